This design comes from an exercise in tuning for a short achievable clock period and few clock cycles on the open sky130 flow, not from production work. In this exercise RTL edits were held to simulation tests only and were not proved equivalent to the original. Order is by start time. A run may have started before the one above it ended, and the first run may already hold edits. Not every run is shown, and edits may drop behaviour that the tests do not exercise. No activity file was given, so power comes from the tool's default toggle rates.

<file path="design.v">
`default_nettype none
package aluPkg;
    typedef enum logic [3:0] {
        ADD  = 4'b0000,
        SUB  = 4'b0001,
        MUL  = 4'b0010,
        OR   = 4'b0011,
        AND  = 4'b0100,
        XOR  = 4'b0101,
        MOVI = 4'b0110,
        MOV  = 4'b0111,
        LSR  = 4'b1000,
        LSL  = 4'b1001,
        ROR  = 4'b1010,
        CMP  = 4'b1011
    } opcodeE;
    typedef enum logic [3:0] {
        AL = 4'b0000,
        EQ = 4'b0001,
        GT = 4'b0010,
        LT = 4'b0011,
        GE = 4'b0100,
        LE = 4'b0101,
        HI = 4'b0110,
        CC = 4'b0111,
        CS = 4'b1000
    } condE;
    typedef struct packed {
        logic n;
        logic z;
        logic c;
        logic v;
    } flagsT;
    typedef struct packed {
        condE       cond;
        opcodeE     opcode;
        logic [3:0] rd;
        logic [3:0] rn;
        logic [3:0] rm;
        logic       setFlags;
        logic [5:0] spare;
        logic [4:0] shamt;
    } issueOpT;
    localparam logic [7:0] ADDR_INSTR    = 8'h00;
    localparam logic [7:0] ADDR_STATUS   = 8'h04;
    localparam logic [7:0] ADDR_FLAGS    = 8'h08;
    localparam logic [7:0] ADDR_RETIRED  = 8'h0C;
    localparam logic [7:0] ADDR_REG_BASE = 8'h40;
endpackage
`default_nettype wire
`default_nettype none
module apbIssue #(
    parameter int DEPTH = 4
) (
    input  wire logic                         clk,
    input  wire logic                         rstN,
    input  wire logic                         PSEL,
    input  wire logic                         PENABLE,
    input  wire logic                         PWRITE,
    input  wire logic [7:0]                   PADDR,
    input  wire logic [31:0]                  PWDATA,
    output logic      [31:0]                  PRDATA,
    output logic                              PREADY,
    output logic                              PSLVERR,
    output logic                              pushValid,
    input  wire logic                         pushReady,
    output aluPkg::issueOpT                   pushData,
    input  wire logic [$clog2(DEPTH+1)-1:0]   fifoCount,
    input  wire logic                         fifoEmpty,
    input  aluPkg::flagsT                     flagsIn,
    output logic                              flagsWe,
    output aluPkg::flagsT                     flagsWdata,
    input  wire logic [31:0]                  retired,
    output logic [3:0]                        hostRaddrA,
    input  wire logic [31:0]                  hostRdataA,
    output logic                              hostWe,
    output logic [3:0]                        hostWaddr,
    output logic [31:0]                       hostWdata
);
    logic       setupDone;
    logic       access;
    logic       wrAccess;
    logic       isInstr;
    logic       isStatus;
    logic       isFlags;
    logic       isRetired;
    logic       isReg;
    logic [3:0] regIdx;
    assign isInstr   = (PADDR == aluPkg::ADDR_INSTR);
    assign isStatus  = (PADDR == aluPkg::ADDR_STATUS);
    assign isFlags   = (PADDR == aluPkg::ADDR_FLAGS);
    assign isRetired = (PADDR == aluPkg::ADDR_RETIRED);
    assign isReg     = (PADDR[7:6] == aluPkg::ADDR_REG_BASE[7:6]) && (PADDR[1:0] == 2'b00);
    assign regIdx    = PADDR[5:2];
    always_ff @(posedge clk)
    begin
        if (!rstN)
            setupDone <= 1'b0;
        else if (PSEL && !PENABLE)
            setupDone <= 1'b1;
        else if (access && PREADY)
            setupDone <= 1'b0;
    end
    assign access   = PSEL && PENABLE && setupDone;
    assign wrAccess = access && PWRITE;
    always_comb
    begin
        PREADY = 1'b1;
        if (PSEL && PWRITE)
        begin
            if (isInstr && !pushReady)
                PREADY = 1'b0;
            else if ((isFlags || isReg) && !fifoEmpty)
                PREADY = 1'b0;
        end
    end
    assign PSLVERR = 1'b0;
    assign pushValid = wrAccess && isInstr;
    assign pushData  = aluPkg::issueOpT'(PWDATA);
    assign flagsWe    = wrAccess && isFlags && fifoEmpty;
    assign flagsWdata = aluPkg::flagsT'(PWDATA[3:0]);
    assign hostRaddrA = regIdx;
    assign hostWe     = wrAccess && isReg && fifoEmpty;
    assign hostWaddr  = regIdx;
    assign hostWdata  = PWDATA;
    always_comb
    begin
        PRDATA = '0;
        if (isStatus)
            PRDATA[7:0] = 8'(fifoCount);
        else if (isFlags)
            PRDATA[3:0] = flagsIn;
        else if (isRetired)
            PRDATA = retired;
        else if (isReg)
            PRDATA = hostRdataA;
    end
endmodule
`default_nettype wire
`default_nettype none
module opFifo #(
    parameter int  DEPTH    = 4,
    parameter int  WIDTH    = 32
) (
    input  wire logic                       clk,
    input  wire logic                       rstN,
    input  wire logic                       pushValid,
    output logic                            pushReady,
    input  wire logic [WIDTH-1:0]           pushData,
    output logic                            popValid,
    input  wire logic                       popReady,
    output logic      [WIDTH-1:0]           popData,
    output logic [$clog2(DEPTH+1)-1:0]      count,
    output logic                            empty
);
    localparam int PTR_W = (DEPTH > 1) ? $clog2(DEPTH) : 1;
    logic [WIDTH-1:0] mem [DEPTH];
    logic [PTR_W-1:0] wrPtr;
    logic [PTR_W-1:0] rdPtr;
    logic             doPush;
    logic             doPop;
    assign doPush = pushValid && pushReady;
    assign doPop  = popValid && popReady;
    always_ff @(posedge clk)
    begin
        if (doPush)
            mem[wrPtr] <= pushData;
    end
    always_ff @(posedge clk)
    begin
        if (!rstN)
        begin
            wrPtr <= '0;
            rdPtr <= '0;
            count <= '0;
        end
        else
        begin
            if (doPush)
                wrPtr <= (wrPtr == PTR_W'(DEPTH - 1)) ? '0 : wrPtr + 1'b1;
            if (doPop)
                rdPtr <= (rdPtr == PTR_W'(DEPTH - 1)) ? '0 : rdPtr + 1'b1;
            if (doPush && !doPop)
                count <= count + 1'b1;
            else if (doPop && !doPush)
                count <= count - 1'b1;
        end
    end
    assign empty     = (count == '0);
    assign pushReady = (count != ($clog2(DEPTH+1))'(DEPTH));
    assign popValid  = !empty;
    assign popData   = mem[rdPtr];
endmodule
`default_nettype wire
`default_nettype none
module regFile (
    input  wire logic clk,
    input  wire logic rstN,
    input  wire logic [3:0]  execRaddrA,
    input  wire logic [3:0]  execRaddrB,
    output logic      [31:0] execRdataA,
    output logic      [31:0] execRdataB,
    input  wire logic        execWe,
    input  wire logic [3:0]  execWaddr,
    input  wire logic [31:0] execWdata,
    input  wire logic [3:0]  hostRaddrA,
    output logic      [31:0] hostRdataA,
    input  wire logic        hostWe,
    input  wire logic [3:0]  hostWaddr,
    input  wire logic [31:0] hostWdata
);
    logic [31:0] regs [16];
    always_ff @(posedge clk)
    begin
        if (!rstN)
        begin
            for (int i = 0; i < 16; i++)
                regs[i] <= '0;
        end
        else if (execWe)
            regs[execWaddr] <= execWdata;
        else if (hostWe)
            regs[hostWaddr] <= hostWdata;
    end
    assign execRdataA = regs[execRaddrA];
    assign execRdataB = regs[execRaddrB];
    assign hostRdataA = regs[hostRaddrA];
endmodule
`default_nettype wire
`default_nettype none
module aluCore (
    input  aluPkg::opcodeE   opcode,
    input  wire logic [31:0] rnVal,
    input  wire logic [31:0] rmVal,
    input  wire logic [15:0] imm16,
    input  wire logic [4:0]  shamt,
    input  aluPkg::flagsT    flagsIn,
    output logic [31:0]      result,
    output aluPkg::flagsT    flagsOut,
    output logic             writesRd
);
    logic [32:0] sum;
    logic [32:0] diff;
    logic        addOvf;
    logic        subOvf;
    logic [32:0] lsrWide;
    logic [32:0] lslWide;
    logic [63:0] rorWide;
    logic        setNz;
    assign sum  = {1'b0, rnVal} + {1'b0, rmVal};
    assign diff = {1'b0, rnVal} - {1'b0, rmVal};
    assign addOvf = (rnVal[31] == rmVal[31]) && (sum[31] != rnVal[31]);
    assign subOvf = (rnVal[31] != rmVal[31]) && (diff[31] != rnVal[31]);
    assign lsrWide = {rmVal, 1'b0} >> shamt;
    assign lslWide = {1'b0, rmVal} << shamt;
    assign rorWide = {rmVal, rmVal} >> shamt;
    always_comb
    begin
        result   = '0;
        flagsOut = flagsIn;
        writesRd = 1'b1;
        setNz    = 1'b1;
        case (opcode)
            aluPkg::ADD:
            begin
                result     = sum[31:0];
                flagsOut.c = sum[32];
                flagsOut.v = addOvf;
            end
            aluPkg::SUB, aluPkg::CMP:
            begin
                result     = diff[31:0];
                flagsOut.c = !diff[32];
                flagsOut.v = subOvf;
                writesRd   = (opcode != aluPkg::CMP);
            end
            aluPkg::MUL:
                result = rnVal * rmVal;
            aluPkg::OR:
                result = rnVal | rmVal;
            aluPkg::AND:
                result = rnVal & rmVal;
            aluPkg::XOR:
                result = rnVal ^ rmVal;
            aluPkg::MOVI:
            begin
                result = {16'h0000, imm16};
                setNz  = 1'b0;
            end
            aluPkg::MOV:
            begin
                result = rmVal;
                setNz  = 1'b0;
            end
            aluPkg::LSR:
            begin
                result = lsrWide[32:1];
                if (shamt != '0)
                    flagsOut.c = lsrWide[0];
            end
            aluPkg::LSL:
            begin
                result = lslWide[31:0];
                if (shamt != '0)
                    flagsOut.c = lslWide[32];
            end
            aluPkg::ROR:
            begin
                result = rorWide[31:0];
                if (shamt != '0)
                    flagsOut.c = rorWide[31];
            end
            default:
            begin
                writesRd = 1'b0;
                setNz    = 1'b0;
            end
        endcase
        if (setNz)
        begin
            flagsOut.n = result[31];
            flagsOut.z = (result == '0);
        end
    end
endmodule
`default_nettype wire
`default_nettype none
module execUnit (
    input  wire logic             clk,
    input  wire logic             rstN,
    input  wire logic             popValid,
    output logic                  popReady,
    input  aluPkg::issueOpT       popData,
    output logic [3:0]            execRaddrA,
    output logic [3:0]            execRaddrB,
    input  wire logic [31:0]      execRdataA,
    input  wire logic [31:0]      execRdataB,
    output logic                  execWe,
    output logic [3:0]            execWaddr,
    output logic [31:0]           execWdata,
    input  wire logic             flagsWe,
    input  aluPkg::flagsT         flagsWdata,
    output aluPkg::flagsT         flags,
    output logic [31:0]           retired
);
    logic          condPass;
    logic          reserved;
    logic          fire;
    logic [31:0]   aluResult;
    aluPkg::flagsT aluFlags;
    logic          writesRd;
    assign popReady = popValid;
    assign execRaddrA = popData.rn;
    assign execRaddrB = popData.rm;
    aluCore u_aluCore (
        .opcode   (popData.opcode),
        .rnVal    (execRdataA),
        .rmVal    (execRdataB),
        .imm16    (popData[15:0]),
        .shamt    (popData.shamt),
        .flagsIn  (flags),
        .result   (aluResult),
        .flagsOut (aluFlags),
        .writesRd (writesRd)
    );
    always_comb
    begin
        case (popData.cond)
            aluPkg::AL: condPass = 1'b1;
            aluPkg::EQ: condPass = flags.z;
            aluPkg::GT: condPass = !flags.z && (flags.n == flags.v);
            aluPkg::LT: condPass = (flags.n != flags.v);
            aluPkg::GE: condPass = (flags.n == flags.v);
            aluPkg::LE: condPass = flags.z || (flags.n != flags.v);
            aluPkg::HI: condPass = flags.c && !flags.z;
            aluPkg::CC: condPass = !flags.c;
            aluPkg::CS: condPass = flags.c;
            default:    condPass = 1'b0;
        endcase
    end
    assign reserved = (popData.opcode[3:2] == 2'b11);
    assign fire     = popValid && condPass;
    assign execWe    = fire && writesRd;
    assign execWaddr = popData.rd;
    assign execWdata = aluResult;
    always_ff @(posedge clk)
    begin
        if (!rstN)
        begin
            flags   <= '0;
            retired <= '0;
        end
        else
        begin
            if (flagsWe)
                flags <= flagsWdata;
            if (fire && (popData.setFlags || popData.opcode == aluPkg::CMP))
                flags <= aluFlags;
            if (fire && !reserved)
                retired <= retired + 32'd1;
        end
    end
endmodule
`default_nettype wire
`default_nettype none
module aluExecTop #(
    parameter int FIFO_DEPTH = 4
) (
    input  wire logic        clk,
    input  wire logic        rstN,
    input  wire logic        PSEL,
    input  wire logic        PENABLE,
    input  wire logic        PWRITE,
    input  wire logic [7:0]  PADDR,
    input  wire logic [31:0] PWDATA,
    output logic      [31:0] PRDATA,
    output logic             PREADY,
    output logic             PSLVERR
);
    localparam int CNT_W = $clog2(FIFO_DEPTH + 1);
    logic            pushValid;
    logic            pushReady;
    aluPkg::issueOpT pushData;
    logic            popValid;
    logic            popReady;
    aluPkg::issueOpT popData;
    logic [CNT_W-1:0] fifoCount;
    logic            fifoEmpty;
    aluPkg::flagsT   flags;
    aluPkg::flagsT   flagsWdata;
    logic            flagsWe;
    logic [31:0]     retired;
    logic [3:0]      execRaddrA;
    logic [3:0]      execRaddrB;
    logic [31:0]     execRdataA;
    logic [31:0]     execRdataB;
    logic            execWe;
    logic [3:0]      execWaddr;
    logic [31:0]     execWdata;
    logic [3:0]      hostRaddrA;
    logic [31:0]     hostRdataA;
    logic            hostWe;
    logic [3:0]      hostWaddr;
    logic [31:0]     hostWdata;
    apbIssue #(
        .DEPTH (FIFO_DEPTH)
    ) u_apbIssue (
        .clk        (clk),
        .rstN       (rstN),
        .PSEL       (PSEL),
        .PENABLE    (PENABLE),
        .PWRITE     (PWRITE),
        .PADDR      (PADDR),
        .PWDATA     (PWDATA),
        .PRDATA     (PRDATA),
        .PREADY     (PREADY),
        .PSLVERR    (PSLVERR),
        .pushValid  (pushValid),
        .pushReady  (pushReady),
        .pushData   (pushData),
        .fifoCount  (fifoCount),
        .fifoEmpty  (fifoEmpty),
        .flagsIn    (flags),
        .flagsWe    (flagsWe),
        .flagsWdata (flagsWdata),
        .retired    (retired),
        .hostRaddrA (hostRaddrA),
        .hostRdataA (hostRdataA),
        .hostWe     (hostWe),
        .hostWaddr  (hostWaddr),
        .hostWdata  (hostWdata)
    );
    opFifo #(
        .DEPTH    (FIFO_DEPTH),
        .WIDTH    (32)
    ) u_opFifo (
        .clk       (clk),
        .rstN      (rstN),
        .pushValid (pushValid),
        .pushReady (pushReady),
        .pushData  (pushData),
        .popValid  (popValid),
        .popReady  (popReady),
        .popData   (popData),
        .count     (fifoCount),
        .empty     (fifoEmpty)
    );
    regFile u_regFile (
        .clk      (clk),
        .rstN     (rstN),
        .execRaddrA (execRaddrA),
        .execRaddrB (execRaddrB),
        .execRdataA (execRdataA),
        .execRdataB (execRdataB),
        .execWe     (execWe),
        .execWaddr  (execWaddr),
        .execWdata  (execWdata),
        .hostRaddrA (hostRaddrA),
        .hostRdataA (hostRdataA),
        .hostWe     (hostWe),
        .hostWaddr  (hostWaddr),
        .hostWdata  (hostWdata)
    );
    execUnit u_execUnit (
        .clk        (clk),
        .rstN       (rstN),
        .popValid   (popValid),
        .popReady   (popReady),
        .popData    (popData),
        .execRaddrA (execRaddrA),
        .execRaddrB (execRaddrB),
        .execRdataA (execRdataA),
        .execRdataB (execRdataB),
        .execWe     (execWe),
        .execWaddr  (execWaddr),
        .execWdata  (execWdata),
        .flagsWe    (flagsWe),
        .flagsWdata (flagsWdata),
        .flags      (flags),
        .retired    (retired)
    );
endmodule
`default_nettype wire
</file>
<file path="run.sh">
#!/bin/bash
# synth_recipe.tcl (not shown) runs the flow's synth.tcl, then flattens the netlist and writes it again
# the make line also repeats each setting of config.mk as NAME=value (left out here)
make -C /OpenROAD-flow-scripts/flow DESIGN_CONFIG=/design/flow/config.mk WORK_HOME=/design/flow/orfs CLKGATE_MAP_FILE= SYNTH_SCRIPT=/design/flow/synth_recipe.tcl finish
</file>
<file path="config.mk">
export PLATFORM = sky130hd
export DESIGN_NAME = aluExecTop
export DESIGN_NICKNAME = aluExecTop
export VERILOG_FILES = /design/flow/design.v
export SDC_FILE = /design/flow/constraint.sdc
export NUM_CORES = 4
export LEC_CHECK = 0
export CAP_MARGIN = 20
export CORE_MARGIN = 2
export CORE_UTILIZATION = 30
export SLEW_MARGIN = 20
</file>
<file path="constraint.sdc">
create_clock -name core_clock -period 13.0 [get_ports {clk}]
set_input_delay 2.6000 -clock core_clock [delete_from_list [all_inputs] [get_ports {clk}]]
set_output_delay 2.6000 -clock core_clock [all_outputs]
set_load 0.01 [all_outputs]
</file>
==> results of run 1 <==
worst max-delay path: cells and delay by family, from the launching register on:
family                   cells  cell delay [ns]
AND/OR/NAND/NOR              5             1.34
adder cells (fa/ha/maj)      8             3.76
multiplexers                 1             1.02
AO/OA/AOI/OAI                4             1.44
XOR/XNOR                    10             2.07
buffers and inverters        4             1.35
flip-flops                   1             0.46
placed cells by master, fill, tap and decap left out, types with 135 or more instances in the layout:
cell type  netlist  final
nor2_1         831    822
nand2_1        690    658
edfxtp_1       640    640
mux2i_1        503    497
fa_1           410    410
inv_1          386    386
buf_4           22    317
mux4_2         264    259
ha_1           226    226
a21oi_1        229    224
a22oi_1        197    197
o21ai_0        163    158
nor2b_1        137    135
final cells by class:
class                           count  area share [%]
Inverter                          407           2.122
Multi-Input combinational cell   4776           56.86
Timing Repair Buffer              407           4.721
Antenna cell                        3         0.01043
Tap cell                         2821           4.902
Sequential cell                   686           27.97
Clock buffer                       98           2.928
Clock inverter                     44          0.4900
per-layer routing:
metal  wire length [µm]  up-vias  share of wire [%]  GRT usage (%)
met5                104        -              0.032              0
met2             135700     4413                 42          42.47
li1                   -    22981                  -              -
met4              25790       16                8.0          19.12
met3              40670     1045                 13          8.612
met1             119600    29133                 37          36.49
cell families (layout without fill, tap and decap cells):
kind of cell	Yosys count	after routing	synth area share, %
flip-flops	686	686	31.34
adder cells (fa/ha/maj)	636	636	17.18
XOR/XNOR	125	125	1.832
buffers and inverters	884	956	5.503
multiplexers	830	830	18.19
AO/OA/AOI/OAI	1146	1146	12.35
other	1	4	0.005836
AND/OR/NAND/NOR	2038	2038	13.59
per-stage QoR:
| stage | cell area, µm² | hold slack [ns] | setup WS, ns |
|---|---|---|---|
| final | 72010 | 0.4980 | 1.172 |
| after global routing | 72000 | 0.5525 | 0.8413 |
| after CTS | 71990 | 0.5021 | 1.411 |
| after detailed placement | 69520 | 0.4888 | 1.444 |
| after global placement | 69510 | 0.4795 | 1.496 |
| after floorplan | 64250 | 0.4546 | 2.568 |
worst max path at each step:
| stage | from | end | slack (ns) | cells after the start |
|---|---|---|---|---|
| final | flip-flop | u_regFile.regs[3][31]$_SDFFCE_PN0P_ | 1.17 | 32 |
| after CTS | flip-flop | u_regFile.regs[3][31]$_SDFFCE_PN0P_ | 1.41 | 32 |
| after global placement | flip-flop | u_regFile.regs[9][31]$_SDFFCE_PN0P_ | 1.50 | 32 |
| after floorplan | flip-flop | u_regFile.regs[10][30]$_SDFFCE_PN0P_ | 2.57 | 45 |
| after global routing | flip-flop | u_regFile.regs[0][30]$_SDFFCE_PN0P_ | 0.84 | 39 |
| after detailed placement | flip-flop | u_regFile.regs[3][31]$_SDFFCE_PN0P_ | 1.44 | 32 |
registers in the layout (all words and copies together), names as in the netlist, named ones only:
name and flops:
u_opFifo.count 3, u_opFifo.rdPtr 2, u_execUnit.retired 32, u_opFifo.wrPtr 2, u_apbIssue.setupDone 1, u_execUnit.flags 4, u_regFile.regs 512, u_opFifo.mem 128
==> metrics.md, run 1 <==
| Metric | Value |
|---|---|
| Routability cong. | 1.056 |
| Max-slew violation count | 0 |
| CP max FO | 39 |
| Most frequent CP cell | fa_1 |
| Hold depth | 2 |
| Avg WL per Cell | ~35 µm |
| Predominant post-synthesis flop cell | edfxtp_1 |
| F_max | 84.54 MHz |
| CTS resizes | 0 |
| Initial Utilization | a little under a third |
| Final hold vios | 0 |
| IO buf count | 77 |
| Largest area contributor in the netlist | edfxtp_1 |
| Fin cells | 9242 |
| Register area share after synthesis | a little under a third |
| Initial antenna violation count | 18 |
| Number of synthesized flops with an enable pin | 640 |
| CP max stage delay | 1.02 ns |
| Worst Hold Class | flip-flop to flip-flop |
| Max_cap viols | 0 |
| Total CTS buffers | 77 |
| Row Count | roughly 170 |
| Antenna viol nets, final | 0 |
| WP data required | roughly 13 ns |
| CTS Sinks | 686 |
| Layout cell share with drive strength beyond 1 | between 10% and 20% |
| Worst-Margin Slew | 1.392 ns |
| R2R setup slack | ~1.2 ns |
| Largest net degree at the start of global routing | 77 |
| Status | finished clean |
| Reg-to-reg endpoint | u_regFile.regs[3][31]$_SDFFCE_PN0P_ |
| Area delta synth->final | 12.07% |
| FF-to-FF path depth | 32 |
| Startpoint Class | flip-flop |
| Synth area leaders | edfxtp_1 (30%), fa_1 (13%), mux4_2 (9.3%) |
| Worst-path clk slew | roughly 0.060 ns |
| Synth warn | 5 |
| Avg Inst Size Synth | 10.12 µm² |
| Synth unique cells | 85 |
| Fillers | roughly 21k |
| Max Buffers Root-to-Sink | 3 |
| Slew margin rel. | under 10% |
| Fin crit share | between 90 and 100% |
| Clk root buf | clkbuf_16 |
| Number of synthesized register bits | approximately 690 |
| Slowest cell on crit path | mux4_4 |
| Post-synth ARST share | 0% |
| Io pins | 79 |
| Synthesized net count | 7027 |
| Die width | between 400 and 500 µm |
| Die H | ~470 µm |
| First-pass GRT wire length | 444300 µm |
| All-layer global routing usage | ~29% |
| Area share of the largest cell type after synthesis | 29.91% |
| RSZ-0062 raised after global routing | false |
| Setup_tns | 0 ns |
| Final HPWL DP | between 200000 and 250000 µm |
| Number of nets in the layout | roughly 7.0k |
| Final Critical Period | 11.83 ns |
| Die ar. | roughly 0.22 mm² |
| Postcts setup bufs | 0 |
| DRT iter0 DRCs | slightly above 9k |
| Final wirelength | between 300000 and 400000 µm |
| Number of global-route vias before repair | 57.05k |
| Drt pass-1 iters | 7 |
| Cell Area, Synth | ~0.064 mm² |
| Crit end category | flip-flop |
| Crit Path Category | flip-flop to flip-flop |
| Worst EP arrival | around 12 ns |
| Total grt overflow | 0 |
| Core footprint | 0.2125 mm² |
| H-Tree Depth | 3 |
| HP Start | u_apbIssue.setupDone$_SDFFE_PN0P_ |
| Hold worst-path end | u_apbIssue.setupDone$_SDFFE_PN0P_ |
| DR DRC count | 0 |
| Reg area | 0.02014 mm² |
| Mapped Cells | about 6.3k |
| Placed cells | roughly 9.1k |
| # setup viols final | 0 |
| Via/cell ratio | 6.231 |
| Clock Skew | approximately 0.038 ns |
| Multi-input combinational cell area | slightly above 0.04 mm² |
| Most numerous cell in the Yosys netlist | nor2_1 |
| CTS tree | done |
| Final core utilization | 33.88% |
| Clk Latency, worst-skew pair | between 0.7 and 0.8 ns |
| Most frequent cells after synthesis | nor2_1 (831), nand2_1 (690), edfxtp_1 (640), mux2i_1 (503), fa_1 (410) |
| Via count | around 58k |
| CTS Hold Bufs | 0 |
Testbench counts, summed over its fixed seeds: cycles 64,296.
Power of run 1 is left out: the tool's default activity adds up to more than one toggle a clock period on the data nets, which glitch-free logic cannot reach.
==> run 2: too many edits to list; what changed since run 1 <==
design.v: 523 -> 2308 lines; modules unchanged: 0
  regFile: edited, 33 -> 38 lines
  aluCore: edited, 95 -> 96 lines
  mulStage1: new, 1420 lines, shown in part
  mulStage2: new, 517 lines
  aluExecTop: edited, 117 -> 179 lines
  removed: apbIssue, opFifo, execUnit
  code outside the modules changed too, not shown
==> module regFile as of run 2 <==
module regFile (
    input  wire logic        clk,
    input  wire logic        rstN,
    input  wire logic [3:0]  raddrA,
    input  wire logic [3:0]  raddrB,
    input  wire logic [3:0]  raddrH,
    output logic      [31:0] rdataA,
    output logic      [31:0] rdataB,
    output logic      [31:0] rdataH,
    input  wire logic        aluWe,
    input  wire logic [3:0]  aluWaddr,
    input  wire logic [31:0] aluWdata,
    input  wire logic        mulWe,
    input  wire logic [3:0]  mulWaddr,
    input  wire logic [31:0] mulWdata,
    input  wire logic        hostWe,
    input  wire logic [3:0]  hostWaddr,
    input  wire logic [31:0] hostWdata
);
    logic [31:0] regs [16];
    always_ff @(posedge clk)
    begin
        for (int i = 0; i < 16; i++)
        begin
            if (!rstN)
                regs[i] <= '0;
            else if (aluWe && aluWaddr == 4'(i))
                regs[i] <= aluWdata;
            else if (mulWe && mulWaddr == 4'(i))
                regs[i] <= mulWdata;
            else if (hostWe && hostWaddr == 4'(i))
                regs[i] <= hostWdata;
        end
    end
    assign rdataA = regs[raddrA];
    assign rdataB = regs[raddrB];
    assign rdataH = regs[raddrH];
endmodule
==> module aluCore as of run 2 <==
module aluCore (
    input  wire logic [3:0]  opcode,
    input  wire logic [31:0] rnVal,
    input  wire logic [31:0] rmVal,
    input  wire logic [15:0] imm16,
    input  wire logic [4:0]  shamt,
    input  wire logic [3:0]  flagsIn,
    output logic [31:0]      result,
    output logic [3:0]       flagsOut,
    output logic             writesRd
);
    logic [32:0] sum;
    logic [32:0] diff;
    logic [31:0] orV, andV, xorV;
    logic [31:0] lsrV, lslV, rorV;
    logic        addOvf, subOvf;
    logic        zAdd, zSub, zOr, zAnd, zXor, zLsr, zLsl, zRor;
    logic        cLsr, cLsl;
    logic        shNz;
    assign sum  = {1'b0, rnVal} + {1'b0, rmVal};
    assign diff = {1'b0, rnVal} - {1'b0, rmVal};
    assign addOvf = (rnVal[31] == rmVal[31]) && (sum[31] != rnVal[31]);
    assign subOvf = (rnVal[31] != rmVal[31]) && (diff[31] != rnVal[31]);
    assign orV  = rnVal | rmVal;
    assign andV = rnVal & rmVal;
    assign xorV = rnVal ^ rmVal;
    assign lsrV = rmVal >> shamt;
    assign lslV = rmVal << shamt;
    assign rorV = 32'({rmVal, rmVal} >> shamt);
    assign zAdd = (xorV == {orV[30:0], 1'b0});
    assign zSub = (rnVal == rmVal);
    assign zOr  = (orV == '0);
    assign zAnd = (andV == '0);
    assign zXor = zSub;
    assign zLsr = (lsrV == '0);
    assign zLsl = (lslV == '0);
    assign zRor = (rmVal == '0);
    assign shNz = (shamt != '0);
    assign cLsr = rmVal[5'(shamt - 5'd1)];
    assign cLsl = rmVal[5'(6'd32 - {1'b0, shamt})];
    always_comb
    begin
        result   = '0;
        flagsOut = flagsIn;
        writesRd = 1'b1;
        case (opcode)
            4'd0:
            begin
                result   = sum[31:0];
                flagsOut = {sum[31], zAdd, sum[32], addOvf};
            end
            4'd1, 4'd11:
            begin
                result   = diff[31:0];
                flagsOut = {diff[31], zSub, !diff[32], subOvf};
                writesRd = (opcode == 4'd1);
            end
            4'd3:
            begin
                result   = orV;
                flagsOut = {orV[31], zOr, flagsIn[1:0]};
            end
            4'd4:
            begin
                result   = andV;
                flagsOut = {andV[31], zAnd, flagsIn[1:0]};
            end
            4'd5:
            begin
                result   = xorV;
                flagsOut = {xorV[31], zXor, flagsIn[1:0]};
            end
            4'd6:
                result = {16'h0000, imm16};
            4'd7:
                result = rmVal;
            4'd8:
            begin
                result   = lsrV;
                flagsOut = {lsrV[31], zLsr, shNz ? cLsr : flagsIn[1], flagsIn[0]};
            end
            4'd9:
            begin
                result   = lslV;
                flagsOut = {lslV[31], zLsl, shNz ? cLsl : flagsIn[1], flagsIn[0]};
            end
            4'd10:
            begin
                result   = rorV;
                flagsOut = {rorV[31], zRor, shNz ? cLsr : flagsIn[1], flagsIn[0]};
            end
            default:
                writesRd = 1'b0;
        endcase
    end
endmodule
==> module mulStage1 as of run 2, first 49 of 1420 lines <==
module mulStage1 (
    input  wire logic [31:0] a,
    input  wire logic [31:0] b,
    output logic [191:0] rows
);
    logic [31:0] pp [32];
    always_comb
        for (int i = 0; i < 32; i++)
            pp[i] = a & {32{b[i]}};
    logic m1w1;
    logic m1w2;
    assign m1w1 = pp[0][28] ^ pp[1][27];
    assign m1w2 = pp[0][28] & pp[1][27];
    logic m1w3;
    logic m1w4;
    assign m1w3 = pp[0][29] ^ pp[1][28] ^ pp[2][27];
    assign m1w4 = (pp[0][29] & pp[1][28]) | (pp[0][29] & pp[2][27]) | (pp[1][28] & pp[2][27]);
    logic m1w5;
    logic m1w6;
    assign m1w5 = pp[3][26] ^ pp[4][25];
    assign m1w6 = pp[3][26] & pp[4][25];
    logic m1w7;
    logic m1w8;
    assign m1w7 = pp[0][30] ^ pp[1][29] ^ pp[2][28];
    assign m1w8 = (pp[0][30] & pp[1][29]) | (pp[0][30] & pp[2][28]) | (pp[1][29] & pp[2][28]);
    logic m1w9;
    logic m1w10;
    assign m1w9 = pp[3][27] ^ pp[4][26] ^ pp[5][25];
    assign m1w10 = (pp[3][27] & pp[4][26]) | (pp[3][27] & pp[5][25]) | (pp[4][26] & pp[5][25]);
    logic m1w11;
    logic m1w12;
    assign m1w11 = pp[6][24] ^ pp[7][23];
    assign m1w12 = pp[6][24] & pp[7][23];
    logic m1w13;
    logic m1w14;
    assign m1w13 = pp[0][31] ^ pp[1][30] ^ pp[2][29];
    assign m1w14 = (pp[0][31] & pp[1][30]) | (pp[0][31] & pp[2][29]) | (pp[1][30] & pp[2][29]);
    logic m1w15;
    logic m1w16;
    assign m1w15 = pp[3][28] ^ pp[4][27] ^ pp[5][26];
    assign m1w16 = (pp[3][28] & pp[4][27]) | (pp[3][28] & pp[5][26]) | (pp[4][27] & pp[5][26]);
    logic m1w17;
    logic m1w18;
    assign m1w17 = pp[6][25] ^ pp[7][24] ^ pp[8][23];
    assign m1w18 = (pp[6][25] & pp[7][24]) | (pp[6][25] & pp[8][23]) | (pp[7][24] & pp[8][23]);
    logic m1w19;
    logic m1w20;
    assign m1w19 = pp[9][22] ^ pp[10][21];
    assign m1w20 = pp[9][22] & pp[10][21];
==> module mulStage2 as of run 2 <==
module mulStage2 (
    input  wire logic [191:0] rows,
    output logic [31:0] product
);
    logic [31:0] x, y;
    logic m2w1;
    logic m2w2;
    assign m2w1 = rows[0] ^ rows[32] ^ rows[64];
    assign m2w2 = (rows[0] & rows[32]) | (rows[0] & rows[64]) | (rows[32] & rows[64]);
    logic m2w3;
    logic m2w4;
    assign m2w3 = rows[1] ^ rows[33] ^ rows[65];
    assign m2w4 = (rows[1] & rows[33]) | (rows[1] & rows[65]) | (rows[33] & rows[65]);
    logic m2w5;
    logic m2w6;
    assign m2w5 = rows[97] ^ rows[129];
    assign m2w6 = rows[97] & rows[129];
    logic m2w7;
    logic m2w8;
    assign m2w7 = rows[2] ^ rows[34] ^ rows[66];
    assign m2w8 = (rows[2] & rows[34]) | (rows[2] & rows[66]) | (rows[34] & rows[66]);
    logic m2w9;
    logic m2w10;
    assign m2w9 = rows[98] ^ rows[130] ^ rows[162];
    assign m2w10 = (rows[98] & rows[130]) | (rows[98] & rows[162]) | (rows[130] & rows[162]);
    logic m2w11;
    logic m2w12;
    assign m2w11 = rows[3] ^ rows[35] ^ rows[67];
    assign m2w12 = (rows[3] & rows[35]) | (rows[3] & rows[67]) | (rows[35] & rows[67]);
    logic m2w13;
    logic m2w14;
    assign m2w13 = rows[99] ^ rows[131] ^ rows[163];
    assign m2w14 = (rows[99] & rows[131]) | (rows[99] & rows[163]) | (rows[131] & rows[163]);
    logic m2w15;
    logic m2w16;
    assign m2w15 = rows[4] ^ rows[36] ^ rows[68];
    assign m2w16 = (rows[4] & rows[36]) | (rows[4] & rows[68]) | (rows[36] & rows[68]);
    logic m2w17;
    logic m2w18;
    assign m2w17 = rows[100] ^ rows[132] ^ rows[164];
    assign m2w18 = (rows[100] & rows[132]) | (rows[100] & rows[164]) | (rows[132] & rows[164]);
    logic m2w19;
    logic m2w20;
    assign m2w19 = rows[5] ^ rows[37] ^ rows[69];
    assign m2w20 = (rows[5] & rows[37]) | (rows[5] & rows[69]) | (rows[37] & rows[69]);
    logic m2w21;
    logic m2w22;
    assign m2w21 = rows[101] ^ rows[133] ^ rows[165];
    assign m2w22 = (rows[101] & rows[133]) | (rows[101] & rows[165]) | (rows[133] & rows[165]);
    logic m2w23;
    logic m2w24;
    assign m2w23 = rows[6] ^ rows[38] ^ rows[70];
    assign m2w24 = (rows[6] & rows[38]) | (rows[6] & rows[70]) | (rows[38] & rows[70]);
    logic m2w25;
    logic m2w26;
    assign m2w25 = rows[102] ^ rows[134] ^ rows[166];
    assign m2w26 = (rows[102] & rows[134]) | (rows[102] & rows[166]) | (rows[134] & rows[166]);
    logic m2w27;
    logic m2w28;
    assign m2w27 = rows[7] ^ rows[39] ^ rows[71];
    assign m2w28 = (rows[7] & rows[39]) | (rows[7] & rows[71]) | (rows[39] & rows[71]);
    logic m2w29;
    logic m2w30;
    assign m2w29 = rows[103] ^ rows[135] ^ rows[167];
    assign m2w30 = (rows[103] & rows[135]) | (rows[103] & rows[167]) | (rows[135] & rows[167]);
    logic m2w31;
    logic m2w32;
    assign m2w31 = rows[8] ^ rows[40] ^ rows[72];
    assign m2w32 = (rows[8] & rows[40]) | (rows[8] & rows[72]) | (rows[40] & rows[72]);
    logic m2w33;
    logic m2w34;
    assign m2w33 = rows[104] ^ rows[136] ^ rows[168];
    assign m2w34 = (rows[104] & rows[136]) | (rows[104] & rows[168]) | (rows[136] & rows[168]);
    logic m2w35;
    logic m2w36;
    assign m2w35 = rows[9] ^ rows[41] ^ rows[73];
    assign m2w36 = (rows[9] & rows[41]) | (rows[9] & rows[73]) | (rows[41] & rows[73]);
    logic m2w37;
    logic m2w38;
    assign m2w37 = rows[105] ^ rows[137] ^ rows[169];
    assign m2w38 = (rows[105] & rows[137]) | (rows[105] & rows[169]) | (rows[137] & rows[169]);
    logic m2w39;
    logic m2w40;
    assign m2w39 = rows[10] ^ rows[42] ^ rows[74];
    assign m2w40 = (rows[10] & rows[42]) | (rows[10] & rows[74]) | (rows[42] & rows[74]);
    logic m2w41;
    logic m2w42;
    assign m2w41 = rows[106] ^ rows[138] ^ rows[170];
    assign m2w42 = (rows[106] & rows[138]) | (rows[106] & rows[170]) | (rows[138] & rows[170]);
    logic m2w43;
    logic m2w44;
    assign m2w43 = rows[11] ^ rows[43] ^ rows[75];
    assign m2w44 = (rows[11] & rows[43]) | (rows[11] & rows[75]) | (rows[43] & rows[75]);
    logic m2w45;
    logic m2w46;
    assign m2w45 = rows[107] ^ rows[139] ^ rows[171];
    assign m2w46 = (rows[107] & rows[139]) | (rows[107] & rows[171]) | (rows[139] & rows[171]);
    logic m2w47;
    logic m2w48;
    assign m2w47 = rows[12] ^ rows[44] ^ rows[76];
    assign m2w48 = (rows[12] & rows[44]) | (rows[12] & rows[76]) | (rows[44] & rows[76]);
    logic m2w49;
    logic m2w50;
    assign m2w49 = rows[108] ^ rows[140] ^ rows[172];
    assign m2w50 = (rows[108] & rows[140]) | (rows[108] & rows[172]) | (rows[140] & rows[172]);
    logic m2w51;
    logic m2w52;
    assign m2w51 = rows[13] ^ rows[45] ^ rows[77];
    assign m2w52 = (rows[13] & rows[45]) | (rows[13] & rows[77]) | (rows[45] & rows[77]);
    logic m2w53;
    logic m2w54;
    assign m2w53 = rows[109] ^ rows[141] ^ rows[173];
    assign m2w54 = (rows[109] & rows[141]) | (rows[109] & rows[173]) | (rows[141] & rows[173]);
    logic m2w55;
    logic m2w56;
    assign m2w55 = rows[14] ^ rows[46] ^ rows[78];
    assign m2w56 = (rows[14] & rows[46]) | (rows[14] & rows[78]) | (rows[46] & rows[78]);
    logic m2w57;
    logic m2w58;
    assign m2w57 = rows[110] ^ rows[142] ^ rows[174];
    assign m2w58 = (rows[110] & rows[142]) | (rows[110] & rows[174]) | (rows[142] & rows[174]);
    logic m2w59;
    logic m2w60;
    assign m2w59 = rows[15] ^ rows[47] ^ rows[79];
    assign m2w60 = (rows[15] & rows[47]) | (rows[15] & rows[79]) | (rows[47] & rows[79]);
    logic m2w61;
    logic m2w62;
    assign m2w61 = rows[111] ^ rows[143] ^ rows[175];
    assign m2w62 = (rows[111] & rows[143]) | (rows[111] & rows[175]) | (rows[143] & rows[175]);
    logic m2w63;
    logic m2w64;
    assign m2w63 = rows[16] ^ rows[48] ^ rows[80];
    assign m2w64 = (rows[16] & rows[48]) | (rows[16] & rows[80]) | (rows[48] & rows[80]);
    logic m2w65;
    logic m2w66;
    assign m2w65 = rows[112] ^ rows[144] ^ rows[176];
    assign m2w66 = (rows[112] & rows[144]) | (rows[112] & rows[176]) | (rows[144] & rows[176]);
    logic m2w67;
    logic m2w68;
    assign m2w67 = rows[17] ^ rows[49] ^ rows[81];
    assign m2w68 = (rows[17] & rows[49]) | (rows[17] & rows[81]) | (rows[49] & rows[81]);
    logic m2w69;
    logic m2w70;
    assign m2w69 = rows[113] ^ rows[145] ^ rows[177];
    assign m2w70 = (rows[113] & rows[145]) | (rows[113] & rows[177]) | (rows[145] & rows[177]);
    logic m2w71;
    logic m2w72;
    assign m2w71 = rows[18] ^ rows[50] ^ rows[82];
    assign m2w72 = (rows[18] & rows[50]) | (rows[18] & rows[82]) | (rows[50] & rows[82]);
    logic m2w73;
    logic m2w74;
    assign m2w73 = rows[114] ^ rows[146] ^ rows[178];
    assign m2w74 = (rows[114] & rows[146]) | (rows[114] & rows[178]) | (rows[146] & rows[178]);
    logic m2w75;
    logic m2w76;
    assign m2w75 = rows[19] ^ rows[51] ^ rows[83];
    assign m2w76 = (rows[19] & rows[51]) | (rows[19] & rows[83]) | (rows[51] & rows[83]);
    logic m2w77;
    logic m2w78;
    assign m2w77 = rows[115] ^ rows[147] ^ rows[179];
    assign m2w78 = (rows[115] & rows[147]) | (rows[115] & rows[179]) | (rows[147] & rows[179]);
    logic m2w79;
    logic m2w80;
    assign m2w79 = rows[20] ^ rows[52] ^ rows[84];
    assign m2w80 = (rows[20] & rows[52]) | (rows[20] & rows[84]) | (rows[52] & rows[84]);
    logic m2w81;
    logic m2w82;
    assign m2w81 = rows[116] ^ rows[148] ^ rows[180];
    assign m2w82 = (rows[116] & rows[148]) | (rows[116] & rows[180]) | (rows[148] & rows[180]);
    logic m2w83;
    logic m2w84;
    assign m2w83 = rows[21] ^ rows[53] ^ rows[85];
    assign m2w84 = (rows[21] & rows[53]) | (rows[21] & rows[85]) | (rows[53] & rows[85]);
    logic m2w85;
    logic m2w86;
    assign m2w85 = rows[117] ^ rows[149] ^ rows[181];
    assign m2w86 = (rows[117] & rows[149]) | (rows[117] & rows[181]) | (rows[149] & rows[181]);
    logic m2w87;
    logic m2w88;
    assign m2w87 = rows[22] ^ rows[54] ^ rows[86];
    assign m2w88 = (rows[22] & rows[54]) | (rows[22] & rows[86]) | (rows[54] & rows[86]);
    logic m2w89;
    logic m2w90;
    assign m2w89 = rows[118] ^ rows[150] ^ rows[182];
    assign m2w90 = (rows[118] & rows[150]) | (rows[118] & rows[182]) | (rows[150] & rows[182]);
    logic m2w91;
    logic m2w92;
    assign m2w91 = rows[23] ^ rows[55] ^ rows[87];
    assign m2w92 = (rows[23] & rows[55]) | (rows[23] & rows[87]) | (rows[55] & rows[87]);
    logic m2w93;
    logic m2w94;
    assign m2w93 = rows[119] ^ rows[151] ^ rows[183];
    assign m2w94 = (rows[119] & rows[151]) | (rows[119] & rows[183]) | (rows[151] & rows[183]);
    logic m2w95;
    logic m2w96;
    assign m2w95 = rows[24] ^ rows[56] ^ rows[88];
    assign m2w96 = (rows[24] & rows[56]) | (rows[24] & rows[88]) | (rows[56] & rows[88]);
    logic m2w97;
    logic m2w98;
    assign m2w97 = rows[120] ^ rows[152] ^ rows[184];
    assign m2w98 = (rows[120] & rows[152]) | (rows[120] & rows[184]) | (rows[152] & rows[184]);
    logic m2w99;
    logic m2w100;
    assign m2w99 = rows[25] ^ rows[57] ^ rows[89];
    assign m2w100 = (rows[25] & rows[57]) | (rows[25] & rows[89]) | (rows[57] & rows[89]);
    logic m2w101;
    logic m2w102;
    assign m2w101 = rows[121] ^ rows[153] ^ rows[185];
    assign m2w102 = (rows[121] & rows[153]) | (rows[121] & rows[185]) | (rows[153] & rows[185]);
    logic m2w103;
    logic m2w104;
    assign m2w103 = rows[26] ^ rows[58] ^ rows[90];
    assign m2w104 = (rows[26] & rows[58]) | (rows[26] & rows[90]) | (rows[58] & rows[90]);
    logic m2w105;
    logic m2w106;
    assign m2w105 = rows[122] ^ rows[154] ^ rows[186];
    assign m2w106 = (rows[122] & rows[154]) | (rows[122] & rows[186]) | (rows[154] & rows[186]);
    logic m2w107;
    logic m2w108;
    assign m2w107 = rows[27] ^ rows[59] ^ rows[91];
    assign m2w108 = (rows[27] & rows[59]) | (rows[27] & rows[91]) | (rows[59] & rows[91]);
    logic m2w109;
    logic m2w110;
    assign m2w109 = rows[123] ^ rows[155] ^ rows[187];
    assign m2w110 = (rows[123] & rows[155]) | (rows[123] & rows[187]) | (rows[155] & rows[187]);
    logic m2w111;
    logic m2w112;
    assign m2w111 = rows[28] ^ rows[60] ^ rows[92];
    assign m2w112 = (rows[28] & rows[60]) | (rows[28] & rows[92]) | (rows[60] & rows[92]);
    logic m2w113;
    logic m2w114;
    assign m2w113 = rows[124] ^ rows[156] ^ rows[188];
    assign m2w114 = (rows[124] & rows[156]) | (rows[124] & rows[188]) | (rows[156] & rows[188]);
    logic m2w115;
    logic m2w116;
    assign m2w115 = rows[29] ^ rows[61] ^ rows[93];
    assign m2w116 = (rows[29] & rows[61]) | (rows[29] & rows[93]) | (rows[61] & rows[93]);
    logic m2w117;
    logic m2w118;
    assign m2w117 = rows[125] ^ rows[157] ^ rows[189];
    assign m2w118 = (rows[125] & rows[157]) | (rows[125] & rows[189]) | (rows[157] & rows[189]);
    logic m2w119;
    logic m2w120;
    assign m2w119 = rows[30] ^ rows[62] ^ rows[94];
    assign m2w120 = (rows[30] & rows[62]) | (rows[30] & rows[94]) | (rows[62] & rows[94]);
    logic m2w121;
    logic m2w122;
    assign m2w121 = rows[126] ^ rows[158] ^ rows[190];
    assign m2w122 = (rows[126] & rows[158]) | (rows[126] & rows[190]) | (rows[158] & rows[190]);
    logic m2w123;
    logic m2w124;
    assign m2w123 = rows[31] ^ rows[63] ^ rows[95];
    assign m2w124 = (rows[31] & rows[63]) | (rows[31] & rows[95]) | (rows[63] & rows[95]);
    logic m2w125;
    logic m2w126;
    assign m2w125 = rows[127] ^ rows[159] ^ rows[191];
    assign m2w126 = (rows[127] & rows[159]) | (rows[127] & rows[191]) | (rows[159] & rows[191]);
    logic m2w127;
    logic m2w128;
    assign m2w127 = m2w1 ^ rows[96];
    assign m2w128 = m2w1 & rows[96];
    logic m2w129;
    logic m2w130;
    assign m2w129 = m2w2 ^ m2w3 ^ m2w5;
    assign m2w130 = (m2w2 & m2w3) | (m2w2 & m2w5) | (m2w3 & m2w5);
    logic m2w131;
    logic m2w132;
    assign m2w131 = m2w4 ^ m2w6 ^ m2w7;
    assign m2w132 = (m2w4 & m2w6) | (m2w4 & m2w7) | (m2w6 & m2w7);
    logic m2w133;
    logic m2w134;
    assign m2w133 = m2w8 ^ m2w10 ^ m2w11;
    assign m2w134 = (m2w8 & m2w10) | (m2w8 & m2w11) | (m2w10 & m2w11);
    logic m2w135;
    logic m2w136;
    assign m2w135 = m2w12 ^ m2w14 ^ m2w15;
    assign m2w136 = (m2w12 & m2w14) | (m2w12 & m2w15) | (m2w14 & m2w15);
    logic m2w137;
    logic m2w138;
    assign m2w137 = m2w16 ^ m2w18 ^ m2w19;
    assign m2w138 = (m2w16 & m2w18) | (m2w16 & m2w19) | (m2w18 & m2w19);
    logic m2w139;
    logic m2w140;
    assign m2w139 = m2w20 ^ m2w22 ^ m2w23;
    assign m2w140 = (m2w20 & m2w22) | (m2w20 & m2w23) | (m2w22 & m2w23);
    logic m2w141;
    logic m2w142;
    assign m2w141 = m2w24 ^ m2w26 ^ m2w27;
    assign m2w142 = (m2w24 & m2w26) | (m2w24 & m2w27) | (m2w26 & m2w27);
    logic m2w143;
    logic m2w144;
    assign m2w143 = m2w28 ^ m2w30 ^ m2w31;
    assign m2w144 = (m2w28 & m2w30) | (m2w28 & m2w31) | (m2w30 & m2w31);
    logic m2w145;
    logic m2w146;
    assign m2w145 = m2w32 ^ m2w34 ^ m2w35;
    assign m2w146 = (m2w32 & m2w34) | (m2w32 & m2w35) | (m2w34 & m2w35);
    logic m2w147;
    logic m2w148;
    assign m2w147 = m2w36 ^ m2w38 ^ m2w39;
    assign m2w148 = (m2w36 & m2w38) | (m2w36 & m2w39) | (m2w38 & m2w39);
    logic m2w149;
    logic m2w150;
    assign m2w149 = m2w40 ^ m2w42 ^ m2w43;
    assign m2w150 = (m2w40 & m2w42) | (m2w40 & m2w43) | (m2w42 & m2w43);
    logic m2w151;
    logic m2w152;
    assign m2w151 = m2w44 ^ m2w46 ^ m2w47;
    assign m2w152 = (m2w44 & m2w46) | (m2w44 & m2w47) | (m2w46 & m2w47);
    logic m2w153;
    logic m2w154;
    assign m2w153 = m2w48 ^ m2w50 ^ m2w51;
    assign m2w154 = (m2w48 & m2w50) | (m2w48 & m2w51) | (m2w50 & m2w51);
    logic m2w155;
    logic m2w156;
    assign m2w155 = m2w52 ^ m2w54 ^ m2w55;
    assign m2w156 = (m2w52 & m2w54) | (m2w52 & m2w55) | (m2w54 & m2w55);
    logic m2w157;
    logic m2w158;
    assign m2w157 = m2w56 ^ m2w58 ^ m2w59;
    assign m2w158 = (m2w56 & m2w58) | (m2w56 & m2w59) | (m2w58 & m2w59);
    logic m2w159;
    logic m2w160;
    assign m2w159 = m2w60 ^ m2w62 ^ m2w63;
    assign m2w160 = (m2w60 & m2w62) | (m2w60 & m2w63) | (m2w62 & m2w63);
    logic m2w161;
    logic m2w162;
    assign m2w161 = m2w64 ^ m2w66 ^ m2w67;
    assign m2w162 = (m2w64 & m2w66) | (m2w64 & m2w67) | (m2w66 & m2w67);
    logic m2w163;
    logic m2w164;
    assign m2w163 = m2w68 ^ m2w70 ^ m2w71;
    assign m2w164 = (m2w68 & m2w70) | (m2w68 & m2w71) | (m2w70 & m2w71);
    logic m2w165;
    logic m2w166;
    assign m2w165 = m2w72 ^ m2w74 ^ m2w75;
    assign m2w166 = (m2w72 & m2w74) | (m2w72 & m2w75) | (m2w74 & m2w75);
    logic m2w167;
    logic m2w168;
    assign m2w167 = m2w76 ^ m2w78 ^ m2w79;
    assign m2w168 = (m2w76 & m2w78) | (m2w76 & m2w79) | (m2w78 & m2w79);
    logic m2w169;
    logic m2w170;
    assign m2w169 = m2w80 ^ m2w82 ^ m2w83;
    assign m2w170 = (m2w80 & m2w82) | (m2w80 & m2w83) | (m2w82 & m2w83);
    logic m2w171;
    logic m2w172;
    assign m2w171 = m2w84 ^ m2w86 ^ m2w87;
    assign m2w172 = (m2w84 & m2w86) | (m2w84 & m2w87) | (m2w86 & m2w87);
    logic m2w173;
    logic m2w174;
    assign m2w173 = m2w88 ^ m2w90 ^ m2w91;
    assign m2w174 = (m2w88 & m2w90) | (m2w88 & m2w91) | (m2w90 & m2w91);
    logic m2w175;
    logic m2w176;
    assign m2w175 = m2w92 ^ m2w94 ^ m2w95;
    assign m2w176 = (m2w92 & m2w94) | (m2w92 & m2w95) | (m2w94 & m2w95);
    logic m2w177;
    logic m2w178;
    assign m2w177 = m2w96 ^ m2w98 ^ m2w99;
    assign m2w178 = (m2w96 & m2w98) | (m2w96 & m2w99) | (m2w98 & m2w99);
    logic m2w179;
    logic m2w180;
    assign m2w179 = m2w100 ^ m2w102 ^ m2w103;
    assign m2w180 = (m2w100 & m2w102) | (m2w100 & m2w103) | (m2w102 & m2w103);
    logic m2w181;
    logic m2w182;
    assign m2w181 = m2w104 ^ m2w106 ^ m2w107;
    assign m2w182 = (m2w104 & m2w106) | (m2w104 & m2w107) | (m2w106 & m2w107);
    logic m2w183;
    logic m2w184;
    assign m2w183 = m2w108 ^ m2w110 ^ m2w111;
    assign m2w184 = (m2w108 & m2w110) | (m2w108 & m2w111) | (m2w110 & m2w111);
    logic m2w185;
    logic m2w186;
    assign m2w185 = m2w112 ^ m2w114 ^ m2w115;
    assign m2w186 = (m2w112 & m2w114) | (m2w112 & m2w115) | (m2w114 & m2w115);
    logic m2w187;
    logic m2w188;
    assign m2w187 = m2w116 ^ m2w118 ^ m2w119;
    assign m2w188 = (m2w116 & m2w118) | (m2w116 & m2w119) | (m2w118 & m2w119);
    logic m2w189;
    logic m2w190;
    assign m2w189 = m2w120 ^ m2w122 ^ m2w123;
    assign m2w190 = (m2w120 & m2w122) | (m2w120 & m2w123) | (m2w122 & m2w123);
    logic m2w191;
    logic m2w192;
    assign m2w191 = m2w127 ^ rows[128];
    assign m2w192 = m2w127 & rows[128];
    logic m2w193;
    logic m2w194;
    assign m2w193 = m2w128 ^ m2w129 ^ rows[161];
    assign m2w194 = (m2w128 & m2w129) | (m2w128 & rows[161]) | (m2w129 & rows[161]);
    logic m2w195;
    logic m2w196;
    assign m2w195 = m2w130 ^ m2w131 ^ m2w9;
    assign m2w196 = (m2w130 & m2w131) | (m2w130 & m2w9) | (m2w131 & m2w9);
    logic m2w197;
    logic m2w198;
    assign m2w197 = m2w132 ^ m2w133 ^ m2w13;
    assign m2w198 = (m2w132 & m2w133) | (m2w132 & m2w13) | (m2w133 & m2w13);
    logic m2w199;
    logic m2w200;
    assign m2w199 = m2w134 ^ m2w135 ^ m2w17;
    assign m2w200 = (m2w134 & m2w135) | (m2w134 & m2w17) | (m2w135 & m2w17);
    logic m2w201;
    logic m2w202;
    assign m2w201 = m2w136 ^ m2w137 ^ m2w21;
    assign m2w202 = (m2w136 & m2w137) | (m2w136 & m2w21) | (m2w137 & m2w21);
    logic m2w203;
    logic m2w204;
    assign m2w203 = m2w138 ^ m2w139 ^ m2w25;
    assign m2w204 = (m2w138 & m2w139) | (m2w138 & m2w25) | (m2w139 & m2w25);
    logic m2w205;
    logic m2w206;
    assign m2w205 = m2w140 ^ m2w141 ^ m2w29;
    assign m2w206 = (m2w140 & m2w141) | (m2w140 & m2w29) | (m2w141 & m2w29);
    logic m2w207;
    logic m2w208;
    assign m2w207 = m2w142 ^ m2w143 ^ m2w33;
    assign m2w208 = (m2w142 & m2w143) | (m2w142 & m2w33) | (m2w143 & m2w33);
    logic m2w209;
    logic m2w210;
    assign m2w209 = m2w144 ^ m2w145 ^ m2w37;
    assign m2w210 = (m2w144 & m2w145) | (m2w144 & m2w37) | (m2w145 & m2w37);
    logic m2w211;
    logic m2w212;
    assign m2w211 = m2w146 ^ m2w147 ^ m2w41;
    assign m2w212 = (m2w146 & m2w147) | (m2w146 & m2w41) | (m2w147 & m2w41);
    logic m2w213;
    logic m2w214;
    assign m2w213 = m2w148 ^ m2w149 ^ m2w45;
    assign m2w214 = (m2w148 & m2w149) | (m2w148 & m2w45) | (m2w149 & m2w45);
    logic m2w215;
    logic m2w216;
    assign m2w215 = m2w150 ^ m2w151 ^ m2w49;
    assign m2w216 = (m2w150 & m2w151) | (m2w150 & m2w49) | (m2w151 & m2w49);
    logic m2w217;
    logic m2w218;
    assign m2w217 = m2w152 ^ m2w153 ^ m2w53;
    assign m2w218 = (m2w152 & m2w153) | (m2w152 & m2w53) | (m2w153 & m2w53);
    logic m2w219;
    logic m2w220;
    assign m2w219 = m2w154 ^ m2w155 ^ m2w57;
    assign m2w220 = (m2w154 & m2w155) | (m2w154 & m2w57) | (m2w155 & m2w57);
    logic m2w221;
    logic m2w222;
    assign m2w221 = m2w156 ^ m2w157 ^ m2w61;
    assign m2w222 = (m2w156 & m2w157) | (m2w156 & m2w61) | (m2w157 & m2w61);
    logic m2w223;
    logic m2w224;
    assign m2w223 = m2w158 ^ m2w159 ^ m2w65;
    assign m2w224 = (m2w158 & m2w159) | (m2w158 & m2w65) | (m2w159 & m2w65);
    logic m2w225;
    logic m2w226;
    assign m2w225 = m2w160 ^ m2w161 ^ m2w69;
    assign m2w226 = (m2w160 & m2w161) | (m2w160 & m2w69) | (m2w161 & m2w69);
    logic m2w227;
    logic m2w228;
    assign m2w227 = m2w162 ^ m2w163 ^ m2w73;
    assign m2w228 = (m2w162 & m2w163) | (m2w162 & m2w73) | (m2w163 & m2w73);
    logic m2w229;
    logic m2w230;
    assign m2w229 = m2w164 ^ m2w165 ^ m2w77;
    assign m2w230 = (m2w164 & m2w165) | (m2w164 & m2w77) | (m2w165 & m2w77);
    logic m2w231;
    logic m2w232;
    assign m2w231 = m2w166 ^ m2w167 ^ m2w81;
    assign m2w232 = (m2w166 & m2w167) | (m2w166 & m2w81) | (m2w167 & m2w81);
    logic m2w233;
    logic m2w234;
    assign m2w233 = m2w168 ^ m2w169 ^ m2w85;
    assign m2w234 = (m2w168 & m2w169) | (m2w168 & m2w85) | (m2w169 & m2w85);
    logic m2w235;
    logic m2w236;
    assign m2w235 = m2w170 ^ m2w171 ^ m2w89;
    assign m2w236 = (m2w170 & m2w171) | (m2w170 & m2w89) | (m2w171 & m2w89);
    logic m2w237;
    logic m2w238;
    assign m2w237 = m2w172 ^ m2w173 ^ m2w93;
    assign m2w238 = (m2w172 & m2w173) | (m2w172 & m2w93) | (m2w173 & m2w93);
    logic m2w239;
    logic m2w240;
    assign m2w239 = m2w174 ^ m2w175 ^ m2w97;
    assign m2w240 = (m2w174 & m2w175) | (m2w174 & m2w97) | (m2w175 & m2w97);
    logic m2w241;
    logic m2w242;
    assign m2w241 = m2w176 ^ m2w177 ^ m2w101;
    assign m2w242 = (m2w176 & m2w177) | (m2w176 & m2w101) | (m2w177 & m2w101);
    logic m2w243;
    logic m2w244;
    assign m2w243 = m2w178 ^ m2w179 ^ m2w105;
    assign m2w244 = (m2w178 & m2w179) | (m2w178 & m2w105) | (m2w179 & m2w105);
    logic m2w245;
    logic m2w246;
    assign m2w245 = m2w180 ^ m2w181 ^ m2w109;
    assign m2w246 = (m2w180 & m2w181) | (m2w180 & m2w109) | (m2w181 & m2w109);
    logic m2w247;
    logic m2w248;
    assign m2w247 = m2w182 ^ m2w183 ^ m2w113;
    assign m2w248 = (m2w182 & m2w183) | (m2w182 & m2w113) | (m2w183 & m2w113);
    logic m2w249;
    logic m2w250;
    assign m2w249 = m2w184 ^ m2w185 ^ m2w117;
    assign m2w250 = (m2w184 & m2w185) | (m2w184 & m2w117) | (m2w185 & m2w117);
    logic m2w251;
    logic m2w252;
    assign m2w251 = m2w186 ^ m2w187 ^ m2w121;
    assign m2w252 = (m2w186 & m2w187) | (m2w186 & m2w121) | (m2w187 & m2w121);
    logic m2w253;
    logic m2w254;
    assign m2w253 = m2w188 ^ m2w189 ^ m2w125;
    assign m2w254 = (m2w188 & m2w189) | (m2w188 & m2w125) | (m2w189 & m2w125);
    assign x = {m2w252, m2w250, m2w248, m2w246, m2w244, m2w242, m2w240, m2w238, m2w236, m2w234, m2w232, m2w230, m2w228, m2w226, m2w224, m2w222, m2w220, m2w218, m2w216, m2w214, m2w212, m2w210, m2w208, m2w206, m2w204, m2w202, m2w200, m2w198, m2w196, m2w194, m2w192, m2w191};
    assign y = {m2w253, m2w251, m2w249, m2w247, m2w245, m2w243, m2w241, m2w239, m2w237, m2w235, m2w233, m2w231, m2w229, m2w227, m2w225, m2w223, m2w221, m2w219, m2w217, m2w215, m2w213, m2w211, m2w209, m2w207, m2w205, m2w203, m2w201, m2w199, m2w197, m2w195, m2w193, rows[160]};
    assign product = x + y;
endmodule
==> module aluExecTop as of run 2 <==
module aluExecTop #(
    parameter int FIFO_DEPTH = 4
) (
    input  wire logic        clk,
    input  wire logic        rstN,
    input  wire logic        PSEL,
    input  wire logic        PENABLE,
    input  wire logic        PWRITE,
    input  wire logic [7:0]  PADDR,
    input  wire logic [31:0] PWDATA,
    output logic      [31:0] PRDATA,
    output logic             PREADY,
    output logic             PSLVERR
);
    logic        setup;
    logic        addrInstr, addrFlags, addrRetired, addrReg;
    assign setup       = PSEL && !PENABLE;
    assign addrInstr   = (PADDR == 8'h00);
    assign addrFlags   = (PADDR == 8'h08);
    assign addrRetired = (PADDR == 8'h0C);
    assign addrReg     = (PADDR[7:6] == 2'b01) && (PADDR[1:0] == 2'b00);
    logic [31:0] wdataQ;       
    logic [3:0]  regIdxQ;      
    logic        instrQ;       
    logic        regWrQ;       
    logic        flagWrQ;      
    logic [31:0] opAQ, opBQ;   
    logic        fwdAQ, fwdBQ;
    logic [3:0]  flags;
    logic [31:0] retired;
    logic        readyQ;
    logic [31:0] rdataQ;
    logic        mulVQ;
    logic [3:0]  mulRdQ;
    logic        mulSfQ;
    logic [191:0] mulRowsQ;
    logic [31:0] mulResQ;
    logic [31:0] mulProduct;
    logic [31:0] rdA, rdB, rdH;
    logic        aluWe;
    logic [31:0] aluRes;
    regFile u_regFile (
        .clk       (clk),
        .rstN      (rstN),
        .raddrA    (PWDATA[19:16]),
        .raddrB    (PWDATA[15:12]),
        .raddrH    (PADDR[5:2]),
        .rdataA    (rdA),
        .rdataB    (rdB),
        .rdataH    (rdH),
        .aluWe     (aluWe),
        .aluWaddr  (wdataQ[23:20]),
        .aluWdata  (aluRes),
        .mulWe     (mulVQ),
        .mulWaddr  (mulRdQ),
        .mulWdata  (mulProduct),
        .hostWe    (regWrQ),
        .hostWaddr (regIdxQ),
        .hostWdata (wdataQ)
    );
    always_ff @(posedge clk)
    begin
        wdataQ  <= PWDATA;
        regIdxQ <= PADDR[5:2];
        opAQ    <= rdA;
        opBQ    <= rdB;
        fwdAQ   <= mulVQ && (mulRdQ == PWDATA[19:16]);
        fwdBQ   <= mulVQ && (mulRdQ == PWDATA[15:12]);
        if (!rstN)
        begin
            instrQ  <= 1'b0;
            regWrQ  <= 1'b0;
            flagWrQ <= 1'b0;
        end
        else
        begin
            instrQ  <= setup && PWRITE && addrInstr;
            regWrQ  <= setup && PWRITE && addrReg;
            flagWrQ <= setup && PWRITE && addrFlags;
        end
    end
    logic [31:0] opA, opB;
    logic [3:0]  opcode;
    logic [3:0]  cond;
    logic        condPass;
    logic        fire;
    logic [3:0]  aluFlags;
    logic        writesRd;
    logic        isMul;
    assign opA    = fwdAQ ? mulResQ : opAQ;
    assign opB    = fwdBQ ? mulResQ : opBQ;
    assign opcode = wdataQ[27:24];
    assign cond   = wdataQ[31:28];
    assign isMul  = (opcode == 4'd2);
    always_comb
    begin
        case (cond)
            4'd0:    condPass = 1'b1;
            4'd1:    condPass = flags[2];
            4'd2:    condPass = !flags[2] && (flags[3] == flags[0]);
            4'd3:    condPass = (flags[3] != flags[0]);
            4'd4:    condPass = (flags[3] == flags[0]);
            4'd5:    condPass = flags[2] || (flags[3] != flags[0]);
            4'd6:    condPass = flags[1] && !flags[2];
            4'd7:    condPass = !flags[1];
            4'd8:    condPass = flags[1];
            default: condPass = 1'b0;
        endcase
    end
    assign fire = instrQ && condPass && (opcode[3:2] != 2'b11);
    aluCore u_aluCore (
        .opcode   (opcode),
        .rnVal    (opA),
        .rmVal    (opB),
        .imm16    (wdataQ[15:0]),
        .shamt    (wdataQ[4:0]),
        .flagsIn  (flags),
        .result   (aluRes),
        .flagsOut (aluFlags),
        .writesRd (writesRd)
    );
    assign aluWe = fire && writesRd;
    logic [191:0] mulRows;
    mulStage1 u_mulStage1 (
        .a    (opA),
        .b    (opB),
        .rows (mulRows)
    );
    mulStage2 u_mulStage2 (
        .rows    (mulRowsQ),
        .product (mulProduct)
    );
    always_ff @(posedge clk)
    begin
        mulRowsQ <= mulRows;
        mulRdQ   <= wdataQ[23:20];
        mulSfQ   <= wdataQ[11];
        mulResQ  <= mulProduct;
        if (!rstN)
            mulVQ <= 1'b0;
        else
            mulVQ <= fire && isMul;
    end
    always_ff @(posedge clk)
    begin
        if (!rstN)
        begin
            flags   <= '0;
            retired <= '0;
        end
        else
        begin
            if (fire && !isMul && (wdataQ[11] || opcode == 4'd11))
                flags <= aluFlags;
            else if (flagWrQ)
                flags <= wdataQ[3:0];
            else if (mulVQ && mulSfQ)
                flags <= {mulProduct[31], (mulProduct == '0), flags[1:0]};
            if (fire)
                retired <= retired + 32'd1;
        end
    end
    always_ff @(posedge clk)
    begin
        readyQ <= !(setup && !PWRITE && mulVQ &&
                    ((addrReg && PADDR[5:2] == mulRdQ) || (addrFlags && mulSfQ)));
        if (addrReg)
            rdataQ <= rdH;
        else if (addrFlags)
            rdataQ <= {28'b0, flags};
        else if (addrRetired)
            rdataQ <= retired;
        else
            rdataQ <= '0;
    end
    assign PRDATA  = rdataQ;
    assign PREADY  = readyQ;
    assign PSLVERR = 1'b0;
endmodule
removed: run.sh
==> flow/run.sh (new file) <==
#!/bin/bash
# The standard layout, with timing repair aimed at a shorter period than the
# clock constraint: repair_timing's setup margin asks every path for that much
# slack at the design's own constraint.  Everything else is the standard flow's flow.
set -euo pipefail
bash standard.sh SETUP_SLACK_MARGIN=9.4 finish > make_finish.log 2>&1
==> standard.sh (new file) <==
#!/bin/bash
# synth_recipe.tcl (not shown) runs the flow's synth.tcl, then flattens the netlist and writes it again
# the make line also repeats each setting of config.mk as NAME=value (left out here)
make -C /OpenROAD-flow-scripts/flow DESIGN_CONFIG=/design/flow/config.mk WORK_HOME=/design/flow/orfs CLKGATE_MAP_FILE= SYNTH_SCRIPT=/design/flow/synth_recipe.tcl "${@:-finish}"
--- a/config.mk
+++ b/config.mk
@@ -5,6 +5,7 @@
 export SDC_FILE = /design/flow/constraint.sdc
 export NUM_CORES = 4
 export LEC_CHECK = 0
+export ABC_CLOCK_PERIOD_IN_PS = 3000
 export CAP_MARGIN = 20
 export CORE_MARGIN = 2
 export CORE_UTILIZATION = 30
==> metrics.md, run 2 <==
| Metric | Value |
|---|---|
| CTS Sinks | 901 (+31%) |
| Cell Area, Synth | 0.07280 mm² (+13%) |
| Largest net degree at the start of global routing | between 100 and 150 |
| All-layer global routing usage | 44.61% |
| Clk root buf | clkbuf_16 |
| Stop stage | 5_1_grt |
| Post-synth ARST share | 0% (unchanged) |
| Avg Inst Size Synth | 7.946 µm² (-22%) |
| Number of synthesized flops with an enable pin | 0 (-100%) |
| Most frequent cells after synthesis | nor2_1 (1048), dfxtp_1 (901), nand2_1 (783), clkbuf_1 (739), inv_1 (653) |
| Synthesized net count | 9775 (+39%) |
| Tool error | [ERROR GRT-0232] Routing congestion too high. Check the congestion heatmap in the GUI. |
| CTS Hold Bufs | 0 (unchanged) |
| Most numerous cell in the Yosys netlist | nor2_1 |
| Mapped Cells | 9162 (+44%) |
| Register area share after synthesis | 24.78% (-6.6 points) |
| Predominant post-synthesis flop cell | dfxtp_1 |
| Final HPWL DP | 320900 µm (+38%) |
| Area share of the largest cell type after synthesis | 24.78% (-5.1 points) |
| Max Buffers Root-to-Sink | 3 (unchanged) |
| Status | did not finish |
| H-Tree Depth | 3 (unchanged) |
| Io pins | 79 (unchanged) |
| Synth unique cells | 97 (+14%) |
| IO buf count | 77 (unchanged) |
| Synth area leaders | dfxtp_1 (25%), fa_1 (11%), a22oi_1 (6.2%) |
| Routability cong. | 1.111 (+5.2%) |
| Die width | 496.6 µm (+6.4%) |
| Total CTS buffers | 104 (+35%) |
| Number of synthesized register bits | 901 (+31%) |
| Initial Utilization | 30.21% (about the same) |
| Synth warn | 6 (+1) |
| Largest area contributor in the netlist | dfxtp_1 |
| Die H | 496.6 µm (+6.4%) |
| Total grt overflow | 6 |
| Row Count | 180 (+6.5%) |
## run 2: changes by cell type after synthesis, sizes merged, moves of 126 or more
cell,previous run,this run
dfxtp,46,901
edfxtp,640,0
clkbuf,307,745
a22oi,197,597
a21oi,229,590
inv,386,660
mux2i,503,232
nor2,831,1048
a211oi,43,258
mux4,264,90
o21ai,178,351
a221oi,48,199
nand4,33,174
o211ai,89,215
## run 2: cells by family after synthesis
logic type / count (synthesis) / share of synthesized area (%)
AOI/OAI and AO/OA: 2906 / 27.82
and+or+nand+nor: 2712 / 16.47
buffers and inverters: 1540 / 8.191
DFF: 901 / 24.78
adders and majority gates: 568 / 14.01
muxes: 367 / 6.713
xor gates and xnor gates: 167 / 2.009
other: 1 / 0.005151
## run 2: metrics by stage
step	cell area, µm²	instances	util (%)	hold slack [ns]	worst slack (ns)
CTS	96230	12660	39.93	0.4647	7.400
global placement	80130	11894	33.25	0.4792	6.682
detailed placement	80190	11895	33.28	0.4800	6.672
floorplan	76730	9162	-	0.3290	7.815
## run 2: timing repair
item | CTS
setup buffers | 493
cloned | 75
pin swaps | 349
endpoints found under the setup margin | 807
gates resized for setup | 1475
## run 2: how the worst max path moves through the flow
stage / startpoint / to / cells past startpoint
CTS: mulRowsQ[5]$_DFF_P_ / flags[2]$_SDFFE_PN0P_ / 20
detailed placement: wdataQ[0]$_DFF_P_ / u_regFile.regs[15][20]$_SDFFE_PN0P_ / 14
global placement: fwdBQ$_DFF_P_ / u_regFile.regs[13][30]$_SDFFE_PN0P_ / 16
floorplan: mulRowsQ[5]$_DFF_P_ / flags[2]$_SDFFE_PN0P_ / 19
## run 2: layer usage
layer | overflow | track usage [%]
met5 | 0 | 17.84
met1 | 2 | 47.14
met4 | 2 | 41.11
met2 | 1 | 55.68
met3 | 1 | 31.73
Testbench counts for the RTL of run 2, summed over its fixed seeds: cycles 64,324.
==> run 3: changes to the inputs <==
==> design.v (replaced) <==
`default_nettype none
package aluPkg;
    typedef enum logic [3:0] {
        ADD  = 4'b0000,
        SUB  = 4'b0001,
        MUL  = 4'b0010,
        OR   = 4'b0011,
        AND  = 4'b0100,
        XOR  = 4'b0101,
        MOVI = 4'b0110,
        MOV  = 4'b0111,
        LSR  = 4'b1000,
        LSL  = 4'b1001,
        ROR  = 4'b1010,
        CMP  = 4'b1011
    } opcodeE;
    typedef enum logic [3:0] {
        AL = 4'b0000,
        EQ = 4'b0001,
        GT = 4'b0010,
        LT = 4'b0011,
        GE = 4'b0100,
        LE = 4'b0101,
        HI = 4'b0110,
        CC = 4'b0111,
        CS = 4'b1000
    } condE;
    typedef struct packed {
        logic n;
        logic z;
        logic c;
        logic v;
    } flagsT;
    typedef struct packed {
        condE       cond;
        opcodeE     opcode;
        logic [3:0] rd;
        logic [3:0] rn;
        logic [3:0] rm;
        logic       setFlags;
        logic [5:0] spare;
        logic [4:0] shamt;
    } issueOpT;
    localparam logic [7:0] ADDR_INSTR    = 8'h00;
    localparam logic [7:0] ADDR_STATUS   = 8'h04;
    localparam logic [7:0] ADDR_FLAGS    = 8'h08;
    localparam logic [7:0] ADDR_RETIRED  = 8'h0C;
    localparam logic [7:0] ADDR_REG_BASE = 8'h40;
endpackage
`default_nettype wire
`default_nettype none
module regFile (
    input  wire logic        clk,
    input  wire logic        rstN,
    input  wire logic [3:0]  raddrA,
    input  wire logic [3:0]  raddrB,
    output logic      [31:0] rdataA,
    output logic      [31:0] rdataB,
    input  wire logic        we,
    input  wire logic [3:0]  waddr,
    input  wire logic [31:0] wdata
);
    logic [31:0] regs [16];
    always_ff @(posedge clk)
    begin
        if (!rstN)
        begin
            for (int i = 0; i < 16; i++)
                regs[i] <= '0;
        end
        else if (we)
            regs[waddr] <= wdata;
    end
    assign rdataA = regs[raddrA];
    assign rdataB = regs[raddrB];
endmodule
`default_nettype wire
`default_nettype none
module aluCore (
    input  wire logic [3:0]  opcode,
    input  wire logic [31:0] rnVal,
    input  wire logic [31:0] rmVal,
    input  wire logic [15:0] imm16,
    input  wire logic [4:0]  shamt,
    input  wire logic [3:0]  flagsIn,
    output logic [31:0]      result,
    output logic [3:0]       flagsOut,
    output logic             writesRd
);
    logic [32:0] sum;
    logic [32:0] diff;
    logic [31:0] orV, andV, xorV;
    logic [31:0] lsrV, lslV, rorV;
    logic        addOvf, subOvf;
    logic        zAdd, zSub, zOr, zAnd, zXor, zLsr, zLsl, zRor;
    logic        cLsr, cLsl;
    logic        shNz;
    assign sum  = {1'b0, rnVal} + {1'b0, rmVal};
    assign diff = {1'b0, rnVal} - {1'b0, rmVal};
    assign addOvf = (rnVal[31] == rmVal[31]) && (sum[31] != rnVal[31]);
    assign subOvf = (rnVal[31] != rmVal[31]) && (diff[31] != rnVal[31]);
    assign orV  = rnVal | rmVal;
    assign andV = rnVal & rmVal;
    assign xorV = rnVal ^ rmVal;
    assign lsrV = rmVal >> shamt;
    assign lslV = rmVal << shamt;
    assign rorV = 32'({rmVal, rmVal} >> shamt);
    assign zAdd = (xorV == {orV[30:0], 1'b0});
    assign zSub = (rnVal == rmVal);
    assign zOr  = (orV == '0);
    assign zAnd = (andV == '0);
    assign zXor = zSub;
    assign zLsr = (lsrV == '0);
    assign zLsl = (lslV == '0);
    assign zRor = (rmVal == '0);
    assign shNz = (shamt != '0);
    assign cLsr = rmVal[5'(shamt - 5'd1)];
    assign cLsl = rmVal[5'(6'd32 - {1'b0, shamt})];
    always_comb
    begin
        result   = '0;
        flagsOut = flagsIn;
        writesRd = 1'b1;
        case (opcode)
            4'd0:
            begin
                result   = sum[31:0];
                flagsOut = {sum[31], zAdd, sum[32], addOvf};
            end
            4'd1, 4'd11:
            begin
                result   = diff[31:0];
                flagsOut = {diff[31], zSub, !diff[32], subOvf};
                writesRd = (opcode == 4'd1);
            end
            4'd3:
            begin
                result   = orV;
                flagsOut = {orV[31], zOr, flagsIn[1:0]};
            end
            4'd4:
            begin
                result   = andV;
                flagsOut = {andV[31], zAnd, flagsIn[1:0]};
            end
            4'd5:
            begin
                result   = xorV;
                flagsOut = {xorV[31], zXor, flagsIn[1:0]};
            end
            4'd6:
                result = {16'h0000, imm16};
            4'd7:
                result = rmVal;
            4'd8:
            begin
                result   = lsrV;
                flagsOut = {lsrV[31], zLsr, shNz ? cLsr : flagsIn[1], flagsIn[0]};
            end
            4'd9:
            begin
                result   = lslV;
                flagsOut = {lslV[31], zLsl, shNz ? cLsl : flagsIn[1], flagsIn[0]};
            end
            4'd10:
            begin
                result   = rorV;
                flagsOut = {rorV[31], zRor, shNz ? cLsr : flagsIn[1], flagsIn[0]};
            end
            default:
                writesRd = 1'b0;
        endcase
    end
endmodule
`default_nettype wire
`default_nettype none
module mulStage1 (
    input  wire logic [31:0] a,
    input  wire logic [31:0] b,
    output logic [127:0] rows
);
    logic [32:0] bx;
    logic [15:0] one, two, neg;
    assign bx = {b, 1'b0};
    always_comb
        for (int i = 0; i < 16; i++)
        begin
            one[i] = bx[2*i+1] ^ bx[2*i];
            two[i] = (bx[2*i+2] & !bx[2*i+1] & !bx[2*i]) | (!bx[2*i+2] & bx[2*i+1] & bx[2*i]);
            neg[i] = bx[2*i+2];
        end
    logic [31:0] pp0;
    assign pp0 = (({32{one[0]}} & a[31:0]) | ({32{two[0]}} & {a[30:0], 1'b0})) ^ {32{neg[0]}};
    logic [29:0] pp1;
    assign pp1 = (({30{one[1]}} & a[29:0]) | ({30{two[1]}} & {a[28:0], 1'b0})) ^ {30{neg[1]}};
    logic [27:0] pp2;
    assign pp2 = (({28{one[2]}} & a[27:0]) | ({28{two[2]}} & {a[26:0], 1'b0})) ^ {28{neg[2]}};
    logic [25:0] pp3;
    assign pp3 = (({26{one[3]}} & a[25:0]) | ({26{two[3]}} & {a[24:0], 1'b0})) ^ {26{neg[3]}};
    logic [23:0] pp4;
    assign pp4 = (({24{one[4]}} & a[23:0]) | ({24{two[4]}} & {a[22:0], 1'b0})) ^ {24{neg[4]}};
    logic [21:0] pp5;
    assign pp5 = (({22{one[5]}} & a[21:0]) | ({22{two[5]}} & {a[20:0], 1'b0})) ^ {22{neg[5]}};
    logic [19:0] pp6;
    assign pp6 = (({20{one[6]}} & a[19:0]) | ({20{two[6]}} & {a[18:0], 1'b0})) ^ {20{neg[6]}};
    logic [17:0] pp7;
    assign pp7 = (({18{one[7]}} & a[17:0]) | ({18{two[7]}} & {a[16:0], 1'b0})) ^ {18{neg[7]}};
    logic [15:0] pp8;
    assign pp8 = (({16{one[8]}} & a[15:0]) | ({16{two[8]}} & {a[14:0], 1'b0})) ^ {16{neg[8]}};
    logic [13:0] pp9;
    assign pp9 = (({14{one[9]}} & a[13:0]) | ({14{two[9]}} & {a[12:0], 1'b0})) ^ {14{neg[9]}};
    logic [11:0] pp10;
    assign pp10 = (({12{one[10]}} & a[11:0]) | ({12{two[10]}} & {a[10:0], 1'b0})) ^ {12{neg[10]}};
    logic [9:0] pp11;
    assign pp11 = (({10{one[11]}} & a[9:0]) | ({10{two[11]}} & {a[8:0], 1'b0})) ^ {10{neg[11]}};
    logic [7:0] pp12;
    assign pp12 = (({8{one[12]}} & a[7:0]) | ({8{two[12]}} & {a[6:0], 1'b0})) ^ {8{neg[12]}};
    logic [5:0] pp13;
    assign pp13 = (({6{one[13]}} & a[5:0]) | ({6{two[13]}} & {a[4:0], 1'b0})) ^ {6{neg[13]}};
    logic [3:0] pp14;
    assign pp14 = (({4{one[14]}} & a[3:0]) | ({4{two[14]}} & {a[2:0], 1'b0})) ^ {4{neg[14]}};
    logic [1:0] pp15;
    assign pp15 = (({2{one[15]}} & a[1:0]) | ({2{two[15]}} & {a[0:0], 1'b0})) ^ {2{neg[15]}};
    logic m1w1;
    logic m1w2;
    assign m1w1 = pp0[24] ^ pp1[22];
    assign m1w2 = pp0[24] & pp1[22];
    logic m1w3;
    logic m1w4;
    assign m1w3 = pp0[25] ^ pp1[23];
    assign m1w4 = pp0[25] & pp1[23];
    logic m1w5;
    logic m1w6;
    assign m1w5 = pp0[26] ^ pp1[24] ^ pp2[22];
    assign m1w6 = (pp0[26] & pp1[24]) | (pp0[26] & pp2[22]) | (pp1[24] & pp2[22]);
    logic m1w7;
    logic m1w8;
    assign m1w7 = pp3[20] ^ pp4[18];
    assign m1w8 = pp3[20] & pp4[18];
    logic m1w9;
    logic m1w10;
    assign m1w9 = pp0[27] ^ pp1[25] ^ pp2[23];
    assign m1w10 = (pp0[27] & pp1[25]) | (pp0[27] & pp2[23]) | (pp1[25] & pp2[23]);
    logic m1w11;
    logic m1w12;
    assign m1w11 = pp3[21] ^ pp4[19];
    assign m1w12 = pp3[21] & pp4[19];
    logic m1w13;
    logic m1w14;
    assign m1w13 = pp0[28] ^ pp1[26] ^ pp2[24];
    assign m1w14 = (pp0[28] & pp1[26]) | (pp0[28] & pp2[24]) | (pp1[26] & pp2[24]);
    logic m1w15;
    logic m1w16;
    assign m1w15 = pp3[22] ^ pp4[20] ^ pp5[18];
    assign m1w16 = (pp3[22] & pp4[20]) | (pp3[22] & pp5[18]) | (pp4[20] & pp5[18]);
    logic m1w17;
    logic m1w18;
    assign m1w17 = pp6[16] ^ pp7[14];
    assign m1w18 = pp6[16] & pp7[14];
    logic m1w19;
    logic m1w20;
    assign m1w19 = pp0[29] ^ pp1[27] ^ pp2[25];
    assign m1w20 = (pp0[29] & pp1[27]) | (pp0[29] & pp2[25]) | (pp1[27] & pp2[25]);
    logic m1w21;
    logic m1w22;
    assign m1w21 = pp3[23] ^ pp4[21] ^ pp5[19];
    assign m1w22 = (pp3[23] & pp4[21]) | (pp3[23] & pp5[19]) | (pp4[21] & pp5[19]);
    logic m1w23;
    logic m1w24;
    assign m1w23 = pp6[17] ^ pp7[15];
    assign m1w24 = pp6[17] & pp7[15];
    logic m1w25;
    logic m1w26;
    assign m1w25 = pp0[30] ^ pp1[28] ^ pp2[26];
    assign m1w26 = (pp0[30] & pp1[28]) | (pp0[30] & pp2[26]) | (pp1[28] & pp2[26]);
    logic m1w27;
    logic m1w28;
    assign m1w27 = pp3[24] ^ pp4[22] ^ pp5[20];
    assign m1w28 = (pp3[24] & pp4[22]) | (pp3[24] & pp5[20]) | (pp4[22] & pp5[20]);
    logic m1w29;
    logic m1w30;
    assign m1w29 = pp6[18] ^ pp7[16] ^ pp8[14];
    assign m1w30 = (pp6[18] & pp7[16]) | (pp6[18] & pp8[14]) | (pp7[16] & pp8[14]);
    logic m1w31;
    logic m1w32;
    assign m1w31 = pp9[12] ^ pp10[10];
    assign m1w32 = pp9[12] & pp10[10];
    logic m1w33;
    logic m1w34;
    assign m1w33 = pp0[31] ^ pp1[29] ^ pp2[27];
    assign m1w34 = (pp0[31] & pp1[29]) | (pp0[31] & pp2[27]) | (pp1[29] & pp2[27]);
    logic m1w35;
    logic m1w36;
    assign m1w35 = pp3[25] ^ pp4[23] ^ pp5[21];
    assign m1w36 = (pp3[25] & pp4[23]) | (pp3[25] & pp5[21]) | (pp4[23] & pp5[21]);
    logic m1w37;
    logic m1w38;
    assign m1w37 = pp6[19] ^ pp7[17] ^ pp8[15];
    assign m1w38 = (pp6[19] & pp7[17]) | (pp6[19] & pp8[15]) | (pp7[17] & pp8[15]);
    logic m1w39;
    logic m1w40;
    assign m1w39 = pp9[13] ^ pp10[11];
    assign m1w40 = pp9[13] & pp10[11];
    logic m1w41;
    logic m1w42;
    assign m1w41 = pp0[16] ^ pp1[14];
    assign m1w42 = pp0[16] & pp1[14];
    logic m1w43;
    logic m1w44;
    assign m1w43 = pp0[17] ^ pp1[15];
    assign m1w44 = pp0[17] & pp1[15];
    logic m1w45;
    logic m1w46;
    assign m1w45 = pp0[18] ^ pp1[16] ^ pp2[14];
    assign m1w46 = (pp0[18] & pp1[16]) | (pp0[18] & pp2[14]) | (pp1[16] & pp2[14]);
    logic m1w47;
    logic m1w48;
    assign m1w47 = pp3[12] ^ pp4[10];
    assign m1w48 = pp3[12] & pp4[10];
    logic m1w49;
    logic m1w50;
    assign m1w49 = pp0[19] ^ pp1[17] ^ pp2[15];
    assign m1w50 = (pp0[19] & pp1[17]) | (pp0[19] & pp2[15]) | (pp1[17] & pp2[15]);
    logic m1w51;
    logic m1w52;
    assign m1w51 = pp3[13] ^ pp4[11];
    assign m1w52 = pp3[13] & pp4[11];
    logic m1w53;
    logic m1w54;
    assign m1w53 = pp0[20] ^ pp1[18] ^ pp2[16];
    assign m1w54 = (pp0[20] & pp1[18]) | (pp0[20] & pp2[16]) | (pp1[18] & pp2[16]);
    logic m1w55;
    logic m1w56;
    assign m1w55 = pp3[14] ^ pp4[12] ^ pp5[10];
    assign m1w56 = (pp3[14] & pp4[12]) | (pp3[14] & pp5[10]) | (pp4[12] & pp5[10]);
    logic m1w57;
    logic m1w58;
    assign m1w57 = pp6[8] ^ pp7[6];
    assign m1w58 = pp6[8] & pp7[6];
    logic m1w59;
    logic m1w60;
    assign m1w59 = pp0[21] ^ pp1[19] ^ pp2[17];
    assign m1w60 = (pp0[21] & pp1[19]) | (pp0[21] & pp2[17]) | (pp1[19] & pp2[17]);
    logic m1w61;
    logic m1w62;
    assign m1w61 = pp3[15] ^ pp4[13] ^ pp5[11];
    assign m1w62 = (pp3[15] & pp4[13]) | (pp3[15] & pp5[11]) | (pp4[13] & pp5[11]);
    logic m1w63;
    logic m1w64;
    assign m1w63 = pp6[9] ^ pp7[7];
    assign m1w64 = pp6[9] & pp7[7];
    logic m1w65;
    logic m1w66;
    assign m1w65 = pp0[22] ^ pp1[20] ^ pp2[18];
    assign m1w66 = (pp0[22] & pp1[20]) | (pp0[22] & pp2[18]) | (pp1[20] & pp2[18]);
    logic m1w67;
    logic m1w68;
    assign m1w67 = pp3[16] ^ pp4[14] ^ pp5[12];
    assign m1w68 = (pp3[16] & pp4[14]) | (pp3[16] & pp5[12]) | (pp4[14] & pp5[12]);
    logic m1w69;
    logic m1w70;
    assign m1w69 = pp6[10] ^ pp7[8] ^ pp8[6];
    assign m1w70 = (pp6[10] & pp7[8]) | (pp6[10] & pp8[6]) | (pp7[8] & pp8[6]);
    logic m1w71;
    logic m1w72;
    assign m1w71 = pp9[4] ^ pp10[2];
    assign m1w72 = pp9[4] & pp10[2];
    logic m1w73;
    logic m1w74;
    assign m1w73 = pp0[23] ^ pp1[21] ^ pp2[19];
    assign m1w74 = (pp0[23] & pp1[21]) | (pp0[23] & pp2[19]) | (pp1[21] & pp2[19]);
    logic m1w75;
    logic m1w76;
    assign m1w75 = pp3[17] ^ pp4[15] ^ pp5[13];
    assign m1w76 = (pp3[17] & pp4[15]) | (pp3[17] & pp5[13]) | (pp4[15] & pp5[13]);
    logic m1w77;
    logic m1w78;
    assign m1w77 = pp6[11] ^ pp7[9] ^ pp8[7];
    assign m1w78 = (pp6[11] & pp7[9]) | (pp6[11] & pp8[7]) | (pp7[9] & pp8[7]);
    logic m1w79;
    logic m1w80;
    assign m1w79 = pp9[5] ^ pp10[3];
    assign m1w80 = pp9[5] & pp10[3];
    logic m1w81;
    logic m1w82;
    assign m1w81 = m1w1 ^ pp2[20] ^ pp3[18];
    assign m1w82 = (m1w1 & pp2[20]) | (m1w1 & pp3[18]) | (pp2[20] & pp3[18]);
    logic m1w83;
    logic m1w84;
    assign m1w83 = pp4[16] ^ pp5[14] ^ pp6[12];
    assign m1w84 = (pp4[16] & pp5[14]) | (pp4[16] & pp6[12]) | (pp5[14] & pp6[12]);
    logic m1w85;
    logic m1w86;
    assign m1w85 = pp7[10] ^ pp8[8] ^ pp9[6];
    assign m1w86 = (pp7[10] & pp8[8]) | (pp7[10] & pp9[6]) | (pp8[8] & pp9[6]);
    logic m1w87;
    logic m1w88;
    assign m1w87 = pp10[4] ^ pp11[2] ^ pp12[0];
    assign m1w88 = (pp10[4] & pp11[2]) | (pp10[4] & pp12[0]) | (pp11[2] & pp12[0]);
    logic m1w89;
    logic m1w90;
    assign m1w89 = m1w2 ^ m1w3 ^ pp2[21];
    assign m1w90 = (m1w2 & m1w3) | (m1w2 & pp2[21]) | (m1w3 & pp2[21]);
    logic m1w91;
    logic m1w92;
    assign m1w91 = pp3[19] ^ pp4[17] ^ pp5[15];
    assign m1w92 = (pp3[19] & pp4[17]) | (pp3[19] & pp5[15]) | (pp4[17] & pp5[15]);
    logic m1w93;
    logic m1w94;
    assign m1w93 = pp6[13] ^ pp7[11] ^ pp8[9];
    assign m1w94 = (pp6[13] & pp7[11]) | (pp6[13] & pp8[9]) | (pp7[11] & pp8[9]);
    logic m1w95;
    logic m1w96;
    assign m1w95 = pp9[7] ^ pp10[5] ^ pp11[3];
    assign m1w96 = (pp9[7] & pp10[5]) | (pp9[7] & pp11[3]) | (pp10[5] & pp11[3]);
    logic m1w97;
    logic m1w98;
    assign m1w97 = m1w4 ^ m1w5 ^ m1w7;
    assign m1w98 = (m1w4 & m1w5) | (m1w4 & m1w7) | (m1w5 & m1w7);
    logic m1w99;
    logic m1w100;
    assign m1w99 = pp5[16] ^ pp6[14] ^ pp7[12];
    assign m1w100 = (pp5[16] & pp6[14]) | (pp5[16] & pp7[12]) | (pp6[14] & pp7[12]);
    logic m1w101;
    logic m1w102;
    assign m1w101 = pp8[10] ^ pp9[8] ^ pp10[6];
    assign m1w102 = (pp8[10] & pp9[8]) | (pp8[10] & pp10[6]) | (pp9[8] & pp10[6]);
    logic m1w103;
    logic m1w104;
    assign m1w103 = pp11[4] ^ pp12[2] ^ pp13[0];
    assign m1w104 = (pp11[4] & pp12[2]) | (pp11[4] & pp13[0]) | (pp12[2] & pp13[0]);
    logic m1w105;
    logic m1w106;
    assign m1w105 = m1w6 ^ m1w8 ^ m1w9;
    assign m1w106 = (m1w6 & m1w8) | (m1w6 & m1w9) | (m1w8 & m1w9);
    logic m1w107;
    logic m1w108;
    assign m1w107 = m1w11 ^ pp5[17] ^ pp6[15];
    assign m1w108 = (m1w11 & pp5[17]) | (m1w11 & pp6[15]) | (pp5[17] & pp6[15]);
    logic m1w109;
    logic m1w110;
    assign m1w109 = pp7[13] ^ pp8[11] ^ pp9[9];
    assign m1w110 = (pp7[13] & pp8[11]) | (pp7[13] & pp9[9]) | (pp8[11] & pp9[9]);
    logic m1w111;
    logic m1w112;
    assign m1w111 = pp10[7] ^ pp11[5] ^ pp12[3];
    assign m1w112 = (pp10[7] & pp11[5]) | (pp10[7] & pp12[3]) | (pp11[5] & pp12[3]);
    logic m1w113;
    logic m1w114;
    assign m1w113 = m1w10 ^ m1w12 ^ m1w13;
    assign m1w114 = (m1w10 & m1w12) | (m1w10 & m1w13) | (m1w12 & m1w13);
    logic m1w115;
    logic m1w116;
    assign m1w115 = m1w15 ^ m1w17 ^ pp8[12];
    assign m1w116 = (m1w15 & m1w17) | (m1w15 & pp8[12]) | (m1w17 & pp8[12]);
    logic m1w117;
    logic m1w118;
    assign m1w117 = pp9[10] ^ pp10[8] ^ pp11[6];
    assign m1w118 = (pp9[10] & pp10[8]) | (pp9[10] & pp11[6]) | (pp10[8] & pp11[6]);
    logic m1w119;
    logic m1w120;
    assign m1w119 = pp12[4] ^ pp13[2] ^ pp14[0];
    assign m1w120 = (pp12[4] & pp13[2]) | (pp12[4] & pp14[0]) | (pp13[2] & pp14[0]);
    logic m1w121;
    logic m1w122;
    assign m1w121 = m1w14 ^ m1w16 ^ m1w18;
    assign m1w122 = (m1w14 & m1w16) | (m1w14 & m1w18) | (m1w16 & m1w18);
    logic m1w123;
    logic m1w124;
    assign m1w123 = m1w19 ^ m1w21 ^ m1w23;
    assign m1w124 = (m1w19 & m1w21) | (m1w19 & m1w23) | (m1w21 & m1w23);
    logic m1w125;
    logic m1w126;
    assign m1w125 = pp8[13] ^ pp9[11] ^ pp10[9];
    assign m1w126 = (pp8[13] & pp9[11]) | (pp8[13] & pp10[9]) | (pp9[11] & pp10[9]);
    logic m1w127;
    logic m1w128;
    assign m1w127 = pp11[7] ^ pp12[5] ^ pp13[3];
    assign m1w128 = (pp11[7] & pp12[5]) | (pp11[7] & pp13[3]) | (pp12[5] & pp13[3]);
    logic m1w129;
    logic m1w130;
    assign m1w129 = m1w20 ^ m1w22 ^ m1w24;
    assign m1w130 = (m1w20 & m1w22) | (m1w20 & m1w24) | (m1w22 & m1w24);
    logic m1w131;
    logic m1w132;
    assign m1w131 = m1w25 ^ m1w27 ^ m1w29;
    assign m1w132 = (m1w25 & m1w27) | (m1w25 & m1w29) | (m1w27 & m1w29);
    logic m1w133;
    logic m1w134;
    assign m1w133 = m1w31 ^ pp11[8] ^ pp12[6];
    assign m1w134 = (m1w31 & pp11[8]) | (m1w31 & pp12[6]) | (pp11[8] & pp12[6]);
    logic m1w135;
    logic m1w136;
    assign m1w135 = pp13[4] ^ pp14[2] ^ pp15[0];
    assign m1w136 = (pp13[4] & pp14[2]) | (pp13[4] & pp15[0]) | (pp14[2] & pp15[0]);
    logic m1w137;
    logic m1w138;
    assign m1w137 = m1w26 ^ m1w28 ^ m1w30;
    assign m1w138 = (m1w26 & m1w28) | (m1w26 & m1w30) | (m1w28 & m1w30);
    logic m1w139;
    logic m1w140;
    assign m1w139 = m1w32 ^ m1w33 ^ m1w35;
    assign m1w140 = (m1w32 & m1w33) | (m1w32 & m1w35) | (m1w33 & m1w35);
    logic m1w141;
    logic m1w142;
    assign m1w141 = m1w37 ^ m1w39 ^ pp11[9];
    assign m1w142 = (m1w37 & m1w39) | (m1w37 & pp11[9]) | (m1w39 & pp11[9]);
    logic m1w143;
    logic m1w144;
    assign m1w143 = pp12[7] ^ pp13[5] ^ pp14[3];
    assign m1w144 = (pp12[7] & pp13[5]) | (pp12[7] & pp14[3]) | (pp13[5] & pp14[3]);
    logic m1w145;
    logic m1w146;
    assign m1w145 = pp0[10] ^ pp1[8];
    assign m1w146 = pp0[10] & pp1[8];
    logic m1w147;
    logic m1w148;
    assign m1w147 = pp0[11] ^ pp1[9];
    assign m1w148 = pp0[11] & pp1[9];
    logic m1w149;
    logic m1w150;
    assign m1w149 = pp0[12] ^ pp1[10] ^ pp2[8];
    assign m1w150 = (pp0[12] & pp1[10]) | (pp0[12] & pp2[8]) | (pp1[10] & pp2[8]);
    logic m1w151;
    logic m1w152;
    assign m1w151 = pp3[6] ^ pp4[4];
    assign m1w152 = pp3[6] & pp4[4];
    logic m1w153;
    logic m1w154;
    assign m1w153 = pp0[13] ^ pp1[11] ^ pp2[9];
    assign m1w154 = (pp0[13] & pp1[11]) | (pp0[13] & pp2[9]) | (pp1[11] & pp2[9]);
    logic m1w155;
    logic m1w156;
    assign m1w155 = pp3[7] ^ pp4[5];
    assign m1w156 = pp3[7] & pp4[5];
    logic m1w157;
    logic m1w158;
    assign m1w157 = pp0[14] ^ pp1[12] ^ pp2[10];
    assign m1w158 = (pp0[14] & pp1[12]) | (pp0[14] & pp2[10]) | (pp1[12] & pp2[10]);
    logic m1w159;
    logic m1w160;
    assign m1w159 = pp3[8] ^ pp4[6] ^ pp5[4];
    assign m1w160 = (pp3[8] & pp4[6]) | (pp3[8] & pp5[4]) | (pp4[6] & pp5[4]);
    logic m1w161;
    logic m1w162;
    assign m1w161 = pp6[2] ^ pp7[0];
    assign m1w162 = pp6[2] & pp7[0];
    logic m1w163;
    logic m1w164;
    assign m1w163 = pp0[15] ^ pp1[13] ^ pp2[11];
    assign m1w164 = (pp0[15] & pp1[13]) | (pp0[15] & pp2[11]) | (pp1[13] & pp2[11]);
    logic m1w165;
    logic m1w166;
    assign m1w165 = pp3[9] ^ pp4[7] ^ pp5[5];
    assign m1w166 = (pp3[9] & pp4[7]) | (pp3[9] & pp5[5]) | (pp4[7] & pp5[5]);
    logic m1w167;
    logic m1w168;
    assign m1w167 = pp6[3] ^ pp7[1];
    assign m1w168 = pp6[3] & pp7[1];
    logic m1w169;
    logic m1w170;
    assign m1w169 = m1w41 ^ pp2[12] ^ pp3[10];
    assign m1w170 = (m1w41 & pp2[12]) | (m1w41 & pp3[10]) | (pp2[12] & pp3[10]);
    logic m1w171;
    logic m1w172;
    assign m1w171 = pp4[8] ^ pp5[6] ^ pp6[4];
    assign m1w172 = (pp4[8] & pp5[6]) | (pp4[8] & pp6[4]) | (pp5[6] & pp6[4]);
    logic m1w173;
    logic m1w174;
    assign m1w173 = pp7[2] ^ pp8[0] ^ neg[8];
    assign m1w174 = (pp7[2] & pp8[0]) | (pp7[2] & neg[8]) | (pp8[0] & neg[8]);
    logic m1w175;
    logic m1w176;
    assign m1w175 = m1w42 ^ m1w43 ^ pp2[13];
    assign m1w176 = (m1w42 & m1w43) | (m1w42 & pp2[13]) | (m1w43 & pp2[13]);
    logic m1w177;
    logic m1w178;
    assign m1w177 = pp3[11] ^ pp4[9] ^ pp5[7];
    assign m1w178 = (pp3[11] & pp4[9]) | (pp3[11] & pp5[7]) | (pp4[9] & pp5[7]);
    logic m1w179;
    logic m1w180;
    assign m1w179 = pp6[5] ^ pp7[3] ^ pp8[1];
    assign m1w180 = (pp6[5] & pp7[3]) | (pp6[5] & pp8[1]) | (pp7[3] & pp8[1]);
    logic m1w181;
    logic m1w182;
    assign m1w181 = m1w44 ^ m1w45 ^ m1w47;
    assign m1w182 = (m1w44 & m1w45) | (m1w44 & m1w47) | (m1w45 & m1w47);
    logic m1w183;
    logic m1w184;
    assign m1w183 = pp5[8] ^ pp6[6] ^ pp7[4];
    assign m1w184 = (pp5[8] & pp6[6]) | (pp5[8] & pp7[4]) | (pp6[6] & pp7[4]);
    logic m1w185;
    logic m1w186;
    assign m1w185 = pp8[2] ^ pp9[0] ^ neg[9];
    assign m1w186 = (pp8[2] & pp9[0]) | (pp8[2] & neg[9]) | (pp9[0] & neg[9]);
    logic m1w187;
    logic m1w188;
    assign m1w187 = m1w46 ^ m1w48 ^ m1w49;
    assign m1w188 = (m1w46 & m1w48) | (m1w46 & m1w49) | (m1w48 & m1w49);
    logic m1w189;
    logic m1w190;
    assign m1w189 = m1w51 ^ pp5[9] ^ pp6[7];
    assign m1w190 = (m1w51 & pp5[9]) | (m1w51 & pp6[7]) | (pp5[9] & pp6[7]);
    logic m1w191;
    logic m1w192;
    assign m1w191 = pp7[5] ^ pp8[3] ^ pp9[1];
    assign m1w192 = (pp7[5] & pp8[3]) | (pp7[5] & pp9[1]) | (pp8[3] & pp9[1]);
    logic m1w193;
    logic m1w194;
    assign m1w193 = m1w50 ^ m1w52 ^ m1w53;
    assign m1w194 = (m1w50 & m1w52) | (m1w50 & m1w53) | (m1w52 & m1w53);
    logic m1w195;
    logic m1w196;
    assign m1w195 = m1w55 ^ m1w57 ^ pp8[4];
    assign m1w196 = (m1w55 & m1w57) | (m1w55 & pp8[4]) | (m1w57 & pp8[4]);
    logic m1w197;
    logic m1w198;
    assign m1w197 = pp9[2] ^ pp10[0] ^ neg[10];
    assign m1w198 = (pp9[2] & pp10[0]) | (pp9[2] & neg[10]) | (pp10[0] & neg[10]);
    logic m1w199;
    logic m1w200;
    assign m1w199 = m1w54 ^ m1w56 ^ m1w58;
    assign m1w200 = (m1w54 & m1w56) | (m1w54 & m1w58) | (m1w56 & m1w58);
    logic m1w201;
    logic m1w202;
    assign m1w201 = m1w59 ^ m1w61 ^ m1w63;
    assign m1w202 = (m1w59 & m1w61) | (m1w59 & m1w63) | (m1w61 & m1w63);
    logic m1w203;
    logic m1w204;
    assign m1w203 = pp8[5] ^ pp9[3] ^ pp10[1];
    assign m1w204 = (pp8[5] & pp9[3]) | (pp8[5] & pp10[1]) | (pp9[3] & pp10[1]);
    logic m1w205;
    logic m1w206;
    assign m1w205 = m1w60 ^ m1w62 ^ m1w64;
    assign m1w206 = (m1w60 & m1w62) | (m1w60 & m1w64) | (m1w62 & m1w64);
    logic m1w207;
    logic m1w208;
    assign m1w207 = m1w65 ^ m1w67 ^ m1w69;
    assign m1w208 = (m1w65 & m1w67) | (m1w65 & m1w69) | (m1w67 & m1w69);
    logic m1w209;
    logic m1w210;
    assign m1w209 = m1w71 ^ pp11[0] ^ neg[11];
    assign m1w210 = (m1w71 & pp11[0]) | (m1w71 & neg[11]) | (pp11[0] & neg[11]);
    logic m1w211;
    logic m1w212;
    assign m1w211 = m1w66 ^ m1w68 ^ m1w70;
    assign m1w212 = (m1w66 & m1w68) | (m1w66 & m1w70) | (m1w68 & m1w70);
    logic m1w213;
    logic m1w214;
    assign m1w213 = m1w72 ^ m1w73 ^ m1w75;
    assign m1w214 = (m1w72 & m1w73) | (m1w72 & m1w75) | (m1w73 & m1w75);
    logic m1w215;
    logic m1w216;
    assign m1w215 = m1w77 ^ m1w79 ^ pp11[1];
    assign m1w216 = (m1w77 & m1w79) | (m1w77 & pp11[1]) | (m1w79 & pp11[1]);
    logic m1w217;
    logic m1w218;
    assign m1w217 = m1w74 ^ m1w76 ^ m1w78;
    assign m1w218 = (m1w74 & m1w76) | (m1w74 & m1w78) | (m1w76 & m1w78);
    logic m1w219;
    logic m1w220;
    assign m1w219 = m1w80 ^ m1w81 ^ m1w83;
    assign m1w220 = (m1w80 & m1w81) | (m1w80 & m1w83) | (m1w81 & m1w83);
    logic m1w221;
    logic m1w222;
    assign m1w221 = m1w85 ^ m1w87 ^ neg[12];
    assign m1w222 = (m1w85 & m1w87) | (m1w85 & neg[12]) | (m1w87 & neg[12]);
    logic m1w223;
    logic m1w224;
    assign m1w223 = m1w82 ^ m1w84 ^ m1w86;
    assign m1w224 = (m1w82 & m1w84) | (m1w82 & m1w86) | (m1w84 & m1w86);
    logic m1w225;
    logic m1w226;
    assign m1w225 = m1w88 ^ m1w89 ^ m1w91;
    assign m1w226 = (m1w88 & m1w89) | (m1w88 & m1w91) | (m1w89 & m1w91);
    logic m1w227;
    logic m1w228;
    assign m1w227 = m1w93 ^ m1w95 ^ pp12[1];
    assign m1w228 = (m1w93 & m1w95) | (m1w93 & pp12[1]) | (m1w95 & pp12[1]);
    logic m1w229;
    logic m1w230;
    assign m1w229 = m1w90 ^ m1w92 ^ m1w94;
    assign m1w230 = (m1w90 & m1w92) | (m1w90 & m1w94) | (m1w92 & m1w94);
    logic m1w231;
    logic m1w232;
    assign m1w231 = m1w96 ^ m1w97 ^ m1w99;
    assign m1w232 = (m1w96 & m1w97) | (m1w96 & m1w99) | (m1w97 & m1w99);
    logic m1w233;
    logic m1w234;
    assign m1w233 = m1w101 ^ m1w103 ^ neg[13];
    assign m1w234 = (m1w101 & m1w103) | (m1w101 & neg[13]) | (m1w103 & neg[13]);
    logic m1w235;
    logic m1w236;
    assign m1w235 = m1w98 ^ m1w100 ^ m1w102;
    assign m1w236 = (m1w98 & m1w100) | (m1w98 & m1w102) | (m1w100 & m1w102);
    logic m1w237;
    logic m1w238;
    assign m1w237 = m1w104 ^ m1w105 ^ m1w107;
    assign m1w238 = (m1w104 & m1w105) | (m1w104 & m1w107) | (m1w105 & m1w107);
    logic m1w239;
    logic m1w240;
    assign m1w239 = m1w109 ^ m1w111 ^ pp13[1];
    assign m1w240 = (m1w109 & m1w111) | (m1w109 & pp13[1]) | (m1w111 & pp13[1]);
    logic m1w241;
    logic m1w242;
    assign m1w241 = m1w106 ^ m1w108 ^ m1w110;
    assign m1w242 = (m1w106 & m1w108) | (m1w106 & m1w110) | (m1w108 & m1w110);
    logic m1w243;
    logic m1w244;
    assign m1w243 = m1w112 ^ m1w113 ^ m1w115;
    assign m1w244 = (m1w112 & m1w113) | (m1w112 & m1w115) | (m1w113 & m1w115);
    logic m1w245;
    logic m1w246;
    assign m1w245 = m1w117 ^ m1w119 ^ neg[14];
    assign m1w246 = (m1w117 & m1w119) | (m1w117 & neg[14]) | (m1w119 & neg[14]);
    logic m1w247;
    logic m1w248;
    assign m1w247 = m1w114 ^ m1w116 ^ m1w118;
    assign m1w248 = (m1w114 & m1w116) | (m1w114 & m1w118) | (m1w116 & m1w118);
    logic m1w249;
    logic m1w250;
    assign m1w249 = m1w120 ^ m1w121 ^ m1w123;
    assign m1w250 = (m1w120 & m1w121) | (m1w120 & m1w123) | (m1w121 & m1w123);
    logic m1w251;
    logic m1w252;
    assign m1w251 = m1w125 ^ m1w127 ^ pp14[1];
    assign m1w252 = (m1w125 & m1w127) | (m1w125 & pp14[1]) | (m1w127 & pp14[1]);
    logic m1w253;
    logic m1w254;
    assign m1w253 = m1w122 ^ m1w124 ^ m1w126;
    assign m1w254 = (m1w122 & m1w124) | (m1w122 & m1w126) | (m1w124 & m1w126);
    logic m1w255;
    logic m1w256;
    assign m1w255 = m1w128 ^ m1w129 ^ m1w131;
    assign m1w256 = (m1w128 & m1w129) | (m1w128 & m1w131) | (m1w129 & m1w131);
    logic m1w257;
    logic m1w258;
    assign m1w257 = m1w133 ^ m1w135 ^ neg[15];
    assign m1w258 = (m1w133 & m1w135) | (m1w133 & neg[15]) | (m1w135 & neg[15]);
    logic m1w259;
    logic m1w260;
    assign m1w259 = m1w130 ^ m1w132 ^ m1w134;
    assign m1w260 = (m1w130 & m1w132) | (m1w130 & m1w134) | (m1w132 & m1w134);
    logic m1w261;
    logic m1w262;
    assign m1w261 = m1w136 ^ m1w137 ^ m1w139;
    assign m1w262 = (m1w136 & m1w137) | (m1w136 & m1w139) | (m1w137 & m1w139);
    logic m1w263;
    logic m1w264;
    assign m1w263 = m1w141 ^ m1w143 ^ pp15[1];
    assign m1w264 = (m1w141 & m1w143) | (m1w141 & pp15[1]) | (m1w143 & pp15[1]);
    logic m1w265;
    logic m1w266;
    assign m1w265 = pp0[6] ^ pp1[4];
    assign m1w266 = pp0[6] & pp1[4];
    logic m1w267;
    logic m1w268;
    assign m1w267 = pp0[7] ^ pp1[5];
    assign m1w268 = pp0[7] & pp1[5];
    logic m1w269;
    logic m1w270;
    assign m1w269 = pp0[8] ^ pp1[6] ^ pp2[4];
    assign m1w270 = (pp0[8] & pp1[6]) | (pp0[8] & pp2[4]) | (pp1[6] & pp2[4]);
    logic m1w271;
    logic m1w272;
    assign m1w271 = pp3[2] ^ pp4[0];
    assign m1w272 = pp3[2] & pp4[0];
    logic m1w273;
    logic m1w274;
    assign m1w273 = pp0[9] ^ pp1[7] ^ pp2[5];
    assign m1w274 = (pp0[9] & pp1[7]) | (pp0[9] & pp2[5]) | (pp1[7] & pp2[5]);
    logic m1w275;
    logic m1w276;
    assign m1w275 = pp3[3] ^ pp4[1];
    assign m1w276 = pp3[3] & pp4[1];
    logic m1w277;
    logic m1w278;
    assign m1w277 = m1w145 ^ pp2[6] ^ pp3[4];
    assign m1w278 = (m1w145 & pp2[6]) | (m1w145 & pp3[4]) | (pp2[6] & pp3[4]);
    logic m1w279;
    logic m1w280;
    assign m1w279 = pp4[2] ^ pp5[0] ^ neg[5];
    assign m1w280 = (pp4[2] & pp5[0]) | (pp4[2] & neg[5]) | (pp5[0] & neg[5]);
    logic m1w281;
    logic m1w282;
    assign m1w281 = m1w146 ^ m1w147 ^ pp2[7];
    assign m1w282 = (m1w146 & m1w147) | (m1w146 & pp2[7]) | (m1w147 & pp2[7]);
    logic m1w283;
    logic m1w284;
    assign m1w283 = pp3[5] ^ pp4[3] ^ pp5[1];
    assign m1w284 = (pp3[5] & pp4[3]) | (pp3[5] & pp5[1]) | (pp4[3] & pp5[1]);
    logic m1w285;
    logic m1w286;
    assign m1w285 = m1w148 ^ m1w149 ^ m1w151;
    assign m1w286 = (m1w148 & m1w149) | (m1w148 & m1w151) | (m1w149 & m1w151);
    logic m1w287;
    logic m1w288;
    assign m1w287 = pp5[2] ^ pp6[0] ^ neg[6];
    assign m1w288 = (pp5[2] & pp6[0]) | (pp5[2] & neg[6]) | (pp6[0] & neg[6]);
    logic m1w289;
    logic m1w290;
    assign m1w289 = m1w150 ^ m1w152 ^ m1w153;
    assign m1w290 = (m1w150 & m1w152) | (m1w150 & m1w153) | (m1w152 & m1w153);
    logic m1w291;
    logic m1w292;
    assign m1w291 = m1w155 ^ pp5[3] ^ pp6[1];
    assign m1w292 = (m1w155 & pp5[3]) | (m1w155 & pp6[1]) | (pp5[3] & pp6[1]);
    logic m1w293;
    logic m1w294;
    assign m1w293 = m1w154 ^ m1w156 ^ m1w157;
    assign m1w294 = (m1w154 & m1w156) | (m1w154 & m1w157) | (m1w156 & m1w157);
    logic m1w295;
    logic m1w296;
    assign m1w295 = m1w159 ^ m1w161 ^ neg[7];
    assign m1w296 = (m1w159 & m1w161) | (m1w159 & neg[7]) | (m1w161 & neg[7]);
    logic m1w297;
    logic m1w298;
    assign m1w297 = m1w158 ^ m1w160 ^ m1w162;
    assign m1w298 = (m1w158 & m1w160) | (m1w158 & m1w162) | (m1w160 & m1w162);
    logic m1w299;
    logic m1w300;
    assign m1w299 = m1w163 ^ m1w165 ^ m1w167;
    assign m1w300 = (m1w163 & m1w165) | (m1w163 & m1w167) | (m1w165 & m1w167);
    logic m1w301;
    logic m1w302;
    assign m1w301 = m1w164 ^ m1w166 ^ m1w168;
    assign m1w302 = (m1w164 & m1w166) | (m1w164 & m1w168) | (m1w166 & m1w168);
    logic m1w303;
    logic m1w304;
    assign m1w303 = m1w169 ^ m1w171 ^ m1w173;
    assign m1w304 = (m1w169 & m1w171) | (m1w169 & m1w173) | (m1w171 & m1w173);
    logic m1w305;
    logic m1w306;
    assign m1w305 = m1w170 ^ m1w172 ^ m1w174;
    assign m1w306 = (m1w170 & m1w172) | (m1w170 & m1w174) | (m1w172 & m1w174);
    logic m1w307;
    logic m1w308;
    assign m1w307 = m1w175 ^ m1w177 ^ m1w179;
    assign m1w308 = (m1w175 & m1w177) | (m1w175 & m1w179) | (m1w177 & m1w179);
    logic m1w309;
    logic m1w310;
    assign m1w309 = m1w176 ^ m1w178 ^ m1w180;
    assign m1w310 = (m1w176 & m1w178) | (m1w176 & m1w180) | (m1w178 & m1w180);
    logic m1w311;
    logic m1w312;
    assign m1w311 = m1w181 ^ m1w183 ^ m1w185;
    assign m1w312 = (m1w181 & m1w183) | (m1w181 & m1w185) | (m1w183 & m1w185);
    logic m1w313;
    logic m1w314;
    assign m1w313 = m1w182 ^ m1w184 ^ m1w186;
    assign m1w314 = (m1w182 & m1w184) | (m1w182 & m1w186) | (m1w184 & m1w186);
    logic m1w315;
    logic m1w316;
    assign m1w315 = m1w187 ^ m1w189 ^ m1w191;
    assign m1w316 = (m1w187 & m1w189) | (m1w187 & m1w191) | (m1w189 & m1w191);
    logic m1w317;
    logic m1w318;
    assign m1w317 = m1w188 ^ m1w190 ^ m1w192;
    assign m1w318 = (m1w188 & m1w190) | (m1w188 & m1w192) | (m1w190 & m1w192);
    logic m1w319;
    logic m1w320;
    assign m1w319 = m1w193 ^ m1w195 ^ m1w197;
    assign m1w320 = (m1w193 & m1w195) | (m1w193 & m1w197) | (m1w195 & m1w197);
    logic m1w321;
    logic m1w322;
    assign m1w321 = m1w194 ^ m1w196 ^ m1w198;
    assign m1w322 = (m1w194 & m1w196) | (m1w194 & m1w198) | (m1w196 & m1w198);
    logic m1w323;
    logic m1w324;
    assign m1w323 = m1w199 ^ m1w201 ^ m1w203;
    assign m1w324 = (m1w199 & m1w201) | (m1w199 & m1w203) | (m1w201 & m1w203);
    logic m1w325;
    logic m1w326;
    assign m1w325 = m1w200 ^ m1w202 ^ m1w204;
    assign m1w326 = (m1w200 & m1w202) | (m1w200 & m1w204) | (m1w202 & m1w204);
    logic m1w327;
    logic m1w328;
    assign m1w327 = m1w205 ^ m1w207 ^ m1w209;
    assign m1w328 = (m1w205 & m1w207) | (m1w205 & m1w209) | (m1w207 & m1w209);
    logic m1w329;
    logic m1w330;
    assign m1w329 = m1w206 ^ m1w208 ^ m1w210;
    assign m1w330 = (m1w206 & m1w208) | (m1w206 & m1w210) | (m1w208 & m1w210);
    logic m1w331;
    logic m1w332;
    assign m1w331 = m1w211 ^ m1w213 ^ m1w215;
    assign m1w332 = (m1w211 & m1w213) | (m1w211 & m1w215) | (m1w213 & m1w215);
    logic m1w333;
    logic m1w334;
    assign m1w333 = m1w212 ^ m1w214 ^ m1w216;
    assign m1w334 = (m1w212 & m1w214) | (m1w212 & m1w216) | (m1w214 & m1w216);
    logic m1w335;
    logic m1w336;
    assign m1w335 = m1w217 ^ m1w219 ^ m1w221;
    assign m1w336 = (m1w217 & m1w219) | (m1w217 & m1w221) | (m1w219 & m1w221);
    logic m1w337;
    logic m1w338;
    assign m1w337 = m1w218 ^ m1w220 ^ m1w222;
    assign m1w338 = (m1w218 & m1w220) | (m1w218 & m1w222) | (m1w220 & m1w222);
    logic m1w339;
    logic m1w340;
    assign m1w339 = m1w223 ^ m1w225 ^ m1w227;
    assign m1w340 = (m1w223 & m1w225) | (m1w223 & m1w227) | (m1w225 & m1w227);
    logic m1w341;
    logic m1w342;
    assign m1w341 = m1w224 ^ m1w226 ^ m1w228;
    assign m1w342 = (m1w224 & m1w226) | (m1w224 & m1w228) | (m1w226 & m1w228);
    logic m1w343;
    logic m1w344;
    assign m1w343 = m1w229 ^ m1w231 ^ m1w233;
    assign m1w344 = (m1w229 & m1w231) | (m1w229 & m1w233) | (m1w231 & m1w233);
    logic m1w345;
    logic m1w346;
    assign m1w345 = m1w230 ^ m1w232 ^ m1w234;
    assign m1w346 = (m1w230 & m1w232) | (m1w230 & m1w234) | (m1w232 & m1w234);
    logic m1w347;
    logic m1w348;
    assign m1w347 = m1w235 ^ m1w237 ^ m1w239;
    assign m1w348 = (m1w235 & m1w237) | (m1w235 & m1w239) | (m1w237 & m1w239);
    logic m1w349;
    logic m1w350;
    assign m1w349 = m1w236 ^ m1w238 ^ m1w240;
    assign m1w350 = (m1w236 & m1w238) | (m1w236 & m1w240) | (m1w238 & m1w240);
    logic m1w351;
    logic m1w352;
    assign m1w351 = m1w241 ^ m1w243 ^ m1w245;
    assign m1w352 = (m1w241 & m1w243) | (m1w241 & m1w245) | (m1w243 & m1w245);
    logic m1w353;
    logic m1w354;
    assign m1w353 = m1w242 ^ m1w244 ^ m1w246;
    assign m1w354 = (m1w242 & m1w244) | (m1w242 & m1w246) | (m1w244 & m1w246);
    logic m1w355;
    logic m1w356;
    assign m1w355 = m1w247 ^ m1w249 ^ m1w251;
    assign m1w356 = (m1w247 & m1w249) | (m1w247 & m1w251) | (m1w249 & m1w251);
    logic m1w357;
    logic m1w358;
    assign m1w357 = m1w248 ^ m1w250 ^ m1w252;
    assign m1w358 = (m1w248 & m1w250) | (m1w248 & m1w252) | (m1w250 & m1w252);
    logic m1w359;
    logic m1w360;
    assign m1w359 = m1w253 ^ m1w255 ^ m1w257;
    assign m1w360 = (m1w253 & m1w255) | (m1w253 & m1w257) | (m1w255 & m1w257);
    logic m1w361;
    logic m1w362;
    assign m1w361 = m1w254 ^ m1w256 ^ m1w258;
    assign m1w362 = (m1w254 & m1w256) | (m1w254 & m1w258) | (m1w256 & m1w258);
    logic m1w363;
    logic m1w364;
    assign m1w363 = m1w259 ^ m1w261 ^ m1w263;
    assign m1w364 = (m1w259 & m1w261) | (m1w259 & m1w263) | (m1w261 & m1w263);
    assign rows[31:0] = {m1w358, m1w354, m1w350, m1w346, m1w342, m1w338, m1w334, m1w330, m1w326, m1w322, m1w318, m1w314, m1w310, m1w306, m1w302, m1w298, m1w294, m1w290, m1w286, m1w282, m1w278, m1w274, m1w270, m1w268, m1w266, m1w265, pp0[5], pp0[4], pp0[3], pp0[2], pp0[1], pp0[0]};
    assign rows[63:32] = {m1w360, m1w356, m1w352, m1w348, m1w344, m1w340, m1w336, m1w332, m1w328, m1w324, m1w320, m1w316, m1w312, m1w308, m1w304, m1w300, m1w296, m1w292, m1w288, m1w284, m1w280, m1w276, m1w272, m1w269, m1w267, pp2[2], pp1[3], pp1[2], pp1[1], pp1[0], 1'b0, neg[0]};
    assign rows[95:64] = {m1w361, m1w357, m1w353, m1w349, m1w345, m1w341, m1w337, m1w333, m1w329, m1w325, m1w321, m1w317, m1w313, m1w309, m1w305, m1w301, m1w297, m1w293, m1w289, m1w285, m1w281, m1w277, m1w273, m1w271, pp2[3], pp3[0], pp2[1], pp2[0], 1'b0, neg[1], 1'b0, 1'b0};
    assign rows[127:96] = {m1w363, m1w359, m1w355, m1w351, m1w347, m1w343, m1w339, m1w335, m1w331, m1w327, m1w323, m1w319, m1w315, m1w311, m1w307, m1w303, m1w299, m1w295, m1w291, m1w287, m1w283, m1w279, m1w275, neg[4], pp3[1], neg[3], 1'b0, neg[2], 1'b0, 1'b0, 1'b0, 1'b0};
endmodule
module mulStage2 (
    input  wire logic [127:0] rows,
    output logic [31:0] product,
    output logic        zero
);
    logic [31:0] x, y;
    logic m2w1;
    logic m2w2;
    assign m2w1 = rows[0] ^ rows[32];
    assign m2w2 = rows[0] & rows[32];
    logic m2w3;
    logic m2w4;
    assign m2w3 = rows[1] ^ rows[33] ^ rows[65];
    assign m2w4 = (rows[1] & rows[33]) | (rows[1] & rows[65]) | (rows[33] & rows[65]);
    logic m2w5;
    logic m2w6;
    assign m2w5 = rows[2] ^ rows[34] ^ rows[66];
    assign m2w6 = (rows[2] & rows[34]) | (rows[2] & rows[66]) | (rows[34] & rows[66]);
    logic m2w7;
    logic m2w8;
    assign m2w7 = rows[3] ^ rows[35] ^ rows[67];
    assign m2w8 = (rows[3] & rows[35]) | (rows[3] & rows[67]) | (rows[35] & rows[67]);
    logic m2w9;
    logic m2w10;
    assign m2w9 = rows[4] ^ rows[36] ^ rows[68];
    assign m2w10 = (rows[4] & rows[36]) | (rows[4] & rows[68]) | (rows[36] & rows[68]);
    logic m2w11;
    logic m2w12;
    assign m2w11 = rows[5] ^ rows[37] ^ rows[69];
    assign m2w12 = (rows[5] & rows[37]) | (rows[5] & rows[69]) | (rows[37] & rows[69]);
    logic m2w13;
    logic m2w14;
    assign m2w13 = rows[6] ^ rows[38] ^ rows[70];
    assign m2w14 = (rows[6] & rows[38]) | (rows[6] & rows[70]) | (rows[38] & rows[70]);
    logic m2w15;
    logic m2w16;
    assign m2w15 = rows[7] ^ rows[39] ^ rows[71];
    assign m2w16 = (rows[7] & rows[39]) | (rows[7] & rows[71]) | (rows[39] & rows[71]);
    logic m2w17;
    logic m2w18;
    assign m2w17 = rows[8] ^ rows[40] ^ rows[72];
    assign m2w18 = (rows[8] & rows[40]) | (rows[8] & rows[72]) | (rows[40] & rows[72]);
    logic m2w19;
    logic m2w20;
    assign m2w19 = rows[9] ^ rows[41] ^ rows[73];
    assign m2w20 = (rows[9] & rows[41]) | (rows[9] & rows[73]) | (rows[41] & rows[73]);
    logic m2w21;
    logic m2w22;
    assign m2w21 = rows[10] ^ rows[42] ^ rows[74];
    assign m2w22 = (rows[10] & rows[42]) | (rows[10] & rows[74]) | (rows[42] & rows[74]);
    logic m2w23;
    logic m2w24;
    assign m2w23 = rows[11] ^ rows[43] ^ rows[75];
    assign m2w24 = (rows[11] & rows[43]) | (rows[11] & rows[75]) | (rows[43] & rows[75]);
    logic m2w25;
    logic m2w26;
    assign m2w25 = rows[12] ^ rows[44] ^ rows[76];
    assign m2w26 = (rows[12] & rows[44]) | (rows[12] & rows[76]) | (rows[44] & rows[76]);
    logic m2w27;
    logic m2w28;
    assign m2w27 = rows[13] ^ rows[45] ^ rows[77];
    assign m2w28 = (rows[13] & rows[45]) | (rows[13] & rows[77]) | (rows[45] & rows[77]);
    logic m2w29;
    logic m2w30;
    assign m2w29 = rows[14] ^ rows[46] ^ rows[78];
    assign m2w30 = (rows[14] & rows[46]) | (rows[14] & rows[78]) | (rows[46] & rows[78]);
    logic m2w31;
    logic m2w32;
    assign m2w31 = rows[15] ^ rows[47] ^ rows[79];
    assign m2w32 = (rows[15] & rows[47]) | (rows[15] & rows[79]) | (rows[47] & rows[79]);
    logic m2w33;
    logic m2w34;
    assign m2w33 = rows[16] ^ rows[48] ^ rows[80];
    assign m2w34 = (rows[16] & rows[48]) | (rows[16] & rows[80]) | (rows[48] & rows[80]);
    logic m2w35;
    logic m2w36;
    assign m2w35 = rows[17] ^ rows[49] ^ rows[81];
    assign m2w36 = (rows[17] & rows[49]) | (rows[17] & rows[81]) | (rows[49] & rows[81]);
    logic m2w37;
    logic m2w38;
    assign m2w37 = rows[18] ^ rows[50] ^ rows[82];
    assign m2w38 = (rows[18] & rows[50]) | (rows[18] & rows[82]) | (rows[50] & rows[82]);
    logic m2w39;
    logic m2w40;
    assign m2w39 = rows[19] ^ rows[51] ^ rows[83];
    assign m2w40 = (rows[19] & rows[51]) | (rows[19] & rows[83]) | (rows[51] & rows[83]);
    logic m2w41;
    logic m2w42;
    assign m2w41 = rows[20] ^ rows[52] ^ rows[84];
    assign m2w42 = (rows[20] & rows[52]) | (rows[20] & rows[84]) | (rows[52] & rows[84]);
    logic m2w43;
    logic m2w44;
    assign m2w43 = rows[21] ^ rows[53] ^ rows[85];
    assign m2w44 = (rows[21] & rows[53]) | (rows[21] & rows[85]) | (rows[53] & rows[85]);
    logic m2w45;
    logic m2w46;
    assign m2w45 = rows[22] ^ rows[54] ^ rows[86];
    assign m2w46 = (rows[22] & rows[54]) | (rows[22] & rows[86]) | (rows[54] & rows[86]);
    logic m2w47;
    logic m2w48;
    assign m2w47 = rows[23] ^ rows[55] ^ rows[87];
    assign m2w48 = (rows[23] & rows[55]) | (rows[23] & rows[87]) | (rows[55] & rows[87]);
    logic m2w49;
    logic m2w50;
    assign m2w49 = rows[24] ^ rows[56] ^ rows[88];
    assign m2w50 = (rows[24] & rows[56]) | (rows[24] & rows[88]) | (rows[56] & rows[88]);
    logic m2w51;
    logic m2w52;
    assign m2w51 = rows[25] ^ rows[57] ^ rows[89];
    assign m2w52 = (rows[25] & rows[57]) | (rows[25] & rows[89]) | (rows[57] & rows[89]);
    logic m2w53;
    logic m2w54;
    assign m2w53 = rows[26] ^ rows[58] ^ rows[90];
    assign m2w54 = (rows[26] & rows[58]) | (rows[26] & rows[90]) | (rows[58] & rows[90]);
    logic m2w55;
    logic m2w56;
    assign m2w55 = rows[27] ^ rows[59] ^ rows[91];
    assign m2w56 = (rows[27] & rows[59]) | (rows[27] & rows[91]) | (rows[59] & rows[91]);
    logic m2w57;
    logic m2w58;
    assign m2w57 = rows[28] ^ rows[60] ^ rows[92];
    assign m2w58 = (rows[28] & rows[60]) | (rows[28] & rows[92]) | (rows[60] & rows[92]);
    logic m2w59;
    logic m2w60;
    assign m2w59 = rows[29] ^ rows[61] ^ rows[93];
    assign m2w60 = (rows[29] & rows[61]) | (rows[29] & rows[93]) | (rows[61] & rows[93]);
    logic m2w61;
    logic m2w62;
    assign m2w61 = rows[30] ^ rows[62] ^ rows[94];
    assign m2w62 = (rows[30] & rows[62]) | (rows[30] & rows[94]) | (rows[62] & rows[94]);
    logic m2w63;
    logic m2w64;
    assign m2w63 = rows[31] ^ rows[63] ^ rows[95];
    assign m2w64 = (rows[31] & rows[63]) | (rows[31] & rows[95]) | (rows[63] & rows[95]);
    logic m2w65;
    logic m2w66;
    assign m2w65 = m2w1 ^ rows[64];
    assign m2w66 = m2w1 & rows[64];
    logic m2w67;
    logic m2w68;
    assign m2w67 = m2w2 ^ m2w3 ^ rows[97];
    assign m2w68 = (m2w2 & m2w3) | (m2w2 & rows[97]) | (m2w3 & rows[97]);
    logic m2w69;
    logic m2w70;
    assign m2w69 = m2w4 ^ m2w5 ^ rows[98];
    assign m2w70 = (m2w4 & m2w5) | (m2w4 & rows[98]) | (m2w5 & rows[98]);
    logic m2w71;
    logic m2w72;
    assign m2w71 = m2w6 ^ m2w7 ^ rows[99];
    assign m2w72 = (m2w6 & m2w7) | (m2w6 & rows[99]) | (m2w7 & rows[99]);
    logic m2w73;
    logic m2w74;
    assign m2w73 = m2w8 ^ m2w9 ^ rows[100];
    assign m2w74 = (m2w8 & m2w9) | (m2w8 & rows[100]) | (m2w9 & rows[100]);
    logic m2w75;
    logic m2w76;
    assign m2w75 = m2w10 ^ m2w11 ^ rows[101];
    assign m2w76 = (m2w10 & m2w11) | (m2w10 & rows[101]) | (m2w11 & rows[101]);
    logic m2w77;
    logic m2w78;
    assign m2w77 = m2w12 ^ m2w13 ^ rows[102];
    assign m2w78 = (m2w12 & m2w13) | (m2w12 & rows[102]) | (m2w13 & rows[102]);
    logic m2w79;
    logic m2w80;
    assign m2w79 = m2w14 ^ m2w15 ^ rows[103];
    assign m2w80 = (m2w14 & m2w15) | (m2w14 & rows[103]) | (m2w15 & rows[103]);
    logic m2w81;
    logic m2w82;
    assign m2w81 = m2w16 ^ m2w17 ^ rows[104];
    assign m2w82 = (m2w16 & m2w17) | (m2w16 & rows[104]) | (m2w17 & rows[104]);
    logic m2w83;
    logic m2w84;
    assign m2w83 = m2w18 ^ m2w19 ^ rows[105];
    assign m2w84 = (m2w18 & m2w19) | (m2w18 & rows[105]) | (m2w19 & rows[105]);
    logic m2w85;
    logic m2w86;
    assign m2w85 = m2w20 ^ m2w21 ^ rows[106];
    assign m2w86 = (m2w20 & m2w21) | (m2w20 & rows[106]) | (m2w21 & rows[106]);
    logic m2w87;
    logic m2w88;
    assign m2w87 = m2w22 ^ m2w23 ^ rows[107];
    assign m2w88 = (m2w22 & m2w23) | (m2w22 & rows[107]) | (m2w23 & rows[107]);
    logic m2w89;
    logic m2w90;
    assign m2w89 = m2w24 ^ m2w25 ^ rows[108];
    assign m2w90 = (m2w24 & m2w25) | (m2w24 & rows[108]) | (m2w25 & rows[108]);
    logic m2w91;
    logic m2w92;
    assign m2w91 = m2w26 ^ m2w27 ^ rows[109];
    assign m2w92 = (m2w26 & m2w27) | (m2w26 & rows[109]) | (m2w27 & rows[109]);
    logic m2w93;
    logic m2w94;
    assign m2w93 = m2w28 ^ m2w29 ^ rows[110];
    assign m2w94 = (m2w28 & m2w29) | (m2w28 & rows[110]) | (m2w29 & rows[110]);
    logic m2w95;
    logic m2w96;
    assign m2w95 = m2w30 ^ m2w31 ^ rows[111];
    assign m2w96 = (m2w30 & m2w31) | (m2w30 & rows[111]) | (m2w31 & rows[111]);
    logic m2w97;
    logic m2w98;
    assign m2w97 = m2w32 ^ m2w33 ^ rows[112];
    assign m2w98 = (m2w32 & m2w33) | (m2w32 & rows[112]) | (m2w33 & rows[112]);
    logic m2w99;
    logic m2w100;
    assign m2w99 = m2w34 ^ m2w35 ^ rows[113];
    assign m2w100 = (m2w34 & m2w35) | (m2w34 & rows[113]) | (m2w35 & rows[113]);
    logic m2w101;
    logic m2w102;
    assign m2w101 = m2w36 ^ m2w37 ^ rows[114];
    assign m2w102 = (m2w36 & m2w37) | (m2w36 & rows[114]) | (m2w37 & rows[114]);
    logic m2w103;
    logic m2w104;
    assign m2w103 = m2w38 ^ m2w39 ^ rows[115];
    assign m2w104 = (m2w38 & m2w39) | (m2w38 & rows[115]) | (m2w39 & rows[115]);
    logic m2w105;
    logic m2w106;
    assign m2w105 = m2w40 ^ m2w41 ^ rows[116];
    assign m2w106 = (m2w40 & m2w41) | (m2w40 & rows[116]) | (m2w41 & rows[116]);
    logic m2w107;
    logic m2w108;
    assign m2w107 = m2w42 ^ m2w43 ^ rows[117];
    assign m2w108 = (m2w42 & m2w43) | (m2w42 & rows[117]) | (m2w43 & rows[117]);
    logic m2w109;
    logic m2w110;
    assign m2w109 = m2w44 ^ m2w45 ^ rows[118];
    assign m2w110 = (m2w44 & m2w45) | (m2w44 & rows[118]) | (m2w45 & rows[118]);
    logic m2w111;
    logic m2w112;
    assign m2w111 = m2w46 ^ m2w47 ^ rows[119];
    assign m2w112 = (m2w46 & m2w47) | (m2w46 & rows[119]) | (m2w47 & rows[119]);
    logic m2w113;
    logic m2w114;
    assign m2w113 = m2w48 ^ m2w49 ^ rows[120];
    assign m2w114 = (m2w48 & m2w49) | (m2w48 & rows[120]) | (m2w49 & rows[120]);
    logic m2w115;
    logic m2w116;
    assign m2w115 = m2w50 ^ m2w51 ^ rows[121];
    assign m2w116 = (m2w50 & m2w51) | (m2w50 & rows[121]) | (m2w51 & rows[121]);
    logic m2w117;
    logic m2w118;
    assign m2w117 = m2w52 ^ m2w53 ^ rows[122];
    assign m2w118 = (m2w52 & m2w53) | (m2w52 & rows[122]) | (m2w53 & rows[122]);
    logic m2w119;
    logic m2w120;
    assign m2w119 = m2w54 ^ m2w55 ^ rows[123];
    assign m2w120 = (m2w54 & m2w55) | (m2w54 & rows[123]) | (m2w55 & rows[123]);
    logic m2w121;
    logic m2w122;
    assign m2w121 = m2w56 ^ m2w57 ^ rows[124];
    assign m2w122 = (m2w56 & m2w57) | (m2w56 & rows[124]) | (m2w57 & rows[124]);
    logic m2w123;
    logic m2w124;
    assign m2w123 = m2w58 ^ m2w59 ^ rows[125];
    assign m2w124 = (m2w58 & m2w59) | (m2w58 & rows[125]) | (m2w59 & rows[125]);
    logic m2w125;
    logic m2w126;
    assign m2w125 = m2w60 ^ m2w61 ^ rows[126];
    assign m2w126 = (m2w60 & m2w61) | (m2w60 & rows[126]) | (m2w61 & rows[126]);
    logic m2w127;
    logic m2w128;
    assign m2w127 = m2w62 ^ m2w63 ^ rows[127];
    assign m2w128 = (m2w62 & m2w63) | (m2w62 & rows[127]) | (m2w63 & rows[127]);
    assign x = {m2w126, m2w124, m2w122, m2w120, m2w118, m2w116, m2w114, m2w112, m2w110, m2w108, m2w106, m2w104, m2w102, m2w100, m2w98, m2w96, m2w94, m2w92, m2w90, m2w88, m2w86, m2w84, m2w82, m2w80, m2w78, m2w76, m2w74, m2w72, m2w70, m2w68, m2w66, m2w65};
    assign y = {m2w127, m2w125, m2w123, m2w121, m2w119, m2w117, m2w115, m2w113, m2w111, m2w109, m2w107, m2w105, m2w103, m2w101, m2w99, m2w97, m2w95, m2w93, m2w91, m2w89, m2w87, m2w85, m2w83, m2w81, m2w79, m2w77, m2w75, m2w73, m2w71, m2w69, m2w67, rows[96]};
    assign product = x + y;
    assign zero = ((x ^ y) == {(x[30:0] | y[30:0]), 1'b0});
endmodule
`default_nettype wire
`default_nettype none
module aluExecTop #(
    parameter int FIFO_DEPTH = 4
) (
    input  wire logic        clk,
    input  wire logic        rstN,
    input  wire logic        PSEL,
    input  wire logic        PENABLE,
    input  wire logic        PWRITE,
    input  wire logic [7:0]  PADDR,
    input  wire logic [31:0] PWDATA,
    output logic      [31:0] PRDATA,
    output logic             PREADY,
    output logic             PSLVERR
);
    localparam int MUL_ROWS = 4;
    logic        setup;
    logic        addrInstr, addrFlags, addrRetired, addrReg;
    assign setup       = PSEL && !PENABLE;
    assign addrInstr   = (PADDR == 8'h00);
    assign addrFlags   = (PADDR == 8'h08);
    assign addrRetired = (PADDR == 8'h0C);
    assign addrReg     = (PADDR[7:6] == 2'b01) && (PADDR[1:0] == 2'b00);
    logic [31:0] wdataQ;       
    logic [3:0]  regIdxQ;      
    logic        instrQ;       
    logic        regWrQ;       
    logic        flagWrQ;      
    logic [31:0] opAQ, opBQ;   
    logic [31:0] mulAQ, mulBQ;
    logic [3:0]  flags;
    logic [31:0] retired;
    logic        readyQ;
    logic [31:0] rdataQ;
    logic        wbV;
    logic [3:0]  wbAddr;
    logic [31:0] wbData;
    logic        mulVQ;
    logic [3:0]  mulRdQ;
    logic        mulSfQ;
    logic [MUL_ROWS*32-1:0] mulRowsQ;
    logic [31:0] mulProduct;
    logic        mulZero;
    logic [31:0] rdA, rdB;
    logic [3:0]  raddrA;
    assign raddrA = PWRITE ? PWDATA[19:16] : PADDR[5:2];
    regFile u_regFile (
        .clk    (clk),
        .rstN   (rstN),
        .raddrA (raddrA),
        .raddrB (PWDATA[15:12]),
        .rdataA (rdA),
        .rdataB (rdB),
        .we     (wbV),
        .waddr  (wbAddr),
        .wdata  (wbData)
    );
    logic        mulHitA, mulHitB, wbHitA, wbHitB;
    logic [31:0] opAD, opBD;
    logic        setupMul;
    assign mulHitA = mulVQ && (mulRdQ == PWDATA[19:16]);
    assign mulHitB = mulVQ && (mulRdQ == PWDATA[15:12]);
    assign wbHitA  = wbV && (wbAddr == PWDATA[19:16]);
    assign wbHitB  = wbV && (wbAddr == PWDATA[15:12]);
    assign opAD    = mulHitA ? mulProduct : (wbHitA ? wbData : rdA);
    assign opBD    = mulHitB ? mulProduct : (wbHitB ? wbData : rdB);
    assign setupMul = setup && PWRITE && addrInstr && (PWDATA[27:24] == 4'd2);
    always_ff @(posedge clk)
    begin
        wdataQ  <= PWDATA;
        regIdxQ <= PADDR[5:2];
        opAQ    <= opAD;
        opBQ    <= opBD;
        if (setupMul)
        begin
            mulAQ <= opAD;
            mulBQ <= opBD;
        end
        if (!rstN)
        begin
            instrQ  <= 1'b0;
            regWrQ  <= 1'b0;
            flagWrQ <= 1'b0;
        end
        else
        begin
            instrQ  <= setup && PWRITE && addrInstr;
            regWrQ  <= setup && PWRITE && addrReg;
            flagWrQ <= setup && PWRITE && addrFlags;
        end
    end
    logic [3:0]  opcode;
    logic [3:0]  cond;
    logic        condPass;
    logic        fire;
    logic [31:0] aluRes;
    logic [3:0]  aluFlags;
    logic        writesRd;
    logic        aluWe;
    logic        isMul;
    assign opcode = wdataQ[27:24];
    assign cond   = wdataQ[31:28];
    assign isMul  = (opcode == 4'd2);
    always_comb
    begin
        case (cond)
            4'd0:    condPass = 1'b1;
            4'd1:    condPass = flags[2];
            4'd2:    condPass = !flags[2] && (flags[3] == flags[0]);
            4'd3:    condPass = (flags[3] != flags[0]);
            4'd4:    condPass = (flags[3] == flags[0]);
            4'd5:    condPass = flags[2] || (flags[3] != flags[0]);
            4'd6:    condPass = flags[1] && !flags[2];
            4'd7:    condPass = !flags[1];
            4'd8:    condPass = flags[1];
            default: condPass = 1'b0;
        endcase
    end
    assign fire = instrQ && condPass && (opcode[3:2] != 2'b11);
    aluCore u_aluCore (
        .opcode   (opcode),
        .rnVal    (opAQ),
        .rmVal    (opBQ),
        .imm16    (wdataQ[15:0]),
        .shamt    (wdataQ[4:0]),
        .flagsIn  (flags),
        .result   (aluRes),
        .flagsOut (aluFlags),
        .writesRd (writesRd)
    );
    assign aluWe = fire && writesRd;
    logic [MUL_ROWS*32-1:0] mulRows;
    mulStage1 u_mulStage1 (
        .a    (mulAQ),
        .b    (mulBQ),
        .rows (mulRows)
    );
    mulStage2 u_mulStage2 (
        .rows    (mulRowsQ),
        .product (mulProduct),
        .zero    (mulZero)
    );
    always_ff @(posedge clk)
    begin
        mulRowsQ <= mulRows;
        mulRdQ   <= wdataQ[23:20];
        mulSfQ   <= wdataQ[11];
        if (!rstN)
            mulVQ <= 1'b0;
        else
            mulVQ <= fire && isMul;
    end
    always_ff @(posedge clk)
    begin
        if (!rstN)
            wbV <= 1'b0;
        else
            wbV <= aluWe || mulVQ || regWrQ;
        if (aluWe)
        begin
            wbAddr <= wdataQ[23:20];
            wbData <= aluRes;
        end
        else if (mulVQ)
        begin
            wbAddr <= mulRdQ;
            wbData <= mulProduct;
        end
        else
        begin
            wbAddr <= regIdxQ;
            wbData <= wdataQ;
        end
    end
    always_ff @(posedge clk)
    begin
        if (!rstN)
        begin
            flags   <= '0;
            retired <= '0;
        end
        else
        begin
            if (fire && !isMul && (wdataQ[11] || opcode == 4'd11))
                flags <= aluFlags;
            else if (flagWrQ)
                flags <= wdataQ[3:0];
            else if (mulVQ && mulSfQ)
                flags <= {mulProduct[31], mulZero, flags[1:0]};
            if (fire)
                retired <= retired + 32'd1;
        end
    end
    always_ff @(posedge clk)
    begin
        readyQ <= !(setup && !PWRITE && mulVQ &&
                    ((addrReg && PADDR[5:2] == mulRdQ) || (addrFlags && mulSfQ)));
        if (addrReg)
            rdataQ <= (wbV && wbAddr == PADDR[5:2]) ? wbData : rdA;
        else if (addrFlags)
            rdataQ <= {28'b0, flags};
        else if (addrRetired)
            rdataQ <= retired;
        else
            rdataQ <= '0;
    end
    assign PRDATA  = rdataQ;
    assign PREADY  = readyQ;
    assign PSLVERR = 1'b0;
endmodule
`default_nettype wire
--- a/config.mk
+++ b/config.mk
@@ -9,4 +9,5 @@
 export CAP_MARGIN = 20
 export CORE_MARGIN = 2
 export CORE_UTILIZATION = 30
+export PLACE_DENSITY = 0.5
 export SLEW_MARGIN = 20
==> metrics.md, run 3 <==
| Metric | Value |
|---|---|
| Number of synthesized register bits | 910 (+1.0%) |
| Crit end category | flip-flop |
| Final HPWL DP | 214400 µm (-33%) |
| Synth unique cells | 106 (+9.3%) |
| Most frequent cells after synthesis | and2_1 (613), edfxtp_1 (576), clkbuf_1 (557), nand2_1 (483), nor2_1 (478) |
| Final wirelength | between 300000 and 400000 µm |
| CP max stage delay | approximately 0.57 ns |
| Register area share after synthesis | 34.96% (+10 points) |
| All-layer global routing usage | 29.40% |
| Max-slew violation count | 0 |
| Max Buffers Root-to-Sink | 3 (unchanged) |
| Post-synthesis simple-gate area fraction | 14.32% (-2.2 points) |
| Predominant post-synthesis flop cell | edfxtp_1 |
| Reg with most FFs | u_regFile.regs |
| Initial Utilization | 30.19% (about the same) |
| Number of synthesized flops with an enable pin | 576 (+576) |
| IO buf count | 77 (unchanged) |
| Max_cap viols | 0 |
| Initial antenna violation count | 19 |
| Synth area leaders | edfxtp_1 (25%), mux4_2 (12%), dfxtp_1 (9.7%) |
| # setup viols final | 0 |
| Worst-Margin Slew | 1.192 ns |
| DR DRC count | 0 |
| Total grt overflow | 0 |
| Metal2 WL | between 150000 and 200000 µm |
| CP max FO | 4 |
| Synth warn | 4 (-2) |
| Drt pass-1 iters | 6 |
| Top Metal Used | met5 |
| Clk root buf | clkbuf_16 |
| WP data required | around 14 ns |
| Post-synthesis compound-gate area fraction | 16.25% (-12 points) |
| Area share of the largest cell type after synthesis | 25.21% (+0.43 points) |
| Mux share of post-synthesis cell area | 15.50% (+8.8 points) |
| Post-synthesis xor/xnor area fraction | 3.192% (+1.2 points) |
| Die width | 482.2 µm (-2.9%) |
| CTS Hold Bufs | 0 (unchanged) |
| Dpl ws | 5.814 ns (-0.8576 ns) |
| Worst VDD drop | about 0.12 mV |
| Worst EP arrival | around 5.0 ns |
| Startpoint Class | flip-flop |
| Setup_tns | 0 ns |
| Layout cell share with drive strength beyond 1 | around a quarter |
| Cell Area, Synth | 0.06861 mm² (-5.8%) |
| WL met3 | around 37000 µm |
| Final hold vios | 0 |
| Most frequent cells in the layout | edfxtp_1 (576), and2_1 (574), nand2_1 (453) |
| Row Count | 175 (-2.8%) |
| Final Critical Period | 4.358 ns |
| Total Power | between 0.008 and 0.009 W |
| Avg WL per Cell | 34.93 µm |
| Most numerous cell in the Yosys netlist | and2_1 |
| Post-synth ARST share | 0% (unchanged) |
| Max FFs per register | 512 |
| Final worst slack | about 8.6 ns |
| Number of nets in the layout | 7500 |
| CTS Sinks | 910 (+1.0%) |
| Fin crit share | around a third |
| CP bufs+invs | 4 |
| DRT iter0 DRCs | roughly 9.6k |
| Largest net degree at the start of global routing | 149 |
| Largest area contributor in the netlist | edfxtp_1 |
| M1 WL | between 100000 and 150000 µm |
| Via count | 62.48k |
| Die ar. | between 0.2 and 0.25 mm² |
| Clock Skew | about 0.073 ns |
| Lkg Pwr | approximately 33 nW |
| Io pins | 79 (unchanged) |
| H-Tree Depth | 3 (unchanged) |
| Crit path max-delay family | compound AO/OA/AOI/OAI gates |
| RSZ-0062 raised after global routing | true |
| Status | finished clean |
| Largest regs | u_regFile.regs (512), mulRowsQ (119) |
| Worst Hold Class | flip-flop to flip-flop |
| Routability cong. | 0.9997 (-10%) |
| Slew margin rel. | a little under 20% |
| Mapped Cells | 6953 (-24%) |
| Pwr/cell area | between 90 and 100 mW/mm² |
| F_max | 229.4 MHz |
| Area delta synth->final | 26.85% |
| Avg Inst Size Synth | 9.867 µm² (+24%) |
| Die H | 482.2 µm (-2.9%) |
| Fillers | between 20k and 25k |
| Antenna viol nets, final | 0 |
| Commonest non-fill, non-tap cell in the layout | edfxtp_1 |
| Worst-path clk slew | 0.06 ns |
| CTS tree | done |
| Crit Path Category | flip-flop to flip-flop |
| Largest family of logic cells by synthesized area | compound AO/OA/AOI/OAI gates |
| First-pass GRT wire length | just under 500000 µm |
| Via/cell ratio | between 6 and 7 |
| Clk Latency, worst-skew pair | roughly 0.8 ns |
| Slowest cell on crit path | fa_1 |
| Core footprint | 0.2273 mm² |
| Total CTS buffers | 96 (-7.7%) |
| Number of global-route vias before repair | about 58k |
| Area share of fa/ha/maj cells after synthesis | 9.538% (-4.5 points) |
| Critical path cell sequence | inv_2 > fa_1 > inv_1 > fa_1 > inv_2 > ha_4 > ha_4 > a21o_1 > a221o_1 > o221ai_4 > o21ai_2 > a2111o_1 > a31o_4 > a21oi_4 > xor2_4 > buf_12 > a221oi_4 |
| Synthesized net count | 7379 (-25%) |
==> run 3: cell count changes after synthesis, sizes merged, moves of 270 or more <==
| cell | change |
|---|---|
| dfxtp | -567 |
| nand2 | -299 |
| edfxtp | +576 |
| mux4 | +270 |
| and2 | +593 |
| nor2 | -569 |
| a22oi | -487 |
==> run 3: kinds of logic (layout without fill, tap and decap cells) <==
| logic type | count (synthesis) | in the layout |
|---|---|---|
| and+or+nand+nor | 1958 | 1962 |
| muxes | 601 | 603 |
| AOI/OAI and AO/OA | 1712 | 1712 |
| buffers and inverters | 1108 | 1306 |
| adders and majority gates | 413 | 413 |
| other | 1 | 18 |
| DFF | 910 | 910 |
| xor gates and xnor gates | 250 | 250 |
==> run 3: power breakdown <==
group | total, W | leakage [nW] | switching [W] | internal [W]
logic | 0.00188 | 22.1 | 0.00114 | 0.000735
clock network | 0.00292 | 1.58 | 0.00130 | 0.00162
registers | 0.00331 | 8.89 | 0.000160 | 0.00315
total | 0.00810 | 32.5 | 0.00260 | 0.00550
==> run 3: metrics by stage <==
stage / instances / utilization, % / instance area [µm²] / hold WS [ns]
2_1_floorplan: 6953 / - / 69640 / 0.3437
3_3_place_gp: 9531 / 31.93 / 72560 / 0.4089
3_5_place_dp: 9532 / 31.94 / 72590 / 0.4056
4_1_cts: 10072 / 37.21 / 84580 / 0.4175
5_1_grt: 10175 / 38.28 / 87010 / 0.4173
6_report: 10183 / 38.29 / 87030 / 0.4265
==> run 3: final timing paths <==
check | slack, ns | start | end | depth (start not counted)
setup / recovery | 8.64 | mulRowsQ[4]$_DFF_P_ | wbData[31]$_DFF_P_ | 17
hold / removal | 0.43 | wdataQ[22]$_DFF_P_ | mulRdQ[2]$_DFF_P_ | 0
setup reg to reg | 8.64 | mulRowsQ[4]$_DFF_P_ | wbData[31]$_DFF_P_ | 17
hold reg to reg | 0.43 | wdataQ[22]$_DFF_P_ | mulRdQ[2]$_DFF_P_ | 0
==> run 3: final cells by class <==
type	count	area [µm²]	area share [%]
clock inverter	41	464.2	0.5334
multi-input combinational	4941	44290	50.89
clock buffer	140	2784	3.199
tap	3009	3765	4.326
sequential	910	24120	27.71
inverter	403	1575	1.810
timing repair buffer	722	9991	11.48
antenna	17	42.54	0.04888
==> run 3: per-layer routing <==
layer | vias to the layer above | track usage (%)
li1 | 25569 | -
met1 | 31799 | 37.92
met2 | 4170 | 44.48
met3 | 936 | 6.860
met4 | 4 | 18.21
met5 | - | 0
==> run 3: repair_timing <==
item / CTS / global route
setup buffers: 267 / 82
pin swaps: 152 / 116
gates cloned: 92 / 12
endpoints found under the setup margin: 1386 / 569
resized for setup: 1123 / 341
Testbench counts for the RTL of run 3, summed over its fixed seeds: cycles 64,324.
==> run 4: changes to the inputs <==
--- a/design.v
+++ b/design.v
@@ -54,25 +54,38 @@
     input  wire logic        rstN,
     input  wire logic [3:0]  raddrA,
     input  wire logic [3:0]  raddrB,
+    input  wire logic [3:0]  raddrH,
     output logic      [31:0] rdataA,
     output logic      [31:0] rdataB,
-    input  wire logic        we,
-    input  wire logic [3:0]  waddr,
-    input  wire logic [31:0] wdata
+    output logic      [31:0] rdataH,
+    input  wire logic        aluWe,
+    input  wire logic [3:0]  aluWaddr,
+    input  wire logic [31:0] aluWdata,
+    input  wire logic        hostWe,
+    input  wire logic [3:0]  hostWaddr,
+    input  wire logic [31:0] hostWdata,
+    input  wire logic        mulWe,
+    input  wire logic [3:0]  mulWaddr,
+    input  wire logic [31:0] mulWdata
 );
     logic [31:0] regs [16];
     always_ff @(posedge clk)
     begin
-        if (!rstN)
+        for (int i = 0; i < 16; i++)
         begin
-            for (int i = 0; i < 16; i++)
+            if (!rstN)
                 regs[i] <= '0;
+            else if (aluWe && aluWaddr == 4'(i))
+                regs[i] <= aluWdata;
+            else if (hostWe && hostWaddr == 4'(i))
+                regs[i] <= hostWdata;
+            else if (mulWe && mulWaddr == 4'(i))
+                regs[i] <= mulWdata;
         end
-        else if (we)
-            regs[waddr] <= wdata;
     end
     assign rdataA = regs[raddrA];
     assign rdataB = regs[raddrB];
+    assign rdataH = regs[raddrH];
 endmodule
 `default_nettype wire
 `default_nettype none
@@ -1251,92 +1264,101 @@
     logic        regWrQ;       
     logic        flagWrQ;      
     logic [31:0] opAQ, opBQ;   
-    logic [31:0] mulAQ, mulBQ;
     logic [3:0]  flags;
     logic [31:0] retired;
     logic        readyQ;
     logic [31:0] rdataQ;
-    logic        wbV;
-    logic [3:0]  wbAddr;
-    logic [31:0] wbData;
     logic        mulVQ;
+    logic        mulWbVQ;
     logic [3:0]  mulRdQ;
     logic        mulSfQ;
     logic [MUL_ROWS*32-1:0] mulRowsQ;
+    logic [31:0] mulResQ;
+    logic        mulZeroQ;
     logic [31:0] mulProduct;
     logic        mulZero;
-    logic [31:0] rdA, rdB;
-    logic [3:0]  raddrA;
-    assign raddrA = PWRITE ? PWDATA[19:16] : PADDR[5:2];
+    logic [31:0] rdA, rdB, rdH;
+    logic        aluWe;
+    logic [31:0] aluRes;
     regFile u_regFile (
-        .clk    (clk),
-        .rstN   (rstN),
-        .raddrA (raddrA),
-        .raddrB (PWDATA[15:12]),
-        .rdataA (rdA),
-        .rdataB (rdB),
-        .we     (wbV),
-        .waddr  (wbAddr),
-        .wdata  (wbData)
+        .clk       (clk),
+        .rstN      (rstN),
+        .raddrA    (PWDATA[19:16]),
+        .raddrB    (PWDATA[15:12]),
+        .raddrH    (PADDR[5:2]),
+        .rdataA    (rdA),
+        .rdataB    (rdB),
+        .rdataH    (rdH),
+        .aluWe     (aluWe),
+        .aluWaddr  (wdataQ[23:20]),
+        .aluWdata  (aluRes),
+        .hostWe    (regWrQ),
+        .hostWaddr (regIdxQ),
+        .hostWdata (wdataQ),
+        .mulWe     (mulWbVQ),
+        .mulWaddr  (mulRdQ),
+        .mulWdata  (mulResQ)
     );
-    logic        mulHitA, mulHitB, wbHitA, wbHitB;
-    logic [31:0] opAD, opBD;
-    logic        setupMul;
-    assign mulHitA = mulVQ && (mulRdQ == PWDATA[19:16]);
-    assign mulHitB = mulVQ && (mulRdQ == PWDATA[15:12]);
-    assign wbHitA  = wbV && (wbAddr == PWDATA[19:16]);
-    assign wbHitB  = wbV && (wbAddr == PWDATA[15:12]);
-    assign opAD    = mulHitA ? mulProduct : (wbHitA ? wbData : rdA);
-    assign opBD    = mulHitB ? mulProduct : (wbHitB ? wbData : rdB);
-    assign setupMul = setup && PWRITE && addrInstr && (PWDATA[27:24] == 4'd2);
+    logic        mulPend;
+    logic        hazard;
+    logic        last;
+    logic        readsRn, readsRm;
+    assign mulPend = mulVQ || mulWbVQ;
+    assign readsRn = (PWDATA[27:24] <= 4'd5) || (PWDATA[27:24] == 4'd11);
+    assign readsRm = (PWDATA[27:24] <= 4'd11) && (PWDATA[27:24] != 4'd6);
+    assign hazard  = PSEL && mulPend &&
+                     (PWRITE ? (addrInstr && ((readsRn && PWDATA[19:16] == mulRdQ) ||
+                                              (readsRm && PWDATA[15:12] == mulRdQ)))
+                             : ((addrReg && PADDR[5:2] == mulRdQ) ||
+                                (addrFlags && mulSfQ)));
+    assign last    = PSEL && (!PENABLE || !readyQ) && !hazard;
     always_ff @(posedge clk)
     begin
         wdataQ  <= PWDATA;
         regIdxQ <= PADDR[5:2];
-        opAQ    <= opAD;
-        opBQ    <= opBD;
-        if (setupMul)
-        begin
-            mulAQ <= opAD;
-            mulBQ <= opBD;
-        end
+        opAQ    <= rdA;
+        opBQ    <= rdB;
+        rdataQ  <= (rdH & {32{addrReg}}) | ({28'b0, flags} & {32{addrFlags}}) |
+                   (retired & {32{addrRetired}});
         if (!rstN)
         begin
+            readyQ  <= 1'b1;
             instrQ  <= 1'b0;
             regWrQ  <= 1'b0;
             flagWrQ <= 1'b0;
         end
         else
         begin
-            instrQ  <= setup && PWRITE && addrInstr;
-            regWrQ  <= setup && PWRITE && addrReg;
-            flagWrQ <= setup && PWRITE && addrFlags;
+            readyQ  <= !hazard;
+            instrQ  <= last && PWRITE && addrInstr;
+            regWrQ  <= last && PWRITE && addrReg;
+            flagWrQ <= last && PWRITE && addrFlags;
         end
     end
     logic [3:0]  opcode;
     logic [3:0]  cond;
+    logic [3:0]  flagsNow;
     logic        condPass;
     logic        fire;
-    logic [31:0] aluRes;
     logic [3:0]  aluFlags;
     logic        writesRd;
-    logic        aluWe;
     logic        isMul;
     assign opcode = wdataQ[27:24];
     assign cond   = wdataQ[31:28];
     assign isMul  = (opcode == 4'd2);
+    assign flagsNow = (mulWbVQ && mulSfQ) ? {mulResQ[31], mulZeroQ, flags[1:0]} : flags;
     always_comb
     begin
         case (cond)
             4'd0:    condPass = 1'b1;
-            4'd1:    condPass = flags[2];
-            4'd2:    condPass = !flags[2] && (flags[3] == flags[0]);
-            4'd3:    condPass = (flags[3] != flags[0]);
-            4'd4:    condPass = (flags[3] == flags[0]);
-            4'd5:    condPass = flags[2] || (flags[3] != flags[0]);
-            4'd6:    condPass = flags[1] && !flags[2];
-            4'd7:    condPass = !flags[1];
-            4'd8:    condPass = flags[1];
+            4'd1:    condPass = flagsNow[2];
+            4'd2:    condPass = !flagsNow[2] && (flagsNow[3] == flagsNow[0]);
+            4'd3:    condPass = (flagsNow[3] != flagsNow[0]);
+            4'd4:    condPass = (flagsNow[3] == flagsNow[0]);
+            4'd5:    condPass = flagsNow[2] || (flagsNow[3] != flagsNow[0]);
+            4'd6:    condPass = flagsNow[1] && !flagsNow[2];
+            4'd7:    condPass = !flagsNow[1];
+            4'd8:    condPass = flagsNow[1];
             default: condPass = 1'b0;
         endcase
     end
@@ -1347,7 +1369,7 @@
         .rmVal    (opBQ),
         .imm16    (wdataQ[15:0]),
         .shamt    (wdataQ[4:0]),
-        .flagsIn  (flags),
+        .flagsIn  (flagsNow),
         .result   (aluRes),
         .flagsOut (aluFlags),
         .writesRd (writesRd)
@@ -1355,8 +1377,8 @@
     assign aluWe = fire && writesRd;
     logic [MUL_ROWS*32-1:0] mulRows;
     mulStage1 u_mulStage1 (
-        .a    (mulAQ),
-        .b    (mulBQ),
+        .a    (opAQ),
+        .b    (opBQ),
         .rows (mulRows)
     );
     mulStage2 u_mulStage2 (
@@ -1367,33 +1389,22 @@
     always_ff @(posedge clk)
     begin
         mulRowsQ <= mulRows;
-        mulRdQ   <= wdataQ[23:20];
-        mulSfQ   <= wdataQ[11];
-        if (!rstN)
-            mulVQ <= 1'b0;
-        else
-            mulVQ <= fire && isMul;
-    end
-    always_ff @(posedge clk)
-    begin
-        if (!rstN)
-            wbV <= 1'b0;
-        else
-            wbV <= aluWe || mulVQ || regWrQ;
-        if (aluWe)
+        if (fire && isMul)
         begin
-            wbAddr <= wdataQ[23:20];
-            wbData <= aluRes;
+            mulRdQ <= wdataQ[23:20];
+            mulSfQ <= wdataQ[11];
         end
-        else if (mulVQ)
+        mulResQ  <= mulProduct;
+        mulZeroQ <= mulZero;
+        if (!rstN)
         begin
-            wbAddr <= mulRdQ;
-            wbData <= mulProduct;
+            mulVQ   <= 1'b0;
+            mulWbVQ <= 1'b0;
         end
         else
         begin
-            wbAddr <= regIdxQ;
-            wbData <= wdataQ;
+            mulVQ   <= fire && isMul;
+            mulWbVQ <= mulVQ;
         end
     end
     always_ff @(posedge clk)
@@ -1409,25 +1420,12 @@
                 flags <= aluFlags;
             else if (flagWrQ)
                 flags <= wdataQ[3:0];
-            else if (mulVQ && mulSfQ)
-                flags <= {mulProduct[31], mulZero, flags[1:0]};
+            else if (mulWbVQ && mulSfQ)
+                flags <= {mulResQ[31], mulZeroQ, flags[1:0]};
             if (fire)
                 retired <= retired + 32'd1;
         end
     end
-    always_ff @(posedge clk)
-    begin
-        readyQ <= !(setup && !PWRITE && mulVQ &&
-                    ((addrReg && PADDR[5:2] == mulRdQ) || (addrFlags && mulSfQ)));
-        if (addrReg)
-            rdataQ <= (wbV && wbAddr == PADDR[5:2]) ? wbData : rdA;
-        else if (addrFlags)
-            rdataQ <= {28'b0, flags};
-        else if (addrRetired)
-            rdataQ <= retired;
-        else
-            rdataQ <= '0;
-    end
     assign PRDATA  = rdataQ;
     assign PREADY  = readyQ;
     assign PSLVERR = 1'b0;
--- a/config.mk
+++ b/config.mk
@@ -6,8 +6,8 @@
 export NUM_CORES = 4
 export LEC_CHECK = 0
 export ABC_CLOCK_PERIOD_IN_PS = 3000
-export CAP_MARGIN = 20
+export CAP_MARGIN = 35
 export CORE_MARGIN = 2
 export CORE_UTILIZATION = 30
 export PLACE_DENSITY = 0.5
-export SLEW_MARGIN = 20
+export SLEW_MARGIN = 35
==> metrics.md, run 4 <==
| Metric | Value |
|---|---|
| Synthesized net count | 10.40k (+41%) |
| Combinational Power Share | 34.7% (+12 points) |
| Fin crit share | 33.20% (-0.33 points) |
| Slowest cell on crit path | fa_1 |
| Layout cell share with drive strength beyond 1 | 22.47% (-4.2 points) |
| Via count | 95.78k (+53%) |
| First-pass GRT wire length | 713400 µm (+48%) |
| Largest area contributor in the netlist | dfxtp_1 |
| GR Util met3 | 23.11% (+16 points) |
| Internal | 0.005649 W (+2.7%) |
| Die H | 503.5 µm (+4.4%) |
| DRT iter0 DRCs | 18.20k (+90%) |
| Final wirelength | 560300 µm (+58%) |
| # setup viols final | 0 (unchanged) |
| Cell Area, Synth | 0.07486 mm² (+9.1%) |
| Crit end category | flip-flop |
| Initial Utilization | 30.13% (-0.054 points) |
| Crit path max-delay family | compound AO/OA/AOI/OAI gates |
| Drt pass-1 iters | 15 (+9) |
| Worst-Margin Slew | 1.149 ns (-0.04361 ns) |
| Via/cell ratio | 7.136 (+16%) |
| DR DRC count | 0 (unchanged) |
| F_max | 231.7 MHz (+0.99%) |
| Mapped Cells | 9977 (+43%) |
| Sequential Power Share | 31.4% (-9.4 points) |
| CP bufs+invs | 3 (-1) |
| Area share of the largest cell type after synthesis | 22.41% (-2.8 points) |
| Post-synth ARST share | 0% (unchanged) |
| Core footprint | 0.2484 mm² (+9.3%) |
| Clock Skew | 0.1428 ns (+0.06947 ns) |
| Largest net degree at the start of global routing | 111 (-26%) |
| Number of synthesized flops with an enable pin | 5 (-99%) |
| Max FFs per register | 512 (unchanged) |
| Number of nets in the layout | 10.36k (+38%) |
| Routability cong. | 1.051 (+5.1%) |
| Most frequent cells in the layout | nor2_1 (1013), a21oi_1 (956), dfxtp_1 (742) |
| Status | finished clean |
| Most numerous cell in the Yosys netlist | nor2_1 |
| IO buf count | 77 (unchanged) |
| Worst EP arrival | 5.08 ns (+0.08 ns) |
| Synth warn | 5 (+1) |
| Register area share after synthesis | 22.61% (-12 points) |
| CTS Hold Bufs | 0 (unchanged) |
| Switching power | 0.003817 W (+47%) |
| Clk Latency, worst-skew pair | 0.88 ns (+0.10 ns) |
| Busiest layer in global routing | met2 |
| Max Buffers Root-to-Sink | 3 (unchanged) |
| Row Count | 183 (+4.6%) |
| Area delta synth->final | 30.46% |
| Avg Inst Size Synth | 7.503 µm² (-24%) |
| Final HPWL DP | 322100 µm (+50%) |
| Total CTS buffers | 106 (+10%) |
| CTS Sinks | 843 (-7.4%) |
| H-Tree Depth | 3 (unchanged) |
| Antenna viol nets, final | 0 (unchanged) |
| Final hold vios | 0 (unchanged) |
| Most frequent cells after synthesis | nor2_1 (1086), a21oi_1 (1055), clkbuf_1 (938), dfxtp_1 (838), nand2_1 (731) |
| RSZ-0062 raised after global routing | true |
| Lkg Pwr | 33.81 nW (+3.9%) |
| Die ar. | 0.2535 mm² (+9.0%) |
| Number of synthesized register bits | 843 (-7.4%) |
| Max_cap viols | 0 (unchanged) |
| Pwr/cell area | 96.94 mW/mm² (+4.2%) |
| Fillers | 24.80k (+12%) |
| Clk pwr share | 34.0% (-2.0 points) |
| Largest regs | u_regFile.regs (512), mulRowsQ (119) |
| M1 GR Usage | 46.34% (+8.4 points) |
| Avg WL per Cell | 41.74 µm (+20%) |
| Startpoint Class | flip-flop |
| Predominant post-synthesis flop cell | dfxtp_1 |
| Die width | 503.5 µm (+4.4%) |
| Commonest non-fill, non-tap cell in the layout | nor2_1 |
| Synth area leaders | dfxtp_1 (22%), a21oi_1 (7.1%), mux2i_1 (6.9%) |
| Final Critical Period | 4.315 ns (-0.04289 ns) |
| Reg with most FFs | u_regFile.regs |
| CP max FO | 2 (-2) |
| Crit Path Category | flip-flop to flip-flop |
| Synth unique cells | 91 (-14%) |
| Dpl ws | 6.743 ns (+0.9291 ns) |
| Met2 Use GR | 54.48% (+10 points) |
| Io pins | 79 (unchanged) |
| Max-slew violation count | 0 (unchanged) |
| Worst VDD drop | 0.1296 mV (+10%) |
| Worst Hold Class | flip-flop to flip-flop |
| Number of global-route vias before repair | 83.87k (+45%) |
| CTS tree | done |
| Initial antenna violation count | 58 (+39) |
| Switching part of the total power | 40.33% (+8.2 points) |
| Worst-path clk slew | 0.06 ns (about the same) |
| WP data required | 13.77 ns (+0.13 ns) |
| CP max stage delay | 0.53 ns (-0.04 ns) |
| Final worst slack | 8.685 ns (+0.04289 ns) |
| Setup_tns | 0 ns (unchanged) |
| Total grt overflow | 0 (unchanged) |
| Slew margin rel. | 23.32% (+3.6 points) |
| Critical path cell sequence | inv_2 > fa_1 > fa_1 > inv_2 > ha_4 > o21a_1 > o2111a_2 > a2111oi_4 > o21bai_4 > a211oi_4 > o31ai_4 > a41o_2 > o211ai_1 > xnor2_2 > buf_6 |
| Total Power | 0.009466 W (+17%) |
| Clk root buf | clkbuf_16 |
| All-layer global routing usage | 40.33% (+11 points) |
[run 4: layout make-up]
class / instances / area (µm²) / area share (%)
multi-input combinational: 7689 / 58250 / 59.65
sequential: 843 / 17210 / 17.62
timing repair buffer: 968 / 12760 / 13.07
tap: 3330 / 4167 / 4.267
clock buffer: 149 / 3067 / 3.140
inverter: 323 / 1403 / 1.436
clock inverter: 46 / 605.6 / 0.6201
antenna: 75 / 187.7 / 0.1922
[run 4: cells by family after synthesis]
group	Yosys count	synth area share, %
AND/OR/NAND/NOR	2621	15.29
other	1	0.005010
AO/OA/AOI/OAI	3787	33.12
flip-flops	843	22.61
XOR/XNOR	240	2.808
adder cells (fa/ha/maj)	381	8.314
multiplexers	650	10.21
buffers and inverters	1454	7.640
[run 4: stage by stage]
stage                     cells  instance area, µm²  utilization (%)  hold WS, ns
after floorplan            9977               76830                -       0.3971
after global placement    12573               79470            31.99       0.4411
after detailed placement  12577               79710            32.08       0.4383
after CTS                 13106               91620            36.88       0.4524
after global routing      13369               97520            39.25       0.4818
final                     13423               97650            39.31       0.4556
[run 4: path summary, 6_finish.rpt]
path | start | endpoint | slack [ns] | cells after the start
hold reg to reg | mulVQ$_SDFF_PN0_ | mulWbVQ$_SDFF_PN0_ | 0.46 | 1
setup / recovery | mulRowsQ[71]$_DFF_P_ | mulResQ[30]$_DFF_P_ | 8.68 | 15
setup reg to reg | mulRowsQ[71]$_DFF_P_ | mulResQ[30]$_DFF_P_ | 8.68 | 15
hold / removal | mulVQ$_SDFF_PN0_ | mulWbVQ$_SDFF_PN0_ | 0.46 | 1
[run 4: power groups by stage]
stage | registers (W) | logic (W) | clock network [W]
after detailed placement | 0.00302 | 0.00241 | 0
after floorplan | 0.00282 | 0.00148 | 0
after global routing | 0.00297 | 0.00332 | 0.00330
after CTS | 0.00295 | 0.00283 | 0.00321
final | 0.00297 | 0.00328 | 0.00322
after global placement | 0.00302 | 0.00238 | 0
[run 4: metal layers]
| metal | share of wire, % | vias up |
|---|---|---|
| met5 | 0.27 | - |
| met4 | 10 | 68 |
| met3 | 18 | 3010 |
| met2 | 38 | 9446 |
| met1 | 34 | 46240 |
| li1 | - | 37016 |
[run 4: timing repair]
item                                    4_1_cts  5_1_grt
setup buffers                               285      198
pin swaps                                   194      371
cloned                                       49       41
endpoints found under the setup margin      755      673
resized for setup                          1306      734
Testbench counts for the RTL of run 4, summed over its fixed seeds: cycles 64,598.
==> run 5: changes to the inputs <==
--- a/design.v
+++ b/design.v
@@ -54,10 +54,8 @@
     input  wire logic        rstN,
     input  wire logic [3:0]  raddrA,
     input  wire logic [3:0]  raddrB,
-    input  wire logic [3:0]  raddrH,
     output logic      [31:0] rdataA,
     output logic      [31:0] rdataB,
-    output logic      [31:0] rdataH,
     input  wire logic        aluWe,
     input  wire logic [3:0]  aluWaddr,
     input  wire logic [31:0] aluWdata,
@@ -85,7 +83,6 @@
     end
     assign rdataA = regs[raddrA];
     assign rdataB = regs[raddrB];
-    assign rdataH = regs[raddrH];
 endmodule
 `default_nettype wire
 `default_nettype none
@@ -1277,18 +1274,18 @@
     logic        mulZeroQ;
     logic [31:0] mulProduct;
     logic        mulZero;
-    logic [31:0] rdA, rdB, rdH;
+    logic [31:0] rdA, rdB;
+    logic [3:0]  raddrA;
+    assign raddrA = PWRITE ? PWDATA[19:16] : PADDR[5:2];
     logic        aluWe;
     logic [31:0] aluRes;
     regFile u_regFile (
         .clk       (clk),
         .rstN      (rstN),
-        .raddrA    (PWDATA[19:16]),
+        .raddrA    (raddrA),
         .raddrB    (PWDATA[15:12]),
-        .raddrH    (PADDR[5:2]),
         .rdataA    (rdA),
         .rdataB    (rdB),
-        .rdataH    (rdH),
         .aluWe     (aluWe),
         .aluWaddr  (wdataQ[23:20]),
         .aluWdata  (aluRes),
@@ -1318,7 +1315,7 @@
         regIdxQ <= PADDR[5:2];
         opAQ    <= rdA;
         opBQ    <= rdB;
-        rdataQ  <= (rdH & {32{addrReg}}) | ({28'b0, flags} & {32{addrFlags}}) |
+        rdataQ  <= (rdA & {32{addrReg}}) | ({28'b0, flags} & {32{addrFlags}}) |
                    (retired & {32{addrRetired}});
         if (!rstN)
         begin
==> metrics.md, run 5 <==
| Metric | Value |
|---|---|
| DRT iter0 DRCs | 16.46k (-9.6%) |
| Initial antenna violation count | 43 (-26%) |
| Synth area leaders | dfxtp_1 (23%), a21oi_1 (7.3%), mux2i_1 (7.2%) |
| Number of global-route vias before repair | 80.12k (-4.5%) |
| Switching part of the total power | 38.96% (-1.4 points) |
| Cell Area, Synth | 0.07212 mm² (-3.7%) |
| Core footprint | 0.2385 mm² (-4.0%) |
| Most frequent cells after synthesis | nand2_1 (1121), a21oi_1 (1050), clkbuf_1 (881), dfxtp_1 (838), nor2_1 (665) |
| Via count | 90.37k (-5.6%) |
| Switching power | 0.003620 W (-5.2%) |
| Total CTS buffers | 106 (unchanged) |
| Total grt overflow | 0 (unchanged) |
| Fillers | 23.67k (-4.6%) |
| Final wirelength | 530500 µm (-5.3%) |
| WP data required | 13.68 ns (-0.09 ns) |
| Most frequent CP cell | buf_6 |
| Final HPWL DP | 302100 µm (-6.2%) |
| Largest regs | u_regFile.regs (512), mulRowsQ (119) |
| Number of synthesized flops with an enable pin | 5 (unchanged) |
| Startpoint Class | flip-flop |
| Reg with most FFs | u_regFile.regs |
| Mapped Cells | 9572 (-4.1%) |
| RSZ-0062 raised after global routing | true |
| Slew margin rel. | 28.93% (+5.6 points) |
| F_max | 239.0 MHz (+3.1%) |
| Final Critical Period | 4.184 ns (-0.1312 ns) |
| Clk pwr share | 34.7% (+0.7 points) |
| Largest area contributor in the netlist | dfxtp_1 |
| Worst EP arrival | 4.87 ns (-0.21 ns) |
| Die ar. | 0.2443 mm² (-3.6%) |
| CTS tree | done |
| All-layer global routing usage | 40.35% (about the same) |
| Most numerous cell in the Yosys netlist | nand2_1 |
| WHS | 0.4881 ns (+0.03251 ns) |
| Area delta synth->final | 32.83% |
| Number of synthesized register bits | 843 (unchanged) |
| Die width | 494.3 µm (-1.8%) |
| Multi-input combinational cell area | 0.05566 mm² (-4.4%) |
| Synth unique cells | 98 (+7.7%) |
| Routability cong. | 1.013 (-3.6%) |
| Post-synth ARST share | 0% (unchanged) |
| Largest net degree at the start of global routing | 121 (+9.0%) |
| Synth warn | 5 (unchanged) |
| CP max stage delay | 0.58 ns (+0.05 ns) |
| Status | finished clean |
| Max Buffers Root-to-Sink | 3 (unchanged) |
| Sequential Power Share | 32.6% (+1.2 points) |
| Max FFs per register | 512 (unchanged) |
| Worst VDD drop | 0.1434 mV (+11%) |
| Predominant post-synthesis flop cell | dfxtp_1 |
| Slowest cell on crit path | dfxtp_4 |
| Setup_tns | 0 ns (unchanged) |
| Number of nets in the layout | 10.00k (-3.4%) |
| Via/cell ratio | 7.027 (-1.5%) |
| Avg WL per Cell | 41.25 µm (-1.2%) |
| H-Tree Depth | 3 (unchanged) |
| Crit Path Category | flip-flop to flip-flop |
| Commonest non-fill, non-tap cell in the layout | nand2_1 |
| Row Count | 179 (-2.2%) |
| IO buf count | 77 (unchanged) |
| First-pass GRT wire length | 688100 µm (-3.6%) |
| Reg area | 0.01723 mm² (+0.12%) |
| Register area share after synthesis | 23.47% (+0.86 points) |
| Fin crit share | 32.19% (-1.0 points) |
| Internal | 0.005673 W (+0.43%) |
| Max-slew violation count | 0 (unchanged) |
| Antenna viol nets, final | 0 (unchanged) |
| Drt pass-1 iters | 15 (unchanged) |
| DR DRC count | 0 (unchanged) |
| Clk root buf | clkbuf_16 |
| CTS Hold Bufs | 0 (unchanged) |
| Layout cell share with drive strength beyond 1 | 24.37% (+1.9 points) |
| Avg Inst Size Synth | 7.534 µm² (+0.42%) |
| Area share of the largest cell type after synthesis | 23.26% (+0.85 points) |
| Most frequent cells in the layout | nand2_1 (972), a21oi_1 (879), dfxtp_1 (724) |
| Dpl ws | 6.984 ns (+0.2410 ns) |
| Worst-path clk slew | 0.07 ns (about the same) |
| Clk Latency, worst-skew pair | 0.84 ns (-0.04 ns) |
| Die H | 494.3 µm (-1.8%) |
| CP max FO | 8 (+6) |
| Synthesized net count | 9998 (-3.9%) |
| # setup viols final | 0 (unchanged) |
| Io pins | 79 (unchanged) |
| Max_cap viols | 0 (unchanged) |
| Final worst slack | 8.816 ns (+0.1312 ns) |
| Worst Hold Class | flip-flop to flip-flop |
| Final hold vios | 0 (unchanged) |
| CTS Sinks | 843 (unchanged) |
| Initial Utilization | 30.23% (+0.10 points) |
| Lkg Pwr | 33.97 nW (+0.48%) |
| Crit end category | flip-flop |
| Critical path cell sequence | buf_12 > clkinv_8 > ha_4 > or4_4 > or4_4 > a21o_4 > a31oi_4 > buf_6 > buf_6 > buf_6 > o21ai_4 > a221o_1 > a21bo_4 > buf_12 > nand2_4 > a21oi_2 |
| Clock Skew | 0.1158 ns (-0.02709 ns) |
| Combinational Power Share | 32.7% (-2.0 points) |
| Worst-Margin Slew | 1.036 ns (-0.1122 ns) |
| Pwr/cell area | 97.02 mW/mm² (about the same) |
==> run 5: layout make-up <==
class	count	share of cell area [%]
multi-input combinational	7319	58.11
sequential	843	17.98
timing repair inverter	2	0.02351
timing repair buffer	961	14.23
clock inverter	36	0.5394
clock buffer	157	3.285
tap	3167	4.137
inverter	343	1.610
antenna	33	0.08620
==> run 5: routing by layer <==
| metal | up-vias | global-route usage [%] | part of all wire (%) |
|---|---|---|---|
| li1 | 35271 | - | - |
| met5 | - | 0.4501 | 0.14 |
| met2 | 8521 | 54.82 | 38 |
| met1 | 43902 | 48.13 | 35 |
| met4 | 36 | 33.83 | 11 |
| met3 | 2643 | 18.00 | 16 |
==> run 5: worst paths after layout <==
path                    start                                 end  slack (ns)  cells after the start
min          mulVQ$_SDFF_PN0_                  mulWbVQ$_SDFF_PN0_        0.49                      1
min reg2reg  mulVQ$_SDFF_PN0_                  mulWbVQ$_SDFF_PN0_        0.49                      1
max           opBQ[8]$_DFF_P_  u_regFile.regs[3][22]$_SDFFE_PN0P_        8.82                     16
max reg2reg   opBQ[8]$_DFF_P_  u_regFile.regs[3][22]$_SDFFE_PN0P_        8.82                     16
==> run 5: repair_timing <==
item,in CTS,in global routing
setup buffers,337,133
endpoints found under the setup margin,756,690
pin swaps,355,375
gates cloned,96,28
gates resized for setup,1532,760
==> run 5: logic make-up (layout without fill, tap and decap cells) <==
logic type	after synthesis	in the layout	share of synthesized area [%]
AND/OR/NAND/NOR	2528	2530	15.23
flip-flops	843	843	23.47
multiplexers	637	637	10.56
AO/OA/AOI/OAI	3538	3541	31.74
buffers and inverters	1415	1499	7.577
XOR/XNOR	227	227	2.757
adder cells (fa/ha/maj)	383	383	8.658
other	1	34	0.005200
==> run 5: stage by stage <==
| step | cell area [µm²] | instances | util (%) | total power [W] |
|---|---|---|---|---|
| 2_1_floorplan | 73540 | 9572 | - | 0.004319 |
| 3_3_place_gp | 76240 | 12029 | 31.96 | 0.005226 |
| 3_5_place_dp | 76540 | 12038 | 32.09 | 0.005239 |
| 4_1_cts | 91130 | 12664 | 38.21 | 0.008896 |
| 5_1_grt | 95720 | 12831 | 40.13 | 0.009452 |
| 6_report | 95790 | 12861 | 40.16 | 0.009294 |
==> run 5: power groups by stage <==
| stage | Sequential [W] | Combinational (W) | Clock, W |
|---|---|---|---|
| after floorplan | 0.00282 | 0.00150 | 0 |
| after global placement | 0.00306 | 0.00217 | 0 |
| after detailed placement | 0.00306 | 0.00218 | 0 |
| after CTS | 0.00299 | 0.00270 | 0.00321 |
| after global routing | 0.00302 | 0.00313 | 0.00330 |
| final | 0.00303 | 0.00304 | 0.00322 |
==> run 5: critical path: cells and delay by family (launching register included) <==
family | cells | cell delay (ns)
AO/OA/AOI/OAI | 6 | 1.34
adder cells (fa/ha/maj) | 1 | 0.25
buffers and inverters | 6 | 0.72
flip-flops | 1 | 0.58
AND/OR/NAND/NOR | 3 | 1.07
Testbench counts for the RTL of run 5, summed over its fixed seeds: cycles 64,598.
==> run 6: changes to the inputs <==
--- a/design.v
+++ b/design.v
@@ -54,10 +54,11 @@
     input  wire logic        rstN,
     input  wire logic [3:0]  raddrA,
     input  wire logic [3:0]  raddrB,
+    input  wire logic [3:0]  raddrH,
     output logic      [31:0] rdataA,
     output logic      [31:0] rdataB,
-    input  wire logic        aluWe,
-    input  wire logic [3:0]  aluWaddr,
+    output logic      [31:0] rdataH,
+    input  wire logic [15:0] aluWe,      
     input  wire logic [31:0] aluWdata,
     input  wire logic        hostWe,
     input  wire logic [3:0]  hostWaddr,
@@ -73,7 +74,7 @@
         begin
             if (!rstN)
                 regs[i] <= '0;
-            else if (aluWe && aluWaddr == 4'(i))
+            else if (aluWe[i])
                 regs[i] <= aluWdata;
             else if (hostWe && hostWaddr == 4'(i))
                 regs[i] <= hostWdata;
@@ -83,15 +84,19 @@
     end
     assign rdataA = regs[raddrA];
     assign rdataB = regs[raddrB];
+    assign rdataH = regs[raddrH];
 endmodule
 `default_nettype wire
 `default_nettype none
 module aluCore (
-    input  wire logic [3:0]  opcode,
+    input  wire logic [15:0] opSel,     
     input  wire logic [31:0] rnVal,
     input  wire logic [31:0] rmVal,
     input  wire logic [15:0] imm16,
     input  wire logic [4:0]  shamt,
+    input  wire logic [4:0]  rotAmt,    
+    input  wire logic [31:0] maskR,     
+    input  wire logic [31:0] maskL,     
     input  wire logic [3:0]  flagsIn,
     output logic [31:0]      result,
     output logic [3:0]       flagsOut,
@@ -112,9 +117,11 @@
     assign orV  = rnVal | rmVal;
     assign andV = rnVal & rmVal;
     assign xorV = rnVal ^ rmVal;
-    assign lsrV = rmVal >> shamt;
-    assign lslV = rmVal << shamt;
-    assign rorV = 32'({rmVal, rmVal} >> shamt);
+    logic [31:0] rotV;
+    assign rotV   = 32'({rmVal, rmVal} >> rotAmt);
+    assign lsrV   = rotV & maskR;
+    assign lslV   = rotV & maskL;
+    assign rorV   = rotV;
     assign zAdd = (xorV == {orV[30:0], 1'b0});
     assign zSub = (rnVal == rmVal);
     assign zOr  = (orV == '0);
@@ -124,62 +131,38 @@
     assign zLsl = (lslV == '0);
     assign zRor = (rmVal == '0);
     assign shNz = (shamt != '0);
-    assign cLsr = rmVal[5'(shamt - 5'd1)];
-    assign cLsl = rmVal[5'(6'd32 - {1'b0, shamt})];
+    assign cLsr = rotV[31];
+    assign cLsl = rotV[0];
     always_comb
     begin
-        result   = '0;
+        result = ({32{opSel[0]}}  & sum[31:0]) |
+                 ({32{opSel[1] | opSel[11]}} & diff[31:0]) |
+                 ({32{opSel[3]}}  & orV) |
+                 ({32{opSel[4]}}  & andV) |
+                 ({32{opSel[5]}}  & xorV) |
+                 ({32{opSel[6]}}  & {16'h0000, imm16}) |
+                 ({32{opSel[7]}}  & rmVal) |
+                 ({32{opSel[8]}}  & lsrV) |
+                 ({32{opSel[9]}}  & lslV) |
+                 ({32{opSel[10]}} & rorV);
+        writesRd = |{opSel[10:3], opSel[1:0]};
         flagsOut = flagsIn;
-        writesRd = 1'b1;
-        case (opcode)
-            4'd0:
-            begin
-                result   = sum[31:0];
-                flagsOut = {sum[31], zAdd, sum[32], addOvf};
-            end
-            4'd1, 4'd11:
-            begin
-                result   = diff[31:0];
-                flagsOut = {diff[31], zSub, !diff[32], subOvf};
-                writesRd = (opcode == 4'd1);
-            end
-            4'd3:
-            begin
-                result   = orV;
-                flagsOut = {orV[31], zOr, flagsIn[1:0]};
-            end
-            4'd4:
-            begin
-                result   = andV;
-                flagsOut = {andV[31], zAnd, flagsIn[1:0]};
-            end
-            4'd5:
-            begin
-                result   = xorV;
-                flagsOut = {xorV[31], zXor, flagsIn[1:0]};
-            end
-            4'd6:
-                result = {16'h0000, imm16};
-            4'd7:
-                result = rmVal;
-            4'd8:
-            begin
-                result   = lsrV;
-                flagsOut = {lsrV[31], zLsr, shNz ? cLsr : flagsIn[1], flagsIn[0]};
-            end
-            4'd9:
-            begin
-                result   = lslV;
-                flagsOut = {lslV[31], zLsl, shNz ? cLsl : flagsIn[1], flagsIn[0]};
-            end
-            4'd10:
-            begin
-                result   = rorV;
-                flagsOut = {rorV[31], zRor, shNz ? cLsr : flagsIn[1], flagsIn[0]};
-            end
-            default:
-                writesRd = 1'b0;
-        endcase
+        if (opSel[0])
+            flagsOut = {sum[31], zAdd, sum[32], addOvf};
+        if (opSel[1] | opSel[11])
+            flagsOut = {diff[31], zSub, !diff[32], subOvf};
+        if (opSel[3])
+            flagsOut = {orV[31], zOr, flagsIn[1:0]};
+        if (opSel[4])
+            flagsOut = {andV[31], zAnd, flagsIn[1:0]};
+        if (opSel[5])
+            flagsOut = {xorV[31], zXor, flagsIn[1:0]};
+        if (opSel[8])
+            flagsOut = {lsrV[31], zLsr, shNz ? cLsr : flagsIn[1], flagsIn[0]};
+        if (opSel[9])
+            flagsOut = {lslV[31], zLsl, shNz ? cLsl : flagsIn[1], flagsIn[0]};
+        if (opSel[10])
+            flagsOut = {rorV[31], zRor, shNz ? cLsr : flagsIn[1], flagsIn[0]};
     end
 endmodule
 `default_nettype wire
@@ -187,7 +170,7 @@
 module mulStage1 (
     input  wire logic [31:0] a,
     input  wire logic [31:0] b,
-    output logic [127:0] rows
+    output logic [191:0] rows
 );
     logic [32:0] bx;
     logic [15:0] one, two, neg;
@@ -759,476 +742,529 @@
     logic m1w264;
     assign m1w263 = m1w141 ^ m1w143 ^ pp15[1];
     assign m1w264 = (m1w141 & m1w143) | (m1w141 & pp15[1]) | (m1w143 & pp15[1]);
-    logic m1w265;
-    logic m1w266;
-    assign m1w265 = pp0[6] ^ pp1[4];
-    assign m1w266 = pp0[6] & pp1[4];
-    logic m1w267;
-    logic m1w268;
-    assign m1w267 = pp0[7] ^ pp1[5];
-    assign m1w268 = pp0[7] & pp1[5];
-    logic m1w269;
-    logic m1w270;
-    assign m1w269 = pp0[8] ^ pp1[6] ^ pp2[4];
-    assign m1w270 = (pp0[8] & pp1[6]) | (pp0[8] & pp2[4]) | (pp1[6] & pp2[4]);
-    logic m1w271;
-    logic m1w272;
-    assign m1w271 = pp3[2] ^ pp4[0];
-    assign m1w272 = pp3[2] & pp4[0];
-    logic m1w273;
-    logic m1w274;
-    assign m1w273 = pp0[9] ^ pp1[7] ^ pp2[5];
-    assign m1w274 = (pp0[9] & pp1[7]) | (pp0[9] & pp2[5]) | (pp1[7] & pp2[5]);
-    logic m1w275;
-    logic m1w276;
-    assign m1w275 = pp3[3] ^ pp4[1];
-    assign m1w276 = pp3[3] & pp4[1];
-    logic m1w277;
-    logic m1w278;
-    assign m1w277 = m1w145 ^ pp2[6] ^ pp3[4];
-    assign m1w278 = (m1w145 & pp2[6]) | (m1w145 & pp3[4]) | (pp2[6] & pp3[4]);
-    logic m1w279;
-    logic m1w280;
-    assign m1w279 = pp4[2] ^ pp5[0] ^ neg[5];
-    assign m1w280 = (pp4[2] & pp5[0]) | (pp4[2] & neg[5]) | (pp5[0] & neg[5]);
-    logic m1w281;
-    logic m1w282;
-    assign m1w281 = m1w146 ^ m1w147 ^ pp2[7];
-    assign m1w282 = (m1w146 & m1w147) | (m1w146 & pp2[7]) | (m1w147 & pp2[7]);
-    logic m1w283;
-    logic m1w284;
-    assign m1w283 = pp3[5] ^ pp4[3] ^ pp5[1];
-    assign m1w284 = (pp3[5] & pp4[3]) | (pp3[5] & pp5[1]) | (pp4[3] & pp5[1]);
-    logic m1w285;
-    logic m1w286;
-    assign m1w285 = m1w148 ^ m1w149 ^ m1w151;
-    assign m1w286 = (m1w148 & m1w149) | (m1w148 & m1w151) | (m1w149 & m1w151);
-    logic m1w287;
-    logic m1w288;
-    assign m1w287 = pp5[2] ^ pp6[0] ^ neg[6];
-    assign m1w288 = (pp5[2] & pp6[0]) | (pp5[2] & neg[6]) | (pp6[0] & neg[6]);
-    logic m1w289;
-    logic m1w290;
-    assign m1w289 = m1w150 ^ m1w152 ^ m1w153;
-    assign m1w290 = (m1w150 & m1w152) | (m1w150 & m1w153) | (m1w152 & m1w153);
-    logic m1w291;
-    logic m1w292;
-    assign m1w291 = m1w155 ^ pp5[3] ^ pp6[1];
-    assign m1w292 = (m1w155 & pp5[3]) | (m1w155 & pp6[1]) | (pp5[3] & pp6[1]);
-    logic m1w293;
-    logic m1w294;
-    assign m1w293 = m1w154 ^ m1w156 ^ m1w157;
-    assign m1w294 = (m1w154 & m1w156) | (m1w154 & m1w157) | (m1w156 & m1w157);
-    logic m1w295;
-    logic m1w296;
-    assign m1w295 = m1w159 ^ m1w161 ^ neg[7];
-    assign m1w296 = (m1w159 & m1w161) | (m1w159 & neg[7]) | (m1w161 & neg[7]);
-    logic m1w297;
-    logic m1w298;
-    assign m1w297 = m1w158 ^ m1w160 ^ m1w162;
-    assign m1w298 = (m1w158 & m1w160) | (m1w158 & m1w162) | (m1w160 & m1w162);
-    logic m1w299;
-    logic m1w300;
-    assign m1w299 = m1w163 ^ m1w165 ^ m1w167;
-    assign m1w300 = (m1w163 & m1w165) | (m1w163 & m1w167) | (m1w165 & m1w167);
-    logic m1w301;
-    logic m1w302;
-    assign m1w301 = m1w164 ^ m1w166 ^ m1w168;
-    assign m1w302 = (m1w164 & m1w166) | (m1w164 & m1w168) | (m1w166 & m1w168);
-    logic m1w303;
-    logic m1w304;
-    assign m1w303 = m1w169 ^ m1w171 ^ m1w173;
-    assign m1w304 = (m1w169 & m1w171) | (m1w169 & m1w173) | (m1w171 & m1w173);
-    logic m1w305;
-    logic m1w306;
-    assign m1w305 = m1w170 ^ m1w172 ^ m1w174;
-    assign m1w306 = (m1w170 & m1w172) | (m1w170 & m1w174) | (m1w172 & m1w174);
-    logic m1w307;
-    logic m1w308;
-    assign m1w307 = m1w175 ^ m1w177 ^ m1w179;
-    assign m1w308 = (m1w175 & m1w177) | (m1w175 & m1w179) | (m1w177 & m1w179);
-    logic m1w309;
-    logic m1w310;
-    assign m1w309 = m1w176 ^ m1w178 ^ m1w180;
-    assign m1w310 = (m1w176 & m1w178) | (m1w176 & m1w180) | (m1w178 & m1w180);
-    logic m1w311;
-    logic m1w312;
-    assign m1w311 = m1w181 ^ m1w183 ^ m1w185;
-    assign m1w312 = (m1w181 & m1w183) | (m1w181 & m1w185) | (m1w183 & m1w185);
-    logic m1w313;
-    logic m1w314;
-    assign m1w313 = m1w182 ^ m1w184 ^ m1w186;
-    assign m1w314 = (m1w182 & m1w184) | (m1w182 & m1w186) | (m1w184 & m1w186);
-    logic m1w315;
-    logic m1w316;
-    assign m1w315 = m1w187 ^ m1w189 ^ m1w191;
-    assign m1w316 = (m1w187 & m1w189) | (m1w187 & m1w191) | (m1w189 & m1w191);
-    logic m1w317;
-    logic m1w318;
-    assign m1w317 = m1w188 ^ m1w190 ^ m1w192;
-    assign m1w318 = (m1w188 & m1w190) | (m1w188 & m1w192) | (m1w190 & m1w192);
-    logic m1w319;
-    logic m1w320;
-    assign m1w319 = m1w193 ^ m1w195 ^ m1w197;
-    assign m1w320 = (m1w193 & m1w195) | (m1w193 & m1w197) | (m1w195 & m1w197);
-    logic m1w321;
-    logic m1w322;
-    assign m1w321 = m1w194 ^ m1w196 ^ m1w198;
-    assign m1w322 = (m1w194 & m1w196) | (m1w194 & m1w198) | (m1w196 & m1w198);
-    logic m1w323;
-    logic m1w324;
-    assign m1w323 = m1w199 ^ m1w201 ^ m1w203;
-    assign m1w324 = (m1w199 & m1w201) | (m1w199 & m1w203) | (m1w201 & m1w203);
-    logic m1w325;
-    logic m1w326;
-    assign m1w325 = m1w200 ^ m1w202 ^ m1w204;
-    assign m1w326 = (m1w200 & m1w202) | (m1w200 & m1w204) | (m1w202 & m1w204);
-    logic m1w327;
-    logic m1w328;
-    assign m1w327 = m1w205 ^ m1w207 ^ m1w209;
-    assign m1w328 = (m1w205 & m1w207) | (m1w205 & m1w209) | (m1w207 & m1w209);
-    logic m1w329;
-    logic m1w330;
-    assign m1w329 = m1w206 ^ m1w208 ^ m1w210;
-    assign m1w330 = (m1w206 & m1w208) | (m1w206 & m1w210) | (m1w208 & m1w210);
-    logic m1w331;
-    logic m1w332;
-    assign m1w331 = m1w211 ^ m1w213 ^ m1w215;
-    assign m1w332 = (m1w211 & m1w213) | (m1w211 & m1w215) | (m1w213 & m1w215);
-    logic m1w333;
-    logic m1w334;
-    assign m1w333 = m1w212 ^ m1w214 ^ m1w216;
-    assign m1w334 = (m1w212 & m1w214) | (m1w212 & m1w216) | (m1w214 & m1w216);
-    logic m1w335;
-    logic m1w336;
-    assign m1w335 = m1w217 ^ m1w219 ^ m1w221;
-    assign m1w336 = (m1w217 & m1w219) | (m1w217 & m1w221) | (m1w219 & m1w221);
-    logic m1w337;
-    logic m1w338;
-    assign m1w337 = m1w218 ^ m1w220 ^ m1w222;
-    assign m1w338 = (m1w218 & m1w220) | (m1w218 & m1w222) | (m1w220 & m1w222);
-    logic m1w339;
-    logic m1w340;
-    assign m1w339 = m1w223 ^ m1w225 ^ m1w227;
-    assign m1w340 = (m1w223 & m1w225) | (m1w223 & m1w227) | (m1w225 & m1w227);
-    logic m1w341;
-    logic m1w342;
-    assign m1w341 = m1w224 ^ m1w226 ^ m1w228;
-    assign m1w342 = (m1w224 & m1w226) | (m1w224 & m1w228) | (m1w226 & m1w228);
-    logic m1w343;
-    logic m1w344;
-    assign m1w343 = m1w229 ^ m1w231 ^ m1w233;
-    assign m1w344 = (m1w229 & m1w231) | (m1w229 & m1w233) | (m1w231 & m1w233);
-    logic m1w345;
-    logic m1w346;
-    assign m1w345 = m1w230 ^ m1w232 ^ m1w234;
-    assign m1w346 = (m1w230 & m1w232) | (m1w230 & m1w234) | (m1w232 & m1w234);
-    logic m1w347;
-    logic m1w348;
-    assign m1w347 = m1w235 ^ m1w237 ^ m1w239;
-    assign m1w348 = (m1w235 & m1w237) | (m1w235 & m1w239) | (m1w237 & m1w239);
-    logic m1w349;
-    logic m1w350;
-    assign m1w349 = m1w236 ^ m1w238 ^ m1w240;
-    assign m1w350 = (m1w236 & m1w238) | (m1w236 & m1w240) | (m1w238 & m1w240);
-    logic m1w351;
-    logic m1w352;
-    assign m1w351 = m1w241 ^ m1w243 ^ m1w245;
-    assign m1w352 = (m1w241 & m1w243) | (m1w241 & m1w245) | (m1w243 & m1w245);
-    logic m1w353;
-    logic m1w354;
-    assign m1w353 = m1w242 ^ m1w244 ^ m1w246;
-    assign m1w354 = (m1w242 & m1w244) | (m1w242 & m1w246) | (m1w244 & m1w246);
-    logic m1w355;
-    logic m1w356;
-    assign m1w355 = m1w247 ^ m1w249 ^ m1w251;
-    assign m1w356 = (m1w247 & m1w249) | (m1w247 & m1w251) | (m1w249 & m1w251);
-    logic m1w357;
-    logic m1w358;
-    assign m1w357 = m1w248 ^ m1w250 ^ m1w252;
-    assign m1w358 = (m1w248 & m1w250) | (m1w248 & m1w252) | (m1w250 & m1w252);
-    logic m1w359;
-    logic m1w360;
-    assign m1w359 = m1w253 ^ m1w255 ^ m1w257;
-    assign m1w360 = (m1w253 & m1w255) | (m1w253 & m1w257) | (m1w255 & m1w257);
-    logic m1w361;
-    logic m1w362;
-    assign m1w361 = m1w254 ^ m1w256 ^ m1w258;
-    assign m1w362 = (m1w254 & m1w256) | (m1w254 & m1w258) | (m1w256 & m1w258);
-    logic m1w363;
-    logic m1w364;
-    assign m1w363 = m1w259 ^ m1w261 ^ m1w263;
-    assign m1w364 = (m1w259 & m1w261) | (m1w259 & m1w263) | (m1w261 & m1w263);
-    assign rows[31:0] = {m1w358, m1w354, m1w350, m1w346, m1w342, m1w338, m1w334, m1w330, m1w326, m1w322, m1w318, m1w314, m1w310, m1w306, m1w302, m1w298, m1w294, m1w290, m1w286, m1w282, m1w278, m1w274, m1w270, m1w268, m1w266, m1w265, pp0[5], pp0[4], pp0[3], pp0[2], pp0[1], pp0[0]};
-    assign rows[63:32] = {m1w360, m1w356, m1w352, m1w348, m1w344, m1w340, m1w336, m1w332, m1w328, m1w324, m1w320, m1w316, m1w312, m1w308, m1w304, m1w300, m1w296, m1w292, m1w288, m1w284, m1w280, m1w276, m1w272, m1w269, m1w267, pp2[2], pp1[3], pp1[2], pp1[1], pp1[0], 1'b0, neg[0]};
-    assign rows[95:64] = {m1w361, m1w357, m1w353, m1w349, m1w345, m1w341, m1w337, m1w333, m1w329, m1w325, m1w321, m1w317, m1w313, m1w309, m1w305, m1w301, m1w297, m1w293, m1w289, m1w285, m1w281, m1w277, m1w273, m1w271, pp2[3], pp3[0], pp2[1], pp2[0], 1'b0, neg[1], 1'b0, 1'b0};
-    assign rows[127:96] = {m1w363, m1w359, m1w355, m1w351, m1w347, m1w343, m1w339, m1w335, m1w331, m1w327, m1w323, m1w319, m1w315, m1w311, m1w307, m1w303, m1w299, m1w295, m1w291, m1w287, m1w283, m1w279, m1w275, neg[4], pp3[1], neg[3], 1'b0, neg[2], 1'b0, 1'b0, 1'b0, 1'b0};
+    assign rows[31:0] = {m1w254, m1w248, m1w242, m1w236, m1w230, m1w224, m1w218, m1w212, m1w206, m1w200, m1w194, m1w188, m1w182, m1w176, m1w170, m1w164, m1w158, m1w154, m1w150, m1w148, m1w146, m1w145, pp0[9], pp0[8], pp0[7], pp0[6], pp0[5], pp0[4], pp0[3], pp0[2], pp0[1], pp0[0]};
+    assign rows[63:32] = {m1w256, m1w250, m1w244, m1w238, m1w232, m1w226, m1w220, m1w214, m1w208, m1w202, m1w196, m1w190, m1w184, m1w178, m1w172, m1w166, m1w160, m1w156, m1w152, m1w149, m1w147, pp2[6], pp1[7], pp1[6], pp1[5], pp1[4], pp1[3], pp1[2], pp1[1], pp1[0], 1'b0, neg[0]};
+    assign rows[95:64] = {m1w258, m1w252, m1w246, m1w240, m1w234, m1w228, m1w222, m1w216, m1w210, m1w204, m1w198, m1w192, m1w186, m1w180, m1w174, m1w168, m1w162, m1w157, m1w153, m1w151, pp2[7], pp3[4], pp2[5], pp2[4], pp2[3], pp2[2], pp2[1], pp2[0], 1'b0, neg[1], 1'b0, 1'b0};
+    assign rows[127:96] = {m1w259, m1w253, m1w247, m1w241, m1w235, m1w229, m1w223, m1w217, m1w211, m1w205, m1w199, m1w193, m1w187, m1w181, m1w175, m1w169, m1w163, m1w159, m1w155, pp5[2], pp3[5], pp4[2], pp3[3], pp3[2], pp3[1], pp3[0], 1'b0, neg[2], 1'b0, 1'b0, 1'b0, 1'b0};
+    assign rows[159:128] = {m1w261, m1w255, m1w249, m1w243, m1w237, m1w231, m1w225, m1w219, m1w213, m1w207, m1w201, m1w195, m1w189, m1w183, m1w177, m1w171, m1w165, m1w161, pp5[3], pp6[0], pp4[3], pp5[0], pp4[1], pp4[0], 1'b0, neg[3], 1'b0, 1'b0, 1'b0, 1'b0, 1'b0, 1'b0};
+    assign rows[191:160] = {m1w263, m1w257, m1w251, m1w245, m1w239, m1w233, m1w227, m1w221, m1w215, m1w209, m1w203, m1w197, m1w191, m1w185, m1w179, m1w173, m1w167, neg[7], pp6[1], neg[6], pp5[1], neg[5], 1'b0, neg[4], 1'b0, 1'b0, 1'b0, 1'b0, 1'b0, 1'b0, 1'b0, 1'b0};
 endmodule
 module mulStage2 (
-    input  wire logic [127:0] rows,
-    output logic [31:0] product,
+    input  wire logic [191:0] rows,
+    output logic [31:0] x,
+    output logic [31:0] y,
     output logic        zero
 );
-    logic [31:0] x, y;
     logic m2w1;
     logic m2w2;
-    assign m2w1 = rows[0] ^ rows[32];
-    assign m2w2 = rows[0] & rows[32];
+    assign m2w1 = rows[0] ^ rows[32] ^ rows[64];
+    assign m2w2 = (rows[0] & rows[32]) | (rows[0] & rows[64]) | (rows[32] & rows[64]);
     logic m2w3;
     logic m2w4;
     assign m2w3 = rows[1] ^ rows[33] ^ rows[65];
     assign m2w4 = (rows[1] & rows[33]) | (rows[1] & rows[65]) | (rows[33] & rows[65]);
     logic m2w5;
     logic m2w6;
-    assign m2w5 = rows[2] ^ rows[34] ^ rows[66];
-    assign m2w6 = (rows[2] & rows[34]) | (rows[2] & rows[66]) | (rows[34] & rows[66]);
+    assign m2w5 = rows[97] ^ rows[129];
+    assign m2w6 = rows[97] & rows[129];
     logic m2w7;
     logic m2w8;
-    assign m2w7 = rows[3] ^ rows[35] ^ rows[67];
-    assign m2w8 = (rows[3] & rows[35]) | (rows[3] & rows[67]) | (rows[35] & rows[67]);
+    assign m2w7 = rows[2] ^ rows[34] ^ rows[66];
+    assign m2w8 = (rows[2] & rows[34]) | (rows[2] & rows[66]) | (rows[34] & rows[66]);
     logic m2w9;
     logic m2w10;
-    assign m2w9 = rows[4] ^ rows[36] ^ rows[68];
-    assign m2w10 = (rows[4] & rows[36]) | (rows[4] & rows[68]) | (rows[36] & rows[68]);
+    assign m2w9 = rows[98] ^ rows[130] ^ rows[162];
+    assign m2w10 = (rows[98] & rows[130]) | (rows[98] & rows[162]) | (rows[130] & rows[162]);
     logic m2w11;
     logic m2w12;
-    assign m2w11 = rows[5] ^ rows[37] ^ rows[69];
-    assign m2w12 = (rows[5] & rows[37]) | (rows[5] & rows[69]) | (rows[37] & rows[69]);
+    assign m2w11 = rows[3] ^ rows[35] ^ rows[67];
+    assign m2w12 = (rows[3] & rows[35]) | (rows[3] & rows[67]) | (rows[35] & rows[67]);
     logic m2w13;
     logic m2w14;
-    assign m2w13 = rows[6] ^ rows[38] ^ rows[70];
-    assign m2w14 = (rows[6] & rows[38]) | (rows[6] & rows[70]) | (rows[38] & rows[70]);
+    assign m2w13 = rows[99] ^ rows[131] ^ rows[163];
+    assign m2w14 = (rows[99] & rows[131]) | (rows[99] & rows[163]) | (rows[131] & rows[163]);
     logic m2w15;
     logic m2w16;
-    assign m2w15 = rows[7] ^ rows[39] ^ rows[71];
-    assign m2w16 = (rows[7] & rows[39]) | (rows[7] & rows[71]) | (rows[39] & rows[71]);
+    assign m2w15 = rows[4] ^ rows[36] ^ rows[68];
+    assign m2w16 = (rows[4] & rows[36]) | (rows[4] & rows[68]) | (rows[36] & rows[68]);
     logic m2w17;
     logic m2w18;
-    assign m2w17 = rows[8] ^ rows[40] ^ rows[72];
-    assign m2w18 = (rows[8] & rows[40]) | (rows[8] & rows[72]) | (rows[40] & rows[72]);
+    assign m2w17 = rows[100] ^ rows[132] ^ rows[164];
+    assign m2w18 = (rows[100] & rows[132]) | (rows[100] & rows[164]) | (rows[132] & rows[164]);
     logic m2w19;
     logic m2w20;
-    assign m2w19 = rows[9] ^ rows[41] ^ rows[73];
-    assign m2w20 = (rows[9] & rows[41]) | (rows[9] & rows[73]) | (rows[41] & rows[73]);
+    assign m2w19 = rows[5] ^ rows[37] ^ rows[69];
+    assign m2w20 = (rows[5] & rows[37]) | (rows[5] & rows[69]) | (rows[37] & rows[69]);
     logic m2w21;
     logic m2w22;
-    assign m2w21 = rows[10] ^ rows[42] ^ rows[74];
-    assign m2w22 = (rows[10] & rows[42]) | (rows[10] & rows[74]) | (rows[42] & rows[74]);
+    assign m2w21 = rows[101] ^ rows[133] ^ rows[165];
+    assign m2w22 = (rows[101] & rows[133]) | (rows[101] & rows[165]) | (rows[133] & rows[165]);
     logic m2w23;
     logic m2w24;
-    assign m2w23 = rows[11] ^ rows[43] ^ rows[75];
-    assign m2w24 = (rows[11] & rows[43]) | (rows[11] & rows[75]) | (rows[43] & rows[75]);
+    assign m2w23 = rows[6] ^ rows[38] ^ rows[70];
+    assign m2w24 = (rows[6] & rows[38]) | (rows[6] & rows[70]) | (rows[38] & rows[70]);
     logic m2w25;
     logic m2w26;
-    assign m2w25 = rows[12] ^ rows[44] ^ rows[76];
-    assign m2w26 = (rows[12] & rows[44]) | (rows[12] & rows[76]) | (rows[44] & rows[76]);
+    assign m2w25 = rows[102] ^ rows[134] ^ rows[166];
+    assign m2w26 = (rows[102] & rows[134]) | (rows[102] & rows[166]) | (rows[134] & rows[166]);
     logic m2w27;
     logic m2w28;
-    assign m2w27 = rows[13] ^ rows[45] ^ rows[77];
-    assign m2w28 = (rows[13] & rows[45]) | (rows[13] & rows[77]) | (rows[45] & rows[77]);
+    assign m2w27 = rows[7] ^ rows[39] ^ rows[71];
+    assign m2w28 = (rows[7] & rows[39]) | (rows[7] & rows[71]) | (rows[39] & rows[71]);
     logic m2w29;
     logic m2w30;
-    assign m2w29 = rows[14] ^ rows[46] ^ rows[78];
-    assign m2w30 = (rows[14] & rows[46]) | (rows[14] & rows[78]) | (rows[46] & rows[78]);
+    assign m2w29 = rows[103] ^ rows[135] ^ rows[167];
+    assign m2w30 = (rows[103] & rows[135]) | (rows[103] & rows[167]) | (rows[135] & rows[167]);
     logic m2w31;
     logic m2w32;
-    assign m2w31 = rows[15] ^ rows[47] ^ rows[79];
-    assign m2w32 = (rows[15] & rows[47]) | (rows[15] & rows[79]) | (rows[47] & rows[79]);
+    assign m2w31 = rows[8] ^ rows[40] ^ rows[72];
+    assign m2w32 = (rows[8] & rows[40]) | (rows[8] & rows[72]) | (rows[40] & rows[72]);
     logic m2w33;
     logic m2w34;
-    assign m2w33 = rows[16] ^ rows[48] ^ rows[80];
-    assign m2w34 = (rows[16] & rows[48]) | (rows[16] & rows[80]) | (rows[48] & rows[80]);
+    assign m2w33 = rows[104] ^ rows[136] ^ rows[168];
+    assign m2w34 = (rows[104] & rows[136]) | (rows[104] & rows[168]) | (rows[136] & rows[168]);
     logic m2w35;
     logic m2w36;
-    assign m2w35 = rows[17] ^ rows[49] ^ rows[81];
-    assign m2w36 = (rows[17] & rows[49]) | (rows[17] & rows[81]) | (rows[49] & rows[81]);
+    assign m2w35 = rows[9] ^ rows[41] ^ rows[73];
+    assign m2w36 = (rows[9] & rows[41]) | (rows[9] & rows[73]) | (rows[41] & rows[73]);
     logic m2w37;
     logic m2w38;
-    assign m2w37 = rows[18] ^ rows[50] ^ rows[82];
-    assign m2w38 = (rows[18] & rows[50]) | (rows[18] & rows[82]) | (rows[50] & rows[82]);
+    assign m2w37 = rows[105] ^ rows[137] ^ rows[169];
+    assign m2w38 = (rows[105] & rows[137]) | (rows[105] & rows[169]) | (rows[137] & rows[169]);
     logic m2w39;
     logic m2w40;
-    assign m2w39 = rows[19] ^ rows[51] ^ rows[83];
-    assign m2w40 = (rows[19] & rows[51]) | (rows[19] & rows[83]) | (rows[51] & rows[83]);
+    assign m2w39 = rows[10] ^ rows[42] ^ rows[74];
+    assign m2w40 = (rows[10] & rows[42]) | (rows[10] & rows[74]) | (rows[42] & rows[74]);
     logic m2w41;
     logic m2w42;
-    assign m2w41 = rows[20] ^ rows[52] ^ rows[84];
-    assign m2w42 = (rows[20] & rows[52]) | (rows[20] & rows[84]) | (rows[52] & rows[84]);
+    assign m2w41 = rows[106] ^ rows[138] ^ rows[170];
+    assign m2w42 = (rows[106] & rows[138]) | (rows[106] & rows[170]) | (rows[138] & rows[170]);
     logic m2w43;
     logic m2w44;
-    assign m2w43 = rows[21] ^ rows[53] ^ rows[85];
-    assign m2w44 = (rows[21] & rows[53]) | (rows[21] & rows[85]) | (rows[53] & rows[85]);
+    assign m2w43 = rows[11] ^ rows[43] ^ rows[75];
+    assign m2w44 = (rows[11] & rows[43]) | (rows[11] & rows[75]) | (rows[43] & rows[75]);
     logic m2w45;
     logic m2w46;
-    assign m2w45 = rows[22] ^ rows[54] ^ rows[86];
-    assign m2w46 = (rows[22] & rows[54]) | (rows[22] & rows[86]) | (rows[54] & rows[86]);
+    assign m2w45 = rows[107] ^ rows[139] ^ rows[171];
+    assign m2w46 = (rows[107] & rows[139]) | (rows[107] & rows[171]) | (rows[139] & rows[171]);
     logic m2w47;
     logic m2w48;
-    assign m2w47 = rows[23] ^ rows[55] ^ rows[87];
-    assign m2w48 = (rows[23] & rows[55]) | (rows[23] & rows[87]) | (rows[55] & rows[87]);
+    assign m2w47 = rows[12] ^ rows[44] ^ rows[76];
+    assign m2w48 = (rows[12] & rows[44]) | (rows[12] & rows[76]) | (rows[44] & rows[76]);
     logic m2w49;
     logic m2w50;
-    assign m2w49 = rows[24] ^ rows[56] ^ rows[88];
-    assign m2w50 = (rows[24] & rows[56]) | (rows[24] & rows[88]) | (rows[56] & rows[88]);
+    assign m2w49 = rows[108] ^ rows[140] ^ rows[172];
+    assign m2w50 = (rows[108] & rows[140]) | (rows[108] & rows[172]) | (rows[140] & rows[172]);
     logic m2w51;
     logic m2w52;
-    assign m2w51 = rows[25] ^ rows[57] ^ rows[89];
-    assign m2w52 = (rows[25] & rows[57]) | (rows[25] & rows[89]) | (rows[57] & rows[89]);
+    assign m2w51 = rows[13] ^ rows[45] ^ rows[77];
+    assign m2w52 = (rows[13] & rows[45]) | (rows[13] & rows[77]) | (rows[45] & rows[77]);
     logic m2w53;
     logic m2w54;
-    assign m2w53 = rows[26] ^ rows[58] ^ rows[90];
-    assign m2w54 = (rows[26] & rows[58]) | (rows[26] & rows[90]) | (rows[58] & rows[90]);
+    assign m2w53 = rows[109] ^ rows[141] ^ rows[173];
+    assign m2w54 = (rows[109] & rows[141]) | (rows[109] & rows[173]) | (rows[141] & rows[173]);
     logic m2w55;
     logic m2w56;
-    assign m2w55 = rows[27] ^ rows[59] ^ rows[91];
-    assign m2w56 = (rows[27] & rows[59]) | (rows[27] & rows[91]) | (rows[59] & rows[91]);
+    assign m2w55 = rows[14] ^ rows[46] ^ rows[78];
+    assign m2w56 = (rows[14] & rows[46]) | (rows[14] & rows[78]) | (rows[46] & rows[78]);
     logic m2w57;
     logic m2w58;
-    assign m2w57 = rows[28] ^ rows[60] ^ rows[92];
-    assign m2w58 = (rows[28] & rows[60]) | (rows[28] & rows[92]) | (rows[60] & rows[92]);
+    assign m2w57 = rows[110] ^ rows[142] ^ rows[174];
+    assign m2w58 = (rows[110] & rows[142]) | (rows[110] & rows[174]) | (rows[142] & rows[174]);
     logic m2w59;
     logic m2w60;
-    assign m2w59 = rows[29] ^ rows[61] ^ rows[93];
-    assign m2w60 = (rows[29] & rows[61]) | (rows[29] & rows[93]) | (rows[61] & rows[93]);
+    assign m2w59 = rows[15] ^ rows[47] ^ rows[79];
+    assign m2w60 = (rows[15] & rows[47]) | (rows[15] & rows[79]) | (rows[47] & rows[79]);
     logic m2w61;
     logic m2w62;
-    assign m2w61 = rows[30] ^ rows[62] ^ rows[94];
-    assign m2w62 = (rows[30] & rows[62]) | (rows[30] & rows[94]) | (rows[62] & rows[94]);
+    assign m2w61 = rows[111] ^ rows[143] ^ rows[175];
+    assign m2w62 = (rows[111] & rows[143]) | (rows[111] & rows[175]) | (rows[143] & rows[175]);
     logic m2w63;
     logic m2w64;
-    assign m2w63 = rows[31] ^ rows[63] ^ rows[95];
-    assign m2w64 = (rows[31] & rows[63]) | (rows[31] & rows[95]) | (rows[63] & rows[95]);
+    assign m2w63 = rows[16] ^ rows[48] ^ rows[80];
+    assign m2w64 = (rows[16] & rows[48]) | (rows[16] & rows[80]) | (rows[48] & rows[80]);
     logic m2w65;
     logic m2w66;
-    assign m2w65 = m2w1 ^ rows[64];
-    assign m2w66 = m2w1 & rows[64];
+    assign m2w65 = rows[112] ^ rows[144] ^ rows[176];
+    assign m2w66 = (rows[112] & rows[144]) | (rows[112] & rows[176]) | (rows[144] & rows[176]);
     logic m2w67;
     logic m2w68;
-    assign m2w67 = m2w2 ^ m2w3 ^ rows[97];
-    assign m2w68 = (m2w2 & m2w3) | (m2w2 & rows[97]) | (m2w3 & rows[97]);
+    assign m2w67 = rows[17] ^ rows[49] ^ rows[81];
+    assign m2w68 = (rows[17] & rows[49]) | (rows[17] & rows[81]) | (rows[49] & rows[81]);
     logic m2w69;
     logic m2w70;
-    assign m2w69 = m2w4 ^ m2w5 ^ rows[98];
-    assign m2w70 = (m2w4 & m2w5) | (m2w4 & rows[98]) | (m2w5 & rows[98]);
+    assign m2w69 = rows[113] ^ rows[145] ^ rows[177];
+    assign m2w70 = (rows[113] & rows[145]) | (rows[113] & rows[177]) | (rows[145] & rows[177]);
     logic m2w71;
     logic m2w72;
-    assign m2w71 = m2w6 ^ m2w7 ^ rows[99];
-    assign m2w72 = (m2w6 & m2w7) | (m2w6 & rows[99]) | (m2w7 & rows[99]);
+    assign m2w71 = rows[18] ^ rows[50] ^ rows[82];
+    assign m2w72 = (rows[18] & rows[50]) | (rows[18] & rows[82]) | (rows[50] & rows[82]);
     logic m2w73;
     logic m2w74;
-    assign m2w73 = m2w8 ^ m2w9 ^ rows[100];
-    assign m2w74 = (m2w8 & m2w9) | (m2w8 & rows[100]) | (m2w9 & rows[100]);
+    assign m2w73 = rows[114] ^ rows[146] ^ rows[178];
+    assign m2w74 = (rows[114] & rows[146]) | (rows[114] & rows[178]) | (rows[146] & rows[178]);
     logic m2w75;
     logic m2w76;
-    assign m2w75 = m2w10 ^ m2w11 ^ rows[101];
-    assign m2w76 = (m2w10 & m2w11) | (m2w10 & rows[101]) | (m2w11 & rows[101]);
+    assign m2w75 = rows[19] ^ rows[51] ^ rows[83];
+    assign m2w76 = (rows[19] & rows[51]) | (rows[19] & rows[83]) | (rows[51] & rows[83]);
     logic m2w77;
     logic m2w78;
-    assign m2w77 = m2w12 ^ m2w13 ^ rows[102];
-    assign m2w78 = (m2w12 & m2w13) | (m2w12 & rows[102]) | (m2w13 & rows[102]);
+    assign m2w77 = rows[115] ^ rows[147] ^ rows[179];
+    assign m2w78 = (rows[115] & rows[147]) | (rows[115] & rows[179]) | (rows[147] & rows[179]);
     logic m2w79;
     logic m2w80;
-    assign m2w79 = m2w14 ^ m2w15 ^ rows[103];
-    assign m2w80 = (m2w14 & m2w15) | (m2w14 & rows[103]) | (m2w15 & rows[103]);
+    assign m2w79 = rows[20] ^ rows[52] ^ rows[84];
+    assign m2w80 = (rows[20] & rows[52]) | (rows[20] & rows[84]) | (rows[52] & rows[84]);
     logic m2w81;
     logic m2w82;
-    assign m2w81 = m2w16 ^ m2w17 ^ rows[104];
-    assign m2w82 = (m2w16 & m2w17) | (m2w16 & rows[104]) | (m2w17 & rows[104]);
+    assign m2w81 = rows[116] ^ rows[148] ^ rows[180];
+    assign m2w82 = (rows[116] & rows[148]) | (rows[116] & rows[180]) | (rows[148] & rows[180]);
     logic m2w83;
     logic m2w84;
-    assign m2w83 = m2w18 ^ m2w19 ^ rows[105];
-    assign m2w84 = (m2w18 & m2w19) | (m2w18 & rows[105]) | (m2w19 & rows[105]);
+    assign m2w83 = rows[21] ^ rows[53] ^ rows[85];
+    assign m2w84 = (rows[21] & rows[53]) | (rows[21] & rows[85]) | (rows[53] & rows[85]);
     logic m2w85;
     logic m2w86;
-    assign m2w85 = m2w20 ^ m2w21 ^ rows[106];
-    assign m2w86 = (m2w20 & m2w21) | (m2w20 & rows[106]) | (m2w21 & rows[106]);
+    assign m2w85 = rows[117] ^ rows[149] ^ rows[181];
+    assign m2w86 = (rows[117] & rows[149]) | (rows[117] & rows[181]) | (rows[149] & rows[181]);
     logic m2w87;
     logic m2w88;
-    assign m2w87 = m2w22 ^ m2w23 ^ rows[107];
-    assign m2w88 = (m2w22 & m2w23) | (m2w22 & rows[107]) | (m2w23 & rows[107]);
+    assign m2w87 = rows[22] ^ rows[54] ^ rows[86];
+    assign m2w88 = (rows[22] & rows[54]) | (rows[22] & rows[86]) | (rows[54] & rows[86]);
     logic m2w89;
     logic m2w90;
-    assign m2w89 = m2w24 ^ m2w25 ^ rows[108];
-    assign m2w90 = (m2w24 & m2w25) | (m2w24 & rows[108]) | (m2w25 & rows[108]);
+    assign m2w89 = rows[118] ^ rows[150] ^ rows[182];
+    assign m2w90 = (rows[118] & rows[150]) | (rows[118] & rows[182]) | (rows[150] & rows[182]);
     logic m2w91;
     logic m2w92;
-    assign m2w91 = m2w26 ^ m2w27 ^ rows[109];
-    assign m2w92 = (m2w26 & m2w27) | (m2w26 & rows[109]) | (m2w27 & rows[109]);
+    assign m2w91 = rows[23] ^ rows[55] ^ rows[87];
+    assign m2w92 = (rows[23] & rows[55]) | (rows[23] & rows[87]) | (rows[55] & rows[87]);
     logic m2w93;
     logic m2w94;
-    assign m2w93 = m2w28 ^ m2w29 ^ rows[110];
-    assign m2w94 = (m2w28 & m2w29) | (m2w28 & rows[110]) | (m2w29 & rows[110]);
+    assign m2w93 = rows[119] ^ rows[151] ^ rows[183];
+    assign m2w94 = (rows[119] & rows[151]) | (rows[119] & rows[183]) | (rows[151] & rows[183]);
     logic m2w95;
     logic m2w96;
-    assign m2w95 = m2w30 ^ m2w31 ^ rows[111];
-    assign m2w96 = (m2w30 & m2w31) | (m2w30 & rows[111]) | (m2w31 & rows[111]);
+    assign m2w95 = rows[24] ^ rows[56] ^ rows[88];
+    assign m2w96 = (rows[24] & rows[56]) | (rows[24] & rows[88]) | (rows[56] & rows[88]);
     logic m2w97;
     logic m2w98;
-    assign m2w97 = m2w32 ^ m2w33 ^ rows[112];
-    assign m2w98 = (m2w32 & m2w33) | (m2w32 & rows[112]) | (m2w33 & rows[112]);
+    assign m2w97 = rows[120] ^ rows[152] ^ rows[184];
+    assign m2w98 = (rows[120] & rows[152]) | (rows[120] & rows[184]) | (rows[152] & rows[184]);
     logic m2w99;
     logic m2w100;
-    assign m2w99 = m2w34 ^ m2w35 ^ rows[113];
-    assign m2w100 = (m2w34 & m2w35) | (m2w34 & rows[113]) | (m2w35 & rows[113]);
+    assign m2w99 = rows[25] ^ rows[57] ^ rows[89];
+    assign m2w100 = (rows[25] & rows[57]) | (rows[25] & rows[89]) | (rows[57] & rows[89]);
     logic m2w101;
     logic m2w102;
-    assign m2w101 = m2w36 ^ m2w37 ^ rows[114];
-    assign m2w102 = (m2w36 & m2w37) | (m2w36 & rows[114]) | (m2w37 & rows[114]);
+    assign m2w101 = rows[121] ^ rows[153] ^ rows[185];
+    assign m2w102 = (rows[121] & rows[153]) | (rows[121] & rows[185]) | (rows[153] & rows[185]);
     logic m2w103;
     logic m2w104;
-    assign m2w103 = m2w38 ^ m2w39 ^ rows[115];
-    assign m2w104 = (m2w38 & m2w39) | (m2w38 & rows[115]) | (m2w39 & rows[115]);
+    assign m2w103 = rows[26] ^ rows[58] ^ rows[90];
+    assign m2w104 = (rows[26] & rows[58]) | (rows[26] & rows[90]) | (rows[58] & rows[90]);
     logic m2w105;
     logic m2w106;
-    assign m2w105 = m2w40 ^ m2w41 ^ rows[116];
-    assign m2w106 = (m2w40 & m2w41) | (m2w40 & rows[116]) | (m2w41 & rows[116]);
+    assign m2w105 = rows[122] ^ rows[154] ^ rows[186];
+    assign m2w106 = (rows[122] & rows[154]) | (rows[122] & rows[186]) | (rows[154] & rows[186]);
     logic m2w107;
     logic m2w108;
-    assign m2w107 = m2w42 ^ m2w43 ^ rows[117];
-    assign m2w108 = (m2w42 & m2w43) | (m2w42 & rows[117]) | (m2w43 & rows[117]);
+    assign m2w107 = rows[27] ^ rows[59] ^ rows[91];
+    assign m2w108 = (rows[27] & rows[59]) | (rows[27] & rows[91]) | (rows[59] & rows[91]);
     logic m2w109;
     logic m2w110;
-    assign m2w109 = m2w44 ^ m2w45 ^ rows[118];
-    assign m2w110 = (m2w44 & m2w45) | (m2w44 & rows[118]) | (m2w45 & rows[118]);
+    assign m2w109 = rows[123] ^ rows[155] ^ rows[187];
+    assign m2w110 = (rows[123] & rows[155]) | (rows[123] & rows[187]) | (rows[155] & rows[187]);
     logic m2w111;
     logic m2w112;
-    assign m2w111 = m2w46 ^ m2w47 ^ rows[119];
-    assign m2w112 = (m2w46 & m2w47) | (m2w46 & rows[119]) | (m2w47 & rows[119]);
+    assign m2w111 = rows[28] ^ rows[60] ^ rows[92];
+    assign m2w112 = (rows[28] & rows[60]) | (rows[28] & rows[92]) | (rows[60] & rows[92]);
     logic m2w113;
     logic m2w114;
-    assign m2w113 = m2w48 ^ m2w49 ^ rows[120];
-    assign m2w114 = (m2w48 & m2w49) | (m2w48 & rows[120]) | (m2w49 & rows[120]);
+    assign m2w113 = rows[124] ^ rows[156] ^ rows[188];
+    assign m2w114 = (rows[124] & rows[156]) | (rows[124] & rows[188]) | (rows[156] & rows[188]);
     logic m2w115;
     logic m2w116;
-    assign m2w115 = m2w50 ^ m2w51 ^ rows[121];
-    assign m2w116 = (m2w50 & m2w51) | (m2w50 & rows[121]) | (m2w51 & rows[121]);
+    assign m2w115 = rows[29] ^ rows[61] ^ rows[93];
+    assign m2w116 = (rows[29] & rows[61]) | (rows[29] & rows[93]) | (rows[61] & rows[93]);
     logic m2w117;
     logic m2w118;
-    assign m2w117 = m2w52 ^ m2w53 ^ rows[122];
-    assign m2w118 = (m2w52 & m2w53) | (m2w52 & rows[122]) | (m2w53 & rows[122]);
+    assign m2w117 = rows[125] ^ rows[157] ^ rows[189];
+    assign m2w118 = (rows[125] & rows[157]) | (rows[125] & rows[189]) | (rows[157] & rows[189]);
     logic m2w119;
     logic m2w120;
-    assign m2w119 = m2w54 ^ m2w55 ^ rows[123];
-    assign m2w120 = (m2w54 & m2w55) | (m2w54 & rows[123]) | (m2w55 & rows[123]);
+    assign m2w119 = rows[30] ^ rows[62] ^ rows[94];
+    assign m2w120 = (rows[30] & rows[62]) | (rows[30] & rows[94]) | (rows[62] & rows[94]);
     logic m2w121;
     logic m2w122;
-    assign m2w121 = m2w56 ^ m2w57 ^ rows[124];
-    assign m2w122 = (m2w56 & m2w57) | (m2w56 & rows[124]) | (m2w57 & rows[124]);
+    assign m2w121 = rows[126] ^ rows[158] ^ rows[190];
+    assign m2w122 = (rows[126] & rows[158]) | (rows[126] & rows[190]) | (rows[158] & rows[190]);
     logic m2w123;
     logic m2w124;
-    assign m2w123 = m2w58 ^ m2w59 ^ rows[125];
-    assign m2w124 = (m2w58 & m2w59) | (m2w58 & rows[125]) | (m2w59 & rows[125]);
+    assign m2w123 = rows[31] ^ rows[63] ^ rows[95];
+    assign m2w124 = (rows[31] & rows[63]) | (rows[31] & rows[95]) | (rows[63] & rows[95]);
     logic m2w125;
     logic m2w126;
-    assign m2w125 = m2w60 ^ m2w61 ^ rows[126];
-    assign m2w126 = (m2w60 & m2w61) | (m2w60 & rows[126]) | (m2w61 & rows[126]);
+    assign m2w125 = rows[127] ^ rows[159] ^ rows[191];
+    assign m2w126 = (rows[127] & rows[159]) | (rows[127] & rows[191]) | (rows[159] & rows[191]);
     logic m2w127;
     logic m2w128;
-    assign m2w127 = m2w62 ^ m2w63 ^ rows[127];
-    assign m2w128 = (m2w62 & m2w63) | (m2w62 & rows[127]) | (m2w63 & rows[127]);
-    assign x = {m2w126, m2w124, m2w122, m2w120, m2w118, m2w116, m2w114, m2w112, m2w110, m2w108, m2w106, m2w104, m2w102, m2w100, m2w98, m2w96, m2w94, m2w92, m2w90, m2w88, m2w86, m2w84, m2w82, m2w80, m2w78, m2w76, m2w74, m2w72, m2w70, m2w68, m2w66, m2w65};
-    assign y = {m2w127, m2w125, m2w123, m2w121, m2w119, m2w117, m2w115, m2w113, m2w111, m2w109, m2w107, m2w105, m2w103, m2w101, m2w99, m2w97, m2w95, m2w93, m2w91, m2w89, m2w87, m2w85, m2w83, m2w81, m2w79, m2w77, m2w75, m2w73, m2w71, m2w69, m2w67, rows[96]};
-    assign product = x + y;
+    assign m2w127 = m2w1 ^ rows[96];
+    assign m2w128 = m2w1 & rows[96];
+    logic m2w129;
+    logic m2w130;
+    assign m2w129 = m2w2 ^ m2w3 ^ m2w5;
+    assign m2w130 = (m2w2 & m2w3) | (m2w2 & m2w5) | (m2w3 & m2w5);
+    logic m2w131;
+    logic m2w132;
+    assign m2w131 = m2w4 ^ m2w6 ^ m2w7;
+    assign m2w132 = (m2w4 & m2w6) | (m2w4 & m2w7) | (m2w6 & m2w7);
+    logic m2w133;
+    logic m2w134;
+    assign m2w133 = m2w8 ^ m2w10 ^ m2w11;
+    assign m2w134 = (m2w8 & m2w10) | (m2w8 & m2w11) | (m2w10 & m2w11);
+    logic m2w135;
+    logic m2w136;
+    assign m2w135 = m2w12 ^ m2w14 ^ m2w15;
+    assign m2w136 = (m2w12 & m2w14) | (m2w12 & m2w15) | (m2w14 & m2w15);
+    logic m2w137;
+    logic m2w138;
+    assign m2w137 = m2w16 ^ m2w18 ^ m2w19;
+    assign m2w138 = (m2w16 & m2w18) | (m2w16 & m2w19) | (m2w18 & m2w19);
+    logic m2w139;
+    logic m2w140;
+    assign m2w139 = m2w20 ^ m2w22 ^ m2w23;
+    assign m2w140 = (m2w20 & m2w22) | (m2w20 & m2w23) | (m2w22 & m2w23);
+    logic m2w141;
+    logic m2w142;
+    assign m2w141 = m2w24 ^ m2w26 ^ m2w27;
+    assign m2w142 = (m2w24 & m2w26) | (m2w24 & m2w27) | (m2w26 & m2w27);
+    logic m2w143;
+    logic m2w144;
+    assign m2w143 = m2w28 ^ m2w30 ^ m2w31;
+    assign m2w144 = (m2w28 & m2w30) | (m2w28 & m2w31) | (m2w30 & m2w31);
+    logic m2w145;
+    logic m2w146;
+    assign m2w145 = m2w32 ^ m2w34 ^ m2w35;
+    assign m2w146 = (m2w32 & m2w34) | (m2w32 & m2w35) | (m2w34 & m2w35);
+    logic m2w147;
+    logic m2w148;
+    assign m2w147 = m2w36 ^ m2w38 ^ m2w39;
+    assign m2w148 = (m2w36 & m2w38) | (m2w36 & m2w39) | (m2w38 & m2w39);
+    logic m2w149;
+    logic m2w150;
+    assign m2w149 = m2w40 ^ m2w42 ^ m2w43;
+    assign m2w150 = (m2w40 & m2w42) | (m2w40 & m2w43) | (m2w42 & m2w43);
+    logic m2w151;
+    logic m2w152;
+    assign m2w151 = m2w44 ^ m2w46 ^ m2w47;
+    assign m2w152 = (m2w44 & m2w46) | (m2w44 & m2w47) | (m2w46 & m2w47);
+    logic m2w153;
+    logic m2w154;
+    assign m2w153 = m2w48 ^ m2w50 ^ m2w51;
+    assign m2w154 = (m2w48 & m2w50) | (m2w48 & m2w51) | (m2w50 & m2w51);
+    logic m2w155;
+    logic m2w156;
+    assign m2w155 = m2w52 ^ m2w54 ^ m2w55;
+    assign m2w156 = (m2w52 & m2w54) | (m2w52 & m2w55) | (m2w54 & m2w55);
+    logic m2w157;
+    logic m2w158;
+    assign m2w157 = m2w56 ^ m2w58 ^ m2w59;
+    assign m2w158 = (m2w56 & m2w58) | (m2w56 & m2w59) | (m2w58 & m2w59);
+    logic m2w159;
+    logic m2w160;
+    assign m2w159 = m2w60 ^ m2w62 ^ m2w63;
+    assign m2w160 = (m2w60 & m2w62) | (m2w60 & m2w63) | (m2w62 & m2w63);
+    logic m2w161;
+    logic m2w162;
+    assign m2w161 = m2w64 ^ m2w66 ^ m2w67;
+    assign m2w162 = (m2w64 & m2w66) | (m2w64 & m2w67) | (m2w66 & m2w67);
+    logic m2w163;
+    logic m2w164;
+    assign m2w163 = m2w68 ^ m2w70 ^ m2w71;
+    assign m2w164 = (m2w68 & m2w70) | (m2w68 & m2w71) | (m2w70 & m2w71);
+    logic m2w165;
+    logic m2w166;
+    assign m2w165 = m2w72 ^ m2w74 ^ m2w75;
+    assign m2w166 = (m2w72 & m2w74) | (m2w72 & m2w75) | (m2w74 & m2w75);
+    logic m2w167;
+    logic m2w168;
+    assign m2w167 = m2w76 ^ m2w78 ^ m2w79;
+    assign m2w168 = (m2w76 & m2w78) | (m2w76 & m2w79) | (m2w78 & m2w79);
+    logic m2w169;
+    logic m2w170;
+    assign m2w169 = m2w80 ^ m2w82 ^ m2w83;
+    assign m2w170 = (m2w80 & m2w82) | (m2w80 & m2w83) | (m2w82 & m2w83);
+    logic m2w171;
+    logic m2w172;
+    assign m2w171 = m2w84 ^ m2w86 ^ m2w87;
+    assign m2w172 = (m2w84 & m2w86) | (m2w84 & m2w87) | (m2w86 & m2w87);
+    logic m2w173;
+    logic m2w174;
+    assign m2w173 = m2w88 ^ m2w90 ^ m2w91;
+    assign m2w174 = (m2w88 & m2w90) | (m2w88 & m2w91) | (m2w90 & m2w91);
+    logic m2w175;
+    logic m2w176;
+    assign m2w175 = m2w92 ^ m2w94 ^ m2w95;
+    assign m2w176 = (m2w92 & m2w94) | (m2w92 & m2w95) | (m2w94 & m2w95);
+    logic m2w177;
+    logic m2w178;
+    assign m2w177 = m2w96 ^ m2w98 ^ m2w99;
+    assign m2w178 = (m2w96 & m2w98) | (m2w96 & m2w99) | (m2w98 & m2w99);
+    logic m2w179;
+    logic m2w180;
+    assign m2w179 = m2w100 ^ m2w102 ^ m2w103;
+    assign m2w180 = (m2w100 & m2w102) | (m2w100 & m2w103) | (m2w102 & m2w103);
+    logic m2w181;
+    logic m2w182;
+    assign m2w181 = m2w104 ^ m2w106 ^ m2w107;
+    assign m2w182 = (m2w104 & m2w106) | (m2w104 & m2w107) | (m2w106 & m2w107);
+    logic m2w183;
+    logic m2w184;
+    assign m2w183 = m2w108 ^ m2w110 ^ m2w111;
+    assign m2w184 = (m2w108 & m2w110) | (m2w108 & m2w111) | (m2w110 & m2w111);
+    logic m2w185;
+    logic m2w186;
+    assign m2w185 = m2w112 ^ m2w114 ^ m2w115;
+    assign m2w186 = (m2w112 & m2w114) | (m2w112 & m2w115) | (m2w114 & m2w115);
+    logic m2w187;
+    logic m2w188;
+    assign m2w187 = m2w116 ^ m2w118 ^ m2w119;
+    assign m2w188 = (m2w116 & m2w118) | (m2w116 & m2w119) | (m2w118 & m2w119);
+    logic m2w189;
+    logic m2w190;
+    assign m2w189 = m2w120 ^ m2w122 ^ m2w123;
+    assign m2w190 = (m2w120 & m2w122) | (m2w120 & m2w123) | (m2w122 & m2w123);
+    logic m2w191;
+    logic m2w192;
+    assign m2w191 = m2w127 ^ rows[128];
+    assign m2w192 = m2w127 & rows[128];
+    logic m2w193;
+    logic m2w194;
+    assign m2w193 = m2w128 ^ m2w129 ^ rows[161];
+    assign m2w194 = (m2w128 & m2w129) | (m2w128 & rows[161]) | (m2w129 & rows[161]);
+    logic m2w195;
+    logic m2w196;
+    assign m2w195 = m2w130 ^ m2w131 ^ m2w9;
+    assign m2w196 = (m2w130 & m2w131) | (m2w130 & m2w9) | (m2w131 & m2w9);
+    logic m2w197;
+    logic m2w198;
+    assign m2w197 = m2w132 ^ m2w133 ^ m2w13;
+    assign m2w198 = (m2w132 & m2w133) | (m2w132 & m2w13) | (m2w133 & m2w13);
+    logic m2w199;
+    logic m2w200;
+    assign m2w199 = m2w134 ^ m2w135 ^ m2w17;
+    assign m2w200 = (m2w134 & m2w135) | (m2w134 & m2w17) | (m2w135 & m2w17);
+    logic m2w201;
+    logic m2w202;
+    assign m2w201 = m2w136 ^ m2w137 ^ m2w21;
+    assign m2w202 = (m2w136 & m2w137) | (m2w136 & m2w21) | (m2w137 & m2w21);
+    logic m2w203;
+    logic m2w204;
+    assign m2w203 = m2w138 ^ m2w139 ^ m2w25;
+    assign m2w204 = (m2w138 & m2w139) | (m2w138 & m2w25) | (m2w139 & m2w25);
+    logic m2w205;
+    logic m2w206;
+    assign m2w205 = m2w140 ^ m2w141 ^ m2w29;
+    assign m2w206 = (m2w140 & m2w141) | (m2w140 & m2w29) | (m2w141 & m2w29);
+    logic m2w207;
+    logic m2w208;
+    assign m2w207 = m2w142 ^ m2w143 ^ m2w33;
+    assign m2w208 = (m2w142 & m2w143) | (m2w142 & m2w33) | (m2w143 & m2w33);
+    logic m2w209;
+    logic m2w210;
+    assign m2w209 = m2w144 ^ m2w145 ^ m2w37;
+    assign m2w210 = (m2w144 & m2w145) | (m2w144 & m2w37) | (m2w145 & m2w37);
+    logic m2w211;
+    logic m2w212;
+    assign m2w211 = m2w146 ^ m2w147 ^ m2w41;
+    assign m2w212 = (m2w146 & m2w147) | (m2w146 & m2w41) | (m2w147 & m2w41);
+    logic m2w213;
+    logic m2w214;
+    assign m2w213 = m2w148 ^ m2w149 ^ m2w45;
+    assign m2w214 = (m2w148 & m2w149) | (m2w148 & m2w45) | (m2w149 & m2w45);
+    logic m2w215;
+    logic m2w216;
+    assign m2w215 = m2w150 ^ m2w151 ^ m2w49;
+    assign m2w216 = (m2w150 & m2w151) | (m2w150 & m2w49) | (m2w151 & m2w49);
+    logic m2w217;
+    logic m2w218;
+    assign m2w217 = m2w152 ^ m2w153 ^ m2w53;
+    assign m2w218 = (m2w152 & m2w153) | (m2w152 & m2w53) | (m2w153 & m2w53);
+    logic m2w219;
+    logic m2w220;
+    assign m2w219 = m2w154 ^ m2w155 ^ m2w57;
+    assign m2w220 = (m2w154 & m2w155) | (m2w154 & m2w57) | (m2w155 & m2w57);
+    logic m2w221;
+    logic m2w222;
+    assign m2w221 = m2w156 ^ m2w157 ^ m2w61;
+    assign m2w222 = (m2w156 & m2w157) | (m2w156 & m2w61) | (m2w157 & m2w61);
+    logic m2w223;
+    logic m2w224;
+    assign m2w223 = m2w158 ^ m2w159 ^ m2w65;
+    assign m2w224 = (m2w158 & m2w159) | (m2w158 & m2w65) | (m2w159 & m2w65);
+    logic m2w225;
+    logic m2w226;
+    assign m2w225 = m2w160 ^ m2w161 ^ m2w69;
+    assign m2w226 = (m2w160 & m2w161) | (m2w160 & m2w69) | (m2w161 & m2w69);
+    logic m2w227;
+    logic m2w228;
+    assign m2w227 = m2w162 ^ m2w163 ^ m2w73;
+    assign m2w228 = (m2w162 & m2w163) | (m2w162 & m2w73) | (m2w163 & m2w73);
+    logic m2w229;
+    logic m2w230;
+    assign m2w229 = m2w164 ^ m2w165 ^ m2w77;
+    assign m2w230 = (m2w164 & m2w165) | (m2w164 & m2w77) | (m2w165 & m2w77);
+    logic m2w231;
+    logic m2w232;
+    assign m2w231 = m2w166 ^ m2w167 ^ m2w81;
+    assign m2w232 = (m2w166 & m2w167) | (m2w166 & m2w81) | (m2w167 & m2w81);
+    logic m2w233;
+    logic m2w234;
+    assign m2w233 = m2w168 ^ m2w169 ^ m2w85;
+    assign m2w234 = (m2w168 & m2w169) | (m2w168 & m2w85) | (m2w169 & m2w85);
+    logic m2w235;
+    logic m2w236;
+    assign m2w235 = m2w170 ^ m2w171 ^ m2w89;
+    assign m2w236 = (m2w170 & m2w171) | (m2w170 & m2w89) | (m2w171 & m2w89);
+    logic m2w237;
+    logic m2w238;
+    assign m2w237 = m2w172 ^ m2w173 ^ m2w93;
+    assign m2w238 = (m2w172 & m2w173) | (m2w172 & m2w93) | (m2w173 & m2w93);
+    logic m2w239;
+    logic m2w240;
+    assign m2w239 = m2w174 ^ m2w175 ^ m2w97;
+    assign m2w240 = (m2w174 & m2w175) | (m2w174 & m2w97) | (m2w175 & m2w97);
+    logic m2w241;
+    logic m2w242;
+    assign m2w241 = m2w176 ^ m2w177 ^ m2w101;
+    assign m2w242 = (m2w176 & m2w177) | (m2w176 & m2w101) | (m2w177 & m2w101);
+    logic m2w243;
+    logic m2w244;
+    assign m2w243 = m2w178 ^ m2w179 ^ m2w105;
+    assign m2w244 = (m2w178 & m2w179) | (m2w178 & m2w105) | (m2w179 & m2w105);
+    logic m2w245;
+    logic m2w246;
+    assign m2w245 = m2w180 ^ m2w181 ^ m2w109;
+    assign m2w246 = (m2w180 & m2w181) | (m2w180 & m2w109) | (m2w181 & m2w109);
+    logic m2w247;
+    logic m2w248;
+    assign m2w247 = m2w182 ^ m2w183 ^ m2w113;
+    assign m2w248 = (m2w182 & m2w183) | (m2w182 & m2w113) | (m2w183 & m2w113);
+    logic m2w249;
+    logic m2w250;
+    assign m2w249 = m2w184 ^ m2w185 ^ m2w117;
+    assign m2w250 = (m2w184 & m2w185) | (m2w184 & m2w117) | (m2w185 & m2w117);
+    logic m2w251;
+    logic m2w252;
+    assign m2w251 = m2w186 ^ m2w187 ^ m2w121;
+    assign m2w252 = (m2w186 & m2w187) | (m2w186 & m2w121) | (m2w187 & m2w121);
+    logic m2w253;
+    logic m2w254;
+    assign m2w253 = m2w188 ^ m2w189 ^ m2w125;
+    assign m2w254 = (m2w188 & m2w189) | (m2w188 & m2w125) | (m2w189 & m2w125);
+    assign x = {m2w252, m2w250, m2w248, m2w246, m2w244, m2w242, m2w240, m2w238, m2w236, m2w234, m2w232, m2w230, m2w228, m2w226, m2w224, m2w222, m2w220, m2w218, m2w216, m2w214, m2w212, m2w210, m2w208, m2w206, m2w204, m2w202, m2w200, m2w198, m2w196, m2w194, m2w192, m2w191};
+    assign y = {m2w253, m2w251, m2w249, m2w247, m2w245, m2w243, m2w241, m2w239, m2w237, m2w235, m2w233, m2w231, m2w229, m2w227, m2w225, m2w223, m2w221, m2w219, m2w217, m2w215, m2w213, m2w211, m2w209, m2w207, m2w205, m2w203, m2w201, m2w199, m2w197, m2w195, m2w193, rows[160]};
     assign zero = ((x ^ y) == {(x[30:0] | y[30:0]), 1'b0});
 endmodule
 `default_nettype wire
@@ -1247,7 +1283,7 @@
     output logic             PREADY,
     output logic             PSLVERR
 );
-    localparam int MUL_ROWS = 4;
+    localparam int MUL_ROWS = 6;
     logic        setup;
     logic        addrInstr, addrFlags, addrRetired, addrReg;
     assign setup       = PSEL && !PENABLE;
@@ -1261,6 +1297,7 @@
     logic        regWrQ;       
     logic        flagWrQ;      
     logic [31:0] opAQ, opBQ;   
+    logic [31:0] mulAQ, mulBQ;  
     logic [3:0]  flags;
     logic [31:0] retired;
     logic        readyQ;
@@ -1270,31 +1307,35 @@
     logic [3:0]  mulRdQ;
     logic        mulSfQ;
     logic [MUL_ROWS*32-1:0] mulRowsQ;
-    logic [31:0] mulResQ;
+    logic [31:0] mulXQ, mulYQ;
     logic        mulZeroQ;
-    logic [31:0] mulProduct;
+    logic [31:0] mulX, mulY;
     logic        mulZero;
-    logic [31:0] rdA, rdB;
-    logic [3:0]  raddrA;
-    assign raddrA = PWRITE ? PWDATA[19:16] : PADDR[5:2];
+    logic [31:0] mulSum;
+    logic [31:0] rdA, rdB, rdH;
     logic        aluWe;
     logic [31:0] aluRes;
+    logic [15:0] opSelQ, rdSelQ, condSelQ;
+    logic        flagUpdQ;     
+    logic [4:0]  rotAmtQ;      
+    logic [31:0] maskRQ, maskLQ;
     regFile u_regFile (
         .clk       (clk),
         .rstN      (rstN),
-        .raddrA    (raddrA),
+        .raddrA    (PWDATA[19:16]),
         .raddrB    (PWDATA[15:12]),
+        .raddrH    (PADDR[5:2]),
         .rdataA    (rdA),
         .rdataB    (rdB),
-        .aluWe     (aluWe),
-        .aluWaddr  (wdataQ[23:20]),
+        .rdataH    (rdH),
+        .aluWe     ({16{aluWe}} & rdSelQ),
         .aluWdata  (aluRes),
         .hostWe    (regWrQ),
         .hostWaddr (regIdxQ),
         .hostWdata (wdataQ),
         .mulWe     (mulWbVQ),
         .mulWaddr  (mulRdQ),
-        .mulWdata  (mulResQ)
+        .mulWdata  (mulSum)
     );
     logic        mulPend;
     logic        hazard;
@@ -1307,7 +1348,9 @@
                      (PWRITE ? (addrInstr && ((readsRn && PWDATA[19:16] == mulRdQ) ||
                                               (readsRm && PWDATA[15:12] == mulRdQ)))
                              : ((addrReg && PADDR[5:2] == mulRdQ) ||
-                                (addrFlags && mulSfQ)));
+                                (addrFlags && mulSfQ)))
+                   || (PSEL && PWRITE && addrInstr && mulVQ && mulSfQ &&
+                       PWDATA[31:28] != 4'd0 && PWDATA[31:28] <= 4'd6);
     assign last    = PSEL && (!PENABLE || !readyQ) && !hazard;
     always_ff @(posedge clk)
     begin
@@ -1315,7 +1358,18 @@
         regIdxQ <= PADDR[5:2];
         opAQ    <= rdA;
         opBQ    <= rdB;
-        rdataQ  <= (rdA & {32{addrReg}}) | ({28'b0, flags} & {32{addrFlags}}) |
+        opSelQ  <= 16'(1) << PWDATA[27:24];
+        rdSelQ  <= 16'(1) << PWDATA[23:20];
+        condSelQ <= 16'(1) << PWDATA[31:28];
+        rotAmtQ  <= (PWDATA[27:24] == 4'd9) ? 5'(6'd32 - {1'b0, PWDATA[4:0]}) : PWDATA[4:0];
+        maskRQ   <= 32'hFFFF_FFFF >> PWDATA[4:0];
+        maskLQ   <= 32'hFFFF_FFFF << PWDATA[4:0];
+        flagUpdQ <= (PWDATA[11] || PWDATA[27:24] == 4'd11) &&
+                    PWDATA[27:24] != 4'd2 && PWDATA[27:24] != 4'd6 &&
+                    PWDATA[27:24] != 4'd7 && PWDATA[27:24] <= 4'd11;
+        mulAQ   <= rdA & {32{PWDATA[27:24] == 4'd2}};
+        mulBQ   <= rdB & {32{PWDATA[27:24] == 4'd2}};
+        rdataQ  <= (rdH & {32{addrReg}}) | ({28'b0, flags} & {32{addrFlags}}) |
                    (retired & {32{addrRetired}});
         if (!rstN)
         begin
@@ -1332,41 +1386,34 @@
             flagWrQ <= last && PWRITE && addrFlags;
         end
     end
-    logic [3:0]  opcode;
-    logic [3:0]  cond;
-    logic [3:0]  flagsNow;
     logic        condPass;
     logic        fire;
     logic [3:0]  aluFlags;
     logic        writesRd;
     logic        isMul;
-    assign opcode = wdataQ[27:24];
-    assign cond   = wdataQ[31:28];
-    assign isMul  = (opcode == 4'd2);
-    assign flagsNow = (mulWbVQ && mulSfQ) ? {mulResQ[31], mulZeroQ, flags[1:0]} : flags;
-    always_comb
-    begin
-        case (cond)
-            4'd0:    condPass = 1'b1;
-            4'd1:    condPass = flagsNow[2];
-            4'd2:    condPass = !flagsNow[2] && (flagsNow[3] == flagsNow[0]);
-            4'd3:    condPass = (flagsNow[3] != flagsNow[0]);
-            4'd4:    condPass = (flagsNow[3] == flagsNow[0]);
-            4'd5:    condPass = flagsNow[2] || (flagsNow[3] != flagsNow[0]);
-            4'd6:    condPass = flagsNow[1] && !flagsNow[2];
-            4'd7:    condPass = !flagsNow[1];
-            4'd8:    condPass = flagsNow[1];
-            default: condPass = 1'b0;
-        endcase
-    end
-    assign fire = instrQ && condPass && (opcode[3:2] != 2'b11);
+    logic        n, z, c, v;
+    assign isMul = opSelQ[2];
+    assign {n, z, c, v} = flags;
+    assign condPass = condSelQ[0] ||
+                      (condSelQ[1] && z) ||
+                      (condSelQ[2] && !z && (n == v)) ||
+                      (condSelQ[3] && (n != v)) ||
+                      (condSelQ[4] && (n == v)) ||
+                      (condSelQ[5] && (z || (n != v))) ||
+                      (condSelQ[6] && c && !z) ||
+                      (condSelQ[7] && !c) ||
+                      (condSelQ[8] && c);
+    assign fire = instrQ && condPass && !(|opSelQ[15:12]);
     aluCore u_aluCore (
-        .opcode   (opcode),
+        .opSel    (opSelQ),
         .rnVal    (opAQ),
         .rmVal    (opBQ),
         .imm16    (wdataQ[15:0]),
         .shamt    (wdataQ[4:0]),
-        .flagsIn  (flagsNow),
+        .rotAmt   (rotAmtQ),
+        .maskR    (maskRQ),
+        .maskL    (maskLQ),
+        .flagsIn  (flags),
         .result   (aluRes),
         .flagsOut (aluFlags),
         .writesRd (writesRd)
@@ -1374,15 +1421,17 @@
     assign aluWe = fire && writesRd;
     logic [MUL_ROWS*32-1:0] mulRows;
     mulStage1 u_mulStage1 (
-        .a    (opAQ),
-        .b    (opBQ),
+        .a    (mulAQ),
+        .b    (mulBQ),
         .rows (mulRows)
     );
     mulStage2 u_mulStage2 (
-        .rows    (mulRowsQ),
-        .product (mulProduct),
-        .zero    (mulZero)
+        .rows (mulRowsQ),
+        .x    (mulX),
+        .y    (mulY),
+        .zero (mulZero)
     );
+    assign mulSum = mulXQ + mulYQ;
     always_ff @(posedge clk)
     begin
         mulRowsQ <= mulRows;
@@ -1391,7 +1440,8 @@
             mulRdQ <= wdataQ[23:20];
             mulSfQ <= wdataQ[11];
         end
-        mulResQ  <= mulProduct;
+        mulXQ    <= mulX;
+        mulYQ    <= mulY;
         mulZeroQ <= mulZero;
         if (!rstN)
         begin
@@ -1413,12 +1463,12 @@
         end
         else
         begin
-            if (fire && !isMul && (wdataQ[11] || opcode == 4'd11))
+            if (fire && flagUpdQ)
                 flags <= aluFlags;
             else if (flagWrQ)
                 flags <= wdataQ[3:0];
             else if (mulWbVQ && mulSfQ)
-                flags <= {mulResQ[31], mulZeroQ, flags[1:0]};
+                flags <= {mulSum[31], mulZeroQ, flags[1:0]};
             if (fire)
                 retired <= retired + 32'd1;
         end
==> flow/run.sh (replaced) <==
#!/bin/bash
# The standard layout, with timing repair aimed at a shorter period than the
# clock constraint (repair_timing's setup margin asks every path for that
# much slack at the design's own constraint), and with the registers that
# drive outputs moved next to their pins after global placement
# (flow/post_gp.tcl).  Everything else is the standard flow's flow.
set -euo pipefail
bash standard.sh SETUP_SLACK_MARGIN=9.4 POST_GLOBAL_PLACE_TCL="$PWD/flow/post_gp.tcl" finish > make_finish.log 2>&1
==> flow/post_gp.tcl (new file) <==
# After global placement: put each register that drives an output port,
# together with the port's buffer, right next to the port's pin, so the
# register's output wire is short.  Detailed placement legalizes them.  The
# registers' inputs, which arrive early in the cycle, take the long wire.
set block [ord::get_db_block]
set moved 0
foreach bterm [$block getBTerms] {
  if {[$bterm getIoType] ne "OUTPUT"} { continue }
  set net [$bterm getNet]
  if {$net eq "NULL"} { continue }
  set buf ""
  foreach it [$net getITerms] {
    if {[$it isOutputSignal]} { set buf [$it getInst] }
  }
  if {$buf eq ""} { continue }
  set innet ""
  foreach it [$buf getITerms] {
    if {[$it isInputSignal] && [$it getNet] ne "NULL"} { set innet [$it getNet] }
  }
  if {$innet eq ""} { continue }
  set ff ""
  foreach it [$innet getITerms] {
    if {[$it isOutputSignal]} { set ff [$it getInst] }
  }
  if {$ff eq "" || ![string match "*dfxtp*" [[$ff getMaster] getName]]} { continue }
  set bb [$bterm getBBox]
  set px [expr {([$bb xMin] + [$bb xMax]) / 2}]
  set py [expr {([$bb yMin] + [$bb yMax]) / 2}]
  set core [$block getCoreArea]
  set cx [expr {min(max($px, [$core xMin] + 2000), [$core xMax] - 12000)}]
  set cy [expr {min(max($py, [$core yMin] + 2000), [$core yMax] - 6000)}]
  $buf setLocation $cx $cy
  $ff setLocation $cx $cy
  incr moved
}
puts "post_gp.tcl: moved $moved output registers next to their pins"
--- a/config.mk
+++ b/config.mk
@@ -6,8 +6,8 @@
 export NUM_CORES = 4
 export LEC_CHECK = 0
 export ABC_CLOCK_PERIOD_IN_PS = 3000
-export CAP_MARGIN = 35
+export CAP_MARGIN = 30
 export CORE_MARGIN = 2
 export CORE_UTILIZATION = 30
 export PLACE_DENSITY = 0.5
-export SLEW_MARGIN = 35
+export SLEW_MARGIN = 30
==> metrics.md, run 6 <==
| Metric | Value |
|---|---|
| Area delta synth->final | 27.64% |
| All-layer global routing usage | 41.90% (+1.5 points) |
| Antenna viol nets, final | 0 (unchanged) |
| Worst-Margin Slew | 1.202 ns (+0.1658 ns) |
| CTS Sinks | 1060 (+26%) |
| Worst VDD drop | 0.08722 mV (-39%) |
| Total CTS buffers | 136 (+28%) |
| Most frequent cells after synthesis | nand2_1 (1212), dfxtp_1 (1055), a21oi_1 (900), clkbuf_1 (889), nor2_1 (749) |
| Io pins | 79 (unchanged) |
| Final worst slack | 8.957 ns (+0.1409 ns) |
| Die width | 505.8 µm (+2.3%) |
| Die ar. | 0.2559 mm² (+4.7%) |
| Setup_tns | 0 ns (unchanged) |
| Final wirelength | 578800 µm (+9.1%) |
| Initial antenna violation count | 76 (+77%) |
| Crit end category | flip-flop |
| Fillers | 25.53k (+7.9%) |
| Post-synthesis xor/xnor area fraction | 2.724% (-0.032 points) |
| Worst r2r src | opAQ[6]$_DFF_P_ |
| Synth unique cells | 89 (-9.2%) |
| FF-to-FF path depth | 15 (-1) |
| GR Util met3 | 22.37% (+4.4 points) |
| Via count | 95.37k (+5.5%) |
| Initial Utilization | 30.11% (-0.13 points) |
| Number of synthesized register bits | 1060 (+26%) |
| Clk Latency, worst-skew pair | 0.91 ns (+0.07 ns) |
| Met2 Use GR | 56.17% (+1.3 points) |
| IO buf count | 77 (unchanged) |
| Die H | 505.8 µm (+2.3%) |
| Predominant post-synthesis flop cell | dfxtp_1 |
| Synthesized net count | 10.30k (+3.0%) |
| Avg WL per Cell | 43.28 µm (+4.9%) |
| Clock Skew | 0.07216 ns (-0.04359 ns) |
| Clk root buf | clkbuf_16 |
| Total grt overflow | 0 (unchanged) |
| F_max | 247.3 MHz (+3.5%) |
| First-pass GRT wire length | 740600 µm (+7.6%) |
| Multi-input combinational cell area | 0.05361 mm² (-3.7%) |
| Hold worst-path end | mulRdQ[3]$_DFFE_PP_ |
| Reg-to-reg endpoint | u_regFile.regs[2][26]$_SDFFE_PN0P_ |
| WP data required | 13.75 ns (+0.07 ns) |
| Pwr/cell area | 91.88 mW/mm² (-5.3%) |
| Row Count | 184 (+2.8%) |
| Reg area | 0.02151 mm² (+25%) |
| Lkg Pwr | 34.53 nW (+1.6%) |
| Synth warn | 5 (unchanged) |
| H-Tree Depth | 4 (+1) |
| RSZ-0062 raised after global routing | true |
| Register area share after synthesis | 28.16% (+4.7 points) |
| Commonest non-fill, non-tap cell in the layout | nand2_1 |
| Final HPWL DP | 340500 µm (+13%) |
| Slew margin rel. | 19.86% (-9.1 points) |
| Drt pass-1 iters | 23 (+8) |
| Cell Area, Synth | 0.07555 mm² (+4.8%) |
| Status | finished clean |
| CP max FO | 10 (+2) |
| Hold depth | 0 (-1) |
| HP Start | wdataQ[23]$_DFF_P_ |
| Post-synth ARST share | 0% (unchanged) |
| Worst Hold Class | flip-flop to flip-flop |
| Largest regs | u_regFile.regs (512), mulRowsQ (167) |
| Placed cells | 12.60k (+4.7%) |
| Post-synthesis simple-gate area fraction | 16.78% (+1.6 points) |
| CTS tree | done |
| Post-synthesis compound-gate area fraction | 33.26% (+1.5 points) |
| Core footprint | 0.2509 mm² (+5.2%) |
| Max_cap viols | 0 (unchanged) |
| Number of synthesized flops with an enable pin | 5 (unchanged) |
| Most numerous cell in the Yosys netlist | nand2_1 |
| Worst EP arrival | 4.79 ns (-0.08 ns) |
| Max-slew violation count | 0 (unchanged) |
| Worst-path clk slew | 0.06 ns (about the same) |
| Crit Path Category | input port to flip-flop |
| Max FFs per register | 512 (unchanged) |
| DRT iter0 DRCs | 20.08k (+22%) |
| Largest family of logic cells by synthesized area | compound AO/OA/AOI/OAI gates |
| Area share of fa/ha/maj cells after synthesis | 9.463% (+0.81 points) |
| DR DRC count | 0 (unchanged) |
| Synth area leaders | dfxtp_1 (28%), a22oi_1 (6.3%), nand2_1 (6.0%) |
| Number of nets in the layout | 10.28k (+2.8%) |
| Max Buffers Root-to-Sink | 3 (unchanged) |
| Final Critical Period | 4.043 ns (-0.1409 ns) |
| # setup viols final | 0 (unchanged) |
| Fin crit share | 31.10% (-1.1 points) |
| Via/cell ratio | 7.131 (+1.5%) |
| Largest net degree at the start of global routing | 100 (-17%) |
| Mux share of post-synthesis cell area | 2.380% (-8.2 points) |
| Most frequent cells in the layout | nand2_1 (1092), dfxtp_1 (939), a21oi_1 (875) |
| Busiest layer in global routing | met2 |
| Startpoint Class | input port |
| R2R setup slack | 9.21 ns (+0.39 ns) |
| Mapped Cells | 9868 (+3.1%) |
| Dpl ws | 6.633 ns (-0.3515 ns) |
| Largest area contributor in the netlist | dfxtp_1 |
| Avg Inst Size Synth | 7.656 µm² (+1.6%) |
| Reg with most FFs | u_regFile.regs |
| Fin cells | 13.37k (+4.0%) |
| Final hold vios | 0 (unchanged) |
| Area share of the largest cell type after synthesis | 27.96% (+4.7 points) |
| Number of global-route vias before repair | 83.44k (+4.1%) |
| Layout cell share with drive strength beyond 1 | 19.70% (-4.7 points) |
| CTS Hold Bufs | 0 (unchanged) |
| M1 GR Usage | 48.74% (+0.61 points) |
-- run 6: changes by cell type after synthesis, sizes merged, moves of 170 or more --
| cell | delta |
|---|---|
| a22oi | +269 |
| dfxtp | +217 |
| mux2i | -460 |
| o211ai | -315 |
| o21ai | -195 |
| o22ai | +170 |
-- run 6: worst max-delay path by stage --
stage,start,endpoint,slack (ns),cells past startpoint
after floorplan,PADDR[6],readyQ$_SDFF_PN1_,8.76,7
after global placement,PWDATA[13],mulBQ[18]$_DFF_P_,6.90,9
after detailed placement,PADDR[2],rdataQ[10]$_DFF_P_,6.63,9
after CTS,rdataQ[21]$_DFF_P_,PRDATA[21],9.05,1
after global routing,rdataQ[21]$_DFF_P_,PRDATA[21],9.04,1
final,PADDR[6],rdataQ[1]$_DFF_P_,8.96,9
-- run 6: critical path, stage by stage --
cell and delay [ns]:
buf_6 0.09, or4_4 0.60, buf_6 0.16, nor4_4 0.22, buf_4 0.20, buf_8 0.15, buf_12 0.20, a22oi_2 0.25
nand2_4 0.29
-- run 6: routing by layer --
layer / share of wire, % / up-vias / wire (µm)
li1: - / 36427 / -
met1: 34 / 46103 / 198300
met2: 37 / 9460 / 216400
met3: 17 / 3313 / 95560
met4: 11 / 69 / 66020
met5: 0.45 / - / 2582
-- run 6: repair_timing --
item,in CTS,in global routing
setup buffers,218,185
pin swaps,168,274
setup endpoints to repair,743,537
resized for setup,1002,516
gates cloned,29,28
-- run 6: area by class of cell --
type                       instances  share of cell area, %
timing repair inverter             1               0.007785
inverter                         397                  1.580
sequential                      1060                  22.30
clock buffer                     177                  3.898
clock inverter                    62                  1.059
antenna                           72                 0.1868
multi-input combinational       7375                  55.60
timing repair buffer             882                  11.02
tap                             3348                  4.344
-- run 6: where the power goes --
part           leakage (nW)  switching [W]  total (W)  internal (W)
clock network          2.32        0.00182    0.00418       0.00236
logic                  23.6       0.000876    0.00133      0.000449
registers              8.64      0.0000780    0.00335       0.00328
total                  34.5        0.00277    0.00886       0.00609
-- run 6: stage by stage --
step | util (%) | cell area (µm²) | total power, W | hold slack, ns
floorplan | - | 76630 | 0.003861 | 0.3290
global placement | 32.03 | 80370 | 0.004297 | 0.4228
detailed placement | 32.10 | 80560 | 0.004304 | 0.4296
CTS | 36.41 | 91360 | 0.008584 | 0.4450
global route | 38.37 | 96290 | 0.008942 | 0.4604
finish | 38.43 | 96430 | 0.008860 | 0.4463
-- run 6: logic make-up (layout without fill, tap and decap cells) --
| logic type | after synthesis | after routing |
|---|---|---|
| DFF | 1060 | 1060 |
| xor gates and xnor gates | 235 | 235 |
| muxes | 130 | 130 |
| other | 1 | 73 |
| and+or+nand+nor | 2857 | 2858 |
| AOI/OAI and AO/OA | 3681 | 3681 |
| adders and majority gates | 470 | 470 |
| buffers and inverters | 1434 | 1519 |
Testbench counts for the RTL of run 6, summed over its fixed seeds: cycles 64,744.

what the ideal ports hide:
Ports are ideal in the flow. The routed layouts listed here were re-timed in OpenROAD. Step 1 assumes that a clkbuf_16 drives the clock port and a buf_2 every other input. Step 2 times the ports against the registers' clock, not the clock port: input delays grow and output delays shrink by t, the midpoint of the rising clock arrivals with the driver on. a / b / c = ideal ports / drivers / drivers and shift; a / b = the first two.
run	t (ns)	setup WS [ns]	latest minus earliest clock arrival (ns)
run 1	0.790	1.172 / 1.172 / 1.172	0.038 / 0.038
run 3	0.831	8.642 / 8.328 / 7.498	0.075 / 0.075
run 4	0.903	8.685 / 8.685 / 8.202	0.144 / 0.144
run 5	0.862	8.816 / 8.816 / 8.070	0.116 / 0.116
run 6	0.970	8.957 / 8.950 / 7.981	0.073 / 0.073
After both steps every run listed still meets setup and hold. The setup slack of run 3, which loses most, moves by -0.314 ns with the drivers and by -1.144 ns with both steps.
